What follows belongs to an exercise in optimizing a design on an open flow for small area, a short achievable clock period and few clock cycles per item; a production flow would make more cautious choices.
Only simulation tests tie the RTL to the original design; equivalence was not proved.
Runs are listed by start time; runs that overlapped did not see each other's results, and the first one shown may already differ from the original design.
Some runs may be left out. An edit can pass the tests and still lose a function that they never use.

File: flow/run.sh
#!/bin/bash
# synth_recipe.tcl (not shown) runs the flow's synth.tcl, then flattens the netlist and writes it again
# the make line also repeats each setting of config.mk as NAME=value (left out here)
make -C /OpenROAD-flow-scripts/flow DESIGN_CONFIG=/design/flow/config.mk WORK_HOME=/design/flow/orfs CLKGATE_MAP_FILE= SYNTH_SCRIPT=/design/flow/synth_recipe.tcl finish
File: flow/config.mk
export PLATFORM = sky130hd
export DESIGN_NAME = exec_unit
export DESIGN_NICKNAME = exec_unit
export VERILOG_FILES = /design/flow/design.v
export SDC_FILE = /design/flow/constraint.sdc
export NUM_CORES = 4
export LEC_CHECK = 0
export CAP_MARGIN = 20
export CORE_MARGIN = 2
export CORE_UTILIZATION = 40
export SLEW_MARGIN = 20
File: flow/constraint.sdc
create_clock -name core_clock -period 8.0 [get_ports {clk}]
set_input_delay 1.6000 -clock core_clock [delete_from_list [all_inputs] [get_ports {clk}]]
set_output_delay 1.6000 -clock core_clock [all_outputs]
set_load 0.01 [all_outputs]
File: flow/design.v
module exec_unit (
  input  logic        clk,
  input  logic        reset,
  input  logic        valid_in,
  input  logic [3:0]  Aluop,
  input  logic [1:0]  SHTOp,
  input  logic [31:0] srca,
  input  logic [31:0] srcb,
  input  logic [4:0]  shamt,
  input  logic        shvar,
  input  logic        mfhi,
  input  logic        mflo,
  output logic [31:0] result,
  output logic        valid_out,
  output logic        overflow,
  output logic        busy,
  output logic [31:0] hi,
  output logic [31:0] lo
);
  localparam logic [3:0] OP_ADDU = 4'b0000;
  localparam logic [3:0] OP_ADD  = 4'b0001;
  localparam logic [3:0] OP_SUBU = 4'b0010;
  localparam logic [3:0] OP_SUB  = 4'b0011;
  localparam logic [3:0] OP_AND  = 4'b0100;
  localparam logic [3:0] OP_OR   = 4'b0101;
  localparam logic [3:0] OP_NOR  = 4'b0110;
  localparam logic [3:0] OP_XOR  = 4'b0111;
  localparam logic [3:0] OP_SLTU = 4'b1000;
  localparam logic [3:0] OP_SLT  = 4'b1001;
  localparam logic [3:0] OP_MULT = 4'b1010;
  localparam logic [3:0] OP_MULU = 4'b1011;
  localparam logic [3:0] OP_DIV  = 4'b1100;
  localparam logic [3:0] OP_DIVU = 4'b1101;
  localparam logic [3:0] OP_LUI  = 4'b1110;
  localparam logic [1:0] SH_SLL = 2'b01;
  localparam logic [1:0] SH_SRL = 2'b10;
  localparam logic [1:0] SH_SRA = 2'b11;
  typedef enum logic {S_IDLE, S_MD} state_t;
  state_t      r_state;
  logic [31:0] r_result;
  logic        r_valid_out;
  logic        r_overflow;
  logic        r_busy;
  logic [31:0] r_hi;
  logic [31:0] r_lo;
  logic [5:0]  r_count;
  logic        r_is_div;
  logic        r_neg_q;      
  logic        r_neg_r;      
  logic        r_div0;
  logic [31:0] r_src_a;      
  logic [31:0] r_opb;        
  logic [31:0] r_acc_hi;     
  logic [31:0] r_acc_lo;     
  logic [4:0]  w_amt;
  logic        w_is_md;
  logic        w_md_signed;
  logic [31:0] w_sum;
  logic [31:0] w_diff;
  logic [31:0] w_abs_a;
  logic [31:0] w_abs_b;
  logic [31:0] w_result;
  logic        w_overflow;
  logic [32:0] w_mul_sum;
  logic [32:0] w_rem_sh;
  logic [32:0] w_rem_sub;
  logic        w_q_bit;
  logic [31:0] w_step_hi;
  logic [31:0] w_step_lo;
  logic [63:0] w_prod_fix;
  logic [31:0] w_fin_hi;
  logic [31:0] w_fin_lo;
  assign w_amt       = shvar ? srca[4:0] : shamt;
  assign w_sum       = srca + srcb;
  assign w_diff      = srca - srcb;
  assign w_md_signed = (Aluop == OP_MULT) || (Aluop == OP_DIV);
  assign w_abs_a     = (w_md_signed && srca[31]) ? (32'd0 - srca) : srca;
  assign w_abs_b     = (w_md_signed && srcb[31]) ? (32'd0 - srcb) : srcb;
  assign w_is_md     = !mfhi && !mflo && (SHTOp == 2'b00) &&
                       ((Aluop == OP_MULT) || (Aluop == OP_MULU) ||
                        (Aluop == OP_DIV)  || (Aluop == OP_DIVU));
  always_comb begin
    w_result   = 32'd0;
    w_overflow = 1'b0;
    if (mfhi) begin
      w_result = r_hi;
    end else if (mflo) begin
      w_result = r_lo;
    end else if (SHTOp != 2'b00) begin
      case (SHTOp)
        SH_SLL:  w_result = srcb << w_amt;
        SH_SRL:  w_result = srcb >> w_amt;
        SH_SRA:  w_result = $unsigned($signed(srcb) >>> w_amt);
        default: w_result = 32'd0;
      endcase
    end else begin
      case (Aluop)
        OP_ADDU: w_result = w_sum;
        OP_ADD: begin
          w_result   = w_sum;
          w_overflow = (srca[31] == srcb[31]) && (w_sum[31] != srca[31]);
        end
        OP_SUBU: w_result = w_diff;
        OP_SUB: begin
          w_result   = w_diff;
          w_overflow = (srca[31] != srcb[31]) && (w_diff[31] != srca[31]);
        end
        OP_AND:  w_result = srca & srcb;
        OP_OR:   w_result = srca | srcb;
        OP_NOR:  w_result = ~(srca | srcb);
        OP_XOR:  w_result = srca ^ srcb;
        OP_SLTU: w_result = {31'd0, (srca < srcb)};
        OP_SLT:  w_result = {31'd0, ($signed(srca) < $signed(srcb))};
        OP_LUI:  w_result = {srcb[15:0], 16'h0000};
        default: w_result = 32'd0;
      endcase
    end
  end
  always_comb begin
    w_mul_sum = {1'b0, r_acc_hi} + (r_acc_lo[0] ? {1'b0, r_opb} : 33'd0);
    w_rem_sh  = {r_acc_hi, r_acc_lo[31]};
    w_rem_sub = w_rem_sh - {1'b0, r_opb};
    w_q_bit   = !w_rem_sub[32];
    if (r_is_div) begin
      w_step_hi = w_q_bit ? w_rem_sub[31:0] : w_rem_sh[31:0];
      w_step_lo = {r_acc_lo[30:0], w_q_bit};
    end else begin
      w_step_hi = w_mul_sum[32:1];
      w_step_lo = {w_mul_sum[0], r_acc_lo[31:1]};
    end
  end
  always_comb begin
    w_prod_fix = r_neg_q ? (64'd0 - {w_step_hi, w_step_lo}) : {w_step_hi, w_step_lo};
    w_fin_hi   = w_prod_fix[63:32];
    w_fin_lo   = w_prod_fix[31:0];
    if (r_is_div) begin
      if (r_div0) begin
        w_fin_hi = r_src_a;
        w_fin_lo = 32'hFFFF_FFFF;
      end else begin
        w_fin_hi = r_neg_r ? (32'd0 - w_step_hi) : w_step_hi;
        w_fin_lo = r_neg_q ? (32'd0 - w_step_lo) : w_step_lo;
      end
    end
  end
  always_ff @(posedge clk) begin
    if (reset) begin
      r_state     <= S_IDLE;
      r_result    <= 32'd0;
      r_valid_out <= 1'b0;
      r_overflow  <= 1'b0;
      r_busy      <= 1'b0;
      r_hi        <= 32'd0;
      r_lo        <= 32'd0;
      r_count     <= 6'd0;
      r_is_div    <= 1'b0;
      r_neg_q     <= 1'b0;
      r_neg_r     <= 1'b0;
      r_div0      <= 1'b0;
      r_src_a     <= 32'd0;
      r_opb       <= 32'd0;
      r_acc_hi    <= 32'd0;
      r_acc_lo    <= 32'd0;
    end else begin
      r_valid_out <= 1'b0;
      case (r_state)
        S_IDLE: begin
          if (valid_in) begin
            if (w_is_md) begin
              r_state  <= S_MD;
              r_busy   <= 1'b1;
              r_count  <= 6'd0;
              r_is_div <= Aluop[2];
              r_neg_q  <= w_md_signed && (srca[31] ^ srcb[31]);
              r_neg_r  <= w_md_signed && srca[31];
              r_div0   <= (srcb == 32'd0);
              r_src_a  <= srca;
              r_acc_hi <= 32'd0;
              if (Aluop[2]) begin
                r_opb    <= w_abs_b;
                r_acc_lo <= w_abs_a;
              end else begin
                r_opb    <= w_abs_a;
                r_acc_lo <= w_abs_b;
              end
            end else begin
              r_result    <= w_result;
              r_overflow  <= w_overflow;
              r_valid_out <= 1'b1;
            end
          end
        end
        S_MD: begin
          r_acc_hi <= w_step_hi;
          r_acc_lo <= w_step_lo;
          if (r_count == 6'd31) begin
            r_hi    <= w_fin_hi;
            r_lo    <= w_fin_lo;
            r_busy  <= 1'b0;
            r_count <= 6'd0;
            r_state <= S_IDLE;
          end else begin
            r_count <= r_count + 6'd1;
          end
        end
        default: r_state <= S_IDLE;
      endcase
    end
  end
  assign result    = r_result;
  assign valid_out = r_valid_out;
  assign overflow  = r_overflow;
  assign busy      = r_busy;
  assign hi        = r_hi;
  assign lo        = r_lo;
endmodule
==> results.cfg, run 1 <==
[outcome]
status = timing/DRC/antenna clean

[synthesis]
syn_inst = 4053
synth_top_area_share = 0.1739
ys_warn_count = 1
yosysTopAreaCell = dfxtp_1
synth.avg_cell_area_sq_um = 6.759
ys_ff_latch = 238
synthDistinctLibCells = 89
synthTopCellsByArea = dfxtp_1 17%, ha_1 7.5%, nand2_1 7.0%, nor2_1 6.6%, a21oi_1 6.6%
synthArstFlopShare = 0
syn-cell-area_sq_mm = 0.02740
synthTopCellsByCount = 514 x nand2_1, 483 x nor2_1, 362 x a21oi_1, 323 x o21ai_0, 253 x clkbuf_1
synth_edf_count = 0
post-synth-top-count-cell = nand2_1
dominantRegCellSynth = dfxtp_1
synth_fp_nets = 4303
synth.yosys.seq_area_share = 0.1739

[die]
num_io_pins = 180
start_util = 0.4058
die_area_sq_mm = 0.07060
die_h_microns = 265.7
die_w_microns = 265.7
rows = 95
core_sq_mm = 0.06751

[placement]
gp_congestion = 1.061
dp.cells = 4885
placed_area_sq_mm = 0.02986
dp_hpwl_mm = 112.1
io_buffers = 179

[final_layout]
stdcell_area_sq_mm = 0.03088
fillers = 7127
area_delta_synth_final_pct = 12.71
antenna_cells = 0
layout.area.seq_sq_mm = 0.004770
nets = 4292
multi_input_area_sq_mm = 0.02094
drive_above_1_share = 0.05513
layout.cells.non_filler = 4936

[timing]
worst_pin_slew_ps = 1267
period_minus_slack_ps = 7136
hold_viol = 0
period_share = 0.8920
fin_tns_setup_ps = 0
slew_headroom = 0.1335
maxSlewViolCount = 0
grt_setup_unrepaired = no
setup_viol = 0
fmax_ghz = 0.1401
holdWs_ps = 450.9
fin_skew_ps = 25.53

[setup_path]
criticalPathCategory = reg2reg
crit_path_max_fanout = 9
cp-end-kind = flip-flop
reg2reg_depth = 22
cp_slowest_cell = or4b_1
r2r_slack_ps = 860
cp.arrival_ps = 7600
cp_common_cell = inv_1
cp-start-kind = flip-flop
cp_cell_sequence = inv_1 > ha_1 > inv_1 > fa_1 > a211oi_1 > o211ai_1 > nand3_1 > o21ai_2 > a21oi_2 > nor2_1 > o41ai_1 > nor2_1 > inv_1 > ha_1 > o31ai_1 > a211oi_1 > and4b_1 > or4b_1 > or4_4 > o31ai_2 > o221ai_1 > a2111oi_2
crit_required_ps = 8460
r2r-end = r_hi[30]$_SDFFE_PP0P_
reg2reg_from = r_acc_lo[31]$_SDFFE_PP0P_
critical-path-max-stage-delay_ps = 680

[routing]
drt-initial-drc-count = 4562
wl_per_cell_microns = 29.02
ant_nets = 0
drt-pass1-iter-count = 7
post-route-drc-count = 0
via_count = 32520
drt_wl_total_mm = 143.2
via_per_inst = 6.588

[cts]
cts_buffer_depth = 3
path_clk_slew_ps = 70
cts_setup_buffers = 0
htreeDepth = 1
cts_sinks = 238
numCtsBuffers = 27
hold_buffers = 0
root_buffer = clkbuf_16
ctsResizeCount = 0
clock_latency_ps = 580
cts_tree = built

[worst_hold_path]
worstHoldEndpoint = r_opb[12]$_SDFFE_PP0P_
worst_hold_startpoint = r_opb[12]$_SDFFE_PP0P_
hold_class = reg2reg
min_path_cells = 2

[global_route]
antenna_found_initial = 1
grt_first_pass_wirelength_mm = 206.8
grt_start_max_net_pins = 155
grt_overflow_total = 0
grt_pass1_vias = 29780
grt_usage = 0.3904

[flow_run]
maxCapViolations = 0
==> registers in the layout, indices dropped and copies added (netlist names) <==
register,flops
r_div0,1
r_neg_r,1
r_acc_hi,32
r_valid_out,1
r_neg_q,1
r_src_a,32
r_busy,1
r_opb,32
r_result,32
r_acc_lo,32
r_lo,32
r_overflow,1
r_count,6
r_state,1
r_is_div,1
r_hi,32
==> placed cells by master (no fill, tap or decap), drive strengths merged, types with 16 or more instances in the layout <==
cell type      instances
o211ai               105
a31oi                 62
nand2b                23
xnor2                157
and2                  23
clkdlybuf4s50        175
or3                   30
xor2                  45
o21a                  27
nand2                514
o22ai                 17
nor2b                 20
clkbuf                33
nor2                 483
a221oi                35
nor3                 100
o31ai                 33
o21bai                24
dfxtp                238
a222oi                16
inv                  176
nand4                 26
mux2i                119
a311oi                24
buf                   81
nand3                 86
and3                  21
a21o                  54
a22oi                 31
a21oi                366
mux2                  34
nor4                  38
o21ai                325
a211oi               115
ha                   165
==> cell type report <==
cell class              count  area share
well taps                 873     0.03538
flip-flops and latches    238      0.1545
repair buffers            258     0.07768
multi-input cells        3339      0.6782
inverters                 178     0.02164
clock buffers              31     0.02334
clock inverters            19    0.009280
==> logic make-up (layout without fill, tap and decap cells) <==
| family | count (synthesis) | after routing | synth area share |
|---|---|---|---|
| AOI/OAI and AO/OA | 1386 | 1386 | 0.3280 |
| xor gates and xnor gates | 202 | 202 | 0.06458 |
| adders and majority gates | 169 | 169 | 0.07828 |
| buffers and inverters | 476 | 486 | 0.06636 |
| DFF | 238 | 238 | 0.1739 |
| muxes | 154 | 154 | 0.05841 |
| and+or+nand+nor | 1428 | 1428 | 0.2305 |
==> stage by stage <==
step | setup slack [ps] | util
2_1_floorplan | 2003 | -
6_report | 863.9 | 0.4573
3_5_place_dp | 1069 | 0.4423
3_3_place_gp | 1096 | 0.4423
5_1_grt | 524.6 | 0.4573
4_1_cts | 1024 | 0.4572
==> worst max path at each step <==
stage	startpoint	to	slack (ps)	cells past startpoint
floorplan	r_acc_lo[31]$_SDFFE_PP0P_	r_hi[30]$_SDFFE_PP0P_	2000	26
global placement	r_acc_lo[31]$_SDFFE_PP0P_	r_hi[30]$_SDFFE_PP0P_	1100	22
detailed placement	r_acc_lo[31]$_SDFFE_PP0P_	r_hi[30]$_SDFFE_PP0P_	1070	22
CTS	r_acc_lo[31]$_SDFFE_PP0P_	r_hi[30]$_SDFFE_PP0P_	1020	22
global route	r_acc_lo[31]$_SDFFE_PP0P_	r_hi[30]$_SDFFE_PP0P_	520	22
finish	r_acc_lo[31]$_SDFFE_PP0P_	r_hi[30]$_SDFFE_PP0P_	860	22
==> worst max-delay path, delay by kind of cell (launching register included) <==
family,cells,cell delay [ps]
AO/OA/AOI/OAI,10,3360
buffers and inverters,3,300
adder cells (fa/ha/maj),3,840
AND/OR/NAND/NOR,6,2140
flip-flops,1,370
==> metal layers <==
layer	part of all wire	vias up	track usage
li1	-	14710	-
met2	0.42	2023	0.5920
met1	0.41	15410	0.5157
met5	0.000077	-	0
met3	0.10	370	0.06580
met4	0.073	2	0.2416
Testbench counts, summed over its fixed seeds: cycles 19,696, ops 3,216.
Power of run 1 is not shown: the default activity estimate is doubtful for this run.
==> run 2: changes to the inputs <==
==> flow/design.v (replaced) <==
module exec_unit (
  input  logic        clk,
  input  logic        reset,
  input  logic        valid_in,
  input  logic [3:0]  Aluop,
  input  logic [1:0]  SHTOp,
  input  logic [31:0] srca,
  input  logic [31:0] srcb,
  input  logic [4:0]  shamt,
  input  logic        shvar,
  input  logic        mfhi,
  input  logic        mflo,
  output logic [31:0] result,
  output logic        valid_out,
  output logic        overflow,
  output logic        busy,
  output logic [31:0] hi,
  output logic [31:0] lo
);
  localparam logic [3:0] OP_ADDU = 4'b0000;
  localparam logic [3:0] OP_ADD  = 4'b0001;
  localparam logic [3:0] OP_SUBU = 4'b0010;
  localparam logic [3:0] OP_SUB  = 4'b0011;
  localparam logic [3:0] OP_AND  = 4'b0100;
  localparam logic [3:0] OP_OR   = 4'b0101;
  localparam logic [3:0] OP_NOR  = 4'b0110;
  localparam logic [3:0] OP_XOR  = 4'b0111;
  localparam logic [3:0] OP_SLTU = 4'b1000;
  localparam logic [3:0] OP_SLT  = 4'b1001;
  localparam logic [3:0] OP_MULT = 4'b1010;
  localparam logic [3:0] OP_MULU = 4'b1011;
  localparam logic [3:0] OP_DIV  = 4'b1100;
  localparam logic [3:0] OP_DIVU = 4'b1101;
  localparam logic [3:0] OP_LUI  = 4'b1110;
  localparam logic [1:0] SH_SLL = 2'b01;
  localparam logic [1:0] SH_SRL = 2'b10;
  localparam logic [1:0] SH_SRA = 2'b11;
  typedef enum logic [2:0] {S_IDLE, S_MUL, S_DSET, S_DIV, S_FIX} state_t;
  state_t      r_state;
  logic [31:0] r_result;
  logic        r_valid_out;
  logic        r_overflow;
  logic        r_busy;
  logic [31:0] r_hi;
  logic [31:0] r_lo;
  logic        r_neg_q;      
  logic        r_neg_r;      
  logic [31:0] r_a;          
  logic [31:0] r_b;          
  logic [4:0]  r_cnt;        
  logic [4:0]  w_amt;
  logic        w_is_md;
  logic        w_md_signed;
  logic        w_b_zero;
  logic [31:0] w_sum;
  logic [31:0] w_diff;
  logic [31:0] w_result;
  logic        w_overflow;
  logic [2:0]  w_mdig;
  logic [31:0] w_nega;
  logic [31:0] w_negb;
  logic [31:0] w_absa;
  logic        w_sa;
  logic        w_sb;
  logic        w_sbp;
  logic        w_a_zero;
  assign w_amt       = shvar ? srca[4:0] : shamt;
  assign w_sum       = srca + srcb;
  assign w_diff      = srca - srcb;
  assign w_md_signed = !Aluop[0];
  assign w_b_zero    = (srcb == 32'd0);
  assign w_a_zero    = (srca == 32'd0);
  assign w_nega      = 32'd0 - srca;
  assign w_negb      = 32'd0 - srcb;
  assign w_sa        = w_md_signed && srca[31];
  assign w_sb        = w_md_signed && srcb[31];
  assign w_absa      = w_sa ? w_nega : srca;
  assign w_sbp       = w_sa ? (!w_b_zero && !srcb[31]) : w_sb;
  assign w_is_md     = !mfhi && !mflo && (SHTOp == 2'b00) &&
                       ((Aluop == OP_MULT) || (Aluop == OP_MULU) ||
                        (Aluop == OP_DIV)  || (Aluop == OP_DIVU));
  always_comb begin
    logic [31:0] m;
    logic        z, o, nz, fits;
    w_mdig = 3'd7;
    for (int n = 7; n >= 1; n--) begin
      m    = 32'hFFFF_FFFF << (4*n);
      z    = (srcb & m) == 32'd0;
      o    = (srcb & m) == m;
      nz   = (srcb & ~m) != 32'd0;
      if (!w_md_signed)  fits = z;
      else if (!srcb[31]) fits = z;
      else if (w_sa)      fits = o && nz;
      else                fits = o;
      if (fits) w_mdig = n - 1;
    end
  end
  always_comb begin
    w_result   = 32'd0;
    w_overflow = 1'b0;
    if (mfhi) begin
      w_result = r_hi;
    end else if (mflo) begin
      w_result = r_lo;
    end else if (SHTOp != 2'b00) begin
      case (SHTOp)
        SH_SLL:  w_result = srcb << w_amt;
        SH_SRL:  w_result = srcb >> w_amt;
        SH_SRA:  w_result = $unsigned($signed(srcb) >>> w_amt);
        default: w_result = 32'd0;
      endcase
    end else begin
      case (Aluop)
        OP_ADDU: w_result = w_sum;
        OP_ADD: begin
          w_result   = w_sum;
          w_overflow = (srca[31] == srcb[31]) && (w_sum[31] != srca[31]);
        end
        OP_SUBU: w_result = w_diff;
        OP_SUB: begin
          w_result   = w_diff;
          w_overflow = (srca[31] != srcb[31]) && (w_diff[31] != srca[31]);
        end
        OP_AND:  w_result = srca & srcb;
        OP_OR:   w_result = srca | srcb;
        OP_NOR:  w_result = ~(srca | srcb);
        OP_XOR:  w_result = srca ^ srcb;
        OP_SLTU: w_result = {31'd0, (srca < srcb)};
        OP_SLT:  w_result = {31'd0, ($signed(srca) < $signed(srcb))};
        OP_LUI:  w_result = {srcb[15:0], 16'h0000};
        default: w_result = 32'd0;
      endcase
    end
  end
  function automatic logic [127:0] f_csa(input logic [63:0] x, input logic [63:0] y,
                                         input logic [63:0] z);
    f_csa = {((x & y) | (x & z) | (y & z)) << 1, x ^ y ^ z};
  endfunction
  logic [3:0]   w_dig;
  logic [63:0]  w_r0, w_r1, w_r2, w_r3, w_r4;
  logic [127:0] w_l1, w_l2, w_l3;
  logic [63:0]  w_mul_next;
  assign w_dig = r_b[4*r_cnt[2:0] +: 4];
  assign w_r0  = {r_hi[27:0], r_lo, 4'd0};
  assign w_r1  = {32'd0, r_a & {32{w_dig[0]}}};
  assign w_r2  = {31'd0, r_a & {32{w_dig[1]}}, 1'd0};
  assign w_r3  = {30'd0, r_a & {32{w_dig[2]}}, 2'd0};
  assign w_r4  = {29'd0, r_a & {32{w_dig[3]}}, 3'd0};
  assign w_l1  = f_csa(w_r1, w_r2, w_r3);
  assign w_l2  = f_csa(w_l1[63:0], w_l1[127:64], w_r4);
  assign w_l3  = f_csa(w_l2[63:0], w_l2[127:64], w_r0);
  assign w_mul_next = w_l3[63:0] + w_l3[127:64];
  function automatic logic [5:0] f_bitlen(input logic [31:0] x);
    f_bitlen = 6'd0;
    for (int i = 0; i < 32; i++)
      if (x[i]) f_bitlen = i + 1;
  endfunction
  logic [5:0]  w_la;
  logic [5:0]  w_lb;
  logic [5:0]  w_ldiff;
  assign w_la    = f_bitlen(r_hi);
  assign w_lb    = f_bitlen(r_b);
  assign w_ldiff = w_la - w_lb;
  logic [32:0] w_rem_sub;
  logic        w_q_bit;
  assign w_rem_sub = {1'b0, r_hi} - {1'b0, r_b};
  assign w_q_bit   = !w_rem_sub[32];
  always_ff @(posedge clk) begin
    r_valid_out <= 1'b0;
    case (r_state)
      S_IDLE: begin
        if (valid_in) begin
          if (w_is_md) begin
            r_neg_q <= w_sa ^ w_sb;
            r_neg_r <= w_sa;
            r_a     <= w_absa;
            if (Aluop[2]) begin
              r_b  <= w_sb ? w_negb : srcb;
              r_lo <= w_b_zero ? 32'hFFFF_FFFF : 32'd0;
              if (w_b_zero)
                r_hi <= srca;
              else
                r_hi <= w_absa;
              if (!w_b_zero) begin
                r_state <= S_DSET;
                r_busy  <= 1'b1;
              end
            end else begin
              r_b   <= w_sa ? w_negb : srcb;
              if (w_sbp) begin
                r_hi <= {32{!w_a_zero}};
                r_lo <= w_sa ? srca : w_nega;
              end else begin
                r_hi <= 32'd0;
                r_lo <= 32'd0;
              end
              r_cnt <= {2'b00, w_mdig};
              if (!w_b_zero) begin
                r_state <= S_MUL;
                r_busy  <= 1'b1;
              end
            end
          end else begin
            r_result    <= w_result;
            r_overflow  <= w_overflow;
            r_valid_out <= 1'b1;
          end
        end
      end
      S_MUL: begin
        {r_hi, r_lo} <= w_mul_next;
        r_cnt <= r_cnt - 5'd1;
        if (r_cnt[2:0] == 3'd0) begin
          r_state <= S_IDLE;
          r_busy  <= 1'b0;
        end
      end
      S_DSET: begin
        if (w_la < w_lb) begin
          if (r_neg_r) begin
            r_state <= S_FIX;
          end else begin
            r_state <= S_IDLE;
            r_busy  <= 1'b0;
          end
        end else begin
          r_b     <= r_b << w_ldiff[4:0];
          r_cnt   <= w_ldiff[4:0];
          r_state <= S_DIV;
        end
      end
      S_DIV: begin
        if (w_q_bit) r_hi <= w_rem_sub[31:0];
        r_lo  <= {r_lo[30:0], w_q_bit};
        r_b   <= {1'b0, r_b[31:1]};
        r_cnt <= r_cnt - 5'd1;
        if (r_cnt == 5'd0) begin
          if (r_neg_q || r_neg_r) begin
            r_state <= S_FIX;
          end else begin
            r_state <= S_IDLE;
            r_busy  <= 1'b0;
          end
        end
      end
      S_FIX: begin
        if (r_neg_r) r_hi <= 32'd0 - r_hi;
        if (r_neg_q) r_lo <= 32'd0 - r_lo;
        r_state <= S_IDLE;
        r_busy  <= 1'b0;
      end
      default: begin
        r_state <= S_IDLE;
        r_busy  <= 1'b0;
      end
    endcase
    if (reset) begin
      r_state     <= S_IDLE;
      r_valid_out <= 1'b0;
      r_busy      <= 1'b0;
      r_hi        <= 32'd0;
      r_lo        <= 32'd0;
    end
  end
  assign result    = r_result;
  assign valid_out = r_valid_out;
  assign overflow  = r_overflow;
  assign busy      = r_busy;
  assign hi        = r_hi;
  assign lo        = r_lo;
endmodule
==> run 2 against run 1 <==
- synthesized area rose by 12%
- non-clock buffer count rose by 60
- worst setup slack got worse by 130 ps
==> results.cfg, run 2 <==
[synthesis]
yosysTopAreaCell = edfxtp_1
synth_top_area_share = 0.1022
ys_warn_count = 1
synth.yosys.seq_area_share = 0.1474
dominantRegCellSynth = edfxtp_1
synthDistinctLibCells = 104
post-synth-top-count-cell = nor2_1
synth_fp_nets = 4442
synthTopCellsByCount = 411 x nor2_1, 374 x a21oi_1, 368 x nand2_1, 268 x o21ai_0, 242 x clkbuf_1
synthTopCellsByArea = edfxtp_1 10%, ha_1 7.2%, fa_1 6.4%, a21oi_1 6.1%, xnor2_1 5.5%
ys_ff_latch = 173
syn_inst = 4087
synthArstFlopShare = 0
syn-cell-area_sq_mm = 0.03056
synth.avg_cell_area_sq_um = 7.477
synth_edf_count = 104

[setup_path]
cp_slowest_cell = edfxtp_1
cp_common_cell = fa_1
reg2reg_depth = 18
r2r_slack_ps = 730
crit_family = adder cells
crit_required_ps = 8390
cp-end-kind = flip-flop
cp_cell_sequence = mux4_2 > mux2i_4 > buf_4 > nor2b_1 > fa_1 > fa_1 > fa_1 > ha_1 > and4_1 > nand2_1 > or4_1 > nor4_2 > o41a_2 > a41oi_2 > nor4_1 > xnor2_1 > a211oi_1 > a2111oi_0
reg2reg_from = r_cnt[0]$_DFFE_PP_
criticalPathCategory = reg2reg
cp.arrival_ps = 7650
path_buf_inv = 1
crit_path_max_fanout = 29
cp-start-kind = flip-flop
critical-path-max-stage-delay_ps = 690
r2r-end = r_hi[28]$_SDFFE_PP0P_

[timing]
period_minus_slack_ps = 7266
worst_pin_slew_ps = 1250
slew_headroom = 0.1668
hold_viol = 0
fmax_ghz = 0.1376
period_share = 0.9082
fin_skew_ps = 14.41
setup_viol = 0
grt_setup_unrepaired = no
maxSlewViolCount = 0
fin_tns_setup_ps = 0

[global_route]
grt_usage = 0.3820
grt_overflow_total = 0
grt_pass1_vias = 32170
antenna_found_initial = 1
grt_first_pass_wirelength_mm = 221.3
grt_start_max_net_pins = 66

[die]
num_io_pins = 180
die_w_microns = 280.4
rows = 101
die_area_sq_mm = 0.07862
die_h_microns = 280.4
start_util = 0.4030
core_sq_mm = 0.07582

[final_layout]
area_delta_synth_final_pct = 11.89
stdcell_area_sq_mm = 0.03419
nets = 4461
fillers = 7817
layout.cells.non_filler = 5097
antenna_cells = 0
drive_above_1_share = 0.07575
layout_commonest_cell = nor2_1
final_cell_mix = 404 x nor2_1, 371 x a21oi_1, 368 x nand2_1, 268 x o21ai_0, 189 x xnor2_1

[worst_hold_path]
hold_class = reg2reg
min_path_cells = 2
worstHoldEndpoint = r_lo[30]$_SDFFE_PP0P_
worst_hold_startpoint = r_lo[30]$_SDFFE_PP0P_

[cts]
cts_sinks = 173
htreeDepth = 4
hold_buffers = 0
path_clk_slew_ps = 80
cts_tree = built
cts_buffer_depth = 2
cts_setup_buffers = 0
numCtsBuffers = 17
root_buffer = clkbuf_16
clock_latency_ps = 510
ctsResizeCount = 0

[routing]
post-route-drc-count = 0
via_count = 34690
via_per_inst = 6.805
drt-initial-drc-count = 5079
drt_wl_total_mm = 153.8
drt-pass1-iter-count = 7
ant_nets = 0
wl_per_cell_microns = 30.17

[outcome]
status = timing/DRC/antenna clean

[placement]
gp_congestion = 1.046
io_buffers = 179
dp.cells = 5063
placed_area_sq_mm = 0.03353
dp_hpwl_mm = 118.0

[flow_run]
maxCapViolations = 0
## run 2: cell types whose count changed after synthesis, moves of 24 or more
cell / change
nand2_1: -146
dfxtp_1: -169
o21ai_0: -55
edfxtp_1: +104
xnor2_1: +34
buf_2: +24
a211oi_1: -37
nor2_1: -72
mux4_2: +39
nand2b_1: +24
o211ai_1: -48
fa_1: +93
nor2b_1: +132
## run 2: cell type report
class,count,area (sq um),share of cell area
clock buffers,18,439.2,0.01284
clock inverters,14,172.7,0.005050
repair buffers,318,2860,0.08365
well taps,978,1224,0.03579
flip-flops and latches,173,4506,0.1318
multi-input cells,3418,24320,0.7114
inverters,178,668.1,0.01954
## run 2: layer usage
layer	vias to the layer above	part of all wire	GRT usage	wire length, microns
met5	-	0.0011	0.01563	168
met4	2	0.073	0.2316	11200
met3	527	0.12	0.1018	18390
met2	2399	0.42	0.5656	64540
met1	16690	0.39	0.4936	59450
li1	15070	-	-	-
## run 2: cell families (layout without fill, tap and decap cells)
logic type | count (synthesis) | after routing | share of synthesized area
mux | 200 | 200 | 0.08467
xor+xnor | 245 | 245 | 0.07046
compound gates | 1305 | 1305 | 0.2789
fa+ha+maj | 274 | 274 | 0.1360
buf+inv | 496 | 528 | 0.06436
flops | 173 | 173 | 0.1474
simple gates | 1394 | 1394 | 0.2182
## run 2: how the worst max path moves through the flow
stage | start | cells past startpoint | end | slack, ps
final | r_cnt[0]$_DFFE_PP_ | 18 | r_hi[28]$_SDFFE_PP0P_ | 730
after global routing | r_cnt[0]$_DFFE_PP_ | 18 | r_hi[28]$_SDFFE_PP0P_ | 320
after CTS | r_cnt[0]$_DFFE_PP_ | 18 | r_hi[28]$_SDFFE_PP0P_ | 790
after detailed placement | r_cnt[0]$_DFFE_PP_ | 18 | r_hi[18]$_SDFFE_PP0P_ | 830
after global placement | r_cnt[0]$_DFFE_PP_ | 18 | r_hi[18]$_SDFFE_PP0P_ | 890
after floorplan | r_cnt[0]$_DFFE_PP_ | 21 | r_hi[12]$_SDFFE_PP0P_ | 1450
## run 2: metrics by stage
| stage | hold slack (ps) | utilization | setup WS (ps) |
|---|---|---|---|
| final | 595.1 | 0.4510 | 734.0 |
| after global routing | 608.4 | 0.4510 | 323.9 |
| after CTS | 583.3 | 0.4503 | 786.3 |
| after detailed placement | 570.8 | 0.4422 | 833.9 |
| after global placement | 583.0 | 0.4418 | 889.3 |
| after floorplan | 512.7 | - | 1447 |
## run 2: worst reg2reg max path: stages, from the launching register on
cell and delay [ps]:
edfxtp_1 690, mux4_2 620, mux2i_4 280, buf_4 420
nor2b_1 140, fa_1 590, fa_1 440, fa_1 450
ha_1 480, and4_1 260, nand2_1 110, or4_1 610
nor4_2 260, o41a_2 280, a41oi_2 420, nor4_1 460
xnor2_1 160, a211oi_1 100, a2111oi_0 380
Testbench counts for the RTL of run 2, summed over its fixed seeds: cycles 6,762, ops 3,216.
Power of run 2 is not shown: the default activity estimate is doubtful for this run.
==> run 3: changes to the inputs <==
--- a/flow/design.v
+++ b/flow/design.v
@@ -47,5 +47,6 @@
   logic        r_neg_r;      
   logic [31:0] r_a;          
-  logic [31:0] r_b;          
+  logic [32:0] r_b;          
+  logic [3:0]  r_dig;        
   logic [4:0]  r_cnt;        
   logic [4:0]  w_amt;
@@ -53,9 +54,8 @@
   logic        w_md_signed;
   logic        w_b_zero;
-  logic [31:0] w_sum;
-  logic [31:0] w_diff;
   logic [31:0] w_result;
   logic        w_overflow;
   logic [2:0]  w_mdig;
+  logic [31:0] w_bp;
   logic [31:0] w_nega;
   logic [31:0] w_negb;
@@ -66,6 +66,4 @@
   logic        w_a_zero;
   assign w_amt       = shvar ? srca[4:0] : shamt;
-  assign w_sum       = srca + srcb;
-  assign w_diff      = srca - srcb;
   assign w_md_signed = !Aluop[0];
   assign w_b_zero    = (srcb == 32'd0);
@@ -77,4 +75,5 @@
   assign w_absa      = w_sa ? w_nega : srca;
   assign w_sbp       = w_sa ? (!w_b_zero && !srcb[31]) : w_sb;
+  assign w_bp        = w_sa ? w_negb : srcb;
   assign w_is_md     = !mfhi && !mflo && (SHTOp == 2'b00) &&
                        ((Aluop == OP_MULT) || (Aluop == OP_MULU) ||
@@ -96,41 +95,56 @@
     end
   end
-  always_comb begin
-    w_result   = 32'd0;
-    w_overflow = 1'b0;
-    if (mfhi) begin
-      w_result = r_hi;
-    end else if (mflo) begin
-      w_result = r_lo;
-    end else if (SHTOp != 2'b00) begin
-      case (SHTOp)
-        SH_SLL:  w_result = srcb << w_amt;
-        SH_SRL:  w_result = srcb >> w_amt;
-        SH_SRA:  w_result = $unsigned($signed(srcb) >>> w_amt);
-        default: w_result = 32'd0;
-      endcase
-    end else begin
-      case (Aluop)
-        OP_ADDU: w_result = w_sum;
-        OP_ADD: begin
-          w_result   = w_sum;
-          w_overflow = (srca[31] == srcb[31]) && (w_sum[31] != srca[31]);
-        end
-        OP_SUBU: w_result = w_diff;
-        OP_SUB: begin
-          w_result   = w_diff;
-          w_overflow = (srca[31] != srcb[31]) && (w_diff[31] != srca[31]);
-        end
-        OP_AND:  w_result = srca & srcb;
-        OP_OR:   w_result = srca | srcb;
-        OP_NOR:  w_result = ~(srca | srcb);
-        OP_XOR:  w_result = srca ^ srcb;
-        OP_SLTU: w_result = {31'd0, (srca < srcb)};
-        OP_SLT:  w_result = {31'd0, ($signed(srca) < $signed(srcb))};
-        OP_LUI:  w_result = {srcb[15:0], 16'h0000};
-        default: w_result = 32'd0;
-      endcase
-    end
-  end
+  logic        w_sub;
+  logic [31:0] w_bx;
+  logic [32:0] w_add;
+  logic        w_lt_u;
+  logic        w_lt_s;
+  logic [31:0] w_sh_in;
+  logic [32:0] w_sh_ext;
+  logic [31:0] w_sh_out;
+  logic [31:0] w_shift;
+  logic        w_sel_hi, w_sel_lo, w_sel_sh, w_sel_alu;
+  assign w_sub  = (Aluop == OP_SUBU) || (Aluop == OP_SUB) ||
+                  (Aluop == OP_SLTU) || (Aluop == OP_SLT);
+  assign w_bx   = w_sub ? ~srcb : srcb;
+  assign w_add  = {1'b0, srca} + {1'b0, w_bx} + {32'd0, w_sub};
+  assign w_lt_u = !w_add[32];
+  assign w_lt_s = (srca[31] ^ srcb[31]) ? srca[31] : w_add[31];
+  always_comb begin
+    for (int i = 0; i < 32; i++)
+      w_sh_in[i] = (SHTOp == SH_SLL) ? srcb[31 - i] : srcb[i];
+  end
+  assign w_sh_ext = {(SHTOp == SH_SRA) & srcb[31], w_sh_in};
+  logic [32:0] w_sh_full;
+  assign w_sh_full = $signed(w_sh_ext) >>> w_amt;
+  assign w_sh_out  = w_sh_full[31:0];
+  always_comb begin
+    for (int i = 0; i < 32; i++)
+      w_shift[i] = (SHTOp == SH_SLL) ? w_sh_out[31 - i] : w_sh_out[i];
+  end
+  assign w_sel_hi  = mfhi;
+  assign w_sel_lo  = !mfhi && mflo;
+  assign w_sel_sh  = !mfhi && !mflo && (SHTOp != 2'b00);
+  assign w_sel_alu = !mfhi && !mflo && (SHTOp == 2'b00);
+  logic [31:0] w_alu;
+  always_comb begin
+    case (Aluop)
+      OP_ADDU, OP_ADD, OP_SUBU, OP_SUB: w_alu = w_add[31:0];
+      OP_AND:  w_alu = srca & srcb;
+      OP_OR:   w_alu = srca | srcb;
+      OP_NOR:  w_alu = ~(srca | srcb);
+      OP_XOR:  w_alu = srca ^ srcb;
+      OP_SLTU: w_alu = {31'd0, w_lt_u};
+      OP_SLT:  w_alu = {31'd0, w_lt_s};
+      OP_LUI:  w_alu = {srcb[15:0], 16'h0000};
+      default: w_alu = 32'd0;
+    endcase
+  end
+  assign w_result = ({32{w_sel_hi}}  & r_hi)    |
+                    ({32{w_sel_lo}}  & r_lo)    |
+                    ({32{w_sel_sh}}  & w_shift) |
+                    ({32{w_sel_alu}} & w_alu);
+  assign w_overflow = w_sel_alu && ((Aluop == OP_ADD) || (Aluop == OP_SUB)) &&
+                      (srca[31] == w_bx[31]) && (w_add[31] != srca[31]);
   function automatic logic [127:0] f_csa(input logic [63:0] x, input logic [63:0] y,
                                          input logic [63:0] z);
@@ -141,5 +155,5 @@
   logic [127:0] w_l1, w_l2, w_l3;
   logic [63:0]  w_mul_next;
-  assign w_dig = r_b[4*r_cnt[2:0] +: 4];
+  assign w_dig = r_dig;
   assign w_r0  = {r_hi[27:0], r_lo, 4'd0};
   assign w_r1  = {32'd0, r_a & {32{w_dig[0]}}};
@@ -160,10 +174,18 @@
   logic [5:0]  w_ldiff;
   assign w_la    = f_bitlen(r_hi);
-  assign w_lb    = f_bitlen(r_b);
+  assign w_lb    = f_bitlen(r_b[31:0]);
   assign w_ldiff = w_la - w_lb;
-  logic [32:0] w_rem_sub;
-  logic        w_q_bit;
-  assign w_rem_sub = {1'b0, r_hi} - {1'b0, r_b};
-  assign w_q_bit   = !w_rem_sub[32];
+  logic [33:0] w_sub1;
+  logic        w_q1;
+  logic [31:0] w_rem1;
+  logic [33:0] w_sub2;
+  logic        w_q2;
+  logic [31:0] w_rem2;
+  assign w_sub1 = {2'b00, r_hi} - {1'b0, r_b};
+  assign w_q1   = !w_sub1[33];
+  assign w_rem1 = w_q1 ? w_sub1[31:0] : r_hi;
+  assign w_sub2 = {2'b00, w_rem1} - {2'b00, r_b[32:1]};
+  assign w_q2   = !w_sub2[33];
+  assign w_rem2 = w_q2 ? w_sub2[31:0] : w_rem1;
   always_ff @(posedge clk) begin
     r_valid_out <= 1'b0;
@@ -176,5 +198,5 @@
             r_a     <= w_absa;
             if (Aluop[2]) begin
-              r_b  <= w_sb ? w_negb : srcb;
+              r_b  <= {1'b0, w_sb ? w_negb : srcb};
               r_lo <= w_b_zero ? 32'hFFFF_FFFF : 32'd0;
               if (w_b_zero)
@@ -187,5 +209,6 @@
               end
             end else begin
-              r_b   <= w_sa ? w_negb : srcb;
+              r_b   <= {1'b0, w_bp};
+              r_dig <= w_bp[4*w_mdig +: 4];
               if (w_sbp) begin
                 r_hi <= {32{!w_a_zero}};
@@ -211,4 +234,5 @@
         {r_hi, r_lo} <= w_mul_next;
         r_cnt <= r_cnt - 5'd1;
+        r_dig <= r_b[4*(r_cnt[2:0] - 3'd1) +: 4];
         if (r_cnt[2:0] == 3'd0) begin
           r_state <= S_IDLE;
@@ -225,13 +249,13 @@
           end
         end else begin
-          r_b     <= r_b << w_ldiff[4:0];
-          r_cnt   <= w_ldiff[4:0];
+          r_b     <= r_b << {w_ldiff[4:1], 1'b1};
+          r_cnt   <= {1'b0, w_ldiff[4:1]};
           r_state <= S_DIV;
         end
       end
       S_DIV: begin
-        if (w_q_bit) r_hi <= w_rem_sub[31:0];
-        r_lo  <= {r_lo[30:0], w_q_bit};
-        r_b   <= {1'b0, r_b[31:1]};
+        r_hi  <= w_rem2;
+        r_lo  <= {r_lo[29:0], w_q1, w_q2};
+        r_b   <= {2'b00, r_b[32:2]};
         r_cnt <= r_cnt - 5'd1;
         if (r_cnt == 5'd0) begin
==> run 3 against run 2 <==
- still clean
- critical path depth up 4
- count of clock-buffer cells in the layout up 1
- synthesized area up 1.3%
- sequential cell count up 5
- die area up 1.3%
- sequential share of layout area up 0.27 points
- fmax up 4.2%
- cell area up 1.2%
- clock skew up 6.9 ps
- cell count up 1.4%
- routed wire length down 1.3%
==> results.cfg, run 3 <==
[setup_path]
cp-end-kind = flip-flop
cp_common_cell = a21oi_1
cp_cell_sequence = inv_1 > ha_1 > a21oi_1 > nor3b_2 > a21oi_1 > o211a_1 > o31ai_4 > buf_4 > nor2_1 > a21oi_1 > inv_1 > ha_1 > nor2b_1 > o31a_1 > o21ai_0 > a21oi_1 > a21boi_0 > nand2_1 > xnor2_1 > a221oi_1 > a211oi_1 > a2111oi_0
critical-path-max-stage-delay_ps = 850
crit_required_ps = 8380
criticalPathCategory = reg2reg
crit_family = compound AO/OA/AOI/OAI gates
cp.arrival_ps = 7360
cp-start-kind = flip-flop
path_buf_inv = 3
reg2reg_depth = 22
cp_slowest_cell = o31ai_4
crit_cells = 22
crit_path_max_fanout = 25

[global_route]
grt_first_pass_wirelength_mm = 218.9
grt_start_max_net_pins = 62
grt_pass1_vias = 31660
grt_usage = 0.3736
grt_overflow_total = 0
antenna_found_initial = 7

[synthesis]
yosysTopAreaCell = edfxtp_1
ys_ff_latch = 178
syn_inst = 4061
synthArstFlopShare = 0
synth.yosys.seq_area_share = 0.1503
synthDistinctLibCells = 110
syn-cell-area_sq_mm = 0.03096
synthTopCellsByArea = edfxtp_1 11%, ha_1 8.4%, xnor2_1 7.4%, fa_1 6.3%, a21oi_1 5.8%
synth_fp_nets = 4446
synthTopCellsByCount = 410 x nand2_1, 401 x nor2_1, 359 x a21oi_1, 291 x o21ai_0, 263 x xnor2_1
post-synth-top-count-cell = nand2_1
synth_top_area_share = 0.1057
ys_warn_count = 1
synth_edf_count = 109
synth.avg_cell_area_sq_um = 7.624
dominantRegCellSynth = edfxtp_1

[cts]
cts_setup_buffers = 0
cts_tree = built
cts_buffer_depth = 2
clock_latency_ps = 520
root_buffer = clkbuf_16
path_clk_slew_ps = 80
numCtsBuffers = 17
ctsResizeCount = 0
cts_sinks = 178
htreeDepth = 4
hold_buffers = 0

[timing]
period_minus_slack_ps = 6975
period_share = 0.8719
fin_skew_ps = 21.28
fmax_ghz = 0.1434
grt_setup_unrepaired = no
maxSlewViolCount = 0
worst_pin_slew_ps = 1121
fin_tns_setup_ps = 0
hold_viol = 0
slew_headroom = 0.2527
setup_viol = 0

[final_layout]
largest-register = r_b
nets = 4497
largest_reg_flops = 33
area_delta_synth_final_pct = 11.81
drive_above_1_share = 0.07661
fillers = 7934
layout_commonest_cell = nand2_1
final_cell_mix = 408 x nand2_1, 394 x nor2_1, 358 x a21oi_1, 291 x o21ai_0, 262 x xnor2_1

[die]
start_util = 0.4016
die_w_microns = 282.2
die_area_sq_mm = 0.07964
rows = 102
num_io_pins = 180
core_sq_mm = 0.07708
die_h_microns = 282.2

[routing]
drt_wl_total_mm = 151.8
via_count = 34200
wl_per_cell_microns = 29.37
ant_nets = 0
drt-initial-drc-count = 4913
drt-pass1-iter-count = 8
post-route-drc-count = 0
via_per_inst = 6.616

[placement]
gp_congestion = 1.040
io_buffers = 179
dp_hpwl_mm = 118.5

[flow_run]
maxCapViolations = 0

[worst_hold_path]
min_path_cells = 2
hold_class = reg2reg

[outcome]
status = timing/DRC/antenna clean
-- run 3: changes by cell type in the layout (fill, tap and decap cells not counted), moves of 31 or more --
cell	change
and2_1	+127
xnor2_1	+73
nand2_1	+40
nor2b_1	-119
ha_1	+31
mux2i_1	-47
-- run 3: worst reg2reg max path: stages, from the launching register on --
cell and delay (ps):
edfxtp_1 490, inv_1 220, ha_1 310, a21oi_1 230, nor3b_2 400, a21oi_1 210
o211a_1 330, o31ai_4 850, buf_4 380, nor2_1 80, a21oi_1 240, inv_1 70
ha_1 260, nor2b_1 140, o31a_1 300, o21ai_0 460, a21oi_1 210, a21boi_0 440
nand2_1 130, xnor2_1 150, a221oi_1 500, a211oi_1 90, a2111oi_0 360
-- run 3: final timing paths --
check	start	to	slack (ps)
max	r_b[4]$_DFFE_PP_	r_hi[25]$_SDFFE_PP0P_	1020
min	r_lo[4]$_SDFFE_PP0P_	r_lo[4]$_SDFFE_PP0P_	590
max reg2reg	r_b[4]$_DFFE_PP_	r_hi[25]$_SDFFE_PP0P_	1020
min reg2reg	r_lo[4]$_SDFFE_PP0P_	r_lo[4]$_SDFFE_PP0P_	590
-- run 3: layer usage --
layer / track usage / share of wire / routed length (microns) / vias to the layer above
met2: 0.5553 / 0.42 / 64270 / 2354
li1: - / - / - / 14990
met5: 0 / 0.00036 / 55 / -
met1: 0.5039 / 0.40 / 61400 / 16420
met4: 0.1834 / 0.055 / 8364 / 8
met3: 0.09251 / 0.12 / 17730 / 424
-- run 3: per-stage QoR --
stage | cells | setup WS (ps) | hold slack [ps] | utilization | area [sq um]
floorplan | 4061 | 1685 | 530.7 | - | 30960
global placement | 5132 | 1315 | 580.0 | 0.4411 | 34010
detailed placement | 5132 | 1283 | 583.4 | 0.4411 | 34010
CTS | 5164 | 1254 | 594.3 | 0.4486 | 34580
global route | 5165 | 366.8 | 621.6 | 0.4490 | 34610
finish | 5169 | 1025 | 592.6 | 0.4491 | 34620
-- run 3: area by class of cell --
cell class | count | area [sq um] | share of cell area
inverter | 163 | 611.8 | 0.01767
antenna | 4 | 10.01 | 0.0002892
clock buffer | 19 | 432.9 | 0.01251
tap | 1040 | 1301 | 0.03759
multi-input combinational | 3440 | 24670 | 0.7127
clock inverter | 13 | 138.9 | 0.004012
timing repair buffer | 312 | 2795 | 0.08075
sequential | 178 | 4656 | 0.1345
-- run 3: kinds of logic after synthesis --
group | count (synthesis) | synth area share
DFF | 178 | 0.1503
xor gates and xnor gates | 339 | 0.09639
buffers and inverters | 443 | 0.05634
adders and majority gates | 304 | 0.1464
muxes | 159 | 0.07375
AOI/OAI and AO/OA | 1235 | 0.2591
and+or+nand+nor | 1403 | 0.2178
Testbench counts for the RTL of run 3, summed over its fixed seeds: cycles 5,965, ops 3,216.
Power of run 3 is not shown: the default activity estimate is doubtful for this run.
==> run 4: changes to the inputs <==
--- a/flow/design.v
+++ b/flow/design.v
@@ -164,5 +164,7 @@
   assign w_l2  = f_csa(w_l1[63:0], w_l1[127:64], w_r4);
   assign w_l3  = f_csa(w_l2[63:0], w_l2[127:64], w_r0);
-  assign w_mul_next = w_l3[63:0] + w_l3[127:64];
+  logic [37:0] w_mul_low;
+  assign w_mul_low  = {1'b0, w_l3[36:0]} + {1'b0, w_l3[100:64]};
+  assign w_mul_next = {r_hi[27:1] + {26'd0, w_mul_low[37]}, w_mul_low[36:0]};
   function automatic logic [5:0] f_bitlen(input logic [31:0] x);
     f_bitlen = 6'd0;
@@ -188,4 +190,8 @@
   assign w_q2   = !w_sub2[33];
   assign w_rem2 = w_q2 ? w_sub2[31:0] : w_rem1;
+  always_ff @(posedge clk) begin
+    r_result   <= w_result;
+    r_overflow <= w_overflow;
+  end
   always_ff @(posedge clk) begin
     r_valid_out <= 1'b0;
@@ -225,6 +231,4 @@
             end
           end else begin
-            r_result    <= w_result;
-            r_overflow  <= w_overflow;
             r_valid_out <= 1'b1;
           end
--- a/flow/config.mk
+++ b/flow/config.mk
@@ -9,3 +9,4 @@
 export CORE_MARGIN = 2
 export CORE_UTILIZATION = 40
+export SETUP_SLACK_MARGIN = 2.5
 export SLEW_MARGIN = 20
==> run 4 against run 3 <==
- still clean on timing, DRC and antenna
- global-route usage shrank 0.61 points
- sequential share of layout area is 1.4 points lower
- register-to-register slack improved by 1100 ps
- worst hold slack lost 1.9 ps
- utilization increased by 3.5 points
- critical path depth grew 3
- routed wire length fell by 2.3%
- cell count shrank 1.1%
- first-iteration DRC count down 5.1%
- non-clock buffer count grew 121
- critical endpoint is now r_hi[11]$_SDFFE_PP0P_
==> results.cfg, run 4 <==
[routing]
via_count = 33700
via_per_inst = 6.592
post-route-drc-count = 0
drt-initial-drc-count = 4662
ant_nets = 0
wl_per_cell_microns = 29.02
drt_wl_total_mm = 148.3
drt-pass1-iter-count = 16

[timing]
fin_tns_setup_ps = 0
period_share = 0.7376
hold_viol = 0
setup_viol = 0
maxSlewViolCount = 0
slew_headroom = 0.2657
period_minus_slack_ps = 5901
grt_setup_unrepaired = yes
worst_pin_slew_ps = 1101
fmax_ghz = 0.1695
fin_skew_ps = 24.23

[final_layout]
area_delta_synth_final_pct = 19.91
stdcell_area_sq_mm = 0.03601
final_cell_mix = 384 x nor2_1, 341 x a21oi_1, 331 x nand2_1, 281 x xnor2_1, 225 x buf_4
nets = 4515
layout_commonest_cell = nor2_1
layout.cells.non_filler = 5112
largest-register = r_b
fin_util = 0.4845
largest_reg_flops = 33
drive_above_1_share = 0.1521

[synthesis]
synth_fp_nets = 4339
syn-cell-area_sq_mm = 0.03003
ys_warn_count = 1
synth.avg_cell_area_sq_um = 7.596
synthArstFlopShare = 0
synth.yosys.seq_area_share = 0.1440
synthTopCellsByCount = 406 x nor2_1, 367 x a21oi_1, 337 x nand2_1, 287 x xnor2_1, 228 x clkbuf_1
ys_ff_latch = 178
synth_edf_count = 76
dominantRegCellSynth = dfxtp_1
synthTopCellsByArea = ha_1 8.7%, xnor2_1 8.4%, edfxtp_1 7.6%, dfxtp_1 6.8%, fa_1 6.5%
synthDistinctLibCells = 94
syn_inst = 3953
post-synth-top-count-cell = nor2_1
synth_top_area_share = 0.08667
yosysTopAreaCell = ha_1

[flow_run]
maxCapViolations = 0

[setup_path]
cp-end-kind = flip-flop
cp-start-kind = flip-flop
criticalPathCategory = reg2reg
cp.arrival_ps = 6300
cp_slowest_cell = fa_1
critical-path-max-stage-delay_ps = 560
crit_path_max_fanout = 6
crit_required_ps = 8400
cp_common_cell = fa_1

[die]
rows = 100
die_area_sq_mm = 0.07728
num_io_pins = 180
core_sq_mm = 0.07432
start_util = 0.4040
die_h_microns = 278.0
die_w_microns = 278.0

[global_route]
antenna_found_initial = 5
grt_pass1_vias = 31020
grt_first_pass_wirelength_mm = 211.1
busiest_layer = met2
use_met3 = 0.09755
grt_overflow_total = 0
grt_usage = 0.3676
grt_start_max_net_pins = 68
use_met2 = 0.5418
grt_use_met1 = 0.4868

[cts]
numCtsBuffers = 17
cts_buffer_depth = 2
htreeDepth = 4
root_buffer = clkbuf_16
clock_latency_ps = 530
path_clk_slew_ps = 90
cts_tree = built
cts_sinks = 178

[placement]
placed_area_sq_mm = 0.03306
dp_hpwl_mm = 112.1
dp.cells = 4953
gp_congestion = 1.029
io_buffers = 179

[outcome]
status = timing/DRC/antenna clean

[worst_hold_path]
hold_class = reg2reg
-- run 4: per-stage QoR --
step	setup slack (ps)	hold slack, ps
after floorplan	2413	532.8
after global placement	1217	566.4
after detailed placement	1053	572.3
after CTS	2179	583.1
after global routing	1956	600.1
final	2099	590.8
-- run 4: final timing paths --
check                                from                       to  slack, ps  cells after the start
setup / recovery       r_dig[1]$_DFFE_PP_    r_hi[11]$_SDFFE_PP0P_       2100                     25
hold / removal    r_state[1]$_SDFFE_PP0P_  r_state[1]$_SDFFE_PP0P_        590                      2
setup reg to reg       r_dig[1]$_DFFE_PP_    r_hi[11]$_SDFFE_PP0P_       2100                     25
hold reg to reg   r_state[1]$_SDFFE_PP0P_  r_state[1]$_SDFFE_PP0P_        590                      2
-- run 4: cell families after synthesis --
group / Yosys count / synth area share
DFF: 178 / 0.1440
AOI/OAI and AO/OA: 1197 / 0.2603
buffers and inverters: 442 / 0.05696
xor gates and xnor gates: 354 / 0.1033
adders and majority gates: 305 / 0.1513
muxes: 169 / 0.07704
and+or+nand+nor: 1308 / 0.2071
-- run 4: critical path: cells and delay by family (launching register included) --
family          cells  cell delay (ps)
fa+ha+maj           6             2110
xor+xnor            1              120
compound gates     11             2370
simple gates        5              410
flops               1              460
buf+inv             2              310
-- run 4: final cells by class --
type,instances,area (sq um)
clock buffer,17,425.4
tap,969,1212
timing repair buffer,433,3933
sequential,178,4334
clock inverter,15,150.1
inverter,166,639.4
multi-input combinational,3333,25310
fill,7338,38310
antenna,1,2.502
-- run 4: timing repair --
action / 4_1_cts / 5_1_grt
cloned: 1 / 3
setup buffers: 58 / 63
pin swaps: 30 / 52
setup endpoints to repair: 59 / 101
resized for setup: 114 / 186
hold buffers: 0 / 0
-- run 4: per-layer routing --
layer	wire, microns	share of wire
met1	58480	0.39
met2	62180	0.42
met3	18060	0.12
met4	9559	0.064
met5	54	0.00036
Testbench counts for the RTL of run 4, summed over its fixed seeds: cycles 5,965, ops 3,216.
Power of run 4 is not shown: the default activity estimate is doubtful for this run.
==> run 5: changes to the inputs <==
--- a/flow/design.v
+++ b/flow/design.v
@@ -47,6 +47,6 @@
   logic        r_neg_r;      
   logic [31:0] r_a;          
-  logic [32:0] r_b;          
-  logic [3:0]  r_dig;        
+  logic [33:0] r_b;          
+  logic [5:0]  r_bsel;       
   logic [4:0]  r_cnt;        
   logic [4:0]  w_amt;
@@ -57,11 +57,10 @@
   logic        w_overflow;
   logic [2:0]  w_mdig;
-  logic [31:0] w_bp;
   logic [31:0] w_nega;
   logic [31:0] w_negb;
+  logic        w_fix;
   logic [31:0] w_absa;
   logic        w_sa;
   logic        w_sb;
-  logic        w_sbp;
   logic        w_a_zero;
   assign w_amt       = shvar ? srca[4:0] : shamt;
@@ -69,11 +68,10 @@
   assign w_b_zero    = (srcb == 32'd0);
   assign w_a_zero    = (srca == 32'd0);
-  assign w_nega      = 32'd0 - srca;
-  assign w_negb      = 32'd0 - srcb;
+  assign w_fix       = (r_state == S_FIX);
+  assign w_nega      = 32'd0 - (w_fix ? r_hi : srca);
+  assign w_negb      = 32'd0 - (w_fix ? r_lo : srcb);
   assign w_sa        = w_md_signed && srca[31];
   assign w_sb        = w_md_signed && srcb[31];
   assign w_absa      = w_sa ? w_nega : srca;
-  assign w_sbp       = w_sa ? (!w_b_zero && !srcb[31]) : w_sb;
-  assign w_bp        = w_sa ? w_negb : srcb;
   assign w_is_md     = !mfhi && !mflo && (SHTOp == 2'b00) &&
                        ((Aluop == OP_MULT) || (Aluop == OP_MULU) ||
@@ -81,16 +79,8 @@
   always_comb begin
     logic [31:0] m;
-    logic        z, o, nz, fits;
     w_mdig = 3'd7;
     for (int n = 7; n >= 1; n--) begin
-      m    = 32'hFFFF_FFFF << (4*n);
-      z    = (srcb & m) == 32'd0;
-      o    = (srcb & m) == m;
-      nz   = (srcb & ~m) != 32'd0;
-      if (!w_md_signed)  fits = z;
-      else if (!srcb[31]) fits = z;
-      else if (w_sa)      fits = o && nz;
-      else                fits = o;
-      if (fits) w_mdig = n - 1;
+      m = 32'hFFFF_FFFF << (4*n);
+      if ((srcb & m) == (w_sb ? m : 32'd0)) w_mdig = n - 1;
     end
   end
@@ -100,7 +90,7 @@
   logic        w_lt_u;
   logic        w_lt_s;
-  logic [31:0] w_sh_in;
   logic [32:0] w_sh_ext;
-  logic [31:0] w_sh_out;
+  logic [32:0] w_sh_full;
+  logic [31:0] w_sh_l;
   logic [31:0] w_shift;
   logic        w_sel_hi, w_sel_lo, w_sel_sh, w_sel_alu;
@@ -111,16 +101,8 @@
   assign w_lt_u = !w_add[32];
   assign w_lt_s = (srca[31] ^ srcb[31]) ? srca[31] : w_add[31];
-  always_comb begin
-    for (int i = 0; i < 32; i++)
-      w_sh_in[i] = (SHTOp == SH_SLL) ? srcb[31 - i] : srcb[i];
-  end
-  assign w_sh_ext = {(SHTOp == SH_SRA) & srcb[31], w_sh_in};
-  logic [32:0] w_sh_full;
+  assign w_sh_ext  = {(SHTOp == SH_SRA) & srcb[31], srcb};
   assign w_sh_full = $signed(w_sh_ext) >>> w_amt;
-  assign w_sh_out  = w_sh_full[31:0];
-  always_comb begin
-    for (int i = 0; i < 32; i++)
-      w_shift[i] = (SHTOp == SH_SLL) ? w_sh_out[31 - i] : w_sh_out[i];
-  end
+  assign w_sh_l    = srcb << w_amt;
+  assign w_shift   = (SHTOp == SH_SLL) ? w_sh_l : w_sh_full[31:0];
   assign w_sel_hi  = mfhi;
   assign w_sel_lo  = !mfhi && mflo;
@@ -147,24 +129,39 @@
   assign w_overflow = w_sel_alu && ((Aluop == OP_ADD) || (Aluop == OP_SUB)) &&
                       (srca[31] == w_bx[31]) && (w_add[31] != srca[31]);
-  function automatic logic [127:0] f_csa(input logic [63:0] x, input logic [63:0] y,
-                                         input logic [63:0] z);
-    f_csa = {((x & y) | (x & z) | (y & z)) << 1, x ^ y ^ z};
+  function automatic logic [2:0] f_booth(input logic [2:0] t);
+    case (t)
+      3'b001, 3'b010: f_booth = 3'b001;
+      3'b011:         f_booth = 3'b010;
+      3'b100:         f_booth = 3'b110;
+      3'b101, 3'b110: f_booth = 3'b101;
+      default:        f_booth = 3'b000;
+    endcase
   endfunction
-  logic [3:0]   w_dig;
-  logic [63:0]  w_r0, w_r1, w_r2, w_r3, w_r4;
-  logic [127:0] w_l1, w_l2, w_l3;
+  logic [33:0]  w_pm_hi, w_pm_lo;
+  logic [63:0]  w_r0, w_p_hi, w_p_lo;
+  logic [63:0]  w_cs_ms, w_cs_mc;
   logic [63:0]  w_mul_next;
-  assign w_dig = r_dig;
-  assign w_r0  = {r_hi[27:0], r_lo, 4'd0};
-  assign w_r1  = {32'd0, r_a & {32{w_dig[0]}}};
-  assign w_r2  = {31'd0, r_a & {32{w_dig[1]}}, 1'd0};
-  assign w_r3  = {30'd0, r_a & {32{w_dig[2]}}, 2'd0};
-  assign w_r4  = {29'd0, r_a & {32{w_dig[3]}}, 3'd0};
-  assign w_l1  = f_csa(w_r1, w_r2, w_r3);
-  assign w_l2  = f_csa(w_l1[63:0], w_l1[127:64], w_r4);
-  assign w_l3  = f_csa(w_l2[63:0], w_l2[127:64], w_r0);
-  logic [37:0] w_mul_low;
-  assign w_mul_low  = {1'b0, w_l3[36:0]} + {1'b0, w_l3[100:64]};
-  assign w_mul_next = {r_hi[27:1] + {26'd0, w_mul_low[37]}, w_mul_low[36:0]};
+  assign w_pm_hi = r_bsel[3] ? {2'b00, r_a} : r_bsel[4] ? {1'b0, r_a, 1'b0} : 34'd0;
+  assign w_pm_lo = r_bsel[0] ? {2'b00, r_a} : r_bsel[1] ? {1'b0, r_a, 1'b0} : 34'd0;
+  assign w_p_hi  = {{28{r_bsel[5]}}, w_pm_hi ^ {34{r_bsel[5]}}, 2'b00};
+  assign w_p_lo  = {{30{r_bsel[2]}}, w_pm_lo ^ {34{r_bsel[2]}}};
+  assign w_r0    = {r_hi[27:0], r_lo, 1'b0, r_bsel[5], 1'b0, r_bsel[2]};
+  assign w_cs_ms = w_r0 ^ w_p_hi ^ w_p_lo;
+  assign w_cs_mc = ((w_r0 & w_p_hi) | (w_r0 & w_p_lo) | (w_p_hi & w_p_lo)) << 1;
+  assign w_mul_next = w_cs_ms + w_cs_mc;
+  logic [32:0] w_bp_x, w_rb_x;
+  logic [4:0]  w_top5, w_next5;
+  logic [2:0]  w_bt_hi, w_bt_lo, w_bn_hi, w_bn_lo;
+  logic        w_acc_pos, w_acc_neg;
+  assign w_bp_x  = {srcb, 1'b0} >> (4 * w_mdig);
+  assign w_rb_x  = {r_b[31:0], 1'b0} >> (4 * (r_cnt[2:0] - 3'd1));
+  assign w_top5  = w_bp_x[4:0];
+  assign w_next5 = w_rb_x[4:0];
+  assign w_bt_hi = f_booth(w_top5[4:2]) ^ {w_sa, 2'b00};
+  assign w_bt_lo = f_booth(w_top5[2:0]) ^ {w_sa, 2'b00};
+  assign w_bn_hi = f_booth(w_next5[4:2]) ^ {r_neg_r, 2'b00};
+  assign w_bn_lo = f_booth(w_next5[2:0]) ^ {r_neg_r, 2'b00};
+  assign w_acc_pos = w_sa ? (!w_top5[4] && w_sb) : (w_top5[4] && !w_sb);
+  assign w_acc_neg = w_sa ? (w_top5[4] && !w_sb) : (!w_top5[4] && w_sb);
   function automatic logic [5:0] f_bitlen(input logic [31:0] x);
     f_bitlen = 6'd0;
@@ -178,16 +175,29 @@
   assign w_lb    = f_bitlen(r_b[31:0]);
   assign w_ldiff = w_la - w_lb;
-  logic [33:0] w_sub1;
+  logic [35:0] w_x, w_y, w_z, w_cs_s, w_cs_c;
+  logic [35:0] w_sub1;
+  logic [35:0] w_sub2a;
+  logic [35:0] w_sub2b;
   logic        w_q1;
-  logic [31:0] w_rem1;
-  logic [33:0] w_sub2;
   logic        w_q2;
   logic [31:0] w_rem2;
-  assign w_sub1 = {2'b00, r_hi} - {1'b0, r_b};
-  assign w_q1   = !w_sub1[33];
-  assign w_rem1 = w_q1 ? w_sub1[31:0] : r_hi;
-  assign w_sub2 = {2'b00, w_rem1} - {2'b00, r_b[32:1]};
-  assign w_q2   = !w_sub2[33];
-  assign w_rem2 = w_q2 ? w_sub2[31:0] : w_rem1;
+  assign w_x     = {4'b0000, r_hi};
+  assign w_y     = ~{2'b00, r_b};
+  assign w_z     = ~{3'b000, r_b[33:1]};
+  assign w_cs_s  = w_x ^ w_y ^ w_z;
+  assign w_cs_c  = ((w_x & w_y) | (w_x & w_z) | (w_y & w_z)) << 1;
+  assign w_sub1  = w_x - {2'b00, r_b};
+  assign w_sub2a = w_cs_s + w_cs_c + 36'd2;
+  assign w_sub2b = w_x - {3'b000, r_b[33:1]};
+  assign w_q1    = !w_sub1[35];
+  assign w_q2    = w_q1 ? !w_sub2a[35] : !w_sub2b[35];
+  always_comb begin
+    case ({w_q1, w_q2})
+      2'b11:   w_rem2 = w_sub2a[31:0];
+      2'b10:   w_rem2 = w_sub1[31:0];
+      2'b01:   w_rem2 = w_sub2b[31:0];
+      default: w_rem2 = r_hi;
+    endcase
+  end
   always_ff @(posedge clk) begin
     r_result   <= w_result;
@@ -204,20 +214,22 @@
             r_a     <= w_absa;
             if (Aluop[2]) begin
-              r_b  <= {1'b0, w_sb ? w_negb : srcb};
+              r_b  <= {2'b00, w_sb ? w_negb : srcb};
               r_lo <= w_b_zero ? 32'hFFFF_FFFF : 32'd0;
-              if (w_b_zero)
+              if (w_b_zero) begin
                 r_hi <= srca;
-              else
-                r_hi <= w_absa;
-              if (!w_b_zero) begin
+              end else begin
+                r_hi    <= w_absa;
                 r_state <= S_DSET;
                 r_busy  <= 1'b1;
               end
             end else begin
-              r_b   <= {1'b0, w_bp};
-              r_dig <= w_bp[4*w_mdig +: 4];
-              if (w_sbp) begin
+              r_b   <= {2'b00, srcb};
+              r_bsel <= {w_bt_hi, w_bt_lo};
+              if (w_acc_neg) begin
                 r_hi <= {32{!w_a_zero}};
                 r_lo <= w_sa ? srca : w_nega;
+              end else if (w_acc_pos) begin
+                r_hi <= 32'd0;
+                r_lo <= w_absa;
               end else begin
                 r_hi <= 32'd0;
@@ -238,5 +250,5 @@
         {r_hi, r_lo} <= w_mul_next;
         r_cnt <= r_cnt - 5'd1;
-        r_dig <= r_b[4*(r_cnt[2:0] - 3'd1) +: 4];
+        r_bsel <= {w_bn_hi, w_bn_lo};
         if (r_cnt[2:0] == 3'd0) begin
           r_state <= S_IDLE;
@@ -261,5 +273,5 @@
         r_hi  <= w_rem2;
         r_lo  <= {r_lo[29:0], w_q1, w_q2};
-        r_b   <= {2'b00, r_b[32:2]};
+        r_b   <= {2'b00, r_b[33:2]};
         r_cnt <= r_cnt - 5'd1;
         if (r_cnt == 5'd0) begin
@@ -273,6 +285,6 @@
       end
       S_FIX: begin
-        if (r_neg_r) r_hi <= 32'd0 - r_hi;
-        if (r_neg_q) r_lo <= 32'd0 - r_lo;
+        if (r_neg_r) r_hi <= w_nega;
+        if (r_neg_q) r_lo <= w_negb;
         r_state <= S_IDLE;
         r_busy  <= 1'b0;
==> run 5 against run 4 <==
- global-route usage grew 6.0 points
- count of clock-buffer cells in the layout is the same
- clock skew grew 0.82 ps
- critical path depth shrank 11
- utilization shrank 2.2 points
- via count grew 30%
- cell count grew 21%
- synthesized cell count grew 24%
- non-clock buffer count shrank 5
- die area grew 19%
- routed wire length grew 40%
- worst setup slack gained 330 ps
- critical endpoint is now r_b[27]$_DFFE_PP_
==> results.cfg, run 5 <==
[die]
die_h_microns = 303.9
core_sq_mm = 0.08878
start_util = 0.4051
die_w_microns = 303.9
num_io_pins = 180
die_area_sq_mm = 0.09234
rows = 109

[cts]
cts_buffer_depth = 2
hold_buffers = 0
numCtsBuffers = 17
path_clk_slew_ps = 90
cts_tree = built
cts_sinks = 181
clock_latency_ps = 550
htreeDepth = 4
root_buffer = clkbuf_16

[setup_path]
cp-end-kind = flip-flop
reg2reg_from = r_hi[4]$_SDFFE_PP0P_
r2r_slack_ps = 2570
cp-start-kind = primary input
cp.arrival_ps = 5850
crit_required_ps = 8280
crit_path_max_fanout = 17
criticalPathCategory = in2reg
reg2reg_depth = 17
r2r-end = r_b[29]$_DFFE_PP_

[final_layout]
largest_reg_flops = 34
largest-register = r_b
final_cell_mix = 458 x nor2_1, 457 x a21oi_1, 450 x nand2_1, 385 x o21ai_0, 294 x ha_1
nets = 5475
drive_above_1_share = 0.1002
area_delta_synth_final_pct = 14.21
layout_commonest_cell = nor2_1

[synthesis]
synth_compound_area_frac = 0.3148
synthArstFlopShare = 0
syn_inst = 4915
synth.avg_cell_area_sq_um = 7.318
synthDistinctLibCells = 103
synth_xor_area_frac = 0.08035
syn-cell-area_sq_mm = 0.03597
synth_comb_area_leader = compound AO/OA/AOI/OAI gates
synth.yosys.seq_area_share = 0.1227
synthMuxAreaShare = 0.07482
dominantRegCellSynth = dfxtp_1
synth_fp_nets = 5392
synth_edf_count = 79
synth_top_area_share = 0.1044
yosys.area_share.simple = 0.1897
yosysTopAreaCell = ha_1
ys_ff_latch = 181
synthTopCellsByCount = 467 x nor2_1, 465 x a21oi_1, 453 x nand2_1, 393 x o21ai_0, 311 x clkbuf_1
ys_warn_count = 1
synthTopCellsByArea = ha_1 10%, edfxtp_1 6.6%, a21oi_1 6.5%, xnor2_1 5.9%, dfxtp_1 5.7%
synthAdderAreaFrac = 0.1578
post-synth-top-count-cell = nor2_1

[timing]
hold_viol = 0
worst_pin_slew_ps = 1268
grt_setup_unrepaired = no
slew_headroom = 0.1382
fin_skew_ps = 25.04
period_minus_slack_ps = 5572
maxSlewViolCount = 0
fin_tns_setup_ps = 0
setup_viol = 0
fmax_ghz = 0.1795
period_share = 0.6965

[placement]
gp_congestion = 1.112
dp_hpwl_mm = 157.3
io_buffers = 179

[worst_hold_path]
min_path_cells = 2
hold_class = reg2reg
worst_hold_startpoint = r_busy$_SDFFE_PP0P_
worstHoldEndpoint = r_busy$_SDFFE_PP0P_

[global_route]
grt_first_pass_wirelength_mm = 289.0
grt_overflow_total = 0
grt_usage = 0.4274
grt_pass1_vias = 39150
antenna_found_initial = 15
grt_start_max_net_pins = 135

[routing]
via_count = 43700
post-route-drc-count = 0
drt-pass1-iter-count = 14
drt-initial-drc-count = 7703
top_layer_used = met5
met3_length_mm = 31.96
via_per_inst = 7.071
wl_met2_mm = 79.85
wl_per_cell_microns = 33.49
ant_nets = 0
drt_wl_total_mm = 207.0
wl_met1_mm = 79.28

[flow_run]
maxCapViolations = 0

[outcome]
status = timing/DRC/antenna clean
## run 5: how the worst max path moves through the flow
| stage | from | end | slack (ps) | cells after the start |
|---|---|---|---|---|
| after floorplan | r_bsel[2]$_DFFE_PP_ | r_hi[31]$_SDFFE_PP0P_ | 2440 | 16 |
| after global placement | Aluop[3] | r_result[31]$_DFF_P_ | 1400 | 16 |
| after detailed placement | Aluop[3] | r_result[30]$_DFF_P_ | 1370 | 16 |
| after CTS | r_b[3]$_DFFE_PP_ | r_hi[24]$_SDFFE_PP0P_ | 2490 | 17 |
| after global routing | r_bsel[3]$_DFFE_PP_ | r_hi[31]$_SDFFE_PP0P_ | 2460 | 18 |
| final | srcb[15] | r_b[27]$_DFFE_PP_ | 2430 | 14 |
## run 5: through the flow
| step | instance area, sq um | instances | setup slack [ps] | hold WS (ps) | utilization |
|---|---|---|---|---|---|
| 2_1_floorplan | 36070 | 4915 | 2442 | 535.8 | - |
| 3_3_place_gp | 39610 | 6098 | 1403 | 610.1 | 0.4462 |
| 5_1_grt | 41070 | 6178 | 2461 | 634.0 | 0.4626 |
| 6_report | 41080 | 6181 | 2428 | 620.8 | 0.4627 |
| 3_5_place_dp | 39630 | 6100 | 1372 | 611.3 | 0.4463 |
| 4_1_cts | 40600 | 6154 | 2488 | 628.6 | 0.4573 |
## run 5: worst max-delay path, cell delays in order
cell and delay, ps:
clkdlybuf4s50_1 540, buf_4 310, or3_1 430, or4_1 500, nor3_1 210, a21oi_1 140
nor4_4 220, buf_4 270, o21ai_2 110, nor2_1 320, nor2_1 80, a2111oi_0 780
buf_4 270, a211oi_1 50
## run 5: layout make-up
| cell class | count | area [sq um] |
|---|---|---|
| clock inverters | 15 | 221.5 |
| well taps | 1165 | 1458 |
| diodes | 5 | 12.51 |
| fillers | 9032 | 47700 |
| inverters | 195 | 758.2 |
| repair buffers | 428 | 3701 |
| flip-flops and latches | 181 | 4419 |
| clock buffers | 17 | 425.4 |
| multi-input cells | 4175 | 30090 |
## run 5: timing repair
action	CTS	global route
setup buffers	19	21
gates cloned	3	1
pin swaps	3	9
gates resized for setup	42	75
endpoints found under the setup margin	90	122
## run 5: kinds of logic (layout without fill, tap and decap cells)
| family | after synthesis | after routing |
|---|---|---|
| adders and majority gates | 396 | 396 |
| and+or+nand+nor | 1476 | 1477 |
| xor gates and xnor gates | 330 | 331 |
| AOI/OAI and AO/OA | 1735 | 1736 |
| other | 0 | 5 |
| DFF | 181 | 181 |
| muxes | 234 | 235 |
| buffers and inverters | 563 | 655 |
## run 5: layer usage
layer	vias up	track usage
li1	18470	-
met1	20780	0.5526
met3	884	0.1823
met2	3551	0.5828
met5	-	0.008786
met4	23	0.2554
Testbench counts for the RTL of run 5, summed over its fixed seeds: cycles 5,965, ops 3,216.
Power of run 5 is not shown: the default activity estimate is doubtful for this run.
==> run 6: changes to the inputs <==
--- a/flow/design.v
+++ b/flow/design.v
@@ -47,6 +47,6 @@
   logic        r_neg_r;      
   logic [31:0] r_a;          
-  logic [33:0] r_b;          
-  logic [5:0]  r_bsel;       
+  logic [32:0] r_b;          
+  logic [3:0]  r_dig;        
   logic [4:0]  r_cnt;        
   logic [4:0]  w_amt;
@@ -57,10 +57,11 @@
   logic        w_overflow;
   logic [2:0]  w_mdig;
+  logic [31:0] w_bp;
   logic [31:0] w_nega;
   logic [31:0] w_negb;
-  logic        w_fix;
   logic [31:0] w_absa;
   logic        w_sa;
   logic        w_sb;
+  logic        w_sbp;
   logic        w_a_zero;
   assign w_amt       = shvar ? srca[4:0] : shamt;
@@ -68,10 +69,11 @@
   assign w_b_zero    = (srcb == 32'd0);
   assign w_a_zero    = (srca == 32'd0);
-  assign w_fix       = (r_state == S_FIX);
-  assign w_nega      = 32'd0 - (w_fix ? r_hi : srca);
-  assign w_negb      = 32'd0 - (w_fix ? r_lo : srcb);
+  assign w_nega      = 32'd0 - srca;
+  assign w_negb      = 32'd0 - srcb;
   assign w_sa        = w_md_signed && srca[31];
   assign w_sb        = w_md_signed && srcb[31];
   assign w_absa      = w_sa ? w_nega : srca;
+  assign w_sbp       = w_sa ? (!w_b_zero && !srcb[31]) : w_sb;
+  assign w_bp        = w_sa ? w_negb : srcb;
   assign w_is_md     = !mfhi && !mflo && (SHTOp == 2'b00) &&
                        ((Aluop == OP_MULT) || (Aluop == OP_MULU) ||
@@ -79,8 +81,16 @@
   always_comb begin
     logic [31:0] m;
+    logic        z, o, nz, fits;
     w_mdig = 3'd7;
     for (int n = 7; n >= 1; n--) begin
-      m = 32'hFFFF_FFFF << (4*n);
-      if ((srcb & m) == (w_sb ? m : 32'd0)) w_mdig = n - 1;
+      m    = 32'hFFFF_FFFF << (4*n);
+      z    = (srcb & m) == 32'd0;
+      o    = (srcb & m) == m;
+      nz   = (srcb & ~m) != 32'd0;
+      if (!w_md_signed)  fits = z;
+      else if (!srcb[31]) fits = z;
+      else if (w_sa)      fits = o && nz;
+      else                fits = o;
+      if (fits) w_mdig = n - 1;
     end
   end
@@ -90,7 +100,7 @@
   logic        w_lt_u;
   logic        w_lt_s;
+  logic [31:0] w_sh_in;
   logic [32:0] w_sh_ext;
-  logic [32:0] w_sh_full;
-  logic [31:0] w_sh_l;
+  logic [31:0] w_sh_out;
   logic [31:0] w_shift;
   logic        w_sel_hi, w_sel_lo, w_sel_sh, w_sel_alu;
@@ -101,8 +111,16 @@
   assign w_lt_u = !w_add[32];
   assign w_lt_s = (srca[31] ^ srcb[31]) ? srca[31] : w_add[31];
-  assign w_sh_ext  = {(SHTOp == SH_SRA) & srcb[31], srcb};
+  always_comb begin
+    for (int i = 0; i < 32; i++)
+      w_sh_in[i] = (SHTOp == SH_SLL) ? srcb[31 - i] : srcb[i];
+  end
+  assign w_sh_ext = {(SHTOp == SH_SRA) & srcb[31], w_sh_in};
+  logic [32:0] w_sh_full;
   assign w_sh_full = $signed(w_sh_ext) >>> w_amt;
-  assign w_sh_l    = srcb << w_amt;
-  assign w_shift   = (SHTOp == SH_SLL) ? w_sh_l : w_sh_full[31:0];
+  assign w_sh_out  = w_sh_full[31:0];
+  always_comb begin
+    for (int i = 0; i < 32; i++)
+      w_shift[i] = (SHTOp == SH_SLL) ? w_sh_out[31 - i] : w_sh_out[i];
+  end
   assign w_sel_hi  = mfhi;
   assign w_sel_lo  = !mfhi && mflo;
@@ -129,39 +147,26 @@
   assign w_overflow = w_sel_alu && ((Aluop == OP_ADD) || (Aluop == OP_SUB)) &&
                       (srca[31] == w_bx[31]) && (w_add[31] != srca[31]);
-  function automatic logic [2:0] f_booth(input logic [2:0] t);
-    case (t)
-      3'b001, 3'b010: f_booth = 3'b001;
-      3'b011:         f_booth = 3'b010;
-      3'b100:         f_booth = 3'b110;
-      3'b101, 3'b110: f_booth = 3'b101;
-      default:        f_booth = 3'b000;
-    endcase
+  function automatic logic [127:0] f_csa(input logic [63:0] x, input logic [63:0] y,
+                                         input logic [63:0] z);
+    f_csa = {((x & y) | (x & z) | (y & z)) << 1, x ^ y ^ z};
   endfunction
-  logic [33:0]  w_pm_hi, w_pm_lo;
-  logic [63:0]  w_r0, w_p_hi, w_p_lo;
-  logic [63:0]  w_cs_ms, w_cs_mc;
+  logic [3:0]   w_dig;
+  logic [63:0]  w_r0, w_r1, w_r2, w_r3, w_r4;
+  logic [127:0] w_l1, w_l2, w_l3;
   logic [63:0]  w_mul_next;
-  assign w_pm_hi = r_bsel[3] ? {2'b00, r_a} : r_bsel[4] ? {1'b0, r_a, 1'b0} : 34'd0;
-  assign w_pm_lo = r_bsel[0] ? {2'b00, r_a} : r_bsel[1] ? {1'b0, r_a, 1'b0} : 34'd0;
-  assign w_p_hi  = {{28{r_bsel[5]}}, w_pm_hi ^ {34{r_bsel[5]}}, 2'b00};
-  assign w_p_lo  = {{30{r_bsel[2]}}, w_pm_lo ^ {34{r_bsel[2]}}};
-  assign w_r0    = {r_hi[27:0], r_lo, 1'b0, r_bsel[5], 1'b0, r_bsel[2]};
-  assign w_cs_ms = w_r0 ^ w_p_hi ^ w_p_lo;
-  assign w_cs_mc = ((w_r0 & w_p_hi) | (w_r0 & w_p_lo) | (w_p_hi & w_p_lo)) << 1;
-  assign w_mul_next = w_cs_ms + w_cs_mc;
-  logic [32:0] w_bp_x, w_rb_x;
-  logic [4:0]  w_top5, w_next5;
-  logic [2:0]  w_bt_hi, w_bt_lo, w_bn_hi, w_bn_lo;
-  logic        w_acc_pos, w_acc_neg;
-  assign w_bp_x  = {srcb, 1'b0} >> (4 * w_mdig);
-  assign w_rb_x  = {r_b[31:0], 1'b0} >> (4 * (r_cnt[2:0] - 3'd1));
-  assign w_top5  = w_bp_x[4:0];
-  assign w_next5 = w_rb_x[4:0];
-  assign w_bt_hi = f_booth(w_top5[4:2]) ^ {w_sa, 2'b00};
-  assign w_bt_lo = f_booth(w_top5[2:0]) ^ {w_sa, 2'b00};
-  assign w_bn_hi = f_booth(w_next5[4:2]) ^ {r_neg_r, 2'b00};
-  assign w_bn_lo = f_booth(w_next5[2:0]) ^ {r_neg_r, 2'b00};
-  assign w_acc_pos = w_sa ? (!w_top5[4] && w_sb) : (w_top5[4] && !w_sb);
-  assign w_acc_neg = w_sa ? (w_top5[4] && !w_sb) : (!w_top5[4] && w_sb);
+  assign w_dig = r_dig;
+  assign w_r0  = {r_hi[27:0], r_lo, 4'd0};
+  assign w_r1  = {32'd0, r_a & {32{w_dig[0]}}};
+  assign w_r2  = {31'd0, r_a & {32{w_dig[1]}}, 1'd0};
+  assign w_r3  = {30'd0, r_a & {32{w_dig[2]}}, 2'd0};
+  assign w_r4  = {29'd0, r_a & {32{w_dig[3]}}, 3'd0};
+  assign w_l1  = f_csa(w_r1, w_r2, w_r3);
+  assign w_l2  = f_csa(w_l1[63:0], w_l1[127:64], w_r4);
+  assign w_l3  = f_csa(w_l2[63:0], w_l2[127:64], w_r0);
+  logic [37:0] w_mul_low;
+  assign w_mul_low  = {1'b0, w_l3[36:0]} + {1'b0, w_l3[100:64]};
+  logic [26:0] w_mul_up1;
+  assign w_mul_up1  = r_hi[27:1] + 27'd1;
+  assign w_mul_next = {w_mul_low[37] ? w_mul_up1 : r_hi[27:1], w_mul_low[36:0]};
   function automatic logic [5:0] f_bitlen(input logic [31:0] x);
     f_bitlen = 6'd0;
@@ -175,29 +180,16 @@
   assign w_lb    = f_bitlen(r_b[31:0]);
   assign w_ldiff = w_la - w_lb;
-  logic [35:0] w_x, w_y, w_z, w_cs_s, w_cs_c;
-  logic [35:0] w_sub1;
-  logic [35:0] w_sub2a;
-  logic [35:0] w_sub2b;
+  logic [33:0] w_sub1;
   logic        w_q1;
+  logic [31:0] w_rem1;
+  logic [33:0] w_sub2;
   logic        w_q2;
   logic [31:0] w_rem2;
-  assign w_x     = {4'b0000, r_hi};
-  assign w_y     = ~{2'b00, r_b};
-  assign w_z     = ~{3'b000, r_b[33:1]};
-  assign w_cs_s  = w_x ^ w_y ^ w_z;
-  assign w_cs_c  = ((w_x & w_y) | (w_x & w_z) | (w_y & w_z)) << 1;
-  assign w_sub1  = w_x - {2'b00, r_b};
-  assign w_sub2a = w_cs_s + w_cs_c + 36'd2;
-  assign w_sub2b = w_x - {3'b000, r_b[33:1]};
-  assign w_q1    = !w_sub1[35];
-  assign w_q2    = w_q1 ? !w_sub2a[35] : !w_sub2b[35];
-  always_comb begin
-    case ({w_q1, w_q2})
-      2'b11:   w_rem2 = w_sub2a[31:0];
-      2'b10:   w_rem2 = w_sub1[31:0];
-      2'b01:   w_rem2 = w_sub2b[31:0];
-      default: w_rem2 = r_hi;
-    endcase
-  end
+  assign w_sub1 = {2'b00, r_hi} - {1'b0, r_b};
+  assign w_q1   = !w_sub1[33];
+  assign w_rem1 = w_q1 ? w_sub1[31:0] : r_hi;
+  assign w_sub2 = {2'b00, w_rem1} - {2'b00, r_b[32:1]};
+  assign w_q2   = !w_sub2[33];
+  assign w_rem2 = w_q2 ? w_sub2[31:0] : w_rem1;
   always_ff @(posedge clk) begin
     r_result   <= w_result;
@@ -214,22 +206,20 @@
             r_a     <= w_absa;
             if (Aluop[2]) begin
-              r_b  <= {2'b00, w_sb ? w_negb : srcb};
+              r_b  <= {1'b0, w_sb ? w_negb : srcb};
               r_lo <= w_b_zero ? 32'hFFFF_FFFF : 32'd0;
-              if (w_b_zero) begin
+              if (w_b_zero)
                 r_hi <= srca;
-              end else begin
-                r_hi    <= w_absa;
+              else
+                r_hi <= w_absa;
+              if (!w_b_zero) begin
                 r_state <= S_DSET;
                 r_busy  <= 1'b1;
               end
             end else begin
-              r_b   <= {2'b00, srcb};
-              r_bsel <= {w_bt_hi, w_bt_lo};
-              if (w_acc_neg) begin
+              r_b   <= {1'b0, w_bp};
+              r_dig <= w_bp[4*w_mdig +: 4];
+              if (w_sbp) begin
                 r_hi <= {32{!w_a_zero}};
                 r_lo <= w_sa ? srca : w_nega;
-              end else if (w_acc_pos) begin
-                r_hi <= 32'd0;
-                r_lo <= w_absa;
               end else begin
                 r_hi <= 32'd0;
@@ -250,5 +240,5 @@
         {r_hi, r_lo} <= w_mul_next;
         r_cnt <= r_cnt - 5'd1;
-        r_bsel <= {w_bn_hi, w_bn_lo};
+        r_dig <= r_b[4*(r_cnt[2:0] - 3'd1) +: 4];
         if (r_cnt[2:0] == 3'd0) begin
           r_state <= S_IDLE;
@@ -273,5 +263,5 @@
         r_hi  <= w_rem2;
         r_lo  <= {r_lo[29:0], w_q1, w_q2};
-        r_b   <= {2'b00, r_b[33:2]};
+        r_b   <= {2'b00, r_b[32:2]};
         r_cnt <= r_cnt - 5'd1;
         if (r_cnt == 5'd0) begin
@@ -285,6 +275,6 @@
       end
       S_FIX: begin
-        if (r_neg_r) r_hi <= w_nega;
-        if (r_neg_q) r_lo <= w_negb;
+        if (r_neg_r) r_hi <= 32'd0 - r_hi;
+        if (r_neg_q) r_lo <= 32'd0 - r_lo;
         r_state <= S_IDLE;
         r_busy  <= 1'b0;
==> run 6 against run 5 <==
- routed wire length shrank 27%
- count of clock-buffer cells in the layout unchanged
- via count decreased by 21%
- sequential share of layout area rose by 1.2 points
- largest cell class unchanged
- first-iteration DRC count decreased by 38%
- critical endpoint is now r_hi[23]$_SDFFE_PP0P_
- utilization is 1.4 points higher
==> results.cfg, run 6 <==
[die]
rows = 101
core_sq_mm = 0.07582
die_area_sq_mm = 0.07861
die_h_microns = 280.4
die_w_microns = 280.4
start_util = 0.4030
num_io_pins = 180

[routing]
via_per_inst = 6.666
via_count = 34550
post-route-drc-count = 0
wl_per_cell_microns = 29.15
ant_nets = 0
drt_wl_total_mm = 151.1
drt-pass1-iter-count = 8
drt-initial-drc-count = 4809

[cts]
clock_latency_ps = 530
path_clk_slew_ps = 90
numCtsBuffers = 17
cts_sinks = 178
root_buffer = clkbuf_16
cts_buffer_depth = 2
htreeDepth = 4
cts_tree = built

[setup_path]
cp_cell_sequence = inv_2 > ha_4 > a2111oi_4 > nand2_1 > o211ai_1 > a211oi_2 > o21ai_2 > a311oi_2 > buf_6 > or2_4 > buf_4 > mux2_4 > ha_4 > o211ai_1 > a211oi_2 > o21ai_4 > a21oi_2 > o211ai_1 > a211o_1 > a21o_1 > a21oi_4 > buf_6 > a221oi_2 > a2111oi_0
cp-end-kind = flip-flop
cp-start-kind = flip-flop
criticalPathCategory = reg2reg
cp_common_cell = o211ai_1
r2r_slack_ps = 2320
crit_required_ps = 8390
cp.arrival_ps = 6070
crit_path_max_fanout = 7
cp_slowest_cell = edfxtp_1
critical-path-max-stage-delay_ps = 460

[synthesis]
synth.avg_cell_area_sq_um = 7.583
syn_inst = 4029
synth_top_area_share = 0.08559
ys_ff_latch = 178
ys_warn_count = 1
syn-cell-area_sq_mm = 0.03055
yosysTopAreaCell = ha_1
synth.yosys.seq_area_share = 0.1415
synthTopCellsByCount = 375 x nor2_1, 372 x a21oi_1, 316 x nand2_1, 285 x o21ai_0, 279 x xnor2_1
synth_edf_count = 76
synthArstFlopShare = 0
post-synth-top-count-cell = nor2_1
synthTopCellsByArea = ha_1 8.6%, xnor2_1 8.0%, edfxtp_1 7.5%, dfxtp_1 6.7%, fa_1 6.4%
synthDistinctLibCells = 96
synth_fp_nets = 4416
dominantRegCellSynth = dfxtp_1

[outcome]
status = timing/DRC/antenna clean

[final_layout]
fillers = 7604
drive_above_1_share = 0.1344
largest_reg_flops = 33
largest-register = r_b
layout_commonest_cell = nor2_1
layout.cells.non_filler = 5183
area_delta_synth_final_pct = 18.36
nets = 4578
final_cell_mix = 365 x nor2_1, 355 x a21oi_1, 310 x nand2_1, 275 x xnor2_1, 257 x o21ai_0

[timing]
fin_skew_ps = 24.08
slew_headroom = 0.2323
hold_viol = 0
fin_tns_setup_ps = 0
fmax_ghz = 0.1762
period_share = 0.7096
setup_viol = 0
worst_pin_slew_ps = 1143
grt_setup_unrepaired = yes
setup_ws_ps = 2323
holdWs_ps = 549.5
maxSlewViolCount = 0
period_minus_slack_ps = 5677

[placement]
dp_hpwl_mm = 113.9
io_buffers = 179
dp.cells = 5016
place_ws_ps = 1027
gp_congestion = 1.082

[global_route]
grt_usage = 0.3734
grt_start_max_net_pins = 62
grt_pass1_vias = 32020
antenna_found_initial = 6
grt_overflow_total = 0
grt_first_pass_wirelength_mm = 218.1

[worst_hold_path]
hold_class = reg2reg

[flow_run]
maxCapViolations = 0
[run 6: worst paths after layout]
path / depth (start not counted) / endpoint / start
max: 24 / r_hi[23]$_SDFFE_PP0P_ / r_b[3]$_DFFE_PP_
min: 2 / r_busy$_SDFFE_PP0P_ / r_busy$_SDFFE_PP0P_
max reg2reg: 24 / r_hi[23]$_SDFFE_PP0P_ / r_b[3]$_DFFE_PP_
min reg2reg: 2 / r_busy$_SDFFE_PP0P_ / r_busy$_SDFFE_PP0P_
[run 6: area by class of cell]
class                      count  area [sq um]  share of cell area
antenna                        1         2.502          0.00006920
clock inverter                15         187.7            0.005190
multi-input combinational   3391         25490              0.7047
tap                          978          1224             0.03384
timing repair buffer         426          3820              0.1056
clock buffer                  17         425.4             0.01176
inverter                     177         685.7             0.01896
sequential                   178          4333              0.1198
[run 6: per-layer routing]
layer  GRT usage  part of all wire  up-vias
met1      0.5021              0.40    16460
met3     0.08985              0.12      505
met4      0.1920             0.060        8
met5           0           0.00032        -
met2      0.5534              0.42     2443
li1            -                 -    15140
[run 6: timing repair]
action | 4_1_cts | 5_1_grt
setup endpoints to repair | 65 | 92
cloned | 8 | 3
pin swaps | 34 | 37
setup buffers | 81 | 40
resized for setup | 131 | 122
hold buffers | 0 | 0
[run 6: cells by family after synthesis]
kind of cell / count (synthesis) / share of synthesized area
XOR/XNOR: 341 / 0.09775
AO/OA/AOI/OAI: 1279 / 0.2713
adder cells (fa/ha/maj): 306 / 0.1491
multiplexers: 174 / 0.07551
flip-flops: 178 / 0.1415
buffers and inverters: 467 / 0.06262
AND/OR/NAND/NOR: 1284 / 0.2021
[run 6: worst max-delay path, delay by kind of cell (launching register included)]
family	cells	cell delay [ps]
flip-flops	1	460
AND/OR/NAND/NOR	2	390
AO/OA/AOI/OAI	15	3220
adder cells (fa/ha/maj)	2	490
multiplexers	1	310
buffers and inverters	4	650
[run 6: metrics by stage]
| stage | util | area (sq um) |
|---|---|---|
| floorplan | - | 30630 |
| global placement | 0.4407 | 33410 |
| detailed placement | 0.4407 | 33410 |
| CTS | 0.4650 | 35260 |
| global route | 0.4769 | 36160 |
| finish | 0.4769 | 36160 |
Testbench counts for the RTL of run 6, summed over its fixed seeds: cycles 5,965, ops 3,216.
Power of run 6 is not shown: the default activity estimate is doubtful for this run.
==> run 7: changes to the inputs <==
--- a/flow/config.mk
+++ b/flow/config.mk
@@ -11,2 +11,3 @@
 export SETUP_SLACK_MARGIN = 2.5
 export SLEW_MARGIN = 20
+export TNS_END_PERCENT = 5
==> run 7 against run 6 <==
- sequential cell count did not move
- clock skew fell by 2.2 ps
- still clean on timing, DRC and antenna
- worst hold slack better by 1.6 ps
- worst setup slack worse by 3.3 ps
- routed wire length fell by 0.92%
- synthesized cell count is the same
- largest cell class unchanged
- critical endpoint is now r_hi[1]$_SDFFE_PP0P_
- first-iteration DRC count down 3.6%
- critical path depth decreased by 6
- critical path type unchanged
- global-route usage fell by 0.21 points
- utilization is 0.65 points lower
==> results.cfg, run 7 <==
[setup_path]
r2r_slack_ps = 2320
r2r-end = r_hi[1]$_SDFFE_PP0P_
crit_path_start = r_dig[1]$_DFFE_PP_
crit_path_max_fanout = 6
path_buf_inv = 3
crit_required_ps = 8420
endpoint = r_hi[1]$_SDFFE_PP0P_
cp-start-kind = flip-flop
reg2reg_depth = 18
cp_slowest_cell = fa_1
crit_family = compound AO/OA/AOI/OAI gates
reg2reg_from = r_dig[1]$_DFFE_PP_
cp_cell_sequence = buf_4 > buf_4 > and2_1 > fa_1 > fa_1 > fa_1 > ha_1 > a211oi_1 > nor2_1 > a32oi_1 > a2111oi_1 > buf_4 > or3_1 > xnor2_1 > o21ai_0 > a21oi_1 > o211ai_1 > a32o_1
cp.arrival_ps = 6100
cp-end-kind = flip-flop
criticalPathCategory = reg2reg
crit_cells = 18
critical-path-max-stage-delay_ps = 520

[die]
die_w_microns = 280.4
core_sq_mm = 0.07582
num_io_pins = 180
die_h_microns = 280.4
start_util = 0.4030
rows = 101
die_area_sq_mm = 0.07861

[final_layout]
nets = 4548
drive_above_1_share = 0.1198
largest_reg_flops = 33
stdcell_area_sq_mm = 0.03567
layout_commonest_cell = nor2_1
fillers = 7614
final_cell_mix = 368 x nor2_1, 356 x a21oi_1, 312 x nand2_1, 278 x xnor2_1, 263 x o21ai_0
largest-register = r_b
antenna_cells = 0
area_delta_synth_final_pct = 16.74

[cts]
cts_sinks = 178
hold_buffers = 0
path_clk_slew_ps = 80
numCtsBuffers = 17
cts_tree = built
root_buffer = clkbuf_16
htreeDepth = 4
clock_latency_ps = 530
cts_buffer_depth = 2

[timing]
period_minus_slack_ps = 5680
grt_setup_unrepaired = yes
period_share = 0.7100
setup_viol = 0
fin_tns_setup_ps = 0
worst_pin_slew_ps = 1124
hold_viol = 0
slew_headroom = 0.2451
fmax_ghz = 0.1761
maxSlewViolCount = 0
fin_skew_ps = 21.84

[global_route]
grt_start_max_net_pins = 62
antenna_found_initial = 6
grt_overflow_total = 0
grt_usage = 0.3713
grt_pass1_vias = 31700
grt_first_pass_wirelength_mm = 216.8

[synthesis]
synth.avg_cell_area_sq_um = 7.583
ys_warn_count = 1
dominantRegCellSynth = dfxtp_1
synthDistinctLibCells = 96
synthArstFlopShare = 0
synth_edf_count = 76
post-synth-top-count-cell = nor2_1
synthTopCellsByCount = 375 x nor2_1, 372 x a21oi_1, 316 x nand2_1, 285 x o21ai_0, 279 x xnor2_1
syn_inst = 4029
synth_fp_nets = 4416
synth.yosys.seq_area_share = 0.1415
yosysTopAreaCell = ha_1
syn-cell-area_sq_mm = 0.03055
synth_top_area_share = 0.08559
ys_ff_latch = 178
synthTopCellsByArea = ha_1 8.6%, xnor2_1 8.0%, edfxtp_1 7.5%, dfxtp_1 6.7%, fa_1 6.4%

[routing]
drt-initial-drc-count = 4634
drt-pass1-iter-count = 9
ant_nets = 0
via_count = 34350
drt_wl_total_mm = 149.7
post-route-drc-count = 0
wl_per_cell_microns = 29.06
via_per_inst = 6.666

[flow_run]
maxCapViolations = 0

[worst_hold_path]
min_path_cells = 2
hold_class = reg2reg

[placement]
gp_congestion = 1.082
placed_area_sq_mm = 0.03341
io_buffers = 179
dp_hpwl_mm = 113.9

[outcome]
status = timing/DRC/antenna clean
-- run 7: cell types whose count changed in the layout (fill, tap and decap cells not counted), sizes merged --
cell           before  now
clkdlybuf4s50     163  166
nor2b              24   23
clkbuf             19   17
clkinvlp            6    7
inv               179  178
dlymetal6s2s        7    6
diode               1    0
buf               251  224
xor2               64   62
-- run 7: per-layer routing --
metal	vias up	wire length [microns]	part of all wire	GRT usage
met1	16360	60080	0.40	0.5055
li1	15070	-	-	-
met3	448	18110	0.12	0.08260
met4	10	8834	0.059	0.1868
met2	2458	62570	0.42	0.5497
met5	-	98	0.00065	0
-- run 7: how the worst min path moves through the flow --
stage | start | end
floorplan | r_lo[31]$_SDFFE_PP0P_ | r_lo[31]$_SDFFE_PP0P_
global placement | r_busy$_SDFFE_PP0P_ | r_busy$_SDFFE_PP0P_
detailed placement | r_busy$_SDFFE_PP0P_ | r_busy$_SDFFE_PP0P_
CTS | r_busy$_SDFFE_PP0P_ | r_busy$_SDFFE_PP0P_
global route | r_lo[31]$_SDFFE_PP0P_ | r_lo[31]$_SDFFE_PP0P_
finish | r_busy$_SDFFE_PP0P_ | r_busy$_SDFFE_PP0P_
-- run 7: cell families after synthesis --
logic type,share of synthesized area
adder cells (fa/ha/maj),0.1491
flip-flops,0.1415
buffers and inverters,0.06262
AO/OA/AOI/OAI,0.2713
multiplexers,0.07551
XOR/XNOR,0.09775
AND/OR/NAND/NOR,0.2021
-- run 7: cell type report --
| class | instances | area, sq um | share of cell area |
|---|---|---|---|
| inverter | 177 | 689.4 | 0.01933 |
| multi-input combinational | 3388 | 25210 | 0.7068 |
| sequential | 178 | 4333 | 0.1215 |
| timing repair buffer | 399 | 3600 | 0.1009 |
| clock buffer | 17 | 425.4 | 0.01193 |
| tap | 978 | 1224 | 0.03431 |
| clock inverter | 15 | 187.7 | 0.005262 |
-- run 7: per-stage QoR --
stage | util | std cells | hold slack (ps) | setup slack [ps]
6_report | 0.4704 | 5152 | 551.1 | 2320
3_5_place_dp | 0.4407 | 5016 | 516.4 | 1027
2_1_floorplan | - | 4029 | 510.6 | 2510
4_1_cts | 0.4612 | 5115 | 553.0 | 2403
3_3_place_gp | 0.4407 | 5016 | 502.4 | 1158
5_1_grt | 0.4704 | 5152 | 605.7 | 2127
-- run 7: repair_timing --
item | 4_1_cts | 5_1_grt
setup endpoints to repair | 65 | 82
setup buffers | 62 | 32
resized for setup | 102 | 86
hold endpoints to repair | 0 | 0
pin swaps | 24 | 30
gates cloned | 5 | 2
-- run 7: worst reg2reg max path: stages, from the launching register on --
cell and delay, ps:
edfxtp_1 370, buf_4 200, buf_4 190, and2_1 170, fa_1 520, fa_1 430, fa_1 490, ha_1 340
a211oi_1 330, nor2_1 150, a32oi_1 450, a2111oi_1 170, buf_4 200, or3_1 370, xnor2_1 270, o21ai_0 260
a21oi_1 230, o211ai_1 170, a32o_1 280
Power of run 7 is not shown: the default activity estimate is doubtful for this run.
==> run 8: changes to the inputs <==
--- a/flow/config.mk
+++ b/flow/config.mk
@@ -9,5 +9,5 @@
 export CORE_MARGIN = 2
 export CORE_UTILIZATION = 40
-export SETUP_SLACK_MARGIN = 2.5
+export SETUP_SLACK_MARGIN = 3.0
 export SLEW_MARGIN = 20
 export TNS_END_PERCENT = 5
==> run 8 against run 7 <==
- now fails the layout checks on slew limit
- fmax fell by 1.1%
- sequential share of layout area barely moved
- synthesized cell count did not move
- die area did not move
- global-route usage fell by 0.23 points
- register-to-register slack got worse by 30 ps
- worst hold slack got worse by 6.5 ps
- routed wire length fell by 0.47%
- cell area rose by 0.25%
- first-iteration DRC count rose by 8.6%
==> results.cfg, run 8 <==
[setup_path]
crit_path_max_fanout = 12
reg2reg_depth = 25
cp-end-kind = flip-flop
r2r_slack_ps = 2290
criticalPathCategory = in2reg
crit_required_ps = 8450
cp-start-kind = primary input
cp.arrival_ps = 6200
reg2reg_from = r_b[4]$_DFFE_PP_
r2r-end = r_hi[26]$_SDFFE_PP0P_

[placement]
dp_hpwl_mm = 113.8
dp.cells = 5028
gp_congestion = 1.052
place_ws_ps = 1154
placed_area_sq_mm = 0.03355
io_buffers = 179

[final_layout]
largest-register = r_b
layout_commonest_cell = nor2_1
final_cell_mix = 366 x nor2_1, 352 x a21oi_1, 313 x nand2_1, 278 x xnor2_1, 265 x o21ai_0
area_delta_synth_final_pct = 17.04
largest_reg_flops = 33
drive_above_1_share = 0.1245
multi_input_area_sq_mm = 0.02527
layout.cells.non_filler = 5166
nets = 4558
fillers = 7588
stdcell_area_sq_mm = 0.03576
layout.area.seq_sq_mm = 0.004329

[synthesis]
synth_fp_nets = 4416
synthDistinctLibCells = 96
synth.avg_cell_area_sq_um = 7.583
syn-cell-area_sq_mm = 0.03055
synthTopCellsByCount = 375 x nor2_1, 372 x a21oi_1, 316 x nand2_1, 285 x o21ai_0, 279 x xnor2_1
post-synth-top-count-cell = nor2_1
synth_top_area_share = 0.08559
yosysTopAreaCell = ha_1
synth.yosys.seq_area_share = 0.1415
dominantRegCellSynth = dfxtp_1
synthTopCellsByArea = ha_1 8.6%, xnor2_1 8.0%, edfxtp_1 7.5%, dfxtp_1 6.7%, fa_1 6.4%
synth_edf_count = 76
ys_ff_latch = 178
syn_inst = 4029
ys_warn_count = 1
synthArstFlopShare = 0

[cts]
cts_sinks = 178
cts_buffer_depth = 2
htreeDepth = 4
root_buffer = clkbuf_16
path_clk_slew_ps = 90
clock_latency_ps = 530
hold_buffers = 0
cts_tree = built
numCtsBuffers = 17

[die]
core_sq_mm = 0.07582
die_h_microns = 280.4
start_util = 0.4030
num_io_pins = 180
die_w_microns = 280.4
rows = 101
die_area_sq_mm = 0.07861

[routing]
wl_met1_mm = 59.45
drt_wl_total_mm = 149.0
ant_nets = 0
via_count = 34510
via_per_inst = 6.679
top_layer_used = met5
wl_met2_mm = 62.38
drt-initial-drc-count = 5034
wl_per_cell_microns = 28.84
met3_length_mm = 18.06
drt-pass1-iter-count = 8
post-route-drc-count = 0

[global_route]
antenna_found_initial = 8
grt_start_max_net_pins = 67
grt_first_pass_wirelength_mm = 216.0
grt_usage = 0.3690
grt_overflow_total = 0
grt_pass1_vias = 32100

[worst_hold_path]
min_path_cells = 2
worst_hold_startpoint = r_busy$_SDFFE_PP0P_
worstHoldEndpoint = r_busy$_SDFFE_PP0P_
hold_class = reg2reg

[outcome]
failed_checks = slew limit
status = failed layout checks

[timing]
fin_tns_setup_ps = 0
setup_ws_ps = 2255
slew_headroom = -0.02807
period_share = 0.7181
setup_viol = 0
worst_pin_slew_ps = 1542
fin_skew_ps = 28.89
period_minus_slack_ps = 5745
grt_setup_unrepaired = yes
hold_viol = 0
maxSlewViolCount = 2
fmax_ghz = 0.1741

[flow_run]
maxCapViolations = 0
[run 8: cell counts after synthesis]
No cell type changed its count.
[run 8: worst max path at each step]
stage,from,end,slack (ps)
6_report,SHTOp[0],r_hi[18]$_SDFFE_PP0P_,2250
5_1_grt,r_b[4]$_DFFE_PP_,r_hi[21]$_SDFFE_PP0P_,2110
4_1_cts,r_b[0]$_DFFE_PP_,r_hi[18]$_SDFFE_PP0P_,2500
3_5_place_dp,r_b[3]$_DFFE_PP_,r_hi[29]$_SDFFE_PP0P_,1150
3_3_place_gp,r_hi[0]$_SDFFE_PP0P_,r_hi[29]$_SDFFE_PP0P_,1340
2_1_floorplan,r_b[4]$_DFFE_PP_,r_hi[18]$_SDFFE_PP0P_,2630
[run 8: critical path, cell delays in order]
cell	delay, ps
clkdlybuf4s50_1	780
nor4_2	560
buf_4	260
nand4_1	430
o21bai_1	490
and2_0	320
a21oi_1	80
buf_4	210
nor2_1	470
nand2_1	140
o21ai_0	380
nor4b_1	300
a221o_1	150
[run 8: layer usage]
metal	GRT usage	vias up
li1	-	15070
met1	0.4927	16510
met2	0.5440	2430
met3	0.09326	490
met4	0.1980	8
met5	0	-
[run 8: timing repair]
action                                  CTS  global route
pin swaps                                36            33
resized for setup                       147            43
endpoints found under the setup margin  148           163
cloned                                    5             0
setup buffers                            70            27
[run 8: logic make-up after synthesis]
group / after synthesis / synth area share
AND/OR/NAND/NOR: 1284 / 0.2021
AO/OA/AOI/OAI: 1279 / 0.2713
buffers and inverters: 467 / 0.06262
XOR/XNOR: 341 / 0.09775
adder cells (fa/ha/maj): 306 / 0.1491
flip-flops: 178 / 0.1415
multiplexers: 174 / 0.07551
[run 8: area by class of cell]
type / instances / area share
well taps: 978 / 0.03422
multi-input cells: 3387 / 0.7067
clock inverters: 15 / 0.005634
repair buffers: 410 / 0.1013
diodes: 4 / 0.0002799
clock buffers: 17 / 0.01190
flip-flops and latches: 178 / 0.1211
inverters: 177 / 0.01896
[run 8: per-stage QoR]
step,util,hold WS (ps)
after global routing,0.4715,585.9
after CTS,0.4665,537.4
after floorplan,-,510.6
after global placement,0.4422,501.2
final,0.4716,544.6
after detailed placement,0.4425,500.5
Power of run 8 is not shown: the default activity estimate is doubtful for this run.
==> run 9: changes to the inputs <==
==> flow/flow/run.sh (new file) <==
#!/bin/bash
# The standard layout, with the ports buffered by sky130_fd_sc_hd__buf_2 rather
# than the cell buffer_ports picks by default (a clock delay buffer). The full
# output of the flow goes to flow_standard.log in this folder; ORFS's own
# per-step logs are under orfs/logs/.
set -euo pipefail
bash standard.sh "BUFFER_PORTS_ARGS=-buffer_cell sky130_fd_sc_hd__buf_2" finish > flow_standard.log 2>&1
==> flow/standard.sh (new file) <==
#!/bin/bash
# synth_recipe.tcl (not shown) runs the flow's synth.tcl, then flattens the netlist and writes it again
# the make line also repeats each setting of config.mk as NAME=value (left out here)
make -C /OpenROAD-flow-scripts/flow DESIGN_CONFIG=/design/flow/config.mk WORK_HOME=/design/flow/orfs CLKGATE_MAP_FILE= SYNTH_SCRIPT=/design/flow/synth_recipe.tcl "${@:-finish}"
--- a/flow/config.mk
+++ b/flow/config.mk
@@ -9,5 +9,4 @@
 export CORE_MARGIN = 2
 export CORE_UTILIZATION = 40
-export SETUP_SLACK_MARGIN = 3.0
+export SETUP_SLACK_MARGIN = 2.5
 export SLEW_MARGIN = 20
-export TNS_END_PERCENT = 5
removed: flow/run.sh
==> run 9 against run 8 <==
- the run now finishes clean
- sequential share of layout area increased by 0.29 points
- worst hold slack got worse by 36 ps
- cell count decreased by 0.31%
- largest cell class unchanged
==> results.cfg, run 9 <==
[outcome]
status = timing/DRC/antenna clean

[setup_path]
crit_path_start = r_b[1]$_DFFE_PP_
crit_required_ps = 8390
criticalPathCategory = reg2reg
cp-end-kind = flip-flop
cp.arrival_ps = 5990
crit_path_max_fanout = 7
reg2reg_from = r_b[1]$_DFFE_PP_
cp-start-kind = flip-flop
cp_slowest_cell = edfxtp_1
critical-path-max-stage-delay_ps = 450

[synthesis]
ys_warn_count = 1
ys_ff_latch = 178
synth_top_area_share = 0.08559
synthTopCellsByCount = 375 x nor2_1, 372 x a21oi_1, 316 x nand2_1, 285 x o21ai_0, 279 x xnor2_1
synthArstFlopShare = 0
synth_fp_nets = 4416
synthDistinctLibCells = 96
post-synth-top-count-cell = nor2_1
synth.avg_cell_area_sq_um = 7.583
synth_edf_count = 76
synthTopCellsByArea = ha_1 8.6%, xnor2_1 8.0%, edfxtp_1 7.5%, dfxtp_1 6.7%, fa_1 6.4%
synth.yosys.seq_area_share = 0.1415
yosysTopAreaCell = ha_1
syn_inst = 4029
dominantRegCellSynth = dfxtp_1
syn-cell-area_sq_mm = 0.03055

[cts]
root_buffer = clkbuf_16
cts_buffer_depth = 2
clock_latency_ps = 510
hold_buffers = 0
path_clk_slew_ps = 80
cts_tree = built
numCtsBuffers = 17
cts_sinks = 178
htreeDepth = 4

[final_layout]
drive_above_1_share = 0.1662
largest-register = r_b
nets = 4544
largest_reg_flops = 33
layout_commonest_cell = nor2_1
final_cell_mix = 367 x nor2_1, 353 x a21oi_1, 312 x nand2_1, 276 x xnor2_1, 261 x o21ai_0
layout.cells.non_filler = 5150
area_delta_synth_final_pct = 14.31

[global_route]
antenna_found_initial = 5
grt_start_max_net_pins = 62
grt_pass1_vias = 30930
grt_first_pass_wirelength_mm = 212.0
grt_overflow_total = 0
grt_usage = 0.3629

[routing]
drt-initial-drc-count = 5762
post-route-drc-count = 0
ant_nets = 0
drt_wl_total_mm = 148.1
via_count = 34480
via_per_inst = 6.696
wl_per_cell_microns = 28.76
drt-pass1-iter-count = 6

[timing]
period_share = 0.6994
worst_pin_slew_ps = 1097
grt_setup_unrepaired = yes
fmax_ghz = 0.1787
hold_viol = 0
period_minus_slack_ps = 5595
fin_skew_ps = 23.99
setup_viol = 0
fin_tns_setup_ps = 0
slew_headroom = 0.2622
maxSlewViolCount = 0

[flow_run]
maxCapViolations = 0

[die]
rows = 101
core_sq_mm = 0.07582
die_area_sq_mm = 0.07861
die_w_microns = 280.4
start_util = 0.4030
num_io_pins = 180
die_h_microns = 280.4

[worst_hold_path]
worst_hold_startpoint = r_busy$_SDFFE_PP0P_
hold_class = reg2reg

[placement]
dp_hpwl_mm = 111.3
gp_congestion = 1.043
io_buffers = 179
dp.cells = 4999
run 9: cell counts after synthesis:
Identical to the previous run, type by type.
run 9: per-stage QoR:
| stage | hold slack [ps] | instance area, sq um | util | worst slack, ps |
|---|---|---|---|---|
| 6_report | 508.2 | 34930 | 0.4606 | 2405 |
| 5_1_grt | 552.7 | 34920 | 0.4606 | 2217 |
| 4_1_cts | 515.4 | 33880 | 0.4468 | 2505 |
| 3_5_place_dp | 491.9 | 32410 | 0.4275 | 1138 |
| 3_3_place_gp | 482.0 | 32410 | 0.4275 | 1319 |
| 2_1_floorplan | 510.6 | 30630 | - | 2510 |
run 9: final timing paths:
| kind | end | slack, ps | depth (start not counted) |
|---|---|---|---|
| hold / removal | r_busy$_SDFFE_PP0P_ | 510 | 2 |
| setup / recovery | r_hi[21]$_SDFFE_PP0P_ | 2410 | 25 |
| hold reg to reg | r_busy$_SDFFE_PP0P_ | 510 | 2 |
| setup reg to reg | r_hi[21]$_SDFFE_PP0P_ | 2410 | 25 |
run 9: cell families (layout without fill, tap and decap cells):
logic type,after synthesis,in the layout,share of synthesized area
AND/OR/NAND/NOR,1284,1288,0.2021
AO/OA/AOI/OAI,1279,1279,0.2713
flip-flops,178,178,0.1415
multiplexers,174,174,0.07551
other,0,2,0
adder cells (fa/ha/maj),306,306,0.1491
XOR/XNOR,341,342,0.09775
buffers and inverters,467,603,0.06262
run 9: area by class of cell:
class,instances,area (sq um)
antenna,2,5.005
clock buffer,17,425.4
clock inverter,15,147.6
fill,7677,40900
inverter,177,681.9
multi-input combinational,3389,25380
sequential,178,4329
tap,978,1224
timing repair buffer,394,2729
run 9: per-layer routing:
| metal | GRT usage | part of all wire | up-vias |
|---|---|---|---|
| li1 | - | - | 15060 |
| met1 | 0.4979 | 0.40 | 16390 |
| met2 | 0.5236 | 0.41 | 2567 |
| met3 | 0.08485 | 0.12 | 470 |
| met4 | 0.1957 | 0.064 | 6 |
| met5 | 0 | 0.00021 | - |
run 9: critical path: cells and delay by family (launching register included):
| family | cells | cell delay (ps) |
|---|---|---|
| compound gates | 15 | 3060 |
| fa+ha+maj | 2 | 570 |
| buf+inv | 5 | 760 |
| flops | 1 | 450 |
| mux | 1 | 360 |
| simple gates | 2 | 270 |
run 9: repair_timing:
action | in CTS | in global routing
endpoints found under the setup margin | 47 | 91
endpoints found under the hold margin | 0 | 0
cloned | 4 | 2
setup buffers | 61 | 49
pin swaps | 19 | 79
gates resized for setup | 71 | 141
Power of run 9 is not shown: the default activity estimate is doubtful for this run.
==> run 10: changes to the inputs <==
--- a/flow/design.v
+++ b/flow/design.v
@@ -47,5 +47,5 @@
   logic        r_neg_r;      
   logic [31:0] r_a;          
-  logic [32:0] r_b;          
+  logic [31:0] r_b;          
   logic [3:0]  r_dig;        
   logic [4:0]  r_cnt;        
@@ -178,5 +178,5 @@
   logic [5:0]  w_ldiff;
   assign w_la    = f_bitlen(r_hi);
-  assign w_lb    = f_bitlen(r_b[31:0]);
+  assign w_lb    = f_bitlen(r_b);
   assign w_ldiff = w_la - w_lb;
   logic [33:0] w_sub1;
@@ -186,8 +186,8 @@
   logic        w_q2;
   logic [31:0] w_rem2;
-  assign w_sub1 = {2'b00, r_hi} - {1'b0, r_b};
+  assign w_sub1 = {2'b00, r_hi} - {1'b0, r_b, 1'b0};
   assign w_q1   = !w_sub1[33];
   assign w_rem1 = w_q1 ? w_sub1[31:0] : r_hi;
-  assign w_sub2 = {2'b00, w_rem1} - {2'b00, r_b[32:1]};
+  assign w_sub2 = {2'b00, w_rem1} - {2'b00, r_b};
   assign w_q2   = !w_sub2[33];
   assign w_rem2 = w_q2 ? w_sub2[31:0] : w_rem1;
@@ -206,5 +206,5 @@
             r_a     <= w_absa;
             if (Aluop[2]) begin
-              r_b  <= {1'b0, w_sb ? w_negb : srcb};
+              r_b  <= w_sb ? w_negb : srcb;
               r_lo <= w_b_zero ? 32'hFFFF_FFFF : 32'd0;
               if (w_b_zero)
@@ -217,5 +217,5 @@
               end
             end else begin
-              r_b   <= {1'b0, w_bp};
+              r_b   <= w_bp;
               r_dig <= w_bp[4*w_mdig +: 4];
               if (w_sbp) begin
@@ -255,5 +255,5 @@
           end
         end else begin
-          r_b     <= r_b << {w_ldiff[4:1], 1'b1};
+          r_b     <= r_b << {w_ldiff[4:1], 1'b0};
           r_cnt   <= {1'b0, w_ldiff[4:1]};
           r_state <= S_DIV;
@@ -263,5 +263,5 @@
         r_hi  <= w_rem2;
         r_lo  <= {r_lo[29:0], w_q1, w_q2};
-        r_b   <= {2'b00, r_b[32:2]};
+        r_b   <= {2'b00, r_b[31:2]};
         r_cnt <= r_cnt - 5'd1;
         if (r_cnt == 5'd0) begin
==> run 10 against run 9 <==
- cell area shrank 0.72%
- sequential cell count is 1 lower
- non-clock buffer count decreased by 8
- synthesized cell count fell by 0.40%
- count of clock-buffer cells in the layout grew 4
- via count down 0.91%
- first-iteration DRC count shrank 15%
- sequential share of layout area about the same
- die area is 1.6% lower
==> results.cfg, run 10 <==
[setup_path]
crit_required_ps = 8310
cp.arrival_ps = 5890
cp_slowest_cell = a221oi_1
cp_common_cell = xnor2_1
criticalPathCategory = in2reg
cp-start-kind = primary input
crit_family = compound AO/OA/AOI/OAI gates
critical-path-max-stage-delay_ps = 1000
cp_cell_sequence = buf_2 > xor2_1 > nor2b_4 > buf_12 > xnor2_1 > ha_1 > or3_1 > a311oi_1 > o21bai_1 > xnor2_1 > o21ai_0 > a221oi_1 > nand2_1
reg2reg_depth = 28
crit_path_max_fanout = 12
path_buf_inv = 2
cp-end-kind = flip-flop
crit_cells = 13

[cts]
clock_latency_ps = 530
htreeDepth = 4
cts_buffer_depth = 2
numCtsBuffers = 17
root_buffer = clkbuf_16
cts_tree = built
hold_buffers = 0
cts_sinks = 177
path_clk_slew_ps = 80

[final_layout]
stdcell_area_sq_mm = 0.03468
fin_util = 0.4658
layout_commonest_cell = nand2_1
fillers = 7486
nets = 4528
area_delta_synth_final_pct = 15.36
final_cell_mix = 375 x nand2_1, 373 x nor2_1, 343 x a21oi_1, 270 x xnor2_1, 255 x o21ai_0
drive_above_1_share = 0.1714

[synthesis]
synth_edf_count = 75
synth_top_area_share = 0.08700
synth_fp_nets = 4400
synthTopCellsByCount = 384 x nor2_1, 379 x nand2_1, 368 x a21oi_1, 277 x o21ai_0, 272 x xnor2_1
synthTopCellsByArea = ha_1 8.7%, xnor2_1 7.9%, edfxtp_1 7.5%, dfxtp_1 6.8%, fa_1 6.5%
syn_inst = 4013
ys_warn_count = 1
yosysTopAreaCell = ha_1
synthDistinctLibCells = 86
synthArstFlopShare = 0
syn-cell-area_sq_mm = 0.03006
post-synth-top-count-cell = nor2_1
ys_ff_latch = 177
synth.avg_cell_area_sq_um = 7.490
dominantRegCellSynth = dfxtp_1
synth.yosys.seq_area_share = 0.1429

[die]
rows = 100
die_w_microns = 278.1
die_h_microns = 278.1
num_io_pins = 180
start_util = 0.4037
core_sq_mm = 0.07445
die_area_sq_mm = 0.07735

[routing]
drt-initial-drc-count = 4886
via_count = 34170
drt_wl_total_mm = 145.9
wl_per_cell_microns = 28.44
drt-pass1-iter-count = 8
via_per_inst = 6.661
post-route-drc-count = 0
ant_nets = 0

[worst_hold_path]
min_path_cells = 2
hold_class = reg2reg

[timing]
setup_viol = 0
fin_skew_ps = 20.67
period_share = 0.6975
period_minus_slack_ps = 5580
grt_setup_unrepaired = yes
maxSlewViolCount = 0
fin_tns_setup_ps = 0
slew_headroom = 0.2335
fmax_ghz = 0.1792
hold_viol = 0
worst_pin_slew_ps = 1141
holdWs_ps = 562.7

[global_route]
grt_pass1_vias = 31280
grt_first_pass_wirelength_mm = 210.0
grt_overflow_total = 0
antenna_found_initial = 11
grt_usage = 0.3618
grt_start_max_net_pins = 58

[placement]
dp_hpwl_mm = 109.6
placed_area_sq_mm = 0.03207
io_buffers = 179
gp_congestion = 1.050

[flow_run]
maxCapViolations = 0

[outcome]
status = timing/DRC/antenna clean
==> run 10: path summary, 6_finish.rpt <==
| check | slack [ps] | endpoint | from |
|---|---|---|---|
| min reg2reg | 560 | r_busy$_SDFFE_PP0P_ | r_busy$_SDFFE_PP0P_ |
| max | 2420 | r_result[8]$_DFF_P_ | Aluop[3] |
| min | 560 | r_busy$_SDFFE_PP0P_ | r_busy$_SDFFE_PP0P_ |
| max reg2reg | 2490 | r_hi[22]$_SDFFE_PP0P_ | r_b[11]$_DFFE_PP_ |
==> run 10: repair_timing <==
item,in CTS,in global routing
setup buffers,49,47
setup endpoints to repair,53,69
cloned,0,4
pin swaps,19,65
gates resized for setup,74,168
==> run 10: cell families (layout without fill, tap and decap cells) <==
logic type,count (synthesis),in the layout,synth area share
XOR/XNOR,330,331,0.09616
adder cells (fa/ha/maj),306,306,0.1516
multiplexers,198,198,0.07980
buffers and inverters,432,571,0.05486
AND/OR/NAND/NOR,1360,1361,0.2157
flip-flops,177,177,0.1429
other,0,7,0
AO/OA/AOI/OAI,1210,1210,0.2590
==> run 10: layer usage <==
layer,global-route usage,share of wire,vias to the layer above
met5,0,0.000089,-
met1,0.4710,0.38,16310
met4,0.2197,0.074,2
met3,0.09503,0.12,533
li1,-,-,14880
met2,0.5340,0.42,2444
==> run 10: worst register-to-register path, delay by kind of cell (launching register included) <==
family | cells | cell delay [ps]
compound gates | 12 | 2260
buf+inv | 9 | 1180
fa+ha+maj | 2 | 720
simple gates | 4 | 630
flops | 1 | 440
xor+xnor | 1 | 170
==> run 10: cell type report <==
type / count / area (sq um) / area share
antenna: 7 / 17.52 / 0.0005052
inverter: 153 / 585.6 / 0.01689
multi-input combinational: 3406 / 25340 / 0.7309
clock buffer: 21 / 493.0 / 0.01422
tap: 969 / 1212 / 0.03496
sequential: 177 / 4299 / 0.1240
timing repair buffer: 386 / 2587 / 0.07462
clock inverter: 11 / 136.4 / 0.003933
==> run 10: metrics by stage <==
stage / instances / setup WS (ps)
after global placement: 4990 / 1344
after CTS: 5071 / 2502
final: 5130 / 2420
after detailed placement: 4990 / 1169
after floorplan: 4013 / 2527
after global routing: 5125 / 2278
Testbench counts for the RTL of run 10, summed over its fixed seeds: cycles 5,965, ops 3,216.
Power of run 10 is not shown: the default activity estimate is doubtful for this run.
==> run 11: changes to the inputs <==
--- a/flow/design.v
+++ b/flow/design.v
@@ -60,4 +60,5 @@
   logic [31:0] w_nega;
   logic [31:0] w_negb;
+  logic        w_fix;
   logic [31:0] w_absa;
   logic        w_sa;
@@ -69,6 +70,7 @@
   assign w_b_zero    = (srcb == 32'd0);
   assign w_a_zero    = (srca == 32'd0);
-  assign w_nega      = 32'd0 - srca;
-  assign w_negb      = 32'd0 - srcb;
+  assign w_fix       = (r_state == S_FIX);
+  assign w_nega      = 32'd0 - (w_fix ? r_hi : srca);
+  assign w_negb      = 32'd0 - (w_fix ? r_lo : srcb);
   assign w_sa        = w_md_signed && srca[31];
   assign w_sb        = w_md_signed && srcb[31];
@@ -275,6 +277,6 @@
       end
       S_FIX: begin
-        if (r_neg_r) r_hi <= 32'd0 - r_hi;
-        if (r_neg_q) r_lo <= 32'd0 - r_lo;
+        if (r_neg_r) r_hi <= w_nega;
+        if (r_neg_q) r_lo <= w_negb;
         r_state <= S_IDLE;
         r_busy  <= 1'b0;
==> run 11 against run 10 <==
- still clean on timing, DRC and antenna
- first-iteration DRC count is 28% higher
- sequential share of layout area is 0.16 points lower
- synthesized area grew 2.5%
- cell count increased by 2.7%
- die area is 2.5% higher
- sequential cell count did not move
- count of clock-buffer cells in the layout is 4 lower
- fmax grew 1.4%
==> results.cfg, run 11 <==
[outcome]
status = timing/DRC/antenna clean

[global_route]
grt_first_pass_wirelength_mm = 240.7
grt_usage = 0.4228
grt_pass1_vias = 32540
grt_overflow_total = 0
antenna_found_initial = 12
grt_start_max_net_pins = 66

[die]
die_w_microns = 281.6
die_area_sq_mm = 0.07928
start_util = 0.4051
num_io_pins = 180
rows = 101
die_h_microns = 281.6
core_sq_mm = 0.07608

[setup_path]
crit_path_max_fanout = 12
cp-start-kind = flip-flop
path_buf_inv = 4
cp_cell_sequence = buf_12 > and2_1 > fa_1 > fa_1 > fa_1 > ha_1 > nand2_1 > o211ai_1 > o21ai_0 > o21ai_2 > a211oi_2 > buf_4 > a2bb2oi_1 > buf_4 > buf_12 > or2_2 > nor2_1 > xnor2_1 > a21oi_1 > a311oi_1
criticalPathCategory = reg2reg
crit_family = adder cells
cp_common_cell = fa_1
r2r_slack_ps = 2500
critical-path-max-stage-delay_ps = 550
cp_slowest_cell = fa_1
cp.arrival_ps = 5940
cp-end-kind = flip-flop
crit_required_ps = 8440

[cts]
cts_sinks = 177
cts_tree = built
root_buffer = clkbuf_16
path_clk_slew_ps = 90
clock_latency_ps = 540
htreeDepth = 4
numCtsBuffers = 17
cts_buffer_depth = 2
hold_buffers = 0

[synthesis]
yosysTopAreaCell = ha_1
synthTopCellsByCount = 424 x nand2_1, 368 x a21oi_1, 366 x nor2_1, 344 x o21ai_0, 269 x clkbuf_1
synthTopCellsByArea = ha_1 8.3%, edfxtp_1 7.3%, dfxtp_1 6.6%, fa_1 6.3%, a21oi_1 6.0%
synth.yosys.seq_area_share = 0.1393
synth_edf_count = 75
ys_warn_count = 1
ys_ff_latch = 177
syn_inst = 4119
synthDistinctLibCells = 92
syn-cell-area_sq_mm = 0.03082
dominantRegCellSynth = dfxtp_1
synth_fp_nets = 4502
post-synth-top-count-cell = nand2_1
synth.avg_cell_area_sq_um = 7.482
synthArstFlopShare = 0
synth_top_area_share = 0.08323

[placement]
dp.cells = 5140
dp_hpwl_mm = 131.3
io_buffers = 179
gp_congestion = 1.079

[worst_hold_path]
hold_class = reg2reg

[routing]
wl_per_cell_microns = 32.82
via_per_inst = 6.905
post-route-drc-count = 0
via_count = 36370
drt-pass1-iter-count = 12
drt_wl_total_mm = 172.9
drt-initial-drc-count = 6275
ant_nets = 0

[timing]
fin_skew_ps = 22.38
setup_viol = 0
hold_viol = 0
grt_setup_unrepaired = yes
maxSlewViolCount = 0
period_minus_slack_ps = 5504
period_share = 0.6880
worst_pin_slew_ps = 1362
fmax_ghz = 0.1817
slew_headroom = 0.08261
fin_tns_setup_ps = 0

[final_layout]
fillers = 7817
nets = 4602
area_delta_synth_final_pct = 14.06
layout_commonest_cell = nand2_1
drive_above_1_share = 0.1690
layout.cells.non_filler = 5268
final_cell_mix = 421 x nand2_1, 356 x nor2_1, 350 x a21oi_1, 316 x o21ai_0, 191 x buf_4

[flow_run]
maxCapViolations = 0
-- run 11: worst min-delay path: stages, from the launching register on --
cell and delay (ps):
dfxtp_1 370, mux2i_1 160, nor2_1 50
-- run 11: cell families after synthesis --
| group | Yosys count | synth area share |
|---|---|---|
| adders and majority gates | 302 | 0.1462 |
| DFF | 177 | 0.1393 |
| AOI/OAI and AO/OA | 1296 | 0.2688 |
| muxes | 242 | 0.1023 |
| and+or+nand+nor | 1385 | 0.2146 |
| buffers and inverters | 475 | 0.05992 |
| xor gates and xnor gates | 242 | 0.06877 |
-- run 11: worst paths after layout --
path | endpoint | depth (start not counted) | startpoint
worst max-delay path | r_hi[30]$_SDFFE_PP0P_ | 20 | r_dig[2]$_DFFE_PP_
worst min-delay path | r_busy$_SDFFE_PP0P_ | 2 | r_busy$_SDFFE_PP0P_
worst max register to register | r_hi[30]$_SDFFE_PP0P_ | 20 | r_dig[2]$_DFFE_PP_
worst min register to register | r_busy$_SDFFE_PP0P_ | 2 | r_busy$_SDFFE_PP0P_
-- run 11: cell type report --
cell class              instances  area [sq um]  share of cell area
clock buffers                  17         425.4             0.01210
flip-flops and latches        177          4302              0.1224
clock inverters                15         168.9            0.004805
well taps                    1030          1289             0.03666
diodes                          6         15.01           0.0004271
repair buffers                395          2724             0.07748
multi-input cells            3468         25610              0.7286
inverters                     160         615.6             0.01751
-- run 11: routing by layer --
| layer | up-vias | wire, microns | track usage | share of wire |
|---|---|---|---|---|
| li1 | 15350 | - | - | - |
| met1 | 17530 | 66710 | 0.5592 | 0.39 |
| met2 | 2859 | 68040 | 0.5906 | 0.39 |
| met3 | 618 | 25700 | 0.1507 | 0.15 |
| met4 | 16 | 12230 | 0.2384 | 0.071 |
| met5 | - | 225 | 0.01038 | 0.0013 |
-- run 11: through the flow --
step	instance area, sq um	setup slack, ps	utilization	hold WS (ps)
global route	35140	2324	0.4619	650.4
detailed placement	32900	1189	0.4325	602.2
CTS	34200	2493	0.4496	610.4
global placement	32900	1301	0.4325	586.2
floorplan	30910	2420	-	531.8
finish	35150	2496	0.4621	617.8
-- run 11: what timing repair did --
item                       in CTS  in global routing
gates resized for setup        65                141
setup endpoints to repair      61                103
setup buffers                  50                 34
pin swaps                      25                 48
gates cloned                    1                  2
Testbench counts for the RTL of run 11, summed over its fixed seeds: cycles 5,965, ops 3,216.
Power of run 11 is not shown: the default activity estimate is doubtful for this run.
==> run 12: changes to the inputs <==
--- a/flow/design.v
+++ b/flow/design.v
@@ -60,5 +60,4 @@
   logic [31:0] w_nega;
   logic [31:0] w_negb;
-  logic        w_fix;
   logic [31:0] w_absa;
   logic        w_sa;
@@ -70,7 +69,6 @@
   assign w_b_zero    = (srcb == 32'd0);
   assign w_a_zero    = (srca == 32'd0);
-  assign w_fix       = (r_state == S_FIX);
-  assign w_nega      = 32'd0 - (w_fix ? r_hi : srca);
-  assign w_negb      = 32'd0 - (w_fix ? r_lo : srcb);
+  assign w_nega      = 32'd0 - srca;
+  assign w_negb      = 32'd0 - srcb;
   assign w_sa        = w_md_signed && srca[31];
   assign w_sb        = w_md_signed && srcb[31];
@@ -277,6 +275,6 @@
       end
       S_FIX: begin
-        if (r_neg_r) r_hi <= w_nega;
-        if (r_neg_q) r_lo <= w_negb;
+        if (r_neg_r) r_hi <= 32'd0 - r_hi;
+        if (r_neg_q) r_lo <= 32'd0 - r_lo;
         r_state <= S_IDLE;
         r_busy  <= 1'b0;
--- a/flow/config.mk
+++ b/flow/config.mk
@@ -11,2 +11,3 @@
 export SETUP_SLACK_MARGIN = 2.5
 export SLEW_MARGIN = 20
+export TNS_END_PERCENT = 5
==> run 12 against run 11 <==
- synthesized area decreased by 2.5%
- largest cell class unchanged
- critical path type unchanged
- utilization decreased by 0.55 points
- synthesized cell count decreased by 2.6%
- sequential cell count did not move
- sequential share of layout area grew 0.43 points
==> results.cfg, run 12 <==
[final_layout]
final_cell_mix = 376 x nand2_1, 374 x nor2_1, 350 x a21oi_1, 271 x xnor2_1, 258 x o21ai_0
area_delta_synth_final_pct = 13.08
drive_above_1_share = 0.1544
nets = 4500
layout_commonest_cell = nand2_1
fillers = 7498

[die]
core_sq_mm = 0.07445
die_h_microns = 278.1
die_w_microns = 278.1
die_area_sq_mm = 0.07735
num_io_pins = 180
start_util = 0.4037
rows = 100

[synthesis]
synth_edf_count = 75
syn_inst = 4013
syn-cell-area_sq_mm = 0.03006
synthArstFlopShare = 0
dominantRegCellSynth = dfxtp_1
synth_top_area_share = 0.08700
post-synth-top-count-cell = nor2_1
synthTopCellsByArea = ha_1 8.7%, xnor2_1 7.9%, edfxtp_1 7.5%, dfxtp_1 6.8%, fa_1 6.5%
synth_fp_nets = 4400
yosysTopAreaCell = ha_1
synthDistinctLibCells = 86
synthTopCellsByCount = 384 x nor2_1, 379 x nand2_1, 368 x a21oi_1, 277 x o21ai_0, 272 x xnor2_1
synth.avg_cell_area_sq_um = 7.490
synth.yosys.seq_area_share = 0.1429
ys_warn_count = 1
ys_ff_latch = 177

[flow_run]
maxCapViolations = 0

[cts]
cts_buffer_depth = 2
clock_latency_ps = 540
htreeDepth = 4
cts_tree = built
cts_sinks = 177
hold_buffers = 0
root_buffer = clkbuf_16
numCtsBuffers = 17
path_clk_slew_ps = 90

[routing]
drt-pass1-iter-count = 8
ant_nets = 0
drt-initial-drc-count = 4991
post-route-drc-count = 0
wl_per_cell_microns = 28.54
via_per_inst = 6.646
drt_wl_total_mm = 145.5
via_count = 33900

[timing]
fin_skew_ps = 30.83
period_minus_slack_ps = 5575
maxSlewViolCount = 0
setup_ws_ps = 2425
period_share = 0.6969
slew_headroom = 0.2320
fin_tns_setup_ps = 0
grt_setup_unrepaired = yes
fmax_ghz = 0.1794
worst_pin_slew_ps = 1148
setup_viol = 0
hold_viol = 0

[worst_hold_path]
hold_class = reg2reg

[placement]
io_buffers = 179
place_ws_ps = 1244
dp_hpwl_mm = 110.1
gp_congestion = 1.048

[setup_path]
cp-end-kind = flip-flop
crit_required_ps = 8460
cp-start-kind = flip-flop
cp.arrival_ps = 6030
criticalPathCategory = reg2reg
crit_path_max_fanout = 11

[global_route]
grt_pass1_vias = 31270
grt_usage = 0.3617
grt_overflow_total = 0
grt_start_max_net_pins = 66
antenna_found_initial = 10
grt_first_pass_wirelength_mm = 209.6

[outcome]
status = timing/DRC/antenna clean
[run 12: cell count changes after synthesis, moves of 10 or more]
| cell | previous run | this run |
|---|---|---|
| a22oi_1 | 12 | 23 |
| clkbuf_1 | 269 | 242 |
| inv_1 | 155 | 145 |
| mux2i_1 | 153 | 135 |
| mux4_2 | 55 | 30 |
| nand2_1 | 424 | 379 |
| nor2_1 | 366 | 384 |
| nor4_1 | 64 | 43 |
| o21ai_0 | 344 | 277 |
| o221ai_1 | 38 | 22 |
| or4_1 | 12 | 23 |
| xnor2_1 | 168 | 272 |
| xor2_1 | 74 | 58 |
[run 12: per-layer routing]
metal / vias to the layer above / GRT usage / share of wire
met5: - / 0 / 0.000089
met4: 2 / 0.2227 / 0.071
met3: 486 / 0.08101 / 0.11
met2: 2325 / 0.5387 / 0.42
met1: 16240 / 0.4744 / 0.39
li1: 14850 / - / -
[run 12: through the flow]
| step | cell area [sq um] | hold WS, ps | cells | util |
|---|---|---|---|---|
| 2_1_floorplan | 30080 | 500.4 | 4013 | - |
| 3_3_place_gp | 31970 | 488.9 | 4979 | 0.4294 |
| 3_5_place_dp | 31970 | 510.5 | 4979 | 0.4295 |
| 4_1_cts | 33010 | 546.2 | 5041 | 0.4435 |
| 5_1_grt | 33980 | 566.4 | 5097 | 0.4565 |
| 6_report | 33990 | 530.3 | 5100 | 0.4566 |
[run 12: area by class of cell]
class | instances | area (sq um) | share of cell area
Multi-Input combinational cell | 3405 | 24980 | 0.7348
Sequential cell | 177 | 4305 | 0.1267
Timing Repair Buffer | 359 | 2326 | 0.06843
Tap cell | 969 | 1212 | 0.03567
Inverter | 153 | 584.3 | 0.01719
Clock buffer | 18 | 429.2 | 0.01263
Clock inverter | 14 | 143.9 | 0.004233
Antenna cell | 5 | 12.51 | 0.0003681
[run 12: final timing paths]
path	from	to	slack [ps]	cells past startpoint
setup / recovery	r_dig[0]$_DFFE_PP_	r_hi[11]$_SDFFE_PP0P_	2430	17
hold / removal	r_busy$_SDFFE_PP0P_	r_busy$_SDFFE_PP0P_	530	2
setup reg to reg	r_dig[0]$_DFFE_PP_	r_hi[11]$_SDFFE_PP0P_	2430	17
hold reg to reg	r_busy$_SDFFE_PP0P_	r_busy$_SDFFE_PP0P_	530	2
[run 12: kinds of logic after synthesis]
kind of cell	count (synthesis)	share of synthesized area
AND/OR/NAND/NOR	1360	0.2157
AO/OA/AOI/OAI	1210	0.2590
buffers and inverters	432	0.05486
XOR/XNOR	330	0.09616
adder cells (fa/ha/maj)	306	0.1516
multiplexers	198	0.07980
flip-flops	177	0.1429
[run 12: worst max-delay path, cell delays in order, from the launching register on]
cell,delay (ps)
edfxtp_1,390
buf_4,160
buf_12,140
buf_4,170
and2_1,150
fa_1,470
fa_1,520
fa_1,420
ha_1,420
nand3_1,200
a2111oi_2,70
buf_4,140
or4_4,600
o21ai_4,320
a21o_1,290
a311oi_1,120
a211oi_1,700
a211o_1,190
[run 12: repair_timing]
action                                  CTS  global route
endpoints found under the setup margin   71           111
pin swaps                                12            41
setup buffers                            30            52
gates resized for setup                  61           126
endpoints found under the hold margin     0             0
cloned                                    0             2
Testbench counts for the RTL of run 12, summed over its fixed seeds: cycles 5,965, ops 3,216.
Power of run 12 is not shown: the default activity estimate is doubtful for this run.
==> run 13: changes to the inputs <==
--- a/flow/config.mk
+++ b/flow/config.mk
@@ -9,5 +9,5 @@
 export CORE_MARGIN = 2
 export CORE_UTILIZATION = 40
-export SETUP_SLACK_MARGIN = 2.5
+export SETUP_SLACK_MARGIN = 2.3
 export SLEW_MARGIN = 20
 export TNS_END_PERCENT = 5
==> run 13 against run 12 <==
- still clean on timing, DRC and antenna
- utilization is 1.0 points lower
- worst setup slack worse by 250 ps
- sequential share of layout area is 0.26 points higher
- via count is 0.92% lower
- synthesized cell count stayed put
- cell count is 0.65% lower
- synthesized area stayed put
- die area stayed put
- global-route usage is 0.068 points higher
- critical path type unchanged
- largest cell class unchanged
==> results.cfg, run 13 <==
[die]
rows = 100
start_util = 0.4037
die_h_microns = 278.1
die_w_microns = 278.1
num_io_pins = 180
die_area_sq_mm = 0.07735
core_sq_mm = 0.07445

[cts]
clock_latency_ps = 530
root_buffer = clkbuf_16
path_clk_slew_ps = 90
cts_tree = built
hold_buffers = 0
htreeDepth = 4
numCtsBuffers = 17
cts_sinks = 177
cts_buffer_depth = 2

[setup_path]
cp-end-kind = flip-flop
cp_cell_sequence = inv_1 > buf_4 > ha_1 > o21ai_0 > o21ai_2 > nand4_1 > and2_4 > a211o_4 > a21oi_4 > nor2_4 > mux2_2 > ha_1 > a21o_1 > a21o_1 > a211o_1 > a21oi_4 > a21oi_1 > nor2_1 > buf_4 > nor2_1 > a21oi_1 > o22ai_1
crit_required_ps = 8380
reg2reg_depth = 22
crit_family = compound AO/OA/AOI/OAI gates
criticalPathCategory = reg2reg
cp_slowest_cell = a21oi_1
path_buf_inv = 3
endpoint = r_hi[14]$_SDFFE_PP0P_
critical-path-max-stage-delay_ps = 550
crit_path_start = r_b[3]$_DFFE_PP_
r2r-end = r_hi[14]$_SDFFE_PP0P_
crit_cells = 22
cp.arrival_ps = 6200
r2r_slack_ps = 2180
cp-start-kind = flip-flop
crit_path_max_fanout = 9
reg2reg_from = r_b[3]$_DFFE_PP_

[routing]
met3_length_mm = 16.45
wl_met2_mm = 61.34
ant_nets = 0
drt-initial-drc-count = 4773
top_layer_used = met5
wl_met1_mm = 57.10
wl_per_cell_microns = 28.55
post-route-drc-count = 0
drt_wl_total_mm = 144.7
via_per_inst = 6.628
via_count = 33580
drt-pass1-iter-count = 7

[global_route]
grt_first_pass_wirelength_mm = 209.5
antenna_found_initial = 11
grt_overflow_total = 0
grt_start_max_net_pins = 66
grt_pass1_vias = 31230
grt_usage = 0.3623

[placement]
dp_hpwl_mm = 111.0
gp_congestion = 1.054
io_buffers = 179

[timing]
fin_skew_ps = 19.18
maxSlewViolCount = 0
period_share = 0.7277
fmax_ghz = 0.1718
worst_pin_slew_ps = 1231
setup_viol = 0
period_minus_slack_ps = 5822
hold_viol = 0
grt_setup_unrepaired = yes
slew_headroom = 0.1706
fin_tns_setup_ps = 0

[final_layout]
nets = 4465
multi_input_area_sq_mm = 0.02454
fillers = 7580
area_delta_synth_final_pct = 10.61
final_cell_mix = 376 x nor2_1, 376 x nand2_1, 357 x a21oi_1, 271 x xnor2_1, 267 x o21ai_0
layout.area.seq_sq_mm = 0.004299
drive_above_1_share = 0.1305

[synthesis]
synth_compound_area_frac = 0.2590
synthMuxAreaShare = 0.07980
synthArstFlopShare = 0
synth_comb_area_leader = compound AO/OA/AOI/OAI gates
synth_edf_count = 75
dominantRegCellSynth = dfxtp_1
synth_fp_nets = 4400
synthAdderAreaFrac = 0.1516
syn_inst = 4013
synth_top_area_share = 0.08700
post-synth-top-count-cell = nor2_1
synthDistinctLibCells = 86
synthTopCellsByArea = ha_1 8.7%, xnor2_1 7.9%, edfxtp_1 7.5%, dfxtp_1 6.8%, fa_1 6.5%
yosysTopAreaCell = ha_1
yosys.area_share.simple = 0.2157
syn-cell-area_sq_mm = 0.03006
synth.yosys.seq_area_share = 0.1429
synthTopCellsByCount = 384 x nor2_1, 379 x nand2_1, 368 x a21oi_1, 277 x o21ai_0, 272 x xnor2_1
synth_xor_area_frac = 0.09616
ys_ff_latch = 177
synth.avg_cell_area_sq_um = 7.490
ys_warn_count = 1

[worst_hold_path]
hold_class = reg2reg

[outcome]
status = timing/DRC/antenna clean

[flow_run]
maxCapViolations = 0
[run 13: cell counts after synthesis]
Identical to the previous run, type by type.
[run 13: worst register-to-register path, stage by stage, from the launching register on]
cell and delay [ps]:
edfxtp_1 500, inv_1 80, buf_4 180, ha_1 350, o21ai_0 150, o21ai_2 280
nand4_1 180, and2_4 220, a211o_4 360, a21oi_4 250, nor2_4 120, mux2_2 340
ha_1 350, a21o_1 230, a21o_1 230, a211o_1 320, a21oi_4 220, a21oi_1 120
nor2_1 180, buf_4 230, nor2_1 70, a21oi_1 550, o22ai_1 180
[run 13: final cells by class]
type	count	share of cell area
well taps	969	0.03647
flip-flops and latches	177	0.1293
clock buffers	20	0.01377
diodes	7	0.0005269
multi-input cells	3405	0.7381
clock inverters	12	0.002823
repair buffers	324	0.06153
inverters	153	0.01746
[run 13: what timing repair did]
item,in CTS,in global routing
hold endpoints to repair,0,0
setup endpoints to repair,41,77
pin swaps,3,13
gates cloned,0,1
setup buffers,14,35
resized for setup,33,50
[run 13: metrics by stage]
stage	setup slack, ps	std cells	hold slack [ps]	utilization	area, sq um
final	2178	5067	553.9	0.4466	33250
after floorplan	2333	4013	500.4	-	30080
after CTS	2180	5024	549.6	0.4401	32770
after global routing	2042	5062	561.7	0.4464	33230
after global placement	1367	4978	532.8	0.4293	31960
after detailed placement	1196	4978	538.5	0.4294	31970
[run 13: per-layer routing]
layer	vias to the layer above	track usage
met5	-	0
met2	2289	0.5469
met1	16070	0.4715
met4	2	0.2112
met3	459	0.08521
li1	14770	-
[run 13: how the worst min path moves through the flow]
| stage | cells past startpoint | slack [ps] | start | endpoint |
|---|---|---|---|---|
| 6_report | 2 | 550 | r_lo[30]$_SDFFE_PP0P_ | r_lo[30]$_SDFFE_PP0P_ |
| 3_5_place_dp | 2 | 540 | r_lo[30]$_SDFFE_PP0P_ | r_lo[30]$_SDFFE_PP0P_ |
| 4_1_cts | 2 | 550 | r_lo[30]$_SDFFE_PP0P_ | r_lo[30]$_SDFFE_PP0P_ |
| 2_1_floorplan | 2 | 500 | r_lo[30]$_SDFFE_PP0P_ | r_lo[30]$_SDFFE_PP0P_ |
| 5_1_grt | 2 | 560 | r_lo[30]$_SDFFE_PP0P_ | r_lo[30]$_SDFFE_PP0P_ |
| 3_3_place_gp | 2 | 530 | r_lo[30]$_SDFFE_PP0P_ | r_lo[30]$_SDFFE_PP0P_ |
[run 13: logic make-up after synthesis]
logic type / after synthesis
adder cells (fa/ha/maj): 306
flip-flops: 177
XOR/XNOR: 330
buffers and inverters: 432
multiplexers: 198
AO/OA/AOI/OAI: 1210
AND/OR/NAND/NOR: 1360
Power of run 13 is not shown: the default activity estimate is doubtful for this run.

static timing again, ports no longer ideal:
How much do the figures lean on ideal ports? The routed layouts below were timed once more, with nothing changed but the port constraints.
Step 1 (the two cells are an assumption about what drives the block):
set clk [get_ports {clk}]
set_driving_cell -lib_cell sky130_fd_sc_hd__clkbuf_16 $clk
set_driving_cell -lib_cell sky130_fd_sc_hd__buf_2 [delete_from_list [all_inputs] $clk]
Step 2 times the ports against the registers' clock, not the clock port: input delays grow and output delays shrink by t, the midpoint of the rising clock arrivals with the driver on.
a / b / c = ideal / step 1 / step 2; a / b = the first two.
run	t, ns	setup WS [ns]	worst setup path at the end	latest minus earliest clock arrival (ns)
run 1	0.625	0.864 / 0.864 / 0.864	register to register	0.026 / 0.026
run 2	0.579	0.734 / 0.734 / 0.734	register to register	0.016 / 0.016
run 3	0.565	1.025 / 1.025 / 1.025	register to register	0.022 / 0.021
run 4	0.585	2.099 / 2.099 / 1.898	input to register	0.029 / 0.029
run 5	0.609	2.428 / 2.474 / 1.865	input to register	0.025 / 0.025
run 6	0.584	2.323 / 2.323 / 2.017	input to register	0.024 / 0.024
run 7	0.581	2.320 / 2.320 / 1.825	input to register	0.022 / 0.022
run 8	0.579	2.255 / 2.289 / 1.713	input to register	0.029 / 0.029
run 9	0.568	2.405 / 2.405 / 1.966	input to register	0.027 / 0.027
run 10	0.589	2.420 / 2.468 / 1.879	input to register	0.022 / 0.022
run 11	0.595	2.496 / 2.496 / 1.955	input to register	0.023 / 0.024
run 12	0.578	2.425 / 2.425 / 1.872	input to register	0.032 / 0.032
run 13	0.584	2.178 / 2.178 / 1.818	input to register	0.019 / 0.020
The setup slack of run 5, which loses most, moves by +0.046 ns with the drivers and by -0.563 ns with both steps.
